Context: an optimization exercise on an open-source flow, tuned for small area and a short achievable clock period. The choices shown serve that exercise and are no tape-out recipe.
At most, simulation tests tie the RTL to the original design; equivalence was not proved.
The runs stand in the order in which they began. Some may have run side by side, so a run need not build on the results above it, and the first need not be the original design.
The series may have gaps, and a smaller design here may also do less where the tests do not look.
For runs 4 to 8, 10 to 12, 14 and 25 to 27, only the layout was checked, not whether the RTL still works.

[flow/config.mk]
export PLATFORM = sky130hd
export DESIGN_NAME = ranker_top
export DESIGN_NICKNAME = ranker_top
export VERILOG_FILES = /design/flow/design.v
export SDC_FILE = /design/flow/constraint.sdc
export NUM_CORES = 4
export LEC_CHECK = 0
export CAP_MARGIN = 20
export CORE_MARGIN = 2
export CORE_UTILIZATION = 40
export SLEW_MARGIN = 20
[flow/constraint.sdc]
create_clock -name core_clock -period 7.5 [get_ports {clk}]
set_input_delay 1.5000 -clock core_clock [delete_from_list [all_inputs] [get_ports {clk}]]
set_output_delay 1.5000 -clock core_clock [all_outputs]
set_load 0.01 [all_outputs]
[flow/design.v]
`timescale 1ns/1ps
package axil_pkg;
    localparam int addr_width = 16;
    localparam int data_width = 32;
    localparam int strb_width = 4;
    typedef enum logic [1:0] {
        resp_okay   = 2'b00,
        resp_slverr = 2'b10
    } resp_t;
    typedef enum logic [1:0] {
        wr_idle,
        wr_data,
        wr_resp
    } wr_state_t;
    typedef enum logic {
        rd_idle,
        rd_resp
    } rd_state_t;
endpackage
`timescale 1ns/1ps
package ranker_pkg;
    localparam logic [15:0] addr_control = 16'h0000;
    localparam logic [15:0] addr_status  = 16'h0004;
    localparam logic [15:0] addr_config  = 16'h0008;
    localparam logic [15:0] addr_hash_lo = 16'h0020;
    localparam logic [15:0] addr_hash_hi = 16'h0024;
    localparam logic [15:0] addr_seg_lo  = 16'h0028;
    localparam logic [15:0] addr_seg_hi  = 16'h002C;
    localparam logic [15:0] addr_pos_lo  = 16'h0030;
    localparam logic [15:0] addr_pos_hi  = 16'h0034;
    localparam logic [15:0] addr_score   = 16'h0038;
    localparam logic [15:0] addr_result  = 16'h003C;
    localparam int ctrl_valid_bit  = 1;
    localparam int status_done_bit = 1;
    localparam int status_rank_lo  = 16;
    typedef logic [63:0] key_t;
    typedef logic [31:0] score_t;
    typedef logic [15:0] rank_t;
endpackage
`timescale 1ns/1ps
module axil_control (
    input  logic                            clk,
    input  logic                            reset,
    input  logic [axil_pkg::addr_width-1:0] awaddr,
    input  logic                            awvalid,
    output logic                            awready,
    input  logic [axil_pkg::data_width-1:0] wdata,
    input  logic [axil_pkg::strb_width-1:0] wstrb,
    input  logic                            wvalid,
    output logic                            wready,
    output axil_pkg::resp_t                 bresp,
    output logic                            bvalid,
    input  logic                            bready,
    input  logic [axil_pkg::addr_width-1:0] araddr,
    input  logic                            arvalid,
    output logic                            arready,
    output logic [axil_pkg::data_width-1:0] rdata,
    output axil_pkg::resp_t                 rresp,
    output logic                            rvalid,
    input  logic                            rready,
    output logic                            bus_wr_en,
    output logic [axil_pkg::addr_width-1:0] bus_wr_addr,
    output logic [axil_pkg::data_width-1:0] bus_wr_data,
    output logic [axil_pkg::strb_width-1:0] bus_wr_strb,
    input  logic                            bus_wr_hit,
    output logic                            bus_rd_en,
    output logic [axil_pkg::addr_width-1:0] bus_rd_addr,
    input  logic [axil_pkg::data_width-1:0] bus_rd_data,
    input  logic                            bus_rd_hit
);
    axil_pkg::wr_state_t             wr_state;
    axil_pkg::rd_state_t             rd_state;
    logic [axil_pkg::addr_width-1:0] aw_addr;
    assign awready = (wr_state == axil_pkg::wr_idle);
    assign wready  = (wr_state == axil_pkg::wr_data);
    assign bvalid  = (wr_state == axil_pkg::wr_resp);
    assign bus_wr_en   = wready && wvalid;
    assign bus_wr_addr = aw_addr;
    assign bus_wr_data = wdata;
    assign bus_wr_strb = wstrb;
    always_ff @(posedge clk or posedge reset) begin
        if (reset) begin
            wr_state <= axil_pkg::wr_idle;
        end else begin
            case (wr_state)
                axil_pkg::wr_idle: if (awvalid) wr_state <= axil_pkg::wr_data;
                axil_pkg::wr_data: if (wvalid) wr_state <= axil_pkg::wr_resp;
                axil_pkg::wr_resp: if (bready) wr_state <= axil_pkg::wr_idle;
                default: wr_state <= axil_pkg::wr_idle;
            endcase
        end
    end
    always_ff @(posedge clk) begin
        if (awready && awvalid) begin
            aw_addr <= awaddr;
        end
        if (bus_wr_en) begin
            bresp <= bus_wr_hit ? axil_pkg::resp_okay : axil_pkg::resp_slverr;
        end
    end
    assign arready = (rd_state == axil_pkg::rd_idle);
    assign rvalid  = (rd_state == axil_pkg::rd_resp);
    assign bus_rd_en   = arready && arvalid;
    assign bus_rd_addr = araddr;
    always_ff @(posedge clk or posedge reset) begin
        if (reset) begin
            rd_state <= axil_pkg::rd_idle;
        end else begin
            case (rd_state)
                axil_pkg::rd_idle: if (arvalid) rd_state <= axil_pkg::rd_resp;
                axil_pkg::rd_resp: if (rready) rd_state <= axil_pkg::rd_idle;
                default: rd_state <= axil_pkg::rd_idle;
            endcase
        end
    end
    always_ff @(posedge clk) begin
        if (bus_rd_en) begin
            rdata <= bus_rd_data;
            rresp <= bus_rd_hit ? axil_pkg::resp_okay : axil_pkg::resp_slverr;
        end
    end
endmodule
`timescale 1ns/1ps
module ranker_regs (
    input  logic   clk,
    input  logic   reset,
    input  logic                            bus_wr_en,
    input  logic [axil_pkg::addr_width-1:0] bus_wr_addr,
    input  logic [axil_pkg::data_width-1:0] bus_wr_data,
    input  logic [axil_pkg::strb_width-1:0] bus_wr_strb,
    output logic                            bus_wr_hit,
    input  logic                            bus_rd_en,
    input  logic [axil_pkg::addr_width-1:0] bus_rd_addr,
    output logic [axil_pkg::data_width-1:0] bus_rd_data,
    output logic                            bus_rd_hit,
    output ranker_pkg::key_t   query_hash,
    output ranker_pkg::key_t   segment_id,
    output ranker_pkg::key_t   segment_pos,
    output ranker_pkg::score_t base_score,
    output logic   run,
    input  logic   out_valid,
    input  ranker_pkg::score_t final_score,
    input  ranker_pkg::rank_t  rank
);
    logic [axil_pkg::data_width-1:0] control_reg;
    logic [axil_pkg::data_width-1:0] config_reg;
    logic [axil_pkg::data_width-1:0] status_reg;
    ranker_pkg::score_t              result_reg;
    ranker_pkg::key_t                  hash_reg;
    ranker_pkg::key_t                  seg_reg;
    ranker_pkg::key_t                  pos_reg;
    ranker_pkg::score_t                score_reg;
    function automatic logic [axil_pkg::data_width-1:0] merge(
        input logic [axil_pkg::data_width-1:0] old_value,
        input logic [axil_pkg::data_width-1:0] new_value,
        input logic [axil_pkg::strb_width-1:0] strb
    );
        logic [axil_pkg::data_width-1:0] merged;
        merged = old_value;
        for (int i = 0; i < axil_pkg::strb_width; i++) begin
            if (strb[i]) begin
                merged[i*8 +: 8] = new_value[i*8 +: 8];
            end
        end
        merge = merged;
    endfunction
    always_comb begin
        case (bus_wr_addr)
            ranker_pkg::addr_control, ranker_pkg::addr_config, ranker_pkg::addr_hash_lo, ranker_pkg::addr_hash_hi, ranker_pkg::addr_seg_lo,
            ranker_pkg::addr_seg_hi, ranker_pkg::addr_pos_lo, ranker_pkg::addr_pos_hi, ranker_pkg::addr_score: bus_wr_hit = 1'b1;
            default: bus_wr_hit = 1'b0;
        endcase
    end
    always_ff @(posedge clk or posedge reset) begin
        if (reset) begin
            control_reg <= '0;
            config_reg  <= '0;
            hash_reg    <= '0;
            seg_reg     <= '0;
            pos_reg     <= '0;
            score_reg   <= '0;
        end else if (bus_wr_en) begin
            case (bus_wr_addr)
                ranker_pkg::addr_control: control_reg <= merge(control_reg, bus_wr_data, bus_wr_strb);
                ranker_pkg::addr_config:  config_reg  <= merge(config_reg, bus_wr_data, bus_wr_strb);
                ranker_pkg::addr_hash_lo: hash_reg[axil_pkg::data_width-1:0] <=
                    merge(hash_reg[axil_pkg::data_width-1:0], bus_wr_data, bus_wr_strb);
                ranker_pkg::addr_hash_hi: hash_reg[2*axil_pkg::data_width-1:axil_pkg::data_width] <=
                    merge(hash_reg[2*axil_pkg::data_width-1:axil_pkg::data_width], bus_wr_data, bus_wr_strb);
                ranker_pkg::addr_seg_lo:  seg_reg[axil_pkg::data_width-1:0] <=
                    merge(seg_reg[axil_pkg::data_width-1:0], bus_wr_data, bus_wr_strb);
                ranker_pkg::addr_seg_hi:  seg_reg[2*axil_pkg::data_width-1:axil_pkg::data_width] <=
                    merge(seg_reg[2*axil_pkg::data_width-1:axil_pkg::data_width], bus_wr_data, bus_wr_strb);
                ranker_pkg::addr_pos_lo:  pos_reg[axil_pkg::data_width-1:0] <=
                    merge(pos_reg[axil_pkg::data_width-1:0], bus_wr_data, bus_wr_strb);
                ranker_pkg::addr_pos_hi:  pos_reg[2*axil_pkg::data_width-1:axil_pkg::data_width] <=
                    merge(pos_reg[2*axil_pkg::data_width-1:axil_pkg::data_width], bus_wr_data, bus_wr_strb);
                ranker_pkg::addr_score:   score_reg <= merge(score_reg, bus_wr_data, bus_wr_strb);
                default: ;
            endcase
        end
    end
    always_ff @(posedge clk or posedge reset) begin
        if (reset) begin
            status_reg <= '0;
            result_reg <= '0;
        end else if (out_valid) begin
            result_reg                       <= final_score;
            status_reg[ranker_pkg::status_done_bit]      <= 1'b1;
            status_reg[ranker_pkg::status_rank_lo +: 16] <= rank;
        end
    end
    always_comb begin
        bus_rd_hit = 1'b1;
        case (bus_rd_addr)
            ranker_pkg::addr_control: bus_rd_data = control_reg;
            ranker_pkg::addr_status:  bus_rd_data = status_reg;
            ranker_pkg::addr_config:  bus_rd_data = config_reg;
            ranker_pkg::addr_hash_lo: bus_rd_data = hash_reg[axil_pkg::data_width-1:0];
            ranker_pkg::addr_hash_hi: bus_rd_data = hash_reg[2*axil_pkg::data_width-1:axil_pkg::data_width];
            ranker_pkg::addr_seg_lo:  bus_rd_data = seg_reg[axil_pkg::data_width-1:0];
            ranker_pkg::addr_seg_hi:  bus_rd_data = seg_reg[2*axil_pkg::data_width-1:axil_pkg::data_width];
            ranker_pkg::addr_pos_lo:  bus_rd_data = pos_reg[axil_pkg::data_width-1:0];
            ranker_pkg::addr_pos_hi:  bus_rd_data = pos_reg[2*axil_pkg::data_width-1:axil_pkg::data_width];
            ranker_pkg::addr_score:   bus_rd_data = score_reg;
            ranker_pkg::addr_result:  bus_rd_data = result_reg;
            default: begin
                bus_rd_hit  = 1'b0;
                bus_rd_data = '0;
            end
        endcase
    end
    assign query_hash  = hash_reg;
    assign segment_id  = seg_reg;
    assign segment_pos = pos_reg;
    assign base_score  = score_reg;
    assign run         = control_reg[ranker_pkg::ctrl_valid_bit];
endmodule
`timescale 1ns/1ps
module ranker_core (
    input  logic              clk,
    input  logic              reset,
    input  logic              in_valid,
    input  ranker_pkg::key_t   query_hash,
    input  ranker_pkg::key_t   segment_id,
    input  ranker_pkg::key_t   segment_pos,
    input  ranker_pkg::score_t base_score,
    output logic              out_valid,
    output ranker_pkg::score_t final_score,
    output ranker_pkg::rank_t  rank
);
    logic [6:0]  match_count;
    logic        s1_valid;
    logic [6:0]  s1_match;
    ranker_pkg::score_t s1_base;
    logic [15:0] s1_pos;
    assign match_count = 7'($countones(~(query_hash ^ segment_id)));
    always_ff @(posedge clk or posedge reset) begin
        if (reset) begin
            s1_valid  <= 1'b0;
            out_valid <= 1'b0;
        end else begin
            s1_valid  <= in_valid;
            out_valid <= s1_valid;
        end
    end
    always_ff @(posedge clk) begin
        if (in_valid) begin
            s1_match <= match_count;
            s1_base  <= base_score;
            s1_pos   <= segment_pos[15:0];
        end
        if (s1_valid) begin
            final_score <= s1_base + (ranker_pkg::score_t'(s1_match) << 8) - ranker_pkg::score_t'(s1_pos);
            rank        <= ranker_pkg::rank_t'(s1_match);
        end
    end
endmodule
`timescale 1ns/1ps
module ranker_top (
    input  logic                  clk,
    input  logic                  reset,
    input  logic [axil_pkg::addr_width-1:0] awaddr,
    input  logic                  awvalid,
    output logic                  awready,
    input  logic [axil_pkg::data_width-1:0] wdata,
    input  logic [axil_pkg::strb_width-1:0] wstrb,
    input  logic                  wvalid,
    output logic                  wready,
    output axil_pkg::resp_t                 bresp,
    output logic                  bvalid,
    input  logic                  bready,
    input  logic [axil_pkg::addr_width-1:0] araddr,
    input  logic                  arvalid,
    output logic                  arready,
    output logic [axil_pkg::data_width-1:0] rdata,
    output axil_pkg::resp_t                 rresp,
    output logic                  rvalid,
    input  logic                  rready,
    output logic                  irq_out
);
    ranker_pkg::key_t   query_hash;
    ranker_pkg::key_t   segment_id;
    ranker_pkg::key_t   segment_pos;
    ranker_pkg::score_t base_score;
    ranker_pkg::score_t final_score;
    ranker_pkg::rank_t  rank;
    logic   run;
    logic                            bus_wr_en;
    logic [axil_pkg::addr_width-1:0] bus_wr_addr;
    logic [axil_pkg::data_width-1:0] bus_wr_data;
    logic [axil_pkg::strb_width-1:0] bus_wr_strb;
    logic                            bus_wr_hit;
    logic                            bus_rd_en;
    logic [axil_pkg::addr_width-1:0] bus_rd_addr;
    logic [axil_pkg::data_width-1:0] bus_rd_data;
    logic                            bus_rd_hit;
    axil_control i_axil_control (
        .clk     (clk),
        .reset   (reset),
        .awaddr  (awaddr),
        .awvalid (awvalid),
        .awready (awready),
        .wdata   (wdata),
        .wstrb   (wstrb),
        .wvalid  (wvalid),
        .wready  (wready),
        .bresp   (bresp),
        .bvalid  (bvalid),
        .bready  (bready),
        .araddr  (araddr),
        .arvalid (arvalid),
        .arready (arready),
        .rdata   (rdata),
        .rresp   (rresp),
        .rvalid  (rvalid),
        .rready  (rready),
        .bus_wr_en   (bus_wr_en),
        .bus_wr_addr (bus_wr_addr),
        .bus_wr_data (bus_wr_data),
        .bus_wr_strb (bus_wr_strb),
        .bus_wr_hit  (bus_wr_hit),
        .bus_rd_en   (bus_rd_en),
        .bus_rd_addr (bus_rd_addr),
        .bus_rd_data (bus_rd_data),
        .bus_rd_hit  (bus_rd_hit)
    );
    ranker_regs i_ranker_regs (
        .clk         (clk),
        .reset       (reset),
        .bus_wr_en   (bus_wr_en),
        .bus_wr_addr (bus_wr_addr),
        .bus_wr_data (bus_wr_data),
        .bus_wr_strb (bus_wr_strb),
        .bus_wr_hit  (bus_wr_hit),
        .bus_rd_en   (bus_rd_en),
        .bus_rd_addr (bus_rd_addr),
        .bus_rd_data (bus_rd_data),
        .bus_rd_hit  (bus_rd_hit),
        .query_hash  (query_hash),
        .segment_id  (segment_id),
        .segment_pos (segment_pos),
        .base_score  (base_score),
        .run         (run),
        .out_valid   (irq_out),
        .final_score (final_score),
        .rank        (rank)
    );
    ranker_core i_ranker_core (
        .clk         (clk),
        .reset       (reset),
        .in_valid    (run),
        .query_hash  (query_hash),
        .segment_id  (segment_id),
        .segment_pos (segment_pos),
        .base_score  (base_score),
        .out_valid   (irq_out),
        .final_score (final_score),
        .rank        (rank)
    );
endmodule
[flow/run.sh]
#!/bin/bash
# synth_recipe.tcl (not shown) runs the flow's synth.tcl, then flattens the netlist and writes it again
# the make line also repeats each setting of config.mk as NAME=value (left out here)
make -C /OpenROAD-flow-scripts/flow DESIGN_CONFIG=/design/flow/config.mk WORK_HOME=/design/flow/orfs CLKGATE_MAP_FILE= SYNTH_SCRIPT=/design/flow/synth_recipe.tcl finish
==> impl_metrics.env, run 1 <==
export IMPL_ioPinCount=117
export IMPL_synth_adder_area_share=0.0833
export IMPL_detail_route_iter0_violations=1452
export IMPL_main_combinational_cell_family_by_area_after_synthesis="multiplexers"
export IMPL_tightest_slew_ns=1.14
export IMPL_start_util=0.403
export IMPL_avg_synthesized_cell_area_um2=13.6
export IMPL_critPathTopFamily="adder cells"
export IMPL_outcome="finished clean"
export IMPL_tritoncts="done"
export IMPL_dpl_hpwl_um=49500
export IMPL_cts_hold_fix_buffers=0
export IMPL_ctsLongestPathBuffers=3
export IMPL_mappedNetlistArea_um2=23200
export IMPL_num_fill_cells=5137
export IMPL_worstSkewPairLatency_ns=0.61
export IMPL_synth_top_area_frac=0.360
export IMPL_cts_root_buffer_cell="sky130_fd_sc_hd__clkbuf_16"
export IMPL_yosysSeqAreaShare=0.547
export IMPL_die_outline_height_um=245
export IMPL_grt_antenna_before_repair=3
export IMPL_numCtsBuffers=53
export IMPL_cts_clk_slew_worst_paths_ns=0.06
export IMPL_synth_simple_gate_area_frac=0.0563
export IMPL_port_buffers=114
export IMPL_worst_slew_margin_rel=0.237
export IMPL_seqCellArea_um2=12700
export IMPL_path_common_cell="sky130_fd_sc_hd__fa_1"
export IMPL_rsz0062_at_grt="false"
export IMPL_final_worst_path_period_share=0.919
export IMPL_cts_sink_count=477
export IMPL_hold_path_class="register to register"
export IMPL_cts_repair_timing_setup_buffer_count=0
export IMPL_total_vias_in_the_final_route=15100
export IMPL_placeableCoreArea_um2=57500
export IMPL_criticalPathCategory="register to register"
export IMPL_clock_tree_htree_level_count=2
export IMPL_timing_critical_path_required_ns=7.85
export IMPL_num_nets_final=2029
export IMPL_first_global_vias=15700
export IMPL_place_gp_congestion=0.894
export IMPL_grt_start_max_net_pins=114
export IMPL_synth_largest_area_cell="sky130_fd_sc_hd__dfrtp_1"
export IMPL_slowest_delay_ns=0.54
export IMPL_critical_path_buf_inv_count=3
export IMPL_grt_overflow_total=0
export IMPL_worst_endpoint_arrival_ns=7.25
export IMPL_setup_ws_ns=0.605
export IMPL_gr_usage_all_layers=0.235
export IMPL_drive_gt1_frac=0.254
export IMPL_post_cts_resized=0
export IMPL_fin_crit_ns=6.90
export IMPL_yosys_top_cells_area="sky130_fd_sc_hd__dfrtp_1 (36%), sky130_fd_sc_hd__edfxtp_1 (19%), sky130_fd_sc_hd__mux2_2 (16%)"
export IMPL_yosys_cell_types_count=67
export IMPL_drtAntennaViolNets=0
export IMPL_synth_mux_area_fraction=0.164
export IMPL_synthCells=1697
export IMPL_fin_skew_ns=0.0197
export IMPL_setup_violations=0
export IMPL_drt_pre_antenna_iters=6
export IMPL_max_cap_viol_count=0
export IMPL_yosys_most_used_dff="sky130_fd_sc_hd__dfrtp_1"
export IMPL_die_area_um2=59800
export IMPL_multi_input_comb_area_um2=9900
export IMPL_finalHoldViolations=0
export IMPL_synthXorXnorAreaFrac=0.0356
export IMPL_wire_per_inst_um=26.4
export IMPL_synth_yosys_warnings=3
export IMPL_syn2layout_area_growth_pct=16.9
export IMPL_first_pass_grt_wire_length_um=103000
export IMPL_dieWidth_um=245
export IMPL_detail_route_vias_per_cell=5.70
export IMPL_final_setup_tns_ns=0
export IMPL_ordered_cell_list_for_the_critical_path="xnor2_1 -> fa_1 -> inv_1 -> fa_1 -> inv_1 -> fa_1 -> fa_1 -> fa_1 -> fa_1 -> fa_1 -> fa_1 -> fa_1 -> ha_1 -> fa_1 -> a21o_1 -> a21oi_1 -> inv_1 -> a21oi_1 -> o21bai_1"
export IMPL_cp_slowest_cell="sky130_fd_sc_hd__fa_1"
export IMPL_synth_enable_flop_cells=144
export IMPL_critical_path_peak_fanout=3
export IMPL_routed_wl_um=69900
export IMPL_clock_fmax_ghz=0.145
export IMPL_synth_compound_area_frac=0.0853
export IMPL_placement_rows=88
export IMPL_synth_async_sr_flop_share=0.698
export IMPL_place_worst_setup_slack_ns=0.597
export IMPL_drc_errors=0
export IMPL_worst_setup_path_end_kind="register"
export IMPL_slew_viol_final=0
export IMPL_worstSetupStartpointType="register"
export IMPL_ys_ff_latch=477
-- cell usage after synthesis (all sizes together) (5+ instances only) --
library cell  instances
and2                  6
a211oi                6
xnor2                56
xor2                 38
nand2b                5
and3                 17
inv                 117
nand4                18
fa                   62
buf                  19
a21oi                35
nand3                41
a22oi                33
a22o                 25
ha                   55
a21o                 21
edfxtp              144
nor4                 10
a222oi               44
dfrtp               333
mux2                337
clkbuf               31
nor3                 12
nand2                73
a221oi               29
nor2                 51
o21ai                19
o21bai                9
nor2b                 6
-- final timing paths --
check | from | end | slack [ns] | cells past startpoint
max | i_ranker_regs.seg_reg[63] | i_ranker_core.s1_match[6] | 0.60 | 19
min | i_ranker_core.s1_valid | i_ranker_core.out_valid | 0.43 | 0
max reg2reg | i_ranker_regs.seg_reg[63] | i_ranker_core.s1_match[6] | 0.60 | 19
min reg2reg | i_ranker_core.s1_valid | i_ranker_core.out_valid | 0.43 | 0
max in group asynchronous | reset | i_ranker_regs.result_reg[15] | 4.64 | 3
min in group asynchronous | reset | i_ranker_regs.pos_reg[63] | 1.40 | 2
-- kinds of logic (layout without fill, tap and decap cells) --
logic type,after synthesis,after routing
multiplexers,338,338
flip-flops,477,477
adder cells (fa/ha/maj),117,117
buffers and inverters,167,351
AO/OA/AOI/OAI,250,250
AND/OR/NAND/NOR,253,253
XOR/XNOR,94,94
other,1,3
-- stage by stage --
step / util / hold WS, ns / instances / cell area [µm²]
2_1_floorplan: - / 0.426 / 1698 / 23200
3_3_place_gp: 0.440 / 0.412 / 2547 / 25300
3_5_place_dp: 0.440 / 0.414 / 2547 / 25300
4_1_cts: 0.471 / 0.435 / 2647 / 27100
5_1_grt: 0.471 / 0.450 / 2647 / 27100
6_report: 0.471 / 0.432 / 2648 / 27100
-- routing by layer --
layer,global-route usage,wire length (µm)
met4,0.105,2970
met2,0.366,31900
met1,0.312,29800
met5,0.00408,18
met3,0.0565,5240
-- placed cells by master, fill, tap and decap left out, drive strengths merged, types with 29 or more instances in the layout --
| master | instances |
|---|---|
| a21oi | 35 |
| a221oi | 29 |
| a222oi | 44 |
| a22oi | 33 |
| clkbuf | 79 |
| clkdlybuf4s50 | 114 |
| dfrtp | 333 |
| edfxtp | 144 |
| fa | 62 |
| ha | 55 |
| inv | 120 |
| mux2 | 337 |
| nand2 | 73 |
| nand3 | 41 |
| nor2 | 51 |
| xnor2 | 56 |
| xor2 | 38 |
-- area by class of cell --
cell class / count / share of cell area
sequential: 477 / 0.468
multi-input combinational: 1054 / 0.366
clock buffer: 79 / 0.0594
timing repair buffer: 134 / 0.0486
tap: 765 / 0.0354
inverter: 117 / 0.0164
clock inverter: 21 / 0.00643
antenna: 1 / 0.0000925
Power of run 1 is not shown: the default activity estimate is doubtful for this run.
==> run 2, diff against run 1 <==
==> flow/design.v (replaced) <==
`timescale 1ns/1ps
package axil_pkg;
    localparam int addr_width = 16;
    localparam int data_width = 32;
    localparam int strb_width = 4;
    typedef enum logic [1:0] {
        resp_okay   = 2'b00,
        resp_slverr = 2'b10
    } resp_t;
    typedef enum logic [1:0] {
        wr_idle,
        wr_data,
        wr_resp
    } wr_state_t;
    typedef enum logic {
        rd_idle,
        rd_resp
    } rd_state_t;
endpackage
`timescale 1ns/1ps
package ranker_pkg;
    localparam logic [15:0] addr_control = 16'h0000;
    localparam logic [15:0] addr_status  = 16'h0004;
    localparam logic [15:0] addr_config  = 16'h0008;
    localparam logic [15:0] addr_hash_lo = 16'h0020;
    localparam logic [15:0] addr_hash_hi = 16'h0024;
    localparam logic [15:0] addr_seg_lo  = 16'h0028;
    localparam logic [15:0] addr_seg_hi  = 16'h002C;
    localparam logic [15:0] addr_pos_lo  = 16'h0030;
    localparam logic [15:0] addr_pos_hi  = 16'h0034;
    localparam logic [15:0] addr_score   = 16'h0038;
    localparam logic [15:0] addr_result  = 16'h003C;
    localparam int ctrl_valid_bit  = 1;
    localparam int status_done_bit = 1;
    localparam int status_rank_lo  = 16;
    typedef logic [63:0] key_t;
    typedef logic [31:0] score_t;
    typedef logic [15:0] rank_t;
endpackage
`timescale 1ns/1ps
`timescale 1ns/1ps
`timescale 1ns/1ps
`timescale 1ns/1ps
module ranker_top (
    input  logic                  clk,
    input  logic                  reset,
    input  logic [axil_pkg::addr_width-1:0] awaddr,
    input  logic                  awvalid,
    output logic                  awready,
    input  logic [axil_pkg::data_width-1:0] wdata,
    input  logic [axil_pkg::strb_width-1:0] wstrb,
    input  logic                  wvalid,
    output logic                  wready,
    output axil_pkg::resp_t                 bresp,
    output logic                  bvalid,
    input  logic                  bready,
    input  logic [axil_pkg::addr_width-1:0] araddr,
    input  logic                  arvalid,
    output logic                  arready,
    output logic [axil_pkg::data_width-1:0] rdata,
    output axil_pkg::resp_t                 rresp,
    output logic                  rvalid,
    input  logic                  rready,
    output logic                  irq_out
);
    localparam logic [3:0] w_control = 4'h0;
    localparam logic [3:0] w_status  = 4'h1;
    localparam logic [3:0] w_config  = 4'h2;
    localparam logic [3:0] w_hash_lo = 4'h8;
    localparam logic [3:0] w_hash_hi = 4'h9;
    localparam logic [3:0] w_seg_lo  = 4'hA;
    localparam logic [3:0] w_seg_hi  = 4'hB;
    localparam logic [3:0] w_pos_lo  = 4'hC;
    localparam logic [3:0] w_pos_hi  = 4'hD;
    localparam logic [3:0] w_score   = 4'hE;
    localparam logic [3:0] w_result  = 4'hF;
    function automatic logic writable(input logic [15:0] a);
        writable = (a[15:6] == 10'd0) && (a[1:0] == 2'd0) &&
                   (a[5:2] == w_control || a[5:2] == w_config || a[5:2] >= w_hash_lo) &&
                   (a[5:2] != w_result);
    endfunction
    function automatic logic readable(input logic [15:0] a);
        readable = (a[15:6] == 10'd0) && (a[1:0] == 2'd0) &&
                   (a[5:2] <= w_config || a[5:2] >= w_hash_lo);
    endfunction
    logic       st_data, st_resp;
    logic [3:0] aw_word;
    logic       aw_ok;
    assign awready = ~(st_data | st_resp);
    assign wready  = st_data;
    assign bvalid  = st_resp;
    assign bresp   = axil_pkg::resp_t'({~aw_ok, 1'b0});
    always_ff @(posedge clk or posedge reset) begin
        if (reset) begin
            st_data <= 1'b0;
            st_resp <= 1'b0;
        end else begin
            if (awready && awvalid) st_data <= 1'b1;
            else if (st_data && wvalid) st_data <= 1'b0;
            if (st_data && wvalid) st_resp <= 1'b1;
            else if (st_resp && bready) st_resp <= 1'b0;
        end
    end
    always_ff @(posedge clk) begin
        if (awready) begin
            aw_word <= awaddr[5:2];
            aw_ok   <= writable(awaddr);
        end
    end
    logic [31:0] pend_data;
    logic [3:0]  pend_strb;
    logic        pend1, pend2;    
    always_ff @(posedge clk) begin
        if (st_data) begin
            pend_data <= wdata;
            pend_strb <= wstrb;
        end
    end
    always_ff @(posedge clk or posedge reset) begin
        if (reset) begin
            pend1 <= 1'b0;
            pend2 <= 1'b0;
        end else begin
            pend1 <= st_data && wvalid && aw_ok;
            pend2 <= pend1;
        end
    end
    logic [31:0] control_q, config_q, hash_lo_q, hash_hi_q, seg_lo_q, seg_hi_q;
    logic [31:0] pos_lo_q, pos_hi_q, score_q, result_q;
    logic        done_q;
    logic [6:0]  rank_q;
    logic [6:0]  cnt_q;
    function automatic logic [31:0] merge(input logic [31:0] old_value, input logic [31:0] new_value,
                                          input logic [3:0] strb);
        for (int i = 0; i < 4; i++) begin
            merge[i*8 +: 8] = strb[i] ? new_value[i*8 +: 8] : old_value[i*8 +: 8];
        end
    endfunction
    always_ff @(posedge clk or posedge reset) begin
        if (reset) begin
            control_q <= '0;
            config_q  <= '0;
            hash_lo_q <= '0;
            hash_hi_q <= '0;
            seg_lo_q  <= '0;
            seg_hi_q  <= '0;
            pos_lo_q  <= '0;
            pos_hi_q  <= '0;
            score_q   <= '0;
        end else begin
            if (pend1) begin
                case (aw_word)
                    w_hash_lo: hash_lo_q <= merge(hash_lo_q, pend_data, pend_strb);
                    w_hash_hi: hash_hi_q <= merge(hash_hi_q, pend_data, pend_strb);
                    w_seg_lo:  seg_lo_q  <= merge(seg_lo_q, pend_data, pend_strb);
                    w_seg_hi:  seg_hi_q  <= merge(seg_hi_q, pend_data, pend_strb);
                    default: ;
                endcase
            end
            if (pend2) begin
                case (aw_word)
                    w_control: control_q <= merge(control_q, pend_data, pend_strb);
                    w_config:  config_q  <= merge(config_q, pend_data, pend_strb);
                    w_pos_lo:  pos_lo_q  <= merge(pos_lo_q, pend_data, pend_strb);
                    w_pos_hi:  pos_hi_q  <= merge(pos_hi_q, pend_data, pend_strb);
                    w_score:   score_q   <= merge(score_q, pend_data, pend_strb);
                    default: ;
                endcase
            end
        end
    end
    logic [63:0] same;
    logic [6:0]  match_cnt;
    assign same = ~({hash_hi_q, hash_lo_q} ^ {seg_hi_q, seg_lo_q});
    assign match_cnt = 7'($countones(same));
    always_ff @(posedge clk) begin
        cnt_q <= match_cnt;
    end
    assign irq_out = control_q[ranker_pkg::ctrl_valid_bit];
    always_ff @(posedge clk or posedge reset) begin
        if (reset) begin
            result_q <= '0;
            done_q   <= 1'b0;
            rank_q   <= '0;
        end else if (irq_out) begin
            result_q <= score_q + {17'd0, cnt_q, 8'd0} - {16'd0, pos_lo_q[15:0]};
            done_q   <= 1'b1;
            rank_q   <= cnt_q;
        end
    end
    logic        rd_busy;
    logic [31:0] rd_word;
    logic [31:0] rd_value;
    logic        rd_ok, rd_fwd1, rd_fwd2, rd_fwd;
    logic        rd_err;
    assign arready = ~rd_busy;
    assign rvalid  = rd_busy;
    assign rresp   = axil_pkg::resp_t'({rd_err, 1'b0});
    always_ff @(posedge clk or posedge reset) begin
        if (reset) begin
            rd_busy <= 1'b0;
        end else begin
            if (arvalid && !rd_busy) rd_busy <= 1'b1;
            else if (rd_busy && rready) rd_busy <= 1'b0;
        end
    end
    always_comb begin
        case (araddr[5:2])
            w_control: rd_word = control_q;
            w_status:  rd_word = {9'd0, rank_q, 14'd0, done_q, 1'b0};
            w_config:  rd_word = config_q;
            w_hash_lo: rd_word = hash_lo_q;
            w_hash_hi: rd_word = hash_hi_q;
            w_seg_lo:  rd_word = seg_lo_q;
            w_seg_hi:  rd_word = seg_hi_q;
            w_pos_lo:  rd_word = pos_lo_q;
            w_pos_hi:  rd_word = pos_hi_q;
            w_score:   rd_word = score_q;
            w_result:  rd_word = result_q;
            default:   rd_word = '0;
        endcase
    end
    assign rd_ok   = readable(araddr);
    assign rd_fwd1 = pend1 && (araddr[5:2] == aw_word);
    assign rd_fwd2 = pend2 && (araddr[5:2] == aw_word) && !aw_word[3] ||
                     pend2 && (araddr[5:2] == aw_word) && aw_word[2];
    assign rd_fwd  = rd_fwd1 || rd_fwd2;
    always_comb begin
        for (int i = 0; i < 4; i++) begin
            rd_value[i*8 +: 8] = (rd_fwd && pend_strb[i]) ? pend_data[i*8 +: 8] : rd_word[i*8 +: 8];
        end
        if (!rd_ok) rd_value = '0;
    end
    always_ff @(posedge clk) begin
        if (!rd_busy) begin
            rdata  <= rd_value;
            rd_err <= !rd_ok;
        end
    end
endmodule
==> impl_metrics.env, run 2 <==
export IMPL_final_setup_tns_ns=0
export IMPL_sum_of_met3_wire_segment_lengths_after_detailed_routing_um=7240
export IMPL_start_util=0.403
export IMPL_route_layer_met1_wl_um=33300
export IMPL_yosysSeqAreaShare=0.484
export IMPL_post_cts_resized=0
export IMPL_avg_synthesized_cell_area_um2=11.8
export IMPL_rsz0062_at_grt="false"
export IMPL_highest_layer="met4"
export IMPL_max_cap_viol_count=0
export IMPL_cp_slowest_cell="sky130_fd_sc_hd__fa_1"
export IMPL_cts_sink_count=414
export IMPL_dpl_hpwl_um=57300
export IMPL_drive_gt1_frac=0.215
export IMPL_fin_skew_ns=0.0200
export IMPL_finalHoldViolations=0
export IMPL_tritoncts="done"
export IMPL_tightest_slew_ns=1.27
export IMPL_timing_critical_path_required_ns=7.98
export IMPL_ys_ff_latch=414
export IMPL_first_global_vias=16700
export IMPL_clock_fmax_ghz=0.157
export IMPL_synth_enable_flop_cells=74
export IMPL_worst_slew_margin_rel=0.154
export IMPL_yosys_cell_types_count=79
export IMPL_detail_route_iter0_violations=1753
export IMPL_die_area_um2=57200
export IMPL_num_nets_final=2153
export IMPL_final_cell_mix="sky130_fd_sc_hd__dfrtp_1 (331), sky130_fd_sc_hd__mux2_2 (284), sky130_fd_sc_hd__inv_1 (113), sky130_fd_sc_hd__clkdlybuf4s50_1 (110)"
export IMPL_yosys_top_cells_area="sky130_fd_sc_hd__dfrtp_1 (38%), sky130_fd_sc_hd__mux2_2 (14%), sky130_fd_sc_hd__edfxtp_1 (10%)"
export IMPL_antenna_cells_inserted=0
export IMPL_slew_viol_final=0
export IMPL_placement_rows=86
export IMPL_criticalPathCategory="register to register"
export IMPL_place_gp_congestion=0.963
export IMPL_outcome="finished clean"
export IMPL_drt_pre_antenna_iters=7
export IMPL_routed_wl_um=79800
export IMPL_worst_setup_path_end_kind="register"
export IMPL_placeableCoreArea_um2=54900
export IMPL_worst_endpoint_arrival_ns=6.85
export IMPL_cts_repair_timing_setup_buffer_count=0
export IMPL_dieWidth_um=239
export IMPL_fin_hold_ws_ns=0.470
export IMPL_wire_per_inst_um=29.5
export IMPL_synth_yosys_warnings=1
export IMPL_mappedNetlistArea_um2=22100
export IMPL_synth_largest_area_cell="sky130_fd_sc_hd__dfrtp_1"
export IMPL_fin_crit_ns=6.37
export IMPL_critPathTopFamily="adder cells"
export IMPL_drtAntennaViolNets=0
export IMPL_final_worst_path_period_share=0.849
export IMPL_yosys_most_used_dff="sky130_fd_sc_hd__dfrtp_1"
export IMPL_synth_most_common_cell="sky130_fd_sc_hd__dfrtp_1"
export IMPL_grt_overflow_total=0
export IMPL_synthCells=1868
export IMPL_synth_async_sr_flop_share=0.804
export IMPL_syn2layout_area_growth_pct=16.2
export IMPL_worstSetupStartpointType="register"
export IMPL_port_buffers=114
export IMPL_met2RoutedLength_um=35400
export IMPL_setup_violations=0
export IMPL_first_pass_grt_wire_length_um=116000
export IMPL_synth_top_area_frac=0.377
export IMPL_cts_hold_fix_buffers=0
export IMPL_hold_path_class="register to register"
export IMPL_grt_start_max_net_pins=163
export IMPL_num_fill_cells=5010
export IMPL_worstSkewPairLatency_ns=0.60
export IMPL_grt_antenna_before_repair=0
export IMPL_gr_usage_all_layers=0.283
export IMPL_ordered_cell_list_for_the_critical_path="xor2_1 -> fa_1 -> inv_1 -> fa_1 -> inv_1 -> fa_1 -> fa_1 -> fa_1 -> fa_1 -> fa_1 -> fa_1 -> inv_1 -> ha_1 -> fa_1 -> a21o_1 -> a21oi_1 -> inv_1 -> a21oi_1 -> o21bai_1"
export IMPL_utilization=0.468
export IMPL_total_vias_in_the_final_route=16300
export IMPL_drc_errors=0
export IMPL_final_cells=2707
export IMPL_critical_path_buf_inv_count=4
export IMPL_detail_route_vias_per_cell=6.03
export IMPL_die_outline_height_um=239
export IMPL_ctsLongestPathBuffers=3
export IMPL_path_common_cell="sky130_fd_sc_hd__fa_1"
export IMPL_clock_tree_htree_level_count=2
export IMPL_cts_root_buffer_cell="sky130_fd_sc_hd__clkbuf_16"
export IMPL_slowest_delay_ns=0.57
export IMPL_critical_path_peak_fanout=3
export IMPL_synth_top_cells_by_count="sky130_fd_sc_hd__dfrtp_1 (333), sky130_fd_sc_hd__mux2_2 (284), sky130_fd_sc_hd__inv_1 (115), sky130_fd_sc_hd__nor2_1 (109), sky130_fd_sc_hd__nand2_1 (104)"
export IMPL_post_place_cells=2615
export IMPL_numCtsBuffers=49
export IMPL_ioPinCount=117
export IMPL_mostFrequentLayoutCell="sky130_fd_sc_hd__dfrtp_1"
export IMPL_cts_clk_slew_worst_paths_ns=0.06
## run 2: path summary, 6_finish.rpt
path | startpoint | endpoint | slack [ns] | cells after the start
min reg2reg | done_q | done_q | 0.47 | 1
max in group asynchronous | reset | st_data | 4.51 | 4
min in group asynchronous | reset | control_q[12] | 1.46 | 3
max | seg_lo_q[9] | cnt_q[6] | 1.13 | 19
max reg2reg | seg_lo_q[9] | cnt_q[6] | 1.13 | 19
min | done_q | done_q | 0.47 | 1
## run 2: area by class of cell
type / instances / area, µm² / area share
well taps: 704 / 881 / 0.0343
repair buffers: 154 / 1430 / 0.0558
inverters: 115 / 435 / 0.0169
clock buffers: 74 / 1470 / 0.0574
multi-input cells: 1228 / 10600 / 0.411
clock inverters: 18 / 199 / 0.00774
flip-flops and latches: 414 / 10700 / 0.416
## run 2: per-layer routing
layer,vias up,GRT usage
met5,-,0
met4,0,0.128
met3,194,0.0711
met2,786,0.431
met1,8373,0.381
li1,6974,-
## run 2: per-stage QoR
stage / setup slack [ns] / instance area (µm²)
finish: 1.13 / 25700
global route: 0.893 / 25700
CTS: 1.16 / 25700
detailed placement: 1.15 / 24000
global placement: 1.25 / 24000
floorplan: 1.50 / 22100
## run 2: cells by family after synthesis
| group | share of synthesized area |
|---|---|
| DFF | 0.484 |
| muxes | 0.157 |
| other | 0.000170 |
| and+or+nand+nor | 0.0751 |
| AOI/OAI and AO/OA | 0.122 |
| adders and majority gates | 0.0867 |
| buffers and inverters | 0.0413 |
| xor gates and xnor gates | 0.0341 |
Power of run 2 is not shown: the default activity estimate is doubtful for this run.
==> run 3, diff against run 2 <==
--- a/flow/design.v
+++ b/flow/design.v
@@ -78,4 +78,4 @@
         writable = (a[15:6] == 10'd0) && (a[1:0] == 2'd0) &&
-                   (a[5:2] == w_control || a[5:2] == w_config || a[5:2] >= w_hash_lo) &&
-                   (a[5:2] != w_result);
+                   (a[5:2] == w_control || a[5:2] == w_config ||
+                    (a[5:2] >= w_hash_lo && a[5:2] != w_result));
     endfunction
@@ -88,2 +88,3 @@
     logic       aw_ok;
+    logic       wr_en;
     assign awready = ~(st_data | st_resp);
@@ -92,2 +93,3 @@
     assign bresp   = axil_pkg::resp_t'({~aw_ok, 1'b0});
+    assign wr_en   = st_data && wvalid && aw_ok;
     always_ff @(posedge clk or posedge reset) begin
@@ -109,20 +111,2 @@
     end
-    logic [31:0] pend_data;
-    logic [3:0]  pend_strb;
-    logic        pend1, pend2;    
-    always_ff @(posedge clk) begin
-        if (st_data) begin
-            pend_data <= wdata;
-            pend_strb <= wstrb;
-        end
-    end
-    always_ff @(posedge clk or posedge reset) begin
-        if (reset) begin
-            pend1 <= 1'b0;
-            pend2 <= 1'b0;
-        end else begin
-            pend1 <= st_data && wvalid && aw_ok;
-            pend2 <= pend1;
-        end
-    end
     logic [31:0] control_q, config_q, hash_lo_q, hash_hi_q, seg_lo_q, seg_hi_q;
@@ -131,3 +115,2 @@
     logic [6:0]  rank_q;
-    logic [6:0]  cnt_q;
     function automatic logic [31:0] merge(input logic [31:0] old_value, input logic [31:0] new_value,
@@ -149,32 +132,46 @@
             score_q   <= '0;
+        end else if (wr_en) begin
+            case (aw_word)
+                w_control: control_q <= merge(control_q, wdata, wstrb);
+                w_config:  config_q  <= merge(config_q, wdata, wstrb);
+                w_hash_lo: hash_lo_q <= merge(hash_lo_q, wdata, wstrb);
+                w_hash_hi: hash_hi_q <= merge(hash_hi_q, wdata, wstrb);
+                w_seg_lo:  seg_lo_q  <= merge(seg_lo_q, wdata, wstrb);
+                w_seg_hi:  seg_hi_q  <= merge(seg_hi_q, wdata, wstrb);
+                w_pos_lo:  pos_lo_q  <= merge(pos_lo_q, wdata, wstrb);
+                w_pos_hi:  pos_hi_q  <= merge(pos_hi_q, wdata, wstrb);
+                w_score:   score_q   <= merge(score_q, wdata, wstrb);
+                default: ;
+            endcase
+        end
+    end
+    logic [63:0] same;
+    logic [3:0]  part_q [8];
+    logic [6:0]  cnt_q;
+    logic [31:0] diff1_q, diff2_q;
+    logic        run1_q, run2_q;
+    logic [6:0]  cnt_sum;
+    assign same = ~({hash_hi_q, hash_lo_q} ^ {seg_hi_q, seg_lo_q});
+    always_comb begin
+        cnt_sum = '0;
+        for (int i = 0; i < 8; i++) cnt_sum = cnt_sum + 7'(part_q[i]);
+    end
+    always_ff @(posedge clk) begin
+        for (int i = 0; i < 8; i++) begin
+            part_q[i] <= 4'($countones(same[i*8 +: 8]));
+        end
+        diff1_q <= score_q - {16'd0, pos_lo_q[15:0]};
+        cnt_q   <= cnt_sum;
+        diff2_q <= diff1_q;
+    end
+    always_ff @(posedge clk or posedge reset) begin
+        if (reset) begin
+            run1_q <= 1'b0;
+            run2_q <= 1'b0;
         end else begin
-            if (pend1) begin
-                case (aw_word)
-                    w_hash_lo: hash_lo_q <= merge(hash_lo_q, pend_data, pend_strb);
-                    w_hash_hi: hash_hi_q <= merge(hash_hi_q, pend_data, pend_strb);
-                    w_seg_lo:  seg_lo_q  <= merge(seg_lo_q, pend_data, pend_strb);
-                    w_seg_hi:  seg_hi_q  <= merge(seg_hi_q, pend_data, pend_strb);
-                    default: ;
-                endcase
-            end
-            if (pend2) begin
-                case (aw_word)
-                    w_control: control_q <= merge(control_q, pend_data, pend_strb);
-                    w_config:  config_q  <= merge(config_q, pend_data, pend_strb);
-                    w_pos_lo:  pos_lo_q  <= merge(pos_lo_q, pend_data, pend_strb);
-                    w_pos_hi:  pos_hi_q  <= merge(pos_hi_q, pend_data, pend_strb);
-                    w_score:   score_q   <= merge(score_q, pend_data, pend_strb);
-                    default: ;
-                endcase
-            end
-        end
-    end
-    logic [63:0] same;
-    logic [6:0]  match_cnt;
-    assign same = ~({hash_hi_q, hash_lo_q} ^ {seg_hi_q, seg_lo_q});
-    assign match_cnt = 7'($countones(same));
-    always_ff @(posedge clk) begin
-        cnt_q <= match_cnt;
-    end
-    assign irq_out = control_q[ranker_pkg::ctrl_valid_bit];
+            run1_q <= control_q[ranker_pkg::ctrl_valid_bit];
+            run2_q <= run1_q;
+        end
+    end
+    assign irq_out = run2_q;
     always_ff @(posedge clk or posedge reset) begin
@@ -184,4 +181,4 @@
             rank_q   <= '0;
-        end else if (irq_out) begin
-            result_q <= score_q + {17'd0, cnt_q, 8'd0} - {16'd0, pos_lo_q[15:0]};
+        end else if (run2_q) begin
+            result_q <= diff2_q + {17'd0, cnt_q, 8'd0};
             done_q   <= 1'b1;
@@ -192,4 +189,3 @@
     logic [31:0] rd_word;
-    logic [31:0] rd_value;
-    logic        rd_ok, rd_fwd1, rd_fwd2, rd_fwd;
+    logic        rd_ok;
     logic        rd_err;
@@ -206,2 +202,3 @@
     end
+    assign rd_ok = readable(araddr);
     always_comb begin
@@ -221,13 +218,3 @@
         endcase
-    end
-    assign rd_ok   = readable(araddr);
-    assign rd_fwd1 = pend1 && (araddr[5:2] == aw_word);
-    assign rd_fwd2 = pend2 && (araddr[5:2] == aw_word) && !aw_word[3] ||
-                     pend2 && (araddr[5:2] == aw_word) && aw_word[2];
-    assign rd_fwd  = rd_fwd1 || rd_fwd2;
-    always_comb begin
-        for (int i = 0; i < 4; i++) begin
-            rd_value[i*8 +: 8] = (rd_fwd && pend_strb[i]) ? pend_data[i*8 +: 8] : rd_word[i*8 +: 8];
-        end
-        if (!rd_ok) rd_value = '0;
+        if (!rd_ok) rd_word = '0;
     end
@@ -235,3 +222,3 @@
         if (!rd_busy) begin
-            rdata  <= rd_value;
+            rdata  <= rd_word;
             rd_err <= !rd_ok;
==> impl_metrics.env, run 3 <==
export IMPL_fin_crit_ns=3.91
export IMPL_criticalPathCategory="input port to register"
export IMPL_worst_r2r_dst="cnt_q[6]"
export IMPL_wire_per_inst_um=24.1
export IMPL_critical_path_buf_inv_count=2
export IMPL_slowest_delay_ns=0.72
export IMPL_first_pass_grt_wire_length_um=95000
export IMPL_first_global_vias=15200
export IMPL_num_fill_cells=4848
export IMPL_cts_clk_slew_worst_paths_ns=0.06
export IMPL_worst_hold_startpoint="diff1_q[27]"
export IMPL_cts_repair_timing_setup_buffer_count=0
export IMPL_outcome="finished clean"
export IMPL_setup_violations=0
export IMPL_tightest_slew_ns=1.23
export IMPL_ordered_cell_list_for_the_critical_path="clkdlybuf4s50_1 -> nand2b_1 -> nor2_4 -> buf_4 -> a22o_1 -> a221oi_1 -> a31oi_1"
export IMPL_ys_ff_latch=474
export IMPL_place_worst_setup_slack_ns=3.10
export IMPL_critical_path_peak_fanout=17
export IMPL_post_cts_resized=0
export IMPL_avg_synthesized_cell_area_um2=12.7
export IMPL_worstHoldEndpoint="diff2_q[27]"
export IMPL_drt_pre_antenna_iters=5
export IMPL_placeableCoreArea_um2=54000
export IMPL_ioPinCount=117
export IMPL_start_util=0.407
export IMPL_detail_route_iter0_violations=1276
export IMPL_syn2layout_area_growth_pct=17.1
export IMPL_timing_reg2reg_worst_path_depth=12
export IMPL_slew_viol_final=0
export IMPL_yosys_cell_types_count=56
export IMPL_clock_tree_htree_level_count=2
export IMPL_max_cap_viol_count=0
export IMPL_worst_setup_path_end_kind="register"
export IMPL_numCtsBuffers=51
export IMPL_cp_slowest_cell="sky130_fd_sc_hd__nor2_4"
export IMPL_placement_rows=85
export IMPL_synth_most_common_cell="sky130_fd_sc_hd__dfrtp_1"
export IMPL_worstReg2RegStart="part_q[2][2]"
export IMPL_die_outline_height_um=238
export IMPL_final_worst_path_period_share=0.521
export IMPL_yosys_most_used_dff="sky130_fd_sc_hd__dfrtp_1"
export IMPL_seqCellArea_um2=11500
export IMPL_yosys_top_cells_area="sky130_fd_sc_hd__dfrtp_1 (38%), sky130_fd_sc_hd__mux2_2 (16%), sky130_fd_sc_hd__dfxtp_1 (9.4%)"
export IMPL_die_area_um2=56800
export IMPL_num_nets_final=2043
export IMPL_worstSkewPairLatency_ns=0.59
export IMPL_cts_root_buffer_cell="sky130_fd_sc_hd__clkbuf_16"
export IMPL_hold_path_class="register to register"
export IMPL_finalHoldViolations=0
export IMPL_synth_enable_flop_cells=38
export IMPL_dpl_hpwl_um=40900
export IMPL_rrSetupSlack_ns=3.75
export IMPL_total_vias_in_the_final_route=14700
export IMPL_tritoncts="done"
export IMPL_cts_sink_count=474
export IMPL_synth_yosys_warnings=2
export IMPL_final_cell_mix="sky130_fd_sc_hd__dfrtp_1 (332), sky130_fd_sc_hd__mux2_2 (306), sky130_fd_sc_hd__inv_1 (130), sky130_fd_sc_hd__clkdlybuf4s50_1 (114), sky130_fd_sc_hd__dfxtp_1 (103)"
export IMPL_synth_async_sr_flop_share=0.703
export IMPL_synth_top_cells_by_count="sky130_fd_sc_hd__dfrtp_1 (333), sky130_fd_sc_hd__mux2_2 (306), sky130_fd_sc_hd__inv_1 (132), sky130_fd_sc_hd__dfxtp_1 (103), sky130_fd_sc_hd__a221oi_1 (64)"
export IMPL_timing_critical_path_required_ns=7.86
export IMPL_place_gp_congestion=0.859
export IMPL_cts_hold_fix_buffers=0
export IMPL_mostFrequentLayoutCell="sky130_fd_sc_hd__dfrtp_1"
export IMPL_drc_errors=0
export IMPL_mappedNetlistArea_um2=22000
export IMPL_gr_usage_all_layers=0.224
export IMPL_clock_fmax_ghz=0.256
export IMPL_drtAntennaViolNets=0
export IMPL_synthCells=1729
export IMPL_rsz0062_at_grt="false"
export IMPL_fin_skew_ns=0.0124
export IMPL_drive_gt1_frac=0.226
export IMPL_worst_endpoint_arrival_ns=4.27
export IMPL_worst_slew_margin_rel=0.173
export IMPL_synth_largest_area_cell="sky130_fd_sc_hd__dfrtp_1"
export IMPL_grt_overflow_total=0
export IMPL_dieWidth_um=238
export IMPL_grt_start_max_net_pins=169
export IMPL_worstHoldPathCells=0
export IMPL_port_buffers=114
export IMPL_critPathTopFamily="buffers and inverters"
export IMPL_worstSetupStartpointType="input port"
export IMPL_final_setup_tns_ns=0
export IMPL_detail_route_vias_per_cell=5.66
export IMPL_routed_wl_um=62600
export IMPL_yosysSeqAreaShare=0.525
export IMPL_ctsLongestPathBuffers=3
export IMPL_grt_antenna_before_repair=0
export IMPL_multi_input_comb_area_um2=9790
export IMPL_setup_ws_ns=3.59
export IMPL_synth_top_area_frac=0.379
==> run 3: cell types whose count changed in the layout (fill, tap and decap cells not counted), moves of 32 or more <==
cell                       change
sky130_fd_sc_hd__a221oi_1     +44
sky130_fd_sc_hd__a22o_1       +40
sky130_fd_sc_hd__a22oi_1      -32
sky130_fd_sc_hd__dfxtp_1      +96
sky130_fd_sc_hd__edfxtp_1     -36
sky130_fd_sc_hd__nand2_1      -42
sky130_fd_sc_hd__nor2_1       -48
sky130_fd_sc_hd__o21ai_0      -38
==> run 3: area by class of cell <==
type	instances	share of cell area
Clock inverter	10	0.00229
Multi-Input combinational cell	1066	0.380
Sequential cell	474	0.448
Tap cell	696	0.0338
Timing Repair Buffer	132	0.0506
Clock buffer	85	0.0651
Antenna cell	1	0.0000972
Inverter	132	0.0194
==> run 3: layer usage <==
layer  up-vias  global-route usage  part of all wire  wire length (µm)
met4         0              0.0623             0.023              1450
met2       494               0.352              0.46             28500
met5         -                   0                 0                 0
met3       113              0.0441             0.065              4060
met1      7582               0.316              0.46             28600
li1       6497                   -                 -                 -
==> run 3: through the flow <==
stage                     cell area [µm²]  utilization  hold slack, ns  std cells
after floorplan                     22000            -           0.310       1730
after global placement              24000        0.444           0.312       2500
after detailed placement            24000        0.444           0.312       2500
after CTS                           25700        0.476           0.324       2595
after global routing                25700        0.476           0.329       2595
final                               25700        0.476           0.323       2596
==> run 3: worst max path at each step <==
stage | start | cells after the start | slack (ns) | to
final | araddr[5] | 7 | 3.59 | rdata[30]
after global routing | araddr[5] | 7 | 3.55 | rdata[30]
after CTS | wvalid | 6 | 3.72 | seg_hi_q[23]
after global placement | araddr[5] | 7 | 3.08 | rdata[30]
after floorplan | reset | 1 | 1.55 | config_q[0]
after detailed placement | wvalid | 6 | 3.10 | seg_hi_q[23]
==> run 3: worst register-to-register path, cell delays in order (launching register included) <==
cell                      delay (ns)
sky130_fd_sc_hd__dfxtp_1        0.38
sky130_fd_sc_hd__inv_1          0.07
sky130_fd_sc_hd__fa_1           0.48
sky130_fd_sc_hd__inv_1          0.05
sky130_fd_sc_hd__fa_1           0.50
sky130_fd_sc_hd__fa_1           0.56
sky130_fd_sc_hd__inv_1          0.06
sky130_fd_sc_hd__fa_1           0.53
sky130_fd_sc_hd__inv_1          0.04
sky130_fd_sc_hd__ha_1           0.22
sky130_fd_sc_hd__fa_1           0.40
sky130_fd_sc_hd__a21o_1         0.17
sky130_fd_sc_hd__a21o_1         0.16
==> run 3: cells by family (layout without fill, tap and decap cells) <==
kind of cell | count (synthesis) | in the layout | synth area share
AOI/OAI and AO/OA | 301 | 301 | 0.103
xor gates and xnor gates | 120 | 120 | 0.0478
adders and majority gates | 111 | 111 | 0.0827
buffers and inverters | 190 | 359 | 0.0338
DFF | 474 | 474 | 0.525
muxes | 306 | 306 | 0.157
other | 1 | 3 | 0.000171
and+or+nand+nor | 226 | 226 | 0.0505
Power of run 3 is not shown: the default activity estimate is doubtful for this run.
==> run 4, diff against run 3 <==
--- a/flow/design.v
+++ b/flow/design.v
@@ -111,2 +111,3 @@
     end
+    logic        live_q;
     logic [31:0] control_q, config_q, hash_lo_q, hash_hi_q, seg_lo_q, seg_hi_q;
@@ -115,32 +116,23 @@
     logic [6:0]  rank_q;
-    function automatic logic [31:0] merge(input logic [31:0] old_value, input logic [31:0] new_value,
-                                          input logic [3:0] strb);
+    logic [31:0] wr_data;
+    always_ff @(posedge clk or posedge reset) begin
+        if (reset) live_q <= 1'b0;
+        else       live_q <= 1'b1;
+    end
+    assign wr_data = live_q ? wdata : 32'd0;
+    function automatic logic lane_en(input logic live, input logic wr, input logic [3:0] word,
+                                     input logic [3:0] target, input logic strb);
+        lane_en = !live || (wr && word == target && strb);
+    endfunction
+    always_ff @(posedge clk) begin
         for (int i = 0; i < 4; i++) begin
-            merge[i*8 +: 8] = strb[i] ? new_value[i*8 +: 8] : old_value[i*8 +: 8];
-        end
-    endfunction
-    always_ff @(posedge clk or posedge reset) begin
-        if (reset) begin
-            control_q <= '0;
-            config_q  <= '0;
-            hash_lo_q <= '0;
-            hash_hi_q <= '0;
-            seg_lo_q  <= '0;
-            seg_hi_q  <= '0;
-            pos_lo_q  <= '0;
-            pos_hi_q  <= '0;
-            score_q   <= '0;
-        end else if (wr_en) begin
-            case (aw_word)
-                w_control: control_q <= merge(control_q, wdata, wstrb);
-                w_config:  config_q  <= merge(config_q, wdata, wstrb);
-                w_hash_lo: hash_lo_q <= merge(hash_lo_q, wdata, wstrb);
-                w_hash_hi: hash_hi_q <= merge(hash_hi_q, wdata, wstrb);
-                w_seg_lo:  seg_lo_q  <= merge(seg_lo_q, wdata, wstrb);
-                w_seg_hi:  seg_hi_q  <= merge(seg_hi_q, wdata, wstrb);
-                w_pos_lo:  pos_lo_q  <= merge(pos_lo_q, wdata, wstrb);
-                w_pos_hi:  pos_hi_q  <= merge(pos_hi_q, wdata, wstrb);
-                w_score:   score_q   <= merge(score_q, wdata, wstrb);
-                default: ;
-            endcase
+            if (lane_en(live_q, wr_en, aw_word, w_control, wstrb[i])) control_q[i*8 +: 8] <= wr_data[i*8 +: 8];
+            if (lane_en(live_q, wr_en, aw_word, w_config,  wstrb[i])) config_q[i*8 +: 8]  <= wr_data[i*8 +: 8];
+            if (lane_en(live_q, wr_en, aw_word, w_hash_lo, wstrb[i])) hash_lo_q[i*8 +: 8] <= wr_data[i*8 +: 8];
+            if (lane_en(live_q, wr_en, aw_word, w_hash_hi, wstrb[i])) hash_hi_q[i*8 +: 8] <= wr_data[i*8 +: 8];
+            if (lane_en(live_q, wr_en, aw_word, w_seg_lo,  wstrb[i])) seg_lo_q[i*8 +: 8]  <= wr_data[i*8 +: 8];
+            if (lane_en(live_q, wr_en, aw_word, w_seg_hi,  wstrb[i])) seg_hi_q[i*8 +: 8]  <= wr_data[i*8 +: 8];
+            if (lane_en(live_q, wr_en, aw_word, w_pos_lo,  wstrb[i])) pos_lo_q[i*8 +: 8]  <= wr_data[i*8 +: 8];
+            if (lane_en(live_q, wr_en, aw_word, w_pos_hi,  wstrb[i])) pos_hi_q[i*8 +: 8]  <= wr_data[i*8 +: 8];
+            if (lane_en(live_q, wr_en, aw_word, w_score,   wstrb[i])) score_q[i*8 +: 8]   <= wr_data[i*8 +: 8];
         end
@@ -149,11 +141,8 @@
     logic [3:0]  part_q [8];
-    logic [6:0]  cnt_q;
+    logic [5:0]  half_q [2];
+    logic [6:0]  cnt;
     logic [31:0] diff1_q, diff2_q;
     logic        run1_q, run2_q;
-    logic [6:0]  cnt_sum;
     assign same = ~({hash_hi_q, hash_lo_q} ^ {seg_hi_q, seg_lo_q});
-    always_comb begin
-        cnt_sum = '0;
-        for (int i = 0; i < 8; i++) cnt_sum = cnt_sum + 7'(part_q[i]);
-    end
+    assign cnt  = 7'(half_q[0]) + 7'(half_q[1]);
     always_ff @(posedge clk) begin
@@ -162,4 +151,6 @@
         end
+        for (int i = 0; i < 2; i++) begin
+            half_q[i] <= (6'(part_q[4*i]) + 6'(part_q[4*i+1])) + (6'(part_q[4*i+2]) + 6'(part_q[4*i+3]));
+        end
         diff1_q <= score_q - {16'd0, pos_lo_q[15:0]};
-        cnt_q   <= cnt_sum;
         diff2_q <= diff1_q;
@@ -171,3 +162,3 @@
         end else begin
-            run1_q <= control_q[ranker_pkg::ctrl_valid_bit];
+            run1_q <= control_q[ranker_pkg::ctrl_valid_bit] && live_q;
             run2_q <= run1_q;
@@ -177,10 +168,9 @@
     always_ff @(posedge clk or posedge reset) begin
-        if (reset) begin
-            result_q <= '0;
-            done_q   <= 1'b0;
-            rank_q   <= '0;
-        end else if (run2_q) begin
-            result_q <= diff2_q + {17'd0, cnt_q, 8'd0};
-            done_q   <= 1'b1;
-            rank_q   <= cnt_q;
+        if (reset)       done_q <= 1'b0;
+        else if (run2_q) done_q <= 1'b1;
+    end
+    always_ff @(posedge clk) begin
+        if (run2_q) begin
+            result_q <= diff2_q + {17'd0, cnt, 8'd0};
+            rank_q   <= cnt;
         end
@@ -206,3 +196,3 @@
             w_control: rd_word = control_q;
-            w_status:  rd_word = {9'd0, rank_q, 14'd0, done_q, 1'b0};
+            w_status:  rd_word = {9'd0, done_q ? rank_q : 7'd0, 14'd0, done_q, 1'b0};
             w_config:  rd_word = config_q;
@@ -215,6 +205,6 @@
             w_score:   rd_word = score_q;
-            w_result:  rd_word = result_q;
+            w_result:  rd_word = done_q ? result_q : 32'd0;
             default:   rd_word = '0;
         endcase
-        if (!rd_ok) rd_word = '0;
+        if (!rd_ok || !live_q) rd_word = '0;
     end
--- a/flow/config.mk
+++ b/flow/config.mk
@@ -10,2 +10,3 @@
 export CORE_UTILIZATION = 40
+export SETUP_SLACK_MARGIN = 4.5
 export SLEW_MARGIN = 20
==> impl_metrics.env, run 4 <==
export IMPL_gr_usage_all_layers=0.222
export IMPL_tightest_slew_ns=1.18
export IMPL_setup_violations=0
export IMPL_num_fill_cells=4226
export IMPL_dieWidth_um=228
export IMPL_die_area_um2=52000
export IMPL_synth_enable_flop_cells=365
export IMPL_synth_top_area_frac=0.545
export IMPL_timing_reg2reg_worst_path_depth=9
export IMPL_post_place_cells=2139
export IMPL_drtAntennaViolNets=0
export IMPL_criticalPathCategory="input port to register"
export IMPL_port_buffers=114
export IMPL_placement_rows=82
export IMPL_grt_overflow_total=0
export IMPL_final_setup_tns_ns=0
export IMPL_antenna_cells_inserted=0
export IMPL_rrSetupSlack_ns=4.37
export IMPL_outcome="finished clean"
export IMPL_start_util=0.403
export IMPL_ctsLongestPathBuffers=3
export IMPL_final_cell_mix="sky130_fd_sc_hd__edfxtp_1 (365), sky130_fd_sc_hd__dfxtp_1 (105), sky130_fd_sc_hd__inv_1 (83), sky130_fd_sc_hd__clkdlybuf4s50_1 (83)"
export IMPL_critPathTopFamily="simple AND/OR/NAND/NOR gates"
export IMPL_clock_tree_htree_level_count=2
export IMPL_detail_route_iter0_violations=1721
export IMPL_clock_fmax_ghz=0.317
export IMPL_dpl_hpwl_um=39500
export IMPL_grt_start_max_net_pins=59
export IMPL_worst_slew_margin_rel=0.214
export IMPL_grt_antenna_before_repair=0
export IMPL_post_dp_cell_area_um2=22100
export IMPL_yosys_most_used_dff="sky130_fd_sc_hd__edfxtp_1"
export IMPL_ordered_cell_list_for_the_critical_path="clkdlybuf4s50_1 -> nand2_1 -> nor4_1 -> nand2_1 -> o21ai_4"
export IMPL_wire_per_inst_um=25.3
export IMPL_detail_route_vias_per_cell=5.59
export IMPL_synth_largest_area_cell="sky130_fd_sc_hd__edfxtp_1"
export IMPL_fin_skew_ns=0.0148
export IMPL_worst_setup_path_end_kind="register"
export IMPL_fin_hold_ws_ns=0.321
export IMPL_placeableCoreArea_um2=49900
export IMPL_worstReg2RegStart="seg_hi_q[16]"
export IMPL_multi_input_comb_area_um2=7120
export IMPL_synth_top_cells_by_count="sky130_fd_sc_hd__edfxtp_1 (365), sky130_fd_sc_hd__dfxtp_1 (108), sky130_fd_sc_hd__inv_1 (98), sky130_fd_sc_hd__xor2_1 (78), sky130_fd_sc_hd__ha_1 (63)"
export IMPL_timing_critical_path_required_ns=7.74
export IMPL_worst_endpoint_arrival_ns=3.40
export IMPL_slew_viol_final=0
export IMPL_drive_gt1_frac=0.196
export IMPL_fin_crit_ns=3.16
export IMPL_worstSkewPairLatency_ns=0.59
export IMPL_final_worst_path_period_share=0.421
export IMPL_avg_synthesized_cell_area_um2=14.5
export IMPL_ioPinCount=117
export IMPL_worstSetupStartpointType="input port"
export IMPL_max_cap_viol_count=0
export IMPL_synth_async_sr_flop_share=0.0146
export IMPL_die_outline_height_um=228
export IMPL_drt_pre_antenna_iters=9
export IMPL_worst_hold_startpoint="diff1_q[0]"
export IMPL_cp_slowest_cell="sky130_fd_sc_hd__clkdlybuf4s50_1"
export IMPL_place_gp_congestion=0.919
export IMPL_first_pass_grt_wire_length_um=85400
export IMPL_worstHoldEndpoint="diff2_q[0]"
export IMPL_critical_path_buf_inv_count=1
export IMPL_synthCells=1382
export IMPL_ys_ff_latch=480
export IMPL_cts_root_buffer_cell="sky130_fd_sc_hd__clkbuf_16"
export IMPL_worst_r2r_dst="part_q[6][1]"
export IMPL_yosys_cell_types_count=51
export IMPL_rsz0062_at_grt="true"
export IMPL_seqCellArea_um2=13300
export IMPL_finalHoldViolations=0
export IMPL_drc_errors=0
export IMPL_num_nets_final=1768
export IMPL_syn2layout_area_growth_pct=25.5
export IMPL_total_vias_in_the_final_route=12800
export IMPL_yosys_top_cells_area="sky130_fd_sc_hd__edfxtp_1 (55%), sky130_fd_sc_hd__dfxtp_1 (11%), sky130_fd_sc_hd__fa_1 (5.1%)"
export IMPL_cts_clk_slew_worst_paths_ns=0.06
export IMPL_cts_hold_fix_buffers=0
export IMPL_final_cells=2292
export IMPL_synth_yosys_warnings=3
export IMPL_path_common_cell="sky130_fd_sc_hd__nand2_1"
export IMPL_numCtsBuffers=50
export IMPL_fin_area_um2=25200
export IMPL_hold_path_class="register to register"
export IMPL_mappedNetlistArea_um2=20100
export IMPL_routed_wl_um=57900
export IMPL_worstHoldPathCells=0
export IMPL_mostFrequentLayoutCell="sky130_fd_sc_hd__edfxtp_1"
export IMPL_critical_path_peak_fanout=8
export IMPL_slowest_delay_ns=0.53
export IMPL_synth_most_common_cell="sky130_fd_sc_hd__edfxtp_1"
export IMPL_yosysSeqAreaShare=0.662
export IMPL_first_global_vias=12900
export IMPL_tritoncts="done"
export IMPL_cts_sink_count=480
==> run 4: cell count changes after synthesis, sizes merged, moves of 54 or more <==
cell    previous run  this run
mux2             306         1
edfxtp            38       365
dfrtp            333         7
a221oi            64         9
a22o              62         8
a222oi             8        62
==> run 4: stage by stage <==
| step | utilization | setup slack (ns) |
|---|---|---|
| floorplan | - | 4.47 |
| global placement | 0.442 | 3.07 |
| detailed placement | 0.443 | 3.14 |
| CTS | 0.496 | 4.25 |
| global route | 0.506 | 4.27 |
| finish | 0.506 | 4.34 |
==> run 4: worst max path at each step <==
| stage | to | slack, ns | cells past startpoint | from |
|---|---|---|---|---|
| global placement | rdata[19] | 3.07 | 5 | araddr[3] |
| global route | control_q[15] | 4.27 | 5 | wvalid |
| CTS | control_q[2] | 4.25 | 5 | wvalid |
| detailed placement | rdata[0] | 3.14 | 7 | araddr[5] |
| finish | config_q[22] | 4.34 | 5 | wvalid |
| floorplan | rdata[12] | 4.47 | 7 | araddr[4] |
==> run 4: final cells by class <==
cell class / instances / share of cell area
tap: 672 / 0.0334
multi-input combinational: 757 / 0.282
clock buffer: 68 / 0.0569
timing repair buffer: 192 / 0.0758
clock inverter: 25 / 0.00913
inverter: 98 / 0.0146
sequential: 480 / 0.528
==> run 4: per-layer routing <==
layer | share of wire | vias up | global-route usage
li1 | - | 5586 | -
met1 | 0.40 | 6444 | 0.299
met2 | 0.49 | 674 | 0.370
met3 | 0.085 | 107 | 0.0340
met4 | 0.029 | 0 | 0.0733
met5 | 0 | - | 0
==> run 4: kinds of logic (layout without fill, tap and decap cells) <==
family          after synthesis  in the layout  synth area share
buf+inv                     147            383            0.0280
compound gates              281            282             0.101
simple gates                226            226            0.0613
flops                       480            480             0.662
mux                           1              1          0.000560
other cells                   2              3          0.000374
xor+xnor                    131            131            0.0571
fa+ha+maj                   114            114            0.0900
==> run 4: what timing repair did <==
action / CTS / global route
setup buffers: 41 / 16
resized for setup: 174 / 68
pin swaps: 46 / 35
cloned: 3 / 0
setup endpoints to repair: 368 / 328
Power of run 4 is not shown: the default activity estimate is doubtful for this run.
==> run 5, diff against run 4 <==
--- a/flow/config.mk
+++ b/flow/config.mk
@@ -10,3 +10,3 @@
 export CORE_UTILIZATION = 40
-export SETUP_SLACK_MARGIN = 4.5
+export SETUP_SLACK_MARGIN = 4.0
 export SLEW_MARGIN = 20
==> impl_metrics.env, run 5 <==
export IMPL_outcome="finished clean"
export IMPL_cts_root_buffer_cell="sky130_fd_sc_hd__clkbuf_16"
export IMPL_synth_async_sr_flop_share=0.0146
export IMPL_routed_wl_um=57500
export IMPL_worst_slew_margin_rel=0.219
export IMPL_worstSetupStartpointType="input port"
export IMPL_placement_rows=82
export IMPL_slew_viol_final=0
export IMPL_avg_synthesized_cell_area_um2=14.5
export IMPL_dpl_hpwl_um=38600
export IMPL_drc_errors=0
export IMPL_setup_violations=0
export IMPL_drtAntennaViolNets=0
export IMPL_timing_critical_path_required_ns=7.91
export IMPL_dieWidth_um=228
export IMPL_num_nets_final=1731
export IMPL_hold_path_class="register to register"
export IMPL_first_pass_grt_wire_length_um=83400
export IMPL_synth_top_cells_by_count="sky130_fd_sc_hd__edfxtp_1 (365), sky130_fd_sc_hd__dfxtp_1 (108), sky130_fd_sc_hd__inv_1 (98), sky130_fd_sc_hd__xor2_1 (78), sky130_fd_sc_hd__ha_1 (63)"
export IMPL_detail_route_iter0_violations=1595
export IMPL_num_fill_cells=4379
export IMPL_port_buffers=114
export IMPL_gr_usage_all_layers=0.219
export IMPL_first_global_vias=12600
export IMPL_synth_enable_flop_cells=365
export IMPL_worst_endpoint_arrival_ns=3.86
export IMPL_detail_route_vias_per_cell=5.56
export IMPL_grt_start_max_net_pins=63
export IMPL_antenna_cells_inserted=0
export IMPL_final_setup_tns_ns=0
export IMPL_placeableCoreArea_um2=49900
export IMPL_tritoncts="done"
export IMPL_criticalPathCategory="input port to register"
export IMPL_worst_setup_path_end_kind="register"
export IMPL_synth_largest_area_cell="sky130_fd_sc_hd__edfxtp_1"
export IMPL_yosys_top_cells_area="sky130_fd_sc_hd__edfxtp_1 (55%), sky130_fd_sc_hd__dfxtp_1 (11%), sky130_fd_sc_hd__fa_1 (5.1%)"
export IMPL_grt_util_met2=0.353
export IMPL_synth_most_common_cell="sky130_fd_sc_hd__edfxtp_1"
export IMPL_start_util=0.403
export IMPL_wire_per_inst_um=25.5
export IMPL_finalHoldViolations=0
export IMPL_numCtsBuffers=50
export IMPL_global_route_peak_usage_layer="met2"
export IMPL_use_met1=0.300
export IMPL_tightest_slew_ns=1.17
export IMPL_synthCells=1382
export IMPL_die_area_um2=52000
export IMPL_total_vias_in_the_final_route=12500
export IMPL_fin_crit_ns=3.44
export IMPL_critical_path_peak_fanout=8
export IMPL_yosys_cell_types_count=51
export IMPL_utilization=0.481
export IMPL_grt_overflow_total=0
export IMPL_mostFrequentLayoutCell="sky130_fd_sc_hd__edfxtp_1"
export IMPL_ioPinCount=117
export IMPL_final_cell_mix="sky130_fd_sc_hd__edfxtp_1 (365), sky130_fd_sc_hd__clkdlybuf4s50_1 (114), sky130_fd_sc_hd__dfxtp_1 (108), sky130_fd_sc_hd__inv_1 (97), sky130_fd_sc_hd__xor2_1 (78)"
export IMPL_drt_pre_antenna_iters=7
export IMPL_syn2layout_area_growth_pct=19.3
export IMPL_cts_clk_slew_worst_paths_ns=0.06
export IMPL_cts_hold_fix_buffers=0
export IMPL_ctsLongestPathBuffers=3
export IMPL_yosys_most_used_dff="sky130_fd_sc_hd__edfxtp_1"
export IMPL_final_worst_path_period_share=0.459
export IMPL_ys_ff_latch=480
export IMPL_synth_yosys_warnings=3
export IMPL_clock_tree_htree_level_count=2
export IMPL_max_cap_viol_count=0
export IMPL_rsz0062_at_grt="false"
export IMPL_place_gp_congestion=0.834
export IMPL_fin_skew_ns=0.0289
export IMPL_die_outline_height_um=228
export IMPL_clock_fmax_ghz=0.290
export IMPL_drive_gt1_frac=0.0909
export IMPL_yosysSeqAreaShare=0.662
export IMPL_mappedNetlistArea_um2=20100
export IMPL_synth_top_area_frac=0.545
export IMPL_cts_sink_count=480
export IMPL_worstSkewPairLatency_ns=0.61
export IMPL_grt_antenna_before_repair=1
export IMPL_groute_layer_met3_usage=0.0400
run 5: layout make-up:
cell class,count,area (µm²),area share
timing repair buffer,156,1460,0.0607
inverter,98,373,0.0156
clock buffer,68,1410,0.0589
tap,672,841,0.0351
clock inverter,26,282,0.0117
sequential,480,13300,0.555
multi-input combinational,756,6310,0.263
run 5: path summary, 6_finish.rpt:
path,start,endpoint,slack [ns],cells past startpoint
hold reg to reg,diff1_q[3],diff2_q[3],0.32,0
min in group asynchronous,reset,st_resp,1.16,2
max in group asynchronous,reset,run2_q,6.10,2
setup / recovery,araddr[2],rdata[17],4.06,5
hold / removal,diff1_q[3],diff2_q[3],0.32,0
setup reg to reg,hash_lo_q[17],part_q[2][2],4.08,9
run 5: layer usage:
layer	wire (µm)	part of all wire
met1	23500	0.41
met2	26900	0.47
met3	5430	0.094
met4	1660	0.029
met5	0	0
run 5: kinds of logic after synthesis:
family | after synthesis | synth area share
AO/OA/AOI/OAI | 281 | 0.101
XOR/XNOR | 131 | 0.0571
adder cells (fa/ha/maj) | 114 | 0.0900
buffers and inverters | 147 | 0.0280
flip-flops | 480 | 0.662
multiplexers | 1 | 0.000560
other | 2 | 0.000374
AND/OR/NAND/NOR | 226 | 0.0613
run 5: worst max-delay path, cell delays in order:
cell	delay [ns]
sky130_fd_sc_hd__clkdlybuf4s50_1	0.63
sky130_fd_sc_hd__nand2b_1	0.20
sky130_fd_sc_hd__nor4b_2	0.98
sky130_fd_sc_hd__a222oi_1	0.27
sky130_fd_sc_hd__a31oi_1	0.27
run 5: stage by stage:
step | cell area (µm²) | setup slack, ns | hold WS (ns) | instances
final | 24000 | 4.06 | 0.321 | 2256
after global routing | 24000 | 4.00 | 0.327 | 2256
after CTS | 23900 | 4.02 | 0.321 | 2252
after detailed placement | 22200 | 3.10 | 0.312 | 2157
after global placement | 22200 | 3.15 | 0.310 | 2155
after floorplan | 20100 | 4.33 | 0.310 | 1383
run 5: what timing repair did:
action / in CTS / in global routing
gates resized for setup: 6 / 5
pin swaps: 1 / 1
setup buffers: 1 / 4
setup endpoints to repair: 34 / 20
Power of run 5 is not shown: the default activity estimate is doubtful for this run.
==> run 6, diff against run 5 <==
--- a/flow/design.v
+++ b/flow/design.v
@@ -85,10 +85,10 @@
     endfunction
-    logic       st_data, st_resp;
+    logic       st_idle, st_data, st_resp;
     logic [3:0] aw_word;
-    logic       aw_ok;
+    logic       aw_ok, aw_err;
     logic       wr_en;
-    assign awready = ~(st_data | st_resp);
+    assign awready = st_idle;
     assign wready  = st_data;
     assign bvalid  = st_resp;
-    assign bresp   = axil_pkg::resp_t'({~aw_ok, 1'b0});
+    assign bresp   = axil_pkg::resp_t'({aw_err, 1'b0});
     assign wr_en   = st_data && wvalid && aw_ok;
@@ -96,2 +96,3 @@
         if (reset) begin
+            st_idle <= 1'b1;
             st_data <= 1'b0;
@@ -99,3 +100,5 @@
         end else begin
-            if (awready && awvalid) st_data <= 1'b1;
+            if (st_idle && awvalid) st_idle <= 1'b0;
+            else if (st_resp && bready) st_idle <= 1'b1;
+            if (st_idle && awvalid) st_data <= 1'b1;
             else if (st_data && wvalid) st_data <= 1'b0;
@@ -106,5 +109,6 @@
     always_ff @(posedge clk) begin
-        if (awready) begin
+        if (st_idle) begin
             aw_word <= awaddr[5:2];
             aw_ok   <= writable(awaddr);
+            aw_err  <= !writable(awaddr);
         end
@@ -177,3 +181,3 @@
     end
-    logic        rd_busy;
+    logic        rd_idle, rd_busy;
     logic [31:0] rd_word;
@@ -181,3 +185,3 @@
     logic        rd_err;
-    assign arready = ~rd_busy;
+    assign arready = rd_idle;
     assign rvalid  = rd_busy;
@@ -186,6 +190,12 @@
         if (reset) begin
+            rd_idle <= 1'b1;
             rd_busy <= 1'b0;
         end else begin
-            if (arvalid && !rd_busy) rd_busy <= 1'b1;
-            else if (rd_busy && rready) rd_busy <= 1'b0;
+            if (arvalid && rd_idle) begin
+                rd_idle <= 1'b0;
+                rd_busy <= 1'b1;
+            end else if (rd_busy && rready) begin
+                rd_idle <= 1'b1;
+                rd_busy <= 1'b0;
+            end
         end
@@ -211,3 +221,3 @@
     always_ff @(posedge clk) begin
-        if (!rd_busy) begin
+        if (rd_idle) begin
             rdata  <= rd_word;
==> flow/flow/run.sh (new file) <==
#!/bin/bash
# The standard layout, with plain buffers on the ports instead of the delay
# buffers buffer_ports picks by default. Every port still gets its buffer.
set -euo pipefail
export BUFFER_PORTS_ARGS="-buffer_cell sky130_fd_sc_hd__buf_2"
bash standard.sh > standard.log 2>&1
==> flow/standard.sh (new file) <==
#!/bin/bash
# synth_recipe.tcl (not shown) runs the flow's synth.tcl, then flattens the netlist and writes it again
# the make line also repeats each setting of config.mk as NAME=value (left out here)
make -C /OpenROAD-flow-scripts/flow DESIGN_CONFIG=/design/flow/config.mk WORK_HOME=/design/flow/orfs CLKGATE_MAP_FILE= SYNTH_SCRIPT=/design/flow/synth_recipe.tcl "${@:-finish}"
--- a/flow/config.mk
+++ b/flow/config.mk
@@ -10,3 +10,3 @@
 export CORE_UTILIZATION = 40
-export SETUP_SLACK_MARGIN = 4.0
+export SETUP_SLACK_MARGIN = 4.5
 export SLEW_MARGIN = 20
removed: flow/run.sh
==> impl_metrics.env, run 6 <==
export IMPL_outcome="finished clean"
export IMPL_finalHoldViolations=0
export IMPL_hold_path_class="register to register"
export IMPL_synth_top_area_frac=0.541
export IMPL_cp_slowest_cell="sky130_fd_sc_hd__fa_1"
export IMPL_drc_errors=0
export IMPL_final_cell_mix="sky130_fd_sc_hd__edfxtp_1 (366), sky130_fd_sc_hd__buf_2 (114), sky130_fd_sc_hd__dfxtp_1 (106), sky130_fd_sc_hd__inv_1 (92), sky130_fd_sc_hd__xor2_1 (68)"
export IMPL_cts_root_buffer_cell="sky130_fd_sc_hd__clkbuf_16"
export IMPL_max_cap_viol_count=0
export IMPL_post_place_cells=2161
export IMPL_yosysSeqAreaShare=0.659
export IMPL_grt_overflow_total=0
export IMPL_ioPinCount=117
export IMPL_yosys_top_cells_area="sky130_fd_sc_hd__edfxtp_1 (54%), sky130_fd_sc_hd__dfxtp_1 (11%), sky130_fd_sc_hd__fa_1 (5.0%)"
export IMPL_die_area_um2=52600
export IMPL_worst_hold_startpoint="diff1_q[19]"
export IMPL_first_global_vias=13100
export IMPL_cts_sink_count=483
export IMPL_synth_top_cells_by_count="sky130_fd_sc_hd__edfxtp_1 (366), sky130_fd_sc_hd__dfxtp_1 (108), sky130_fd_sc_hd__inv_1 (99), sky130_fd_sc_hd__xor2_1 (80), sky130_fd_sc_hd__ha_1 (63)"
export IMPL_worstSkewPairLatency_ns=0.59
export IMPL_timing_reg2reg_worst_path_depth=9
export IMPL_setup_violations=0
export IMPL_synth_yosys_warnings=3
export IMPL_start_util=0.405
export IMPL_worst_r2r_dst="part_q[6][1]"
export IMPL_antenna_cells_inserted=0
export IMPL_final_cells=2290
export IMPL_synth_compound_area_frac=0.102
export IMPL_tritoncts="done"
export IMPL_worstHoldEndpoint="diff2_q[19]"
export IMPL_path_common_cell="sky130_fd_sc_hd__fa_1"
export IMPL_slew_viol_final=0
export IMPL_clock_tree_htree_level_count=2
export IMPL_tightest_slew_ns=0.814
export IMPL_clock_fmax_ghz=0.317
export IMPL_cts_clk_slew_worst_paths_ns=0.06
export IMPL_critical_path_peak_fanout=2
export IMPL_dpl_hpwl_um=39900
export IMPL_first_pass_grt_wire_length_um=84800
export IMPL_rrSetupSlack_ns=4.34
export IMPL_ordered_cell_list_for_the_critical_path="xor2_2 -> fa_1 -> fa_1 -> fa_1 -> inv_1 -> ha_2 -> inv_2 -> fa_2 -> inv_1"
export IMPL_grt_antenna_before_repair=2
export IMPL_mappedNetlistArea_um2=20300
export IMPL_num_fill_cells=4251
export IMPL_main_combinational_cell_family_by_area_after_synthesis="compound AO/OA/AOI/OAI gates"
export IMPL_port_buffers=114
export IMPL_final_worst_path_period_share=0.421
export IMPL_cts_hold_fix_buffers=0
export IMPL_synth_simple_gate_area_frac=0.0640
export IMPL_detail_route_iter0_violations=1872
export IMPL_wire_per_inst_um=25.4
export IMPL_utilization=0.482
export IMPL_worstReg2RegStart="hash_hi_q[22]"
export IMPL_detail_route_vias_per_cell=5.63
export IMPL_synthXorXnorAreaFrac=0.0557
export IMPL_place_gp_congestion=0.912
export IMPL_numCtsBuffers=48
export IMPL_synthCells=1403
export IMPL_final_setup_tns_ns=0
export IMPL_gr_usage_all_layers=0.220
export IMPL_critPathTopFamily="adder cells"
export IMPL_synth_most_common_cell="sky130_fd_sc_hd__edfxtp_1"
export IMPL_synth_async_sr_flop_share=0.0186
export IMPL_drtAntennaViolNets=0
export IMPL_dieWidth_um=229
export IMPL_avg_synthesized_cell_area_um2=14.5
export IMPL_synth_adder_area_share=0.0891
export IMPL_total_vias_in_the_final_route=12900
export IMPL_critical_path_cell_count=9
export IMPL_yosys_cell_types_count=55
export IMPL_ys_ff_latch=483
export IMPL_drive_gt1_frac=0.217
export IMPL_die_outline_height_um=229
export IMPL_rsz0062_at_grt="true"
export IMPL_syn2layout_area_growth_pct=19.2
export IMPL_routed_wl_um=58200
export IMPL_worstHoldPathCells=0
export IMPL_worstSetupStartpointType="register"
export IMPL_drt_pre_antenna_iters=8
export IMPL_timing_critical_path_required_ns=7.98
export IMPL_criticalPathCategory="register to register"
export IMPL_synth_enable_flop_cells=366
export IMPL_synth_mux_area_fraction=0.00148
export IMPL_placement_rows=82
export IMPL_synth_largest_area_cell="sky130_fd_sc_hd__edfxtp_1"
export IMPL_slowest_delay_ns=0.56
export IMPL_ctsLongestPathBuffers=3
export IMPL_num_nets_final=1767
export IMPL_worst_slew_margin_rel=0.454
export IMPL_yosys_most_used_dff="sky130_fd_sc_hd__edfxtp_1"
export IMPL_mostFrequentLayoutCell="sky130_fd_sc_hd__edfxtp_1"
export IMPL_fin_skew_ns=0.0271
export IMPL_critical_path_buf_inv_count=3
export IMPL_placeableCoreArea_um2=50200
export IMPL_grt_start_max_net_pins=59
export IMPL_worst_setup_path_end_kind="register"
export IMPL_fin_crit_ns=3.16
export IMPL_worst_endpoint_arrival_ns=3.64
run 6: timing repair:
| action | 4_1_cts | 5_1_grt |
|---|---|---|
| setup endpoints to repair | 217 | 111 |
| pin swaps | 41 | 26 |
| setup buffers | 25 | 13 |
| gates resized for setup | 64 | 36 |
run 6: layer usage:
| layer | track usage | part of all wire | vias up |
|---|---|---|---|
| li1 | - | - | 5616 |
| met1 | 0.294 | 0.41 | 6467 |
| met2 | 0.366 | 0.48 | 681 |
| met3 | 0.0346 | 0.080 | 120 |
| met4 | 0.0769 | 0.038 | 0 |
| met5 | 0 | 0 | - |
run 6: metrics by stage:
stage               hold slack, ns  setup slack, ns  cell area [µm²]
floorplan                    0.310             4.46            20300
global placement             0.310             3.72            21700
detailed placement           0.312             3.72            21700
CTS                          0.318             4.37            23900
global route                 0.320             4.25            24200
finish                       0.316             4.34            24200
run 6: how the worst max path moves through the flow:
stage,startpoint,endpoint
final,hash_hi_q[22],part_q[6][1]
after global routing,hash_hi_q[22],part_q[6][1]
after CTS,hash_lo_q[17],part_q[2][1]
after detailed placement,wvalid,config_q[23]
after global placement,wvalid,config_q[22]
after floorplan,araddr[5],rdata[17]
run 6: kinds of logic (layout without fill, tap and decap cells):
family                     Yosys count  in the layout
AOI/OAI and AO/OA                  282            282
xor gates and xnor gates           129            129
adders and majority gates          114            114
buffers and inverters              150            364
DFF                                483            483
muxes                                3              3
other                                2              3
and+or+nand+nor                    240            240
run 6: worst register-to-register path: stages (launching register included):
cell	delay [ns]
sky130_fd_sc_hd__edfxtp_1	0.44
sky130_fd_sc_hd__xor2_2	0.22
sky130_fd_sc_hd__fa_1	0.56
sky130_fd_sc_hd__fa_1	0.45
sky130_fd_sc_hd__fa_1	0.48
sky130_fd_sc_hd__inv_1	0.08
sky130_fd_sc_hd__ha_2	0.19
sky130_fd_sc_hd__inv_2	0.04
sky130_fd_sc_hd__fa_2	0.56
sky130_fd_sc_hd__inv_1	0.04
run 6: area by class of cell:
| class | count | area (µm²) | share of cell area |
|---|---|---|---|
| Multi-Input combinational cell | 771 | 6820 | 0.282 |
| Inverter | 99 | 372 | 0.0154 |
| Timing Repair Buffer | 175 | 1050 | 0.0434 |
| Clock buffer | 68 | 1420 | 0.0588 |
| Tap cell | 672 | 841 | 0.0348 |
| Clock inverter | 22 | 308 | 0.0127 |
| Sequential cell | 483 | 13400 | 0.553 |
Power of run 6 is not shown: the default activity estimate is doubtful for this run.
==> run 7, diff against run 6 <==
==> flow/run.sh (new file) <==
#!/bin/bash
# synth_recipe.tcl (not shown) runs the flow's synth.tcl, then flattens the netlist and writes it again
# the make line also repeats each setting of config.mk as NAME=value (left out here)
make -C /OpenROAD-flow-scripts/flow DESIGN_CONFIG=/design/flow/config.mk WORK_HOME=/design/flow/orfs CLKGATE_MAP_FILE= SYNTH_SCRIPT=/design/flow/synth_recipe.tcl finish
removed: flow/flow/run.sh
removed: flow/standard.sh
==> impl_metrics.env, run 7 <==
export IMPL_timing_critical_path_required_ns=7.98
export IMPL_synth_top_area_frac=0.541
export IMPL_yosys_top_cells_area="sky130_fd_sc_hd__edfxtp_1 (54%), sky130_fd_sc_hd__dfxtp_1 (11%), sky130_fd_sc_hd__fa_1 (5.0%)"
export IMPL_ctsLongestPathBuffers=3
export IMPL_final_worst_path_period_share=0.416
export IMPL_use_met1=0.299
export IMPL_drc_errors=0
export IMPL_worst_slew_margin_rel=0.147
export IMPL_place_gp_congestion=0.898
export IMPL_hold_path_class="register to register"
export IMPL_cts_sink_count=483
export IMPL_outcome="finished clean"
export IMPL_finalHoldViolations=0
export IMPL_clock_fmax_ghz=0.321
export IMPL_final_setup_tns_ns=0
export IMPL_worstHoldEndpoint="diff2_q[4]"
export IMPL_first_pass_grt_wire_length_um=85900
export IMPL_placeableCoreArea_um2=50200
export IMPL_wire_per_inst_um=26.2
export IMPL_synth_enable_flop_cells=366
export IMPL_yosys_cell_types_count=55
export IMPL_dpl_hpwl_um=40300
export IMPL_first_global_vias=13100
export IMPL_yosysSeqAreaShare=0.659
export IMPL_synth_most_common_cell="sky130_fd_sc_hd__edfxtp_1"
export IMPL_total_vias_in_the_final_route=13100
export IMPL_mappedNetlistArea_um2=20300
export IMPL_placement_rows=82
export IMPL_die_area_um2=52600
export IMPL_numCtsBuffers=50
export IMPL_worstReg2RegStart="seg_lo_q[12]"
export IMPL_worstSetupStartpointType="register"
export IMPL_ioPinCount=117
export IMPL_fin_crit_ns=3.12
export IMPL_worst_setup_path_end_kind="register"
export IMPL_mostFrequentLayoutCell="sky130_fd_sc_hd__edfxtp_1"
export IMPL_syn2layout_area_growth_pct=25.7
export IMPL_worstHoldPathCells=0
export IMPL_setup_violations=0
export IMPL_worstSkewPairLatency_ns=0.59
export IMPL_criticalPathCategory="register to register"
export IMPL_final_cell_mix="sky130_fd_sc_hd__edfxtp_1 (366), sky130_fd_sc_hd__dfxtp_1 (106), sky130_fd_sc_hd__inv_1 (92), sky130_fd_sc_hd__clkdlybuf4s50_1 (77), sky130_fd_sc_hd__xor2_1 (63)"
export IMPL_slew_viol_final=0
export IMPL_synth_yosys_warnings=3
export IMPL_cts_root_buffer_cell="sky130_fd_sc_hd__clkbuf_16"
export IMPL_routed_wl_um=60500
export IMPL_timing_reg2reg_worst_path_depth=9
export IMPL_grt_start_max_net_pins=71
export IMPL_grt_antenna_before_repair=3
export IMPL_tightest_slew_ns=1.28
export IMPL_die_outline_height_um=229
export IMPL_worst_hold_startpoint="diff1_q[4]"
export IMPL_cts_clk_slew_worst_paths_ns=0.06
export IMPL_start_util=0.405
export IMPL_groute_layer_met3_usage=0.0443
export IMPL_max_cap_viol_count=0
export IMPL_utilization=0.508
export IMPL_start_point_of_the_critical_path="seg_lo_q[12]"
export IMPL_synthCells=1403
export IMPL_drtAntennaViolNets=0
export IMPL_drt_pre_antenna_iters=9
export IMPL_rrSetupSlack_ns=4.38
export IMPL_drive_gt1_frac=0.190
export IMPL_critical_path_peak_fanout=2
export IMPL_port_buffers=114
export IMPL_avg_synthesized_cell_area_um2=14.5
export IMPL_detail_route_iter0_violations=1759
export IMPL_worst_r2r_dst="part_q[1][1]"
export IMPL_grt_util_met2=0.367
export IMPL_synth_largest_area_cell="sky130_fd_sc_hd__edfxtp_1"
export IMPL_synth_top_cells_by_count="sky130_fd_sc_hd__edfxtp_1 (366), sky130_fd_sc_hd__dfxtp_1 (108), sky130_fd_sc_hd__inv_1 (99), sky130_fd_sc_hd__xor2_1 (80), sky130_fd_sc_hd__ha_1 (63)"
export IMPL_clock_tree_htree_level_count=2
export IMPL_post_dp_cell_area_um2=22300
export IMPL_worst_endpoint_arrival_ns=3.60
export IMPL_fin_skew_ns=0.0148
export IMPL_tritoncts="done"
export IMPL_num_nets_final=1787
export IMPL_ys_ff_latch=483
export IMPL_global_route_peak_usage_layer="met2"
export IMPL_detail_route_vias_per_cell=5.66
export IMPL_grt_overflow_total=0
export IMPL_synth_async_sr_flop_share=0.0186
export IMPL_cts_hold_fix_buffers=0
export IMPL_yosys_most_used_dff="sky130_fd_sc_hd__edfxtp_1"
export IMPL_fin_area_um2=25500
export IMPL_rsz0062_at_grt="true"
export IMPL_dieWidth_um=229
export IMPL_gr_usage_all_layers=0.225
## run 7: per-stage QoR
step | worst slack [ns] | hold WS, ns | instances
after floorplan | 4.46 | 0.310 | 1404
after global routing | 4.28 | 0.329 | 2311
after CTS | 4.25 | 0.323 | 2295
after global placement | 3.18 | 0.311 | 2158
final | 4.38 | 0.324 | 2312
after detailed placement | 3.20 | 0.312 | 2162
## run 7: kinds of logic after synthesis
| kind of cell | count (synthesis) | synth area share |
|---|---|---|
| XOR/XNOR | 129 | 0.0557 |
| AND/OR/NAND/NOR | 240 | 0.0640 |
| multiplexers | 3 | 0.00148 |
| buffers and inverters | 150 | 0.0286 |
| flip-flops | 483 | 0.659 |
| adder cells (fa/ha/maj) | 114 | 0.0891 |
| AO/OA/AOI/OAI | 282 | 0.102 |
| other | 2 | 0.000370 |
## run 7: worst max-delay path by stage
stage                    endpoint  slack [ns]  cells past startpoint
floorplan               rdata[17]        4.46                      7
global placement    hash_hi_q[23]        3.18                      5
detailed placement      rdata[10]        3.20                      7
CTS                  hash_hi_q[7]        4.25                      5
global route         part_q[7][1]        4.28                      9
finish               part_q[1][1]        4.38                      9
## run 7: layout make-up
type	instances	area (µm²)
antenna	1	2.50
sequential	483	13400
fill	4148	24700
clock inverter	27	335
clock buffer	66	1420
inverter	99	372
timing repair buffer	193	1870
tap	672	841
multi-input combinational	771	7290
## run 7: repair_timing
action	CTS	global route
pin swaps	54	31
setup buffers	38	14
resized for setup	155	83
endpoints found under the setup margin	342	313
hold endpoints to repair	0	0
cloned	2	2
## run 7: layer usage
metal / part of all wire / up-vias
li1: - / 5664
met1: 0.39 / 6484
met2: 0.47 / 786
met3: 0.095 / 143
met4: 0.039 / 2
met5: 0.00022 / -
## run 7: critical path, cell delays in order, from the launching register on
cell and delay [ns]:
sky130_fd_sc_hd__edfxtp_1 0.47, sky130_fd_sc_hd__xor2_2 0.22, sky130_fd_sc_hd__fa_1 0.46, sky130_fd_sc_hd__fa_1 0.49, sky130_fd_sc_hd__inv_1 0.05, sky130_fd_sc_hd__fa_1 0.49, sky130_fd_sc_hd__ha_2 0.19, sky130_fd_sc_hd__inv_2 0.04
sky130_fd_sc_hd__fa_2 0.57, sky130_fd_sc_hd__inv_1 0.05
Power of run 7 is not shown: the default activity estimate is doubtful for this run.
==> run 8, diff against run 7 <==
--- a/flow/design.v
+++ b/flow/design.v
@@ -86,5 +86,17 @@
     logic       st_idle, st_data, st_resp;
-    logic [3:0] aw_word;
-    logic       aw_ok, aw_err;
-    logic       wr_en;
+    logic       aw_err;
+    logic [8:0] wsel;    
+    function automatic logic [3:0] w_target(input int i);
+        case (i)
+            0: w_target = w_control;
+            1: w_target = w_config;
+            2: w_target = w_hash_lo;
+            3: w_target = w_hash_hi;
+            4: w_target = w_seg_lo;
+            5: w_target = w_seg_hi;
+            6: w_target = w_pos_lo;
+            7: w_target = w_pos_hi;
+            default: w_target = w_score;
+        endcase
+    endfunction
     assign awready = st_idle;
@@ -93,3 +105,2 @@
     assign bresp   = axil_pkg::resp_t'({aw_err, 1'b0});
-    assign wr_en   = st_data && wvalid && aw_ok;
     always_ff @(posedge clk or posedge reset) begin
@@ -109,6 +120,8 @@
     always_ff @(posedge clk) begin
-        if (st_idle) begin
-            aw_word <= awaddr[5:2];
-            aw_ok   <= writable(awaddr);
-            aw_err  <= !writable(awaddr);
+        if (st_idle) aw_err <= !writable(awaddr);
+        for (int i = 0; i < 9; i++) begin
+            if (st_idle)
+                wsel[i] <= awvalid && writable(awaddr) && awaddr[5:2] == w_target(i);
+            else if (st_data && wvalid)
+                wsel[i] <= 1'b0;
         end
@@ -119,3 +132,2 @@
     logic        done_q;
-    logic [6:0]  rank_q;
     logic [31:0] wr_data;
@@ -126,17 +138,19 @@
     assign wr_data = live_q ? wdata : 32'd0;
-    function automatic logic lane_en(input logic live, input logic wr, input logic [3:0] word,
-                                     input logic [3:0] target, input logic strb);
-        lane_en = !live || (wr && word == target && strb);
-    endfunction
-    always_ff @(posedge clk) begin
+    logic [8:0]  lane_en [4];
+    always_comb begin
         for (int i = 0; i < 4; i++) begin
-            if (lane_en(live_q, wr_en, aw_word, w_control, wstrb[i])) control_q[i*8 +: 8] <= wr_data[i*8 +: 8];
-            if (lane_en(live_q, wr_en, aw_word, w_config,  wstrb[i])) config_q[i*8 +: 8]  <= wr_data[i*8 +: 8];
-            if (lane_en(live_q, wr_en, aw_word, w_hash_lo, wstrb[i])) hash_lo_q[i*8 +: 8] <= wr_data[i*8 +: 8];
-            if (lane_en(live_q, wr_en, aw_word, w_hash_hi, wstrb[i])) hash_hi_q[i*8 +: 8] <= wr_data[i*8 +: 8];
-            if (lane_en(live_q, wr_en, aw_word, w_seg_lo,  wstrb[i])) seg_lo_q[i*8 +: 8]  <= wr_data[i*8 +: 8];
-            if (lane_en(live_q, wr_en, aw_word, w_seg_hi,  wstrb[i])) seg_hi_q[i*8 +: 8]  <= wr_data[i*8 +: 8];
-            if (lane_en(live_q, wr_en, aw_word, w_pos_lo,  wstrb[i])) pos_lo_q[i*8 +: 8]  <= wr_data[i*8 +: 8];
-            if (lane_en(live_q, wr_en, aw_word, w_pos_hi,  wstrb[i])) pos_hi_q[i*8 +: 8]  <= wr_data[i*8 +: 8];
-            if (lane_en(live_q, wr_en, aw_word, w_score,   wstrb[i])) score_q[i*8 +: 8]   <= wr_data[i*8 +: 8];
+            for (int r = 0; r < 9; r++) lane_en[i][r] = !live_q || (wsel[r] && wvalid && wstrb[i]);
+        end
+    end
+    always_ff @(posedge clk) begin
+        for (int i = 0; i < 4; i++) begin
+            if (lane_en[i][0]) control_q[i*8 +: 8] <= wr_data[i*8 +: 8];
+            if (lane_en[i][1]) config_q[i*8 +: 8]  <= wr_data[i*8 +: 8];
+            if (lane_en[i][2]) hash_lo_q[i*8 +: 8] <= wr_data[i*8 +: 8];
+            if (lane_en[i][3]) hash_hi_q[i*8 +: 8] <= wr_data[i*8 +: 8];
+            if (lane_en[i][4]) seg_lo_q[i*8 +: 8]  <= wr_data[i*8 +: 8];
+            if (lane_en[i][5]) seg_hi_q[i*8 +: 8]  <= wr_data[i*8 +: 8];
+            if (lane_en[i][6]) pos_lo_q[i*8 +: 8]  <= wr_data[i*8 +: 8];
+            if (lane_en[i][7]) pos_hi_q[i*8 +: 8]  <= wr_data[i*8 +: 8];
+            if (lane_en[i][8]) score_q[i*8 +: 8]   <= wr_data[i*8 +: 8];
         end
@@ -144,16 +158,115 @@
     logic [63:0] same;
-    logic [3:0]  part_q [8];
-    logic [5:0]  half_q [2];
-    logic [6:0]  cnt;
-    logic [31:0] diff1_q, diff2_q;
+    logic [31:0] diff1_q, diff2_q, res_diff_q;
+    logic [6:0]  cnt_q;
     logic        run1_q, run2_q;
     assign same = ~({hash_hi_q, hash_lo_q} ^ {seg_hi_q, seg_lo_q});
-    assign cnt  = 7'(half_q[0]) + 7'(half_q[1]);
-    always_ff @(posedge clk) begin
-        for (int i = 0; i < 8; i++) begin
-            part_q[i] <= 4'($countones(same[i*8 +: 8]));
-        end
-        for (int i = 0; i < 2; i++) begin
-            half_q[i] <= (6'(part_q[4*i]) + 6'(part_q[4*i+1])) + (6'(part_q[4*i+2]) + 6'(part_q[4*i+3]));
-        end
+    function automatic logic [1:0] fa(input logic a, input logic b, input logic c);
+        fa = {(a & b) | (a & c) | (b & c), a ^ b ^ c};
+    endfunction
+    function automatic logic [1:0] ha(input logic a, input logic b);
+        ha = {a & b, a ^ b};
+    endfunction
+    logic t1_1, t1_2, t1_3, t1_4, t1_5, t1_6, t1_7, t1_8, t1_9, t1_10, t1_11, t1_12, t1_13, t1_14, t1_15, t1_16, t1_17, t1_18, t1_19, t1_20, t1_21, t1_22, t1_23, t1_24, t1_25, t1_26, t1_27, t1_28, t1_29, t1_30, t1_31, t1_32, t1_33, t1_34, t1_35, t1_36, t1_37, t1_38, t1_39, t1_40, t1_41, t1_42, t1_43, t1_44, t1_45, t1_46, t1_47, t1_48, t1_49, t1_50, t1_51, t1_52, t1_53, t1_54, t1_55, t1_56, t1_57, t1_58, t1_59, t1_60, t1_61, t1_62, t1_63, t1_64, t1_65, t1_66, t1_67, t1_68, t1_69, t1_70, t1_71, t1_72, t1_73, t1_74, t1_75, t1_76, t1_77, t1_78, t1_79, t1_80, t1_81, t1_82, t1_83, t1_84, t1_85, t1_86, t1_87, t1_88;
+    assign {t1_2, t1_1} = fa(same[0], same[1], same[2]);
+    assign {t1_4, t1_3} = fa(same[3], same[4], same[5]);
+    assign {t1_6, t1_5} = fa(same[6], same[7], same[8]);
+    assign {t1_8, t1_7} = fa(same[9], same[10], same[11]);
+    assign {t1_10, t1_9} = fa(same[12], same[13], same[14]);
+    assign {t1_12, t1_11} = fa(same[15], same[16], same[17]);
+    assign {t1_14, t1_13} = fa(same[18], same[19], same[20]);
+    assign {t1_16, t1_15} = fa(same[21], same[22], same[23]);
+    assign {t1_18, t1_17} = fa(same[24], same[25], same[26]);
+    assign {t1_20, t1_19} = fa(same[27], same[28], same[29]);
+    assign {t1_22, t1_21} = fa(same[30], same[31], same[32]);
+    assign {t1_24, t1_23} = fa(same[33], same[34], same[35]);
+    assign {t1_26, t1_25} = fa(same[36], same[37], same[38]);
+    assign {t1_28, t1_27} = fa(same[39], same[40], same[41]);
+    assign {t1_30, t1_29} = fa(same[42], same[43], same[44]);
+    assign {t1_32, t1_31} = fa(same[45], same[46], same[47]);
+    assign {t1_34, t1_33} = fa(same[48], same[49], same[50]);
+    assign {t1_36, t1_35} = fa(same[51], same[52], same[53]);
+    assign {t1_38, t1_37} = fa(same[54], same[55], same[56]);
+    assign {t1_40, t1_39} = fa(same[57], same[58], same[59]);
+    assign {t1_42, t1_41} = fa(same[60], same[61], same[62]);
+    assign {t1_44, t1_43} = fa(same[63], t1_1, t1_3);
+    assign {t1_46, t1_45} = fa(t1_5, t1_7, t1_9);
+    assign {t1_48, t1_47} = fa(t1_11, t1_13, t1_15);
+    assign {t1_50, t1_49} = fa(t1_17, t1_19, t1_21);
+    assign {t1_52, t1_51} = fa(t1_23, t1_25, t1_27);
+    assign {t1_54, t1_53} = fa(t1_29, t1_31, t1_33);
+    assign {t1_56, t1_55} = fa(t1_35, t1_37, t1_39);
+    assign {t1_58, t1_57} = fa(t1_41, t1_43, t1_45);
+    assign {t1_60, t1_59} = fa(t1_47, t1_49, t1_51);
+    assign {t1_62, t1_61} = fa(t1_2, t1_4, t1_6);
+    assign {t1_64, t1_63} = fa(t1_8, t1_10, t1_12);
+    assign {t1_66, t1_65} = fa(t1_14, t1_16, t1_18);
+    assign {t1_68, t1_67} = fa(t1_20, t1_22, t1_24);
+    assign {t1_70, t1_69} = fa(t1_26, t1_28, t1_30);
+    assign {t1_72, t1_71} = fa(t1_32, t1_34, t1_36);
+    assign {t1_74, t1_73} = fa(t1_38, t1_40, t1_42);
+    assign {t1_76, t1_75} = fa(t1_44, t1_46, t1_48);
+    assign {t1_78, t1_77} = fa(t1_50, t1_52, t1_54);
+    assign {t1_80, t1_79} = fa(t1_56, t1_61, t1_63);
+    assign {t1_82, t1_81} = fa(t1_65, t1_67, t1_69);
+    assign {t1_84, t1_83} = fa(t1_62, t1_64, t1_66);
+    assign {t1_86, t1_85} = fa(t1_68, t1_70, t1_72);
+    assign {t1_88, t1_87} = ha(t1_84, t1_86);
+    logic [20:0] tree1_q;
+    always_ff @(posedge clk) begin
+        tree1_q[0] <= t1_53;   
+        tree1_q[1] <= t1_55;   
+        tree1_q[2] <= t1_57;   
+        tree1_q[3] <= t1_59;   
+        tree1_q[4] <= t1_71;   
+        tree1_q[5] <= t1_73;   
+        tree1_q[6] <= t1_58;   
+        tree1_q[7] <= t1_60;   
+        tree1_q[8] <= t1_75;   
+        tree1_q[9] <= t1_77;   
+        tree1_q[10] <= t1_79;   
+        tree1_q[11] <= t1_81;   
+        tree1_q[12] <= t1_74;   
+        tree1_q[13] <= t1_76;   
+        tree1_q[14] <= t1_78;   
+        tree1_q[15] <= t1_80;   
+        tree1_q[16] <= t1_82;   
+        tree1_q[17] <= t1_83;   
+        tree1_q[18] <= t1_85;   
+        tree1_q[19] <= t1_87;   
+        tree1_q[20] <= t1_88;   
+    end
+    logic t2_1, t2_2, t2_3, t2_4, t2_5, t2_6, t2_7, t2_8, t2_9, t2_10, t2_11, t2_12, t2_13, t2_14, t2_15, t2_16, t2_17, t2_18, t2_19, t2_20, t2_21, t2_22, t2_23, t2_24, t2_25, t2_26;
+    assign {t2_2, t2_1} = fa(tree1_q[0], tree1_q[1], tree1_q[2]);
+    assign {t2_4, t2_3} = fa(tree1_q[4], tree1_q[5], tree1_q[6]);
+    assign {t2_6, t2_5} = fa(tree1_q[7], tree1_q[8], tree1_q[9]);
+    assign {t2_8, t2_7} = fa(tree1_q[10], tree1_q[11], t2_2);
+    assign {t2_10, t2_9} = fa(t2_3, t2_5, t2_7);
+    assign {t2_12, t2_11} = fa(tree1_q[12], tree1_q[13], tree1_q[14]);
+    assign {t2_14, t2_13} = fa(tree1_q[15], tree1_q[16], tree1_q[17]);
+    assign {t2_16, t2_15} = fa(tree1_q[18], t2_4, t2_6);
+    assign {t2_18, t2_17} = fa(t2_11, t2_13, t2_8);
+    assign {t2_20, t2_19} = fa(t2_15, t2_10, t2_17);
+    assign {t2_22, t2_21} = fa(tree1_q[19], t2_12, t2_14);
+    assign {t2_24, t2_23} = fa(t2_16, t2_21, t2_18);
+    assign {t2_26, t2_25} = fa(tree1_q[20], t2_22, t2_24);
+    logic [6:0] tree2a_q, tree2b_q;
+    always_ff @(posedge clk) begin
+        tree2a_q[0] <= tree1_q[3];
+        tree2b_q[0] <= t2_1;
+        tree2a_q[1] <= t2_9;
+        tree2b_q[1] <= 1'b0;
+        tree2a_q[2] <= t2_19;
+        tree2b_q[2] <= 1'b0;
+        tree2a_q[3] <= t2_20;
+        tree2b_q[3] <= t2_23;
+        tree2a_q[4] <= t2_25;
+        tree2b_q[4] <= 1'b0;
+        tree2a_q[5] <= t2_26;
+        tree2b_q[5] <= 1'b0;
+        tree2a_q[6] <= 1'b0;
+        tree2b_q[6] <= 1'b0;
+    end
+    logic [6:0] cnt3;
+    assign cnt3 = tree2a_q + tree2b_q;
+    always_ff @(posedge clk) begin
         diff1_q <= score_q - {16'd0, pos_lo_q[15:0]};
@@ -177,6 +290,7 @@
         if (run2_q) begin
-            result_q <= diff2_q + {17'd0, cnt, 8'd0};
-            rank_q   <= cnt;
-        end
-    end
+            res_diff_q <= diff2_q;
+            cnt_q      <= cnt3;
+        end
+    end
+    assign result_q = res_diff_q + {17'd0, cnt_q, 8'd0};
     logic        rd_idle, rd_busy;
@@ -206,3 +320,3 @@
             w_control: rd_word = control_q;
-            w_status:  rd_word = {9'd0, done_q ? rank_q : 7'd0, 14'd0, done_q, 1'b0};
+            w_status:  rd_word = {9'd0, done_q ? cnt_q : 7'd0, 14'd0, done_q, 1'b0};
             w_config:  rd_word = config_q;
==> flow/flow/run.sh (new file) <==
#!/bin/bash
# The standard layout, with plain buffers on the ports instead of the delay
# buffers buffer_ports picks by default. Every port still gets its buffer.
set -euo pipefail
export BUFFER_PORTS_ARGS="-buffer_cell sky130_fd_sc_hd__buf_2"
bash standard.sh > standard.log 2>&1
==> flow/standard.sh (new file) <==
#!/bin/bash
# synth_recipe.tcl (not shown) runs the flow's synth.tcl, then flattens the netlist and writes it again
# the make line also repeats each setting of config.mk as NAME=value (left out here)
make -C /OpenROAD-flow-scripts/flow DESIGN_CONFIG=/design/flow/config.mk WORK_HOME=/design/flow/orfs CLKGATE_MAP_FILE= SYNTH_SCRIPT=/design/flow/synth_recipe.tcl "${@:-finish}"
--- a/flow/config.mk
+++ b/flow/config.mk
@@ -9,3 +9,3 @@
 export CORE_MARGIN = 2
-export CORE_UTILIZATION = 40
+export CORE_UTILIZATION = 65
 export SETUP_SLACK_MARGIN = 4.5
removed: flow/run.sh
==> impl_metrics.env, run 8 <==
export IMPL_worstReg2RegStart="cnt_q[5]"
export IMPL_ioPinCount=117
export IMPL_yosys_top_cells_area="sky130_fd_sc_hd__edfxtp_1 (56%), sky130_fd_sc_hd__dfxtp_1 (9.4%), sky130_fd_sc_hd__fa_1 (5.9%)"
export IMPL_ctsLongestPathBuffers=3
export IMPL_antenna_cells_inserted=0
export IMPL_worst_hold_startpoint="diff1_q[11]"
export IMPL_mostFrequentLayoutCell="sky130_fd_sc_hd__edfxtp_1"
export IMPL_timing_reg2reg_worst_path_depth=9
export IMPL_worst_slew_margin_rel=0.499
export IMPL_dieWidth_um=179
export IMPL_synth_most_common_cell="sky130_fd_sc_hd__edfxtp_1"
export IMPL_grt_start_max_net_pins=71
export IMPL_placeableCoreArea_um2=29800
export IMPL_syn2layout_area_growth_pct=13.4
export IMPL_tritoncts="done"
export IMPL_worst_r2r_dst="rdata[29]"
export IMPL_clock_tree_htree_level_count=2
export IMPL_place_worst_setup_slack_ns=3.69
export IMPL_clock_fmax_ghz=0.337
export IMPL_wire_per_inst_um=27.2
export IMPL_worst_endpoint_arrival_ns=3.24
export IMPL_cts_root_buffer_cell="sky130_fd_sc_hd__clkbuf_16"
export IMPL_synthCells=1376
export IMPL_synth_top_area_frac=0.561
export IMPL_total_vias_in_the_final_route=12400
export IMPL_die_outline_height_um=179
export IMPL_global_route_peak_usage_layer="met2"
export IMPL_tightest_slew_ns=0.752
export IMPL_gr_usage_all_layers=0.336
export IMPL_placement_rows=63
export IMPL_detail_route_iter0_violations=1674
export IMPL_num_nets_final=1665
export IMPL_groute_layer_met3_usage=0.0816
export IMPL_drive_gt1_frac=0.153
export IMPL_critical_path_peak_fanout=9
export IMPL_cts_hold_fix_buffers=0
export IMPL_dpl_hpwl_um=35000
export IMPL_synth_enable_flop_cells=370
export IMPL_rrSetupSlack_ns=4.53
export IMPL_worstSkewPairLatency_ns=0.54
export IMPL_setup_violations=0
export IMPL_synth_top_cells_by_count="sky130_fd_sc_hd__edfxtp_1 (370), sky130_fd_sc_hd__nand2_1 (113), sky130_fd_sc_hd__dfxtp_1 (93), sky130_fd_sc_hd__inv_1 (83), sky130_fd_sc_hd__xnor2_1 (76)"
export IMPL_cts_sink_count=472
export IMPL_yosys_most_used_dff="sky130_fd_sc_hd__edfxtp_1"
export IMPL_timing_critical_path_required_ns=7.77
export IMPL_first_global_vias=12300
export IMPL_final_worst_path_period_share=0.396
export IMPL_worst_setup_path_end_kind="register"
export IMPL_max_cap_viol_count=0
export IMPL_drc_errors=0
export IMPL_drtAntennaViolNets=0
export IMPL_final_cell_mix="sky130_fd_sc_hd__edfxtp_1 (370), sky130_fd_sc_hd__nand2_1 (113), sky130_fd_sc_hd__buf_2 (111), sky130_fd_sc_hd__dfxtp_1 (93), sky130_fd_sc_hd__inv_1 (83)"
export IMPL_mappedNetlistArea_um2=19800
export IMPL_die_area_um2=31900
export IMPL_yosysSeqAreaShare=0.667
export IMPL_outcome="finished clean"
export IMPL_numCtsBuffers=45
export IMPL_synth_async_sr_flop_share=0.0191
export IMPL_setup_ws_ns=4.53
export IMPL_use_met1=0.467
export IMPL_yosys_cell_types_count=71
export IMPL_rsz0062_at_grt="false"
export IMPL_slew_viol_final=0
export IMPL_detail_route_vias_per_cell=6.45
export IMPL_grt_util_met2=0.530
export IMPL_fin_crit_ns=2.97
export IMPL_fin_skew_ns=0.0123
export IMPL_hold_path_class="register to register"
export IMPL_drt_pre_antenna_iters=8
export IMPL_cts_clk_slew_worst_paths_ns=0.06
export IMPL_finalHoldViolations=0
export IMPL_routed_wl_um=52400
export IMPL_synth_largest_area_cell="sky130_fd_sc_hd__edfxtp_1"
export IMPL_first_pass_grt_wire_length_um=75900
export IMPL_worstHoldEndpoint="diff2_q[11]"
export IMPL_synth_yosys_warnings=2
export IMPL_grt_antenna_before_repair=0
export IMPL_start_util=0.664
export IMPL_worstSetupStartpointType="register"
export IMPL_port_buffers=114
export IMPL_ys_ff_latch=472
export IMPL_avg_synthesized_cell_area_um2=14.4
export IMPL_final_setup_tns_ns=0
export IMPL_grt_overflow_total=0
export IMPL_place_gp_congestion=0.901
export IMPL_criticalPathCategory="register to register"
export IMPL_worstHoldPathCells=0
==> run 8: worst max-delay path by stage <==
stage | start | to | slack (ns) | cells after the start
final | cnt_q[5] | rdata[29] | 4.53 | 9
after global routing | run2_q | irq_out | 4.50 | 2
after CTS | rd_idle | arready | 4.26 | 2
after detailed placement | araddr[3] | rdata[17] | 3.69 | 7
after global placement | araddr[3] | rdata[17] | 3.75 | 7
after floorplan | araddr[5] | rdata[4] | 4.48 | 6
==> run 8: critical path, stage by stage (launching register included) <==
cell and delay, ns:
sky130_fd_sc_hd__edfxtp_1 0.46, sky130_fd_sc_hd__ha_1 0.36, sky130_fd_sc_hd__o21a_1 0.22, sky130_fd_sc_hd__o21ai_1 0.55, sky130_fd_sc_hd__nand3b_1 0.19, sky130_fd_sc_hd__buf_4 0.17, sky130_fd_sc_hd__buf_4 0.13, sky130_fd_sc_hd__nor4_1 0.04
sky130_fd_sc_hd__o21ai_1 0.43, sky130_fd_sc_hd__a21oi_1 0.13
==> run 8: cells by family (layout without fill, tap and decap cells) <==
family,Yosys count,count (layout),share of synthesized area
buf+inv,141,303,0.0276
compound gates,262,262,0.101
fa+ha+maj,85,85,0.0757
simple gates,303,303,0.0791
mux,4,4,0.00209
xor+xnor,107,107,0.0473
flops,472,472,0.667
other cells,2,3,0.000379
==> run 8: final cells by class <==
class | instances | area, µm²
Clock inverter | 22 | 205
Clock buffer | 59 | 1260
Timing Repair Buffer | 139 | 811
Inverter | 83 | 312
Fill cell | 1883 | 7350
Multi-Input combinational cell | 764 | 6170
Sequential cell | 472 | 13200
Tap cell | 390 | 488
==> run 8: per-layer routing <==
layer / routed length [µm] / share of wire
met1: 19900 / 0.38
met2: 24700 / 0.47
met3: 6440 / 0.12
met4: 1400 / 0.027
met5: 0 / 0
==> run 8: timing repair <==
item,CTS,global route
endpoints found under the setup margin,24,8
setup buffers,2,6
resized for setup,9,9
cloned,0,1
pin swaps,1,3
==> run 8: per-stage QoR <==
stage | area [µm²] | util | hold slack (ns) | instances
after floorplan | 19800 | - | 0.310 | 1377
after global placement | 20800 | 0.699 | 0.310 | 1839
after detailed placement | 20800 | 0.699 | 0.312 | 1839
after CTS | 22300 | 0.750 | 0.325 | 1922
after global routing | 22400 | 0.753 | 0.331 | 1929
final | 22400 | 0.753 | 0.325 | 1929
Power of run 8 is not shown: the default activity estimate is doubtful for this run.
==> run 9, diff against run 8 <==
--- a/flow/design.v
+++ b/flow/design.v
@@ -86,17 +86,5 @@
     logic       st_idle, st_data, st_resp;
-    logic       aw_err;
-    logic [8:0] wsel;    
-    function automatic logic [3:0] w_target(input int i);
-        case (i)
-            0: w_target = w_control;
-            1: w_target = w_config;
-            2: w_target = w_hash_lo;
-            3: w_target = w_hash_hi;
-            4: w_target = w_seg_lo;
-            5: w_target = w_seg_hi;
-            6: w_target = w_pos_lo;
-            7: w_target = w_pos_hi;
-            default: w_target = w_score;
-        endcase
-    endfunction
+    logic [3:0] aw_word;
+    logic       aw_ok, aw_err;
+    logic       wr_en;
     assign awready = st_idle;
@@ -105,2 +93,3 @@
     assign bresp   = axil_pkg::resp_t'({aw_err, 1'b0});
+    assign wr_en   = st_data && wvalid && aw_ok;
     always_ff @(posedge clk or posedge reset) begin
@@ -120,8 +109,6 @@
     always_ff @(posedge clk) begin
-        if (st_idle) aw_err <= !writable(awaddr);
-        for (int i = 0; i < 9; i++) begin
-            if (st_idle)
-                wsel[i] <= awvalid && writable(awaddr) && awaddr[5:2] == w_target(i);
-            else if (st_data && wvalid)
-                wsel[i] <= 1'b0;
+        if (st_idle) begin
+            aw_word <= awaddr[5:2];
+            aw_ok   <= writable(awaddr);
+            aw_err  <= !writable(awaddr);
         end
@@ -138,19 +125,17 @@
     assign wr_data = live_q ? wdata : 32'd0;
-    logic [8:0]  lane_en [4];
-    always_comb begin
-        for (int i = 0; i < 4; i++) begin
-            for (int r = 0; r < 9; r++) lane_en[i][r] = !live_q || (wsel[r] && wvalid && wstrb[i]);
-        end
-    end
+    function automatic logic lane_en(input logic live, input logic wr, input logic [3:0] word,
+                                     input logic [3:0] target, input logic strb);
+        lane_en = !live || (wr && word == target && strb);
+    endfunction
     always_ff @(posedge clk) begin
         for (int i = 0; i < 4; i++) begin
-            if (lane_en[i][0]) control_q[i*8 +: 8] <= wr_data[i*8 +: 8];
-            if (lane_en[i][1]) config_q[i*8 +: 8]  <= wr_data[i*8 +: 8];
-            if (lane_en[i][2]) hash_lo_q[i*8 +: 8] <= wr_data[i*8 +: 8];
-            if (lane_en[i][3]) hash_hi_q[i*8 +: 8] <= wr_data[i*8 +: 8];
-            if (lane_en[i][4]) seg_lo_q[i*8 +: 8]  <= wr_data[i*8 +: 8];
-            if (lane_en[i][5]) seg_hi_q[i*8 +: 8]  <= wr_data[i*8 +: 8];
-            if (lane_en[i][6]) pos_lo_q[i*8 +: 8]  <= wr_data[i*8 +: 8];
-            if (lane_en[i][7]) pos_hi_q[i*8 +: 8]  <= wr_data[i*8 +: 8];
-            if (lane_en[i][8]) score_q[i*8 +: 8]   <= wr_data[i*8 +: 8];
+            if (lane_en(live_q, wr_en, aw_word, w_control, wstrb[i])) control_q[i*8 +: 8] <= wr_data[i*8 +: 8];
+            if (lane_en(live_q, wr_en, aw_word, w_config,  wstrb[i])) config_q[i*8 +: 8]  <= wr_data[i*8 +: 8];
+            if (lane_en(live_q, wr_en, aw_word, w_hash_lo, wstrb[i])) hash_lo_q[i*8 +: 8] <= wr_data[i*8 +: 8];
+            if (lane_en(live_q, wr_en, aw_word, w_hash_hi, wstrb[i])) hash_hi_q[i*8 +: 8] <= wr_data[i*8 +: 8];
+            if (lane_en(live_q, wr_en, aw_word, w_seg_lo,  wstrb[i])) seg_lo_q[i*8 +: 8]  <= wr_data[i*8 +: 8];
+            if (lane_en(live_q, wr_en, aw_word, w_seg_hi,  wstrb[i])) seg_hi_q[i*8 +: 8]  <= wr_data[i*8 +: 8];
+            if (lane_en(live_q, wr_en, aw_word, w_pos_lo,  wstrb[i])) pos_lo_q[i*8 +: 8]  <= wr_data[i*8 +: 8];
+            if (lane_en(live_q, wr_en, aw_word, w_pos_hi,  wstrb[i])) pos_hi_q[i*8 +: 8]  <= wr_data[i*8 +: 8];
+            if (lane_en(live_q, wr_en, aw_word, w_score,   wstrb[i])) score_q[i*8 +: 8]   <= wr_data[i*8 +: 8];
         end
--- a/flow/config.mk
+++ b/flow/config.mk
@@ -9,3 +9,3 @@
 export CORE_MARGIN = 2
-export CORE_UTILIZATION = 65
+export CORE_UTILIZATION = 40
 export SETUP_SLACK_MARGIN = 4.5
==> impl_metrics.env, run 9 <==
export IMPL_outcome="finished clean"
export IMPL_worstReg2RegStart="cnt_q[0]"
export IMPL_synth_largest_area_cell="sky130_fd_sc_hd__edfxtp_1"
export IMPL_final_worst_path_period_share=0.396
export IMPL_clock_tree_htree_level_count=2
export IMPL_fin_skew_ns=0.0150
export IMPL_ioPinCount=117
export IMPL_ordered_cell_list_for_the_critical_path="buf_2 -> nand2b_2 -> nor2_2 -> buf_6 -> a222oi_1 -> nand3_1 -> a221oi_4 -> o21a_1 -> nor2_1"
export IMPL_wire_per_inst_um=24.2
export IMPL_cts_root_buffer_cell="sky130_fd_sc_hd__clkbuf_16"
export IMPL_grt_start_max_net_pins=46
export IMPL_fin_crit_ns=2.97
export IMPL_final_cell_mix="sky130_fd_sc_hd__edfxtp_1 (366), sky130_fd_sc_hd__buf_2 (114), sky130_fd_sc_hd__dfxtp_1 (93), sky130_fd_sc_hd__inv_1 (90), sky130_fd_sc_hd__xnor2_1 (71)"
export IMPL_grt_antenna_before_repair=0
export IMPL_tritoncts="done"
export IMPL_yosys_most_used_dff="sky130_fd_sc_hd__edfxtp_1"
export IMPL_cts_clk_slew_worst_paths_ns=0.06
export IMPL_tightest_slew_ns=1.10
export IMPL_finalHoldViolations=0
export IMPL_synth_mux_area_fraction=0.00103
export IMPL_syn2layout_area_growth_pct=16.8
export IMPL_start_util=0.406
export IMPL_synth_adder_area_share=0.0774
export IMPL_timing_reg2reg_worst_path_depth=10
export IMPL_timing_critical_path_required_ns=7.80
export IMPL_cp_slowest_cell="sky130_fd_sc_hd__a222oi_1"
export IMPL_detail_route_vias_per_cell=5.56
export IMPL_critical_path_buf_inv_count=2
export IMPL_first_global_vias=12000
export IMPL_rrSetupSlack_ns=4.64
export IMPL_mappedNetlistArea_um2=19400
export IMPL_drive_gt1_frac=0.183
export IMPL_worstSkewPairLatency_ns=0.57
export IMPL_drc_errors=0
export IMPL_hold_path_class="register to register"
export IMPL_placeableCoreArea_um2=47700
export IMPL_start_point_of_the_critical_path="araddr[4]"
export IMPL_cts_sink_count=468
export IMPL_worst_setup_path_end_kind="register"
export IMPL_ys_ff_latch=468
export IMPL_use_met1=0.280
export IMPL_synth_simple_gate_area_frac=0.0635
export IMPL_dieWidth_um=224
export IMPL_main_combinational_cell_family_by_area_after_synthesis="compound AO/OA/AOI/OAI gates"
export IMPL_die_outline_height_um=224
export IMPL_synth_compound_area_frac=0.102
export IMPL_drt_pre_antenna_iters=8
export IMPL_clock_fmax_ghz=0.337
export IMPL_avg_synthesized_cell_area_um2=14.6
export IMPL_place_gp_congestion=0.844
export IMPL_global_route_peak_usage_layer="met2"
export IMPL_cts_hold_fix_buffers=0
export IMPL_critPathTopFamily="compound AO/OA/AOI/OAI gates"
export IMPL_groute_layer_met3_usage=0.0412
export IMPL_slowest_delay_ns=0.39
export IMPL_criticalPathCategory="input port to register"
export IMPL_placement_rows=80
export IMPL_drtAntennaViolNets=0
export IMPL_yosysSeqAreaShare=0.676
export IMPL_synth_top_area_frac=0.568
export IMPL_grt_util_met2=0.332
export IMPL_synth_top_cells_by_count="sky130_fd_sc_hd__edfxtp_1 (366), sky130_fd_sc_hd__dfxtp_1 (93), sky130_fd_sc_hd__inv_1 (90), sky130_fd_sc_hd__xnor2_1 (71), sky130_fd_sc_hd__fa_1 (58)"
export IMPL_synth_most_common_cell="sky130_fd_sc_hd__edfxtp_1"
export IMPL_grt_overflow_total=0
export IMPL_worst_r2r_dst="rdata[30]"
export IMPL_numCtsBuffers=48
export IMPL_num_nets_final=1639
export IMPL_first_pass_grt_wire_length_um=75600
export IMPL_slew_viol_final=0
export IMPL_rsz0062_at_grt="true"
export IMPL_ctsLongestPathBuffers=3
export IMPL_synthXorXnorAreaFrac=0.0516
export IMPL_synthCells=1324
export IMPL_setup_violations=0
export IMPL_detail_route_iter0_violations=1510
export IMPL_worstSetupStartpointType="input port"
export IMPL_max_cap_viol_count=0
export IMPL_yosys_top_cells_area="sky130_fd_sc_hd__edfxtp_1 (57%), sky130_fd_sc_hd__dfxtp_1 (9.6%), sky130_fd_sc_hd__fa_1 (6.0%)"
export IMPL_worst_slew_margin_rel=0.260
export IMPL_dpl_hpwl_um=35700
export IMPL_gr_usage_all_layers=0.206
export IMPL_die_area_um2=50200
export IMPL_mostFrequentLayoutCell="sky130_fd_sc_hd__edfxtp_1"
export IMPL_antenna_cells_inserted=0
export IMPL_critical_path_peak_fanout=32
export IMPL_worst_endpoint_arrival_ns=3.27
export IMPL_yosys_cell_types_count=59
export IMPL_critical_path_cell_count=9
export IMPL_routed_wl_um=51500
export IMPL_total_vias_in_the_final_route=11800
export IMPL_synth_enable_flop_cells=366
export IMPL_synth_async_sr_flop_share=0.0192
export IMPL_port_buffers=114
export IMPL_synth_yosys_warnings=1
export IMPL_termination_of_the_worst_setup_path="rdata[23]"
export IMPL_final_setup_tns_ns=0
-- run 9: changes by cell type in the layout (fill, tap and decap cells not counted), moves of 9 or more --
cell and change:
sky130_fd_sc_hd__o21ai_0 +19, sky130_fd_sc_hd__nor2_1 +9, sky130_fd_sc_hd__xor2_1 +12, sky130_fd_sc_hd__a22oi_1 +9
sky130_fd_sc_hd__nand2_1 -57, sky130_fd_sc_hd__buf_4 +9
-- run 9: metal layers --
metal / wire, µm / vias to the layer above
met5: 0 / -
met4: 1270 / 0
met3: 4650 / 83
met2: 24500 / 570
met1: 21100 / 5921
li1: - / 5274
-- run 9: how the worst min path moves through the flow --
stage | from | endpoint | slack, ns | cells past startpoint
2_1_floorplan | diff1_q[0] | diff2_q[0] | 0.31 | 0
5_1_grt | tree1_q[3] | tree2a_q[0] | 0.33 | 0
3_3_place_gp | diff1_q[10] | diff2_q[10] | 0.31 | 0
3_5_place_dp | diff1_q[25] | diff2_q[25] | 0.31 | 0
6_report | diff1_q[13] | diff2_q[13] | 0.32 | 0
4_1_cts | diff1_q[13] | diff2_q[13] | 0.32 | 0
-- run 9: cells by family (layout without fill, tap and decap cells) --
kind of cell             after synthesis  in the layout
AND/OR/NAND/NOR                      237            237
multiplexers                           2              2
XOR/XNOR                             114            114
buffers and inverters                141            333
other                                  2              3
flip-flops                           468            468
AO/OA/AOI/OAI                        275            275
adder cells (fa/ha/maj)               85             85
-- run 9: final cells by class --
class / count / area, µm²
flip-flops and latches: 468 / 13100
fillers: 4103 / 25100
inverters: 90 / 338
clock buffers: 63 / 1330
clock inverters: 25 / 255
well taps: 615 / 769
repair buffers: 155 / 930
multi-input cells: 716 / 5910
-- run 9: what timing repair did --
| item | 4_1_cts | 5_1_grt |
|---|---|---|
| cloned | 0 | 0 |
| setup buffers | 1 | 0 |
| setup endpoints to repair | 49 | 34 |
| gates resized for setup | 15 | 27 |
| pin swaps | 0 | 3 |
| hold endpoints to repair | 0 | 0 |
-- run 9: per-stage QoR --
step / util / cells / worst slack, ns / area, µm² / hold WS (ns)
5_1_grt: 0.474 / 2132 / 4.41 / 22600 / 0.330
2_1_floorplan: - / 1325 / 4.49 / 19400 / 0.310
6_report: 0.474 / 2132 / 4.53 / 22600 / 0.324
3_5_place_dp: 0.437 / 2043 / 3.74 / 20900 / 0.312
3_3_place_gp: 0.437 / 2043 / 3.77 / 20800 / 0.310
4_1_cts: 0.471 / 2132 / 4.41 / 22500 / 0.321
Power of run 9 is not shown: the default activity estimate is doubtful for this run.
==> run 10, diff against run 9 <==
--- a/flow/design.v
+++ b/flow/design.v
@@ -86,5 +86,17 @@
     logic       st_idle, st_data, st_resp;
-    logic [3:0] aw_word;
-    logic       aw_ok, aw_err;
-    logic       wr_en;
+    logic       aw_err;
+    logic [8:0] wsel;    
+    function automatic logic [3:0] w_target(input int i);
+        case (i)
+            0: w_target = w_control;
+            1: w_target = w_config;
+            2: w_target = w_hash_lo;
+            3: w_target = w_hash_hi;
+            4: w_target = w_seg_lo;
+            5: w_target = w_seg_hi;
+            6: w_target = w_pos_lo;
+            7: w_target = w_pos_hi;
+            default: w_target = w_score;
+        endcase
+    endfunction
     assign awready = st_idle;
@@ -93,3 +105,2 @@
     assign bresp   = axil_pkg::resp_t'({aw_err, 1'b0});
-    assign wr_en   = st_data && wvalid && aw_ok;
     always_ff @(posedge clk or posedge reset) begin
@@ -109,6 +120,8 @@
     always_ff @(posedge clk) begin
-        if (st_idle) begin
-            aw_word <= awaddr[5:2];
-            aw_ok   <= writable(awaddr);
-            aw_err  <= !writable(awaddr);
+        if (st_idle) aw_err <= !writable(awaddr);
+        for (int i = 0; i < 9; i++) begin
+            if (st_idle)
+                wsel[i] <= awvalid && writable(awaddr) && awaddr[5:2] == w_target(i);
+            else if (st_data && wvalid)
+                wsel[i] <= 1'b0;
         end
@@ -125,17 +138,19 @@
     assign wr_data = live_q ? wdata : 32'd0;
-    function automatic logic lane_en(input logic live, input logic wr, input logic [3:0] word,
-                                     input logic [3:0] target, input logic strb);
-        lane_en = !live || (wr && word == target && strb);
-    endfunction
+    logic [8:0]  lane_en [4];
+    always_comb begin
+        for (int i = 0; i < 4; i++) begin
+            for (int r = 0; r < 9; r++) lane_en[i][r] = !live_q || (wsel[r] && wvalid && wstrb[i]);
+        end
+    end
     always_ff @(posedge clk) begin
         for (int i = 0; i < 4; i++) begin
-            if (lane_en(live_q, wr_en, aw_word, w_control, wstrb[i])) control_q[i*8 +: 8] <= wr_data[i*8 +: 8];
-            if (lane_en(live_q, wr_en, aw_word, w_config,  wstrb[i])) config_q[i*8 +: 8]  <= wr_data[i*8 +: 8];
-            if (lane_en(live_q, wr_en, aw_word, w_hash_lo, wstrb[i])) hash_lo_q[i*8 +: 8] <= wr_data[i*8 +: 8];
-            if (lane_en(live_q, wr_en, aw_word, w_hash_hi, wstrb[i])) hash_hi_q[i*8 +: 8] <= wr_data[i*8 +: 8];
-            if (lane_en(live_q, wr_en, aw_word, w_seg_lo,  wstrb[i])) seg_lo_q[i*8 +: 8]  <= wr_data[i*8 +: 8];
-            if (lane_en(live_q, wr_en, aw_word, w_seg_hi,  wstrb[i])) seg_hi_q[i*8 +: 8]  <= wr_data[i*8 +: 8];
-            if (lane_en(live_q, wr_en, aw_word, w_pos_lo,  wstrb[i])) pos_lo_q[i*8 +: 8]  <= wr_data[i*8 +: 8];
-            if (lane_en(live_q, wr_en, aw_word, w_pos_hi,  wstrb[i])) pos_hi_q[i*8 +: 8]  <= wr_data[i*8 +: 8];
-            if (lane_en(live_q, wr_en, aw_word, w_score,   wstrb[i])) score_q[i*8 +: 8]   <= wr_data[i*8 +: 8];
+            if (lane_en[i][0]) control_q[i*8 +: 8] <= wr_data[i*8 +: 8];
+            if (lane_en[i][1]) config_q[i*8 +: 8]  <= wr_data[i*8 +: 8];
+            if (lane_en[i][2]) hash_lo_q[i*8 +: 8] <= wr_data[i*8 +: 8];
+            if (lane_en[i][3]) hash_hi_q[i*8 +: 8] <= wr_data[i*8 +: 8];
+            if (lane_en[i][4]) seg_lo_q[i*8 +: 8]  <= wr_data[i*8 +: 8];
+            if (lane_en[i][5]) seg_hi_q[i*8 +: 8]  <= wr_data[i*8 +: 8];
+            if (lane_en[i][6]) pos_lo_q[i*8 +: 8]  <= wr_data[i*8 +: 8];
+            if (lane_en[i][7]) pos_hi_q[i*8 +: 8]  <= wr_data[i*8 +: 8];
+            if (lane_en[i][8]) score_q[i*8 +: 8]   <= wr_data[i*8 +: 8];
         end
@@ -255,5 +270,7 @@
     assign cnt3 = tree2a_q + tree2b_q;
+    logic        borrow1_q;
     always_ff @(posedge clk) begin
-        diff1_q <= score_q - {16'd0, pos_lo_q[15:0]};
-        diff2_q <= diff1_q;
+        {borrow1_q, diff1_q[15:0]} <= {1'b0, score_q[15:0]} - {1'b0, pos_lo_q[15:0]};
+        diff1_q[31:16] <= score_q[31:16];
+        diff2_q <= {diff1_q[31:16] - {15'd0, borrow1_q}, diff1_q[15:0]};
     end
--- a/flow/config.mk
+++ b/flow/config.mk
@@ -9,4 +9,4 @@
 export CORE_MARGIN = 2
-export CORE_UTILIZATION = 40
-export SETUP_SLACK_MARGIN = 4.5
+export CORE_UTILIZATION = 65
+export SETUP_SLACK_MARGIN = 5.0
 export SLEW_MARGIN = 20
==> impl_metrics.env, run 10 <==
export IMPL_outcome="finished clean"
export IMPL_synth_mux_area_fraction=0.00261
export IMPL_routed_wl_um=62200
export IMPL_synth_compound_area_frac=0.0895
export IMPL_ys_ff_latch=473
export IMPL_final_cells=2020
export IMPL_clock_tree_htree_level_count=2
export IMPL_grt_overflow_total=0
export IMPL_synth_top_cells_by_count="sky130_fd_sc_hd__edfxtp_1 (370), sky130_fd_sc_hd__nand2_1 (117), sky130_fd_sc_hd__dfxtp_1 (94), sky130_fd_sc_hd__inv_1 (85), sky130_fd_sc_hd__xnor2_1 (77)"
export IMPL_drt_pre_antenna_iters=8
export IMPL_final_worst_path_period_share=0.399
export IMPL_detail_route_vias_per_cell=6.65
export IMPL_cts_root_buffer_cell="sky130_fd_sc_hd__clkbuf_16"
export IMPL_synth_enable_flop_cells=370
export IMPL_cts_clk_slew_worst_paths_ns=0.06
export IMPL_hold_path_class="register to register"
export IMPL_die_outline_height_um=178
export IMPL_ordered_cell_list_for_the_critical_path="ha_1 -> o211ai_1 -> a21oi_2 -> nand4_1 -> xnor2_1 -> nand2_1 -> a31oi_1"
export IMPL_dpl_hpwl_um=33300
export IMPL_synthCells=1352
export IMPL_gr_usage_all_layers=0.386
export IMPL_synth_top_area_frac=0.564
export IMPL_tritoncts="done"
export IMPL_yosysSeqAreaShare=0.671
export IMPL_post_place_cells=1811
export IMPL_synth_async_sr_flop_share=0.0190
export IMPL_drtAntennaViolNets=0
export IMPL_ioPinCount=117
export IMPL_slew_viol_final=0
export IMPL_yosys_cell_types_count=67
export IMPL_tightest_slew_ns=1.09
export IMPL_first_pass_grt_wire_length_um=85100
export IMPL_start_util=0.663
export IMPL_criticalPathCategory="register to register"
export IMPL_first_global_vias=13000
export IMPL_place_gp_congestion=0.847
export IMPL_num_nets_final=1754
export IMPL_antenna_cells_inserted=0
export IMPL_yosys_top_cells_area="sky130_fd_sc_hd__edfxtp_1 (56%), sky130_fd_sc_hd__dfxtp_1 (9.6%), sky130_fd_sc_hd__fa_1 (5.9%)"
export IMPL_synth_yosys_warnings=2
export IMPL_die_area_um2=31700
export IMPL_worstSetupStartpointType="register"
export IMPL_worstSkewPairLatency_ns=0.56
export IMPL_max_cap_viol_count=0
export IMPL_worst_slew_margin_rel=0.266
export IMPL_fin_crit_ns=3.00
export IMPL_critical_path_peak_fanout=7
export IMPL_finalHoldViolations=0
export IMPL_clock_fmax_ghz=0.334
export IMPL_wire_per_inst_um=30.8
export IMPL_rsz0062_at_grt="true"
export IMPL_final_setup_tns_ns=0
export IMPL_worst_setup_path_end_kind="register"
export IMPL_grt_start_max_net_pins=56
export IMPL_mostFrequentLayoutCell="sky130_fd_sc_hd__edfxtp_1"
export IMPL_dieWidth_um=178
export IMPL_synth_largest_area_cell="sky130_fd_sc_hd__edfxtp_1"
export IMPL_drive_gt1_frac=0.242
export IMPL_total_vias_in_the_final_route=13400
export IMPL_timing_critical_path_required_ns=7.90
export IMPL_cp_slowest_cell="sky130_fd_sc_hd__a21oi_2"
export IMPL_final_cell_mix="sky130_fd_sc_hd__edfxtp_1 (370), sky130_fd_sc_hd__nand2_1 (116), sky130_fd_sc_hd__buf_2 (106), sky130_fd_sc_hd__dfxtp_1 (94), sky130_fd_sc_hd__inv_1 (85)"
export IMPL_setup_violations=0
export IMPL_synth_most_common_cell="sky130_fd_sc_hd__edfxtp_1"
export IMPL_placement_rows=63
export IMPL_synth_simple_gate_area_frac=0.0778
export IMPL_main_combinational_cell_family_by_area_after_synthesis="compound AO/OA/AOI/OAI gates"
export IMPL_worstHoldPathCells=0
export IMPL_drc_errors=0
export IMPL_port_buffers=114
export IMPL_timing_reg2reg_worst_path_depth=7
export IMPL_numCtsBuffers=47
export IMPL_fin_skew_ns=0.0227
export IMPL_placeableCoreArea_um2=29700
export IMPL_mappedNetlistArea_um2=19700
export IMPL_synth_adder_area_share=0.0774
export IMPL_num_fill_cells=1522
export IMPL_synthXorXnorAreaFrac=0.0494
export IMPL_detail_route_iter0_violations=2362
export IMPL_avg_synthesized_cell_area_um2=14.6
export IMPL_cts_sink_count=473
export IMPL_slowest_delay_ns=0.85
export IMPL_yosys_most_used_dff="sky130_fd_sc_hd__edfxtp_1"
export IMPL_grt_antenna_before_repair=1
export IMPL_ctsLongestPathBuffers=3
export IMPL_worst_endpoint_arrival_ns=3.40
export IMPL_syn2layout_area_growth_pct=23.5
-- run 10: changes by cell type after synthesis, moves of 9 or more --
cell,before,now
sky130_fd_sc_hd__a22oi_1,46,36
sky130_fd_sc_hd__xor2_1,43,34
sky130_fd_sc_hd__o21ai_0,54,18
sky130_fd_sc_hd__a21oi_1,40,29
sky130_fd_sc_hd__buf_2,0,20
sky130_fd_sc_hd__clkbuf_1,46,27
sky130_fd_sc_hd__nand2_1,57,117
-- run 10: final timing paths --
check                           start          to  slack (ns)
hold / removal             diff1_q[8]  diff2_q[8]        0.33
setup / recovery             cnt_q[6]   rdata[31]        4.50
max in group asynchronous       reset      run2_q        5.98
min in group asynchronous       reset      done_q        1.04
hold reg to reg            diff1_q[8]  diff2_q[8]        0.33
setup reg to reg             cnt_q[6]   rdata[31]        4.50
-- run 10: logic make-up (layout without fill, tap and decap cells) --
kind of cell / count (synthesis) / count (layout)
buffers and inverters: 144 / 417
AND/OR/NAND/NOR: 301 / 304
other: 2 / 3
multiplexers: 5 / 5
AO/OA/AOI/OAI: 229 / 230
flip-flops: 473 / 473
XOR/XNOR: 111 / 111
adder cells (fa/ha/maj): 87 / 87
-- run 10: cell type report --
type / count / area [µm²] / share of cell area
clock buffers: 76 / 1390 / 0.0571
clock inverters: 11 / 72.6 / 0.00299
inverters: 85 / 319 / 0.0131
multi-input cells: 740 / 6390 / 0.263
flip-flops and latches: 473 / 13200 / 0.544
well taps: 390 / 488 / 0.0201
repair buffers: 245 / 2420 / 0.0997
-- run 10: repair_timing --
action                                  CTS  global route
setup buffers                            68            30
cloned                                   22             2
hold buffers                              0             0
resized for setup                       115            42
endpoints found under the setup margin   80            75
pin swaps                                59            57
-- run 10: per-layer routing --
| metal | track usage | routed length (µm) | vias to the layer above |
|---|---|---|---|
| met1 | 0.518 | 22200 | 6586 |
| met3 | 0.120 | 8680 | 200 |
| met4 | 0.186 | 3360 | 2 |
| met2 | 0.579 | 28000 | 1097 |
| li1 | - | - | 5540 |
| met5 | 0 | 13 | - |
-- run 10: worst max-delay path: cells and delay by family, from the launching register on --
family | cells | cell delay [ns]
simple gates | 2 | 0.31
compound gates | 3 | 1.17
flops | 1 | 0.48
xor+xnor | 1 | 0.47
fa+ha+maj | 1 | 0.40
-- run 10: per-stage QoR --
step | setup WS (ns) | hold slack (ns) | utilization | cell area, µm²
6_report | 4.50 | 0.327 | 0.818 | 24300
5_1_grt | 4.53 | 0.331 | 0.818 | 24300
4_1_cts | 4.66 | 0.327 | 0.801 | 23800
3_5_place_dp | 3.69 | 0.313 | 0.699 | 20800
3_3_place_gp | 3.78 | 0.311 | 0.699 | 20800
2_1_floorplan | 4.61 | 0.310 | - | 20000
Power of run 10 is not shown: the default activity estimate is doubtful for this run.
==> run 11, diff against run 10 <==
--- a/flow/design.v
+++ b/flow/design.v
@@ -158,3 +158,3 @@
     logic [63:0] same;
-    logic [31:0] diff1_q, diff2_q, res_diff_q;
+    logic [31:0] diff1_q, diff2_q;
     logic [6:0]  cnt_q;
@@ -268,4 +268,2 @@
     end
-    logic [6:0] cnt3;
-    assign cnt3 = tree2a_q + tree2b_q;
     logic        borrow1_q;
@@ -286,2 +284,8 @@
     assign irq_out = run2_q;
+    logic [15:0] res_lo_q, res_hi_q;
+    logic        res_c_q;
+    logic [6:0]  cnt3;
+    logic [16:0] lo_sum;
+    assign cnt3   = tree2a_q + tree2b_q;
+    assign lo_sum = {1'b0, diff2_q[15:0]} + {2'b0, tree2a_q, 8'd0} + {2'b0, tree2b_q, 8'd0};
     always_ff @(posedge clk or posedge reset) begin
@@ -292,7 +296,8 @@
         if (run2_q) begin
-            res_diff_q <= diff2_q;
-            cnt_q      <= cnt3;
+            {res_c_q, res_lo_q} <= lo_sum;
+            res_hi_q            <= diff2_q[31:16];
+            cnt_q               <= cnt3;
         end
     end
-    assign result_q = res_diff_q + {17'd0, cnt_q, 8'd0};
+    assign result_q = {res_hi_q + {15'd0, res_c_q}, res_lo_q};
     logic        rd_idle, rd_busy;
--- a/flow/config.mk
+++ b/flow/config.mk
@@ -10,3 +10,5 @@
 export CORE_UTILIZATION = 65
-export SETUP_SLACK_MARGIN = 5.0
+export CTS_BUF_LIST = sky130_fd_sc_hd__clkbuf_8
+export CTS_CLUSTER_SIZE = 20
+export SETUP_SLACK_MARGIN = 4.6
 export SLEW_MARGIN = 20
==> impl_metrics.env, run 11 <==
export IMPL_slowest_delay_ns=0.82
export IMPL_grt_start_max_net_pins=43
export IMPL_utilization=0.746
export IMPL_post_dp_cell_area_um2=21200
export IMPL_antenna_cells_inserted=0
export IMPL_ordered_cell_list_for_the_critical_path="buf_2 -> buf_12 -> nor2_1 -> a22oi_1 -> nor2_1 -> a221o_1 -> a211oi_1 -> nor2_1"
export IMPL_worst_endpoint_arrival_ns=3.42
export IMPL_synthCells=1452
export IMPL_critical_path_peak_fanout=42
export IMPL_critical_path_cell_count=8
export IMPL_num_nets_final=1772
export IMPL_worstSetupStartpointType="input port"
export IMPL_synth_most_common_cell="sky130_fd_sc_hd__edfxtp_1"
export IMPL_start_util=0.661
export IMPL_setup_violations=0
export IMPL_clock_tree_htree_level_count=3
export IMPL_rrSetupSlack_ns=4.89
export IMPL_clock_fmax_ghz=0.337
export IMPL_critPathTopFamily="simple AND/OR/NAND/NOR gates"
export IMPL_critical_path_buf_inv_count=2
export IMPL_drtAntennaViolNets=0
export IMPL_port_buffers=114
export IMPL_worst_slew_margin_rel=0.312
export IMPL_fin_crit_ns=2.97
export IMPL_synth_enable_flop_cells=371
export IMPL_cp_slowest_cell="sky130_fd_sc_hd__nor2_1"
export IMPL_syn2layout_area_growth_pct=12.9
export IMPL_rsz0062_at_grt="true"
export IMPL_max_cap_viol_count=0
export IMPL_grt_overflow_total=0
export IMPL_worst_r2r_dst="borrow1_q"
export IMPL_final_setup_tns_ns=0
export IMPL_yosys_cell_types_count=63
export IMPL_place_gp_congestion=0.921
export IMPL_worstReg2RegStart="score_q[0]"
export IMPL_synth_largest_area_cell="sky130_fd_sc_hd__edfxtp_1"
export IMPL_detail_route_vias_per_cell=6.34
export IMPL_outcome="finished clean"
export IMPL_final_worst_path_period_share=0.396
export IMPL_numCtsBuffers=76
export IMPL_mappedNetlistArea_um2=20300
export IMPL_fin_skew_ns=0.0200
export IMPL_dieWidth_um=181
export IMPL_total_vias_in_the_final_route=13100
export IMPL_post_place_cells=1919
export IMPL_placement_rows=64
export IMPL_synth_async_sr_flop_share=0.0190
export IMPL_criticalPathCategory="input port to register"
export IMPL_grt_antenna_before_repair=0
export IMPL_ctsLongestPathBuffers=3
export IMPL_cts_root_buffer_cell="sky130_fd_sc_hd__clkbuf_8"
export IMPL_first_global_vias=12900
export IMPL_dpl_hpwl_um=38700
export IMPL_gr_usage_all_layers=0.344
export IMPL_ioPinCount=117
export IMPL_routed_wl_um=55400
export IMPL_drc_errors=0
export IMPL_tightest_slew_ns=1.03
export IMPL_synth_top_area_frac=0.550
export IMPL_timing_reg2reg_worst_path_depth=9
export IMPL_worstSkewPairLatency_ns=0.61
export IMPL_termination_of_the_worst_setup_path="rdata[28]"
export IMPL_yosys_most_used_dff="sky130_fd_sc_hd__edfxtp_1"
export IMPL_fin_area_um2=22900
export IMPL_mostFrequentLayoutCell="sky130_fd_sc_hd__edfxtp_1"
export IMPL_worst_setup_path_end_kind="register"
export IMPL_yosys_top_cells_area="sky130_fd_sc_hd__edfxtp_1 (55%), sky130_fd_sc_hd__dfxtp_1 (9.3%), sky130_fd_sc_hd__fa_1 (5.9%)"
export IMPL_tritoncts="done"
export IMPL_placeableCoreArea_um2=30700
export IMPL_drive_gt1_frac=0.174
export IMPL_cts_hold_fix_buffers=0
export IMPL_drt_pre_antenna_iters=6
export IMPL_hold_path_class="register to register"
export IMPL_cts_clk_slew_worst_paths_ns=0.05
export IMPL_synth_yosys_warnings=2
export IMPL_first_pass_grt_wire_length_um=81100
export IMPL_finalHoldViolations=0
export IMPL_timing_critical_path_required_ns=7.95
export IMPL_cts_sink_count=474
export IMPL_slew_viol_final=0
export IMPL_yosysSeqAreaShare=0.654
export IMPL_detail_route_iter0_violations=2017
export IMPL_final_cells=2060
export IMPL_start_point_of_the_critical_path="araddr[2]"
export IMPL_die_outline_height_um=181
export IMPL_ys_ff_latch=474
export IMPL_final_cell_mix="sky130_fd_sc_hd__edfxtp_1 (371), sky130_fd_sc_hd__nand2_1 (137), sky130_fd_sc_hd__inv_1 (111), sky130_fd_sc_hd__buf_2 (111), sky130_fd_sc_hd__dfxtp_1 (94)"
export IMPL_path_common_cell="sky130_fd_sc_hd__nor2_1"
export IMPL_die_area_um2=32600
export IMPL_wire_per_inst_um=26.9
export IMPL_synth_top_cells_by_count="sky130_fd_sc_hd__edfxtp_1 (371), sky130_fd_sc_hd__nand2_1 (139), sky130_fd_sc_hd__dfxtp_1 (94), sky130_fd_sc_hd__inv_1 (90), sky130_fd_sc_hd__xor2_1 (81)"
export IMPL_avg_synthesized_cell_area_um2=14.0
-- run 11: cell count changes after synthesis, moves of 8 or more --
cell / previous run / this run
sky130_fd_sc_hd__mux2_2: 1 / 13
sky130_fd_sc_hd__a222oi_1: 39 / 10
sky130_fd_sc_hd__clkbuf_1: 27 / 35
sky130_fd_sc_hd__xnor2_1: 77 / 31
sky130_fd_sc_hd__xor2_1: 34 / 81
sky130_fd_sc_hd__nand2_1: 117 / 139
sky130_fd_sc_hd__mux2i_1: 4 / 27
sky130_fd_sc_hd__a21oi_1: 29 / 43
sky130_fd_sc_hd__nor2_1: 40 / 68
-- run 11: timing repair --
| action | in CTS | in global routing |
|---|---|---|
| setup buffers | 2 | 0 |
| endpoints found under the setup margin | 32 | 27 |
| hold endpoints to repair | 0 | 0 |
| resized for setup | 34 | 20 |
-- run 11: metal layers --
layer	vias to the layer above	global-route usage	wire [µm]
met2	948	0.533	25700
met4	0	0.108	1600
met3	138	0.0942	7340
met5	-	0	0
li1	5595	-	-
met1	6373	0.481	20800
-- run 11: through the flow --
stage / hold WS (ns) / setup slack, ns
final: 0.325 / 4.53
after global routing: 0.328 / 4.52
after CTS: 0.326 / 4.57
after detailed placement: 0.312 / 3.12
after global placement: 0.310 / 3.23
after floorplan: 0.310 / 4.54
-- run 11: how the worst min path moves through the flow --
stage	startpoint	to	slack, ns	depth (start not counted)
after floorplan	diff1_q[0]	diff2_q[0]	0.31	0
after global placement	diff1_q[6]	diff2_q[6]	0.31	0
after detailed placement	diff1_q[13]	diff2_q[13]	0.31	0
after CTS	diff1_q[13]	diff2_q[13]	0.33	0
after global routing	diff1_q[13]	diff2_q[13]	0.33	0
final	diff1_q[1]	diff2_q[1]	0.32	0
-- run 11: final cells by class --
class | count | area (µm²)
multi-input combinational | 830 | 6540
inverter | 90 | 342
clock buffer | 84 | 1160
fill | 2028 | 7780
clock inverter | 55 | 328
tap | 396 | 495
timing repair buffer | 131 | 778
sequential | 474 | 13300
-- run 11: logic make-up (layout without fill, tap and decap cells) --
family                   Yosys count  in the layout  share of synthesized area
AND/OR/NAND/NOR                  344            344                     0.0814
AO/OA/AOI/OAI                    234            234                     0.0821
XOR/XNOR                         112            112                     0.0484
buffers and inverters            149            360                     0.0299
flip-flops                       474            474                      0.654
adder cells (fa/ha/maj)           94             94                     0.0802
other                              2              3                   0.000371
multiplexers                      43             43                     0.0239
Power of run 11 is not shown: the default activity estimate is doubtful for this run.
==> run 12, diff against run 11 <==
--- a/flow/config.mk
+++ b/flow/config.mk
@@ -11,3 +11,2 @@
 export CTS_BUF_LIST = sky130_fd_sc_hd__clkbuf_8
-export CTS_CLUSTER_SIZE = 20
 export SETUP_SLACK_MARGIN = 4.6
==> impl_metrics.env, run 12 <==
export IMPL_finalHoldViolations=0
export IMPL_synth_top_area_frac=0.550
export IMPL_drive_gt1_frac=0.173
export IMPL_ys_ff_latch=474
export IMPL_gr_usage_all_layers=0.343
export IMPL_mostFrequentLayoutCell="sky130_fd_sc_hd__edfxtp_1"
export IMPL_final_setup_tns_ns=0
export IMPL_worstSetupStartpointType="input port"
export IMPL_synth_async_sr_flop_share=0.0190
export IMPL_wire_per_inst_um=26.8
export IMPL_worst_setup_path_end_kind="register"
export IMPL_criticalPathCategory="input port to register"
export IMPL_syn2layout_area_growth_pct=12.9
export IMPL_synthCells=1452
export IMPL_ioPinCount=117
export IMPL_clock_tree_htree_level_count=3
export IMPL_critical_path_peak_fanout=42
export IMPL_avg_synthesized_cell_area_um2=14.0
export IMPL_first_global_vias=12900
export IMPL_grt_overflow_total=0
export IMPL_worstSkewPairLatency_ns=0.60
export IMPL_drtAntennaViolNets=0
export IMPL_cts_sink_count=474
export IMPL_max_cap_viol_count=0
export IMPL_dpl_hpwl_um=38700
export IMPL_first_pass_grt_wire_length_um=80900
export IMPL_yosys_cell_types_count=63
export IMPL_final_worst_path_period_share=0.397
export IMPL_grt_antenna_before_repair=0
export IMPL_start_util=0.661
export IMPL_worst_endpoint_arrival_ns=3.41
export IMPL_mappedNetlistArea_um2=20300
export IMPL_place_gp_congestion=0.921
export IMPL_routed_wl_um=55200
export IMPL_setup_violations=0
export IMPL_antenna_cells_inserted=0
export IMPL_port_buffers=114
export IMPL_synth_top_cells_by_count="sky130_fd_sc_hd__edfxtp_1 (371), sky130_fd_sc_hd__nand2_1 (139), sky130_fd_sc_hd__dfxtp_1 (94), sky130_fd_sc_hd__inv_1 (90), sky130_fd_sc_hd__xor2_1 (81)"
export IMPL_tightest_slew_ns=1.08
export IMPL_synth_largest_area_cell="sky130_fd_sc_hd__edfxtp_1"
export IMPL_hold_path_class="register to register"
export IMPL_die_area_um2=32600
export IMPL_ctsLongestPathBuffers=3
export IMPL_rsz0062_at_grt="true"
export IMPL_tritoncts="done"
export IMPL_yosysSeqAreaShare=0.654
export IMPL_slew_viol_final=0
export IMPL_yosys_most_used_dff="sky130_fd_sc_hd__edfxtp_1"
export IMPL_yosys_top_cells_area="sky130_fd_sc_hd__edfxtp_1 (55%), sky130_fd_sc_hd__dfxtp_1 (9.3%), sky130_fd_sc_hd__fa_1 (5.9%)"
export IMPL_fin_crit_ns=2.97
export IMPL_synth_most_common_cell="sky130_fd_sc_hd__edfxtp_1"
export IMPL_cts_root_buffer_cell="sky130_fd_sc_hd__clkbuf_8"
export IMPL_worst_slew_margin_rel=0.279
export IMPL_cts_hold_fix_buffers=0
export IMPL_placeableCoreArea_um2=30700
export IMPL_detail_route_vias_per_cell=6.30
export IMPL_numCtsBuffers=76
export IMPL_detail_route_iter0_violations=2056
export IMPL_drt_pre_antenna_iters=8
export IMPL_fin_skew_ns=0.0241
export IMPL_cts_clk_slew_worst_paths_ns=0.05
export IMPL_timing_critical_path_required_ns=7.94
export IMPL_num_nets_final=1772
export IMPL_grt_start_max_net_pins=43
export IMPL_total_vias_in_the_final_route=13000
export IMPL_die_outline_height_um=181
export IMPL_outcome="finished clean"
export IMPL_dieWidth_um=181
export IMPL_synth_yosys_warnings=2
export IMPL_final_cell_mix="sky130_fd_sc_hd__edfxtp_1 (371), sky130_fd_sc_hd__nand2_1 (137), sky130_fd_sc_hd__inv_1 (111), sky130_fd_sc_hd__buf_2 (111), sky130_fd_sc_hd__dfxtp_1 (94)"
export IMPL_clock_fmax_ghz=0.336
export IMPL_num_fill_cells=2032
export IMPL_placement_rows=64
export IMPL_drc_errors=0
export IMPL_synth_enable_flop_cells=371
run 12: worst max-delay path: stages:
cell and delay [ns]:
sky130_fd_sc_hd__buf_2 0.11, sky130_fd_sc_hd__buf_12 0.19, sky130_fd_sc_hd__nor2_1 0.84, sky130_fd_sc_hd__a22oi_1 0.23, sky130_fd_sc_hd__nor2_1 0.14, sky130_fd_sc_hd__a221o_1 0.18, sky130_fd_sc_hd__a211oi_1 0.07, sky130_fd_sc_hd__nor2_1 0.12
run 12: repair_timing:
action                     CTS  global route
gates resized for setup     35            17
setup buffers                2             0
setup endpoints to repair   32            30
run 12: cells by family after synthesis:
family                     count (synthesis)  share of synthesized area
adders and majority gates                 94                     0.0802
and+or+nand+nor                          344                     0.0814
xor gates and xnor gates                 112                     0.0484
buffers and inverters                    149                     0.0299
DFF                                      474                      0.654
AOI/OAI and AO/OA                        234                     0.0821
other                                      2                   0.000371
muxes                                     43                     0.0239
run 12: path summary, 6_finish.rpt:
check,from,slack (ns),cells after the start,end
max,araddr[2],4.53,8,rdata[28]
min,diff1_q[1],0.32,0,diff2_q[1]
max reg2reg,pos_lo_q[0],4.86,8,borrow1_q
min reg2reg,diff1_q[1],0.32,0,diff2_q[1]
max in group asynchronous,reset,6.35,2,st_idle
min in group asynchronous,reset,0.85,2,rd_busy
run 12: final cells by class:
type	instances	area (µm²)	area share
clock buffers	84	1160	0.0505
clock inverters	55	328	0.0143
inverters	90	342	0.0149
multi-input cells	830	6540	0.286
flip-flops and latches	474	13300	0.579
well taps	396	495	0.0217
repair buffers	131	767	0.0335
run 12: stage by stage:
step | instances | cell area (µm²) | setup slack [ns] | hold WS, ns | utilization
floorplan | 1453 | 20300 | 4.54 | 0.310 | -
global placement | 1919 | 21200 | 3.23 | 0.310 | 0.691
detailed placement | 1919 | 21200 | 3.12 | 0.312 | 0.691
CTS | 2060 | 22800 | 4.57 | 0.326 | 0.744
global route | 2060 | 22900 | 4.52 | 0.328 | 0.746
finish | 2060 | 22900 | 4.53 | 0.325 | 0.746
run 12: metal layers:
| layer | track usage | routed length [µm] | vias up | share of wire |
|---|---|---|---|---|
| li1 | - | - | 5587 | - |
| met1 | 0.480 | 20800 | 6286 | 0.38 |
| met2 | 0.530 | 25500 | 954 | 0.46 |
| met3 | 0.0920 | 7140 | 141 | 0.13 |
| met4 | 0.112 | 1820 | 0 | 0.033 |
| met5 | 0 | 0 | - | 0 |
Power of run 12 is not shown: the default activity estimate is doubtful for this run.
==> run 13, diff against run 12 <==
==> flow/design.v: back to that of run 9 <==
--- a/flow/config.mk
+++ b/flow/config.mk
@@ -9,5 +9,6 @@
 export CORE_MARGIN = 2
-export CORE_UTILIZATION = 65
-export CTS_BUF_LIST = sky130_fd_sc_hd__clkbuf_8
-export SETUP_SLACK_MARGIN = 4.6
+export CORE_UTILIZATION = 40
+export CTS_BUF_LIST = sky130_fd_sc_hd__clkbuf_4 sky130_fd_sc_hd__clkbuf_8
+export CTS_CLUSTER_SIZE = 15
+export SETUP_SLACK_MARGIN = 4.5
 export SLEW_MARGIN = 20
==> impl_metrics.env, run 13 <==
export IMPL_cts_hold_fix_buffers=0
export IMPL_place_gp_congestion=0.844
export IMPL_final_cell_mix="sky130_fd_sc_hd__edfxtp_1 (366), sky130_fd_sc_hd__buf_2 (114), sky130_fd_sc_hd__dfxtp_1 (93), sky130_fd_sc_hd__clkbuf_8 (92), sky130_fd_sc_hd__inv_1 (90)"
export IMPL_wire_per_inst_um=23.9
export IMPL_port_buffers=114
export IMPL_first_global_vias=12300
export IMPL_clock_fmax_ghz=0.337
export IMPL_detail_route_vias_per_cell=5.51
export IMPL_synthCells=1324
export IMPL_cts_clk_slew_worst_paths_ns=0.07
export IMPL_grt_start_max_net_pins=46
export IMPL_routed_wl_um=52300
export IMPL_cp_slowest_cell="sky130_fd_sc_hd__buf_4"
export IMPL_synthXorXnorAreaFrac=0.0516
export IMPL_drive_gt1_frac=0.216
export IMPL_use_met1=0.278
export IMPL_timing_critical_path_required_ns=7.96
export IMPL_synth_compound_area_frac=0.102
export IMPL_mostFrequentLayoutCell="sky130_fd_sc_hd__edfxtp_1"
export IMPL_rrSetupSlack_ns=4.58
export IMPL_max_cap_viol_count=0
export IMPL_die_outline_height_um=224
export IMPL_timing_reg2reg_worst_path_depth=10
export IMPL_placement_rows=80
export IMPL_synth_largest_area_cell="sky130_fd_sc_hd__edfxtp_1"
export IMPL_placeableCoreArea_um2=47700
export IMPL_worst_setup_path_end_kind="register"
export IMPL_fin_skew_ns=0.0256
export IMPL_ioPinCount=117
export IMPL_grt_overflow_total=0
export IMPL_start_util=0.406
export IMPL_criticalPathCategory="input port to register"
export IMPL_rsz0062_at_grt="false"
export IMPL_cts_sink_count=468
export IMPL_yosys_top_cells_area="sky130_fd_sc_hd__edfxtp_1 (57%), sky130_fd_sc_hd__dfxtp_1 (9.6%), sky130_fd_sc_hd__fa_1 (6.0%)"
export IMPL_tritoncts="done"
export IMPL_tightest_slew_ns=1.11
export IMPL_clock_tree_htree_level_count=3
export IMPL_grt_antenna_before_repair=2
export IMPL_place_worst_setup_slack_ns=3.74
export IMPL_yosys_most_used_dff="sky130_fd_sc_hd__edfxtp_1"
export IMPL_gr_usage_all_layers=0.208
export IMPL_synth_mux_area_fraction=0.00103
export IMPL_worstSkewPairLatency_ns=0.62
export IMPL_drtAntennaViolNets=0
export IMPL_finalHoldViolations=0
export IMPL_die_area_um2=50200
export IMPL_final_setup_tns_ns=0
export IMPL_synth_top_area_frac=0.568
export IMPL_ctsLongestPathBuffers=3
export IMPL_numCtsBuffers=78
export IMPL_setup_violations=0
export IMPL_outcome="finished clean"
export IMPL_yosysSeqAreaShare=0.676
export IMPL_synth_simple_gate_area_frac=0.0635
export IMPL_worst_r2r_dst="rdata[30]"
export IMPL_detail_route_iter0_violations=1684
export IMPL_critical_path_buf_inv_count=2
export IMPL_global_route_peak_usage_layer="met2"
export IMPL_slowest_delay_ns=0.44
export IMPL_synth_top_cells_by_count="sky130_fd_sc_hd__edfxtp_1 (366), sky130_fd_sc_hd__dfxtp_1 (93), sky130_fd_sc_hd__inv_1 (90), sky130_fd_sc_hd__xnor2_1 (71), sky130_fd_sc_hd__fa_1 (58)"
export IMPL_hold_path_class="register to register"
export IMPL_synth_yosys_warnings=1
export IMPL_first_pass_grt_wire_length_um=76100
export IMPL_worstSetupStartpointType="input port"
export IMPL_setup_ws_ns=4.53
export IMPL_ys_ff_latch=468
export IMPL_worstReg2RegStart="cnt_q[0]"
export IMPL_total_vias_in_the_final_route=12000
export IMPL_main_combinational_cell_family_by_area_after_synthesis="compound AO/OA/AOI/OAI gates"
export IMPL_synth_most_common_cell="sky130_fd_sc_hd__edfxtp_1"
export IMPL_worst_slew_margin_rel=0.257
export IMPL_avg_synthesized_cell_area_um2=14.6
export IMPL_antenna_cells_inserted=0
export IMPL_worst_endpoint_arrival_ns=3.43
export IMPL_worst_hold_startpoint="diff1_q[22]"
export IMPL_synth_enable_flop_cells=366
export IMPL_critical_path_peak_fanout=21
export IMPL_drc_errors=0
export IMPL_drt_pre_antenna_iters=8
export IMPL_yosys_cell_types_count=59
export IMPL_syn2layout_area_growth_pct=17.7
export IMPL_worstHoldPathCells=0
export IMPL_ordered_cell_list_for_the_critical_path="buf_2 -> nand2b_2 -> nor2_4 -> buf_4 -> a22o_1 -> a221oi_1 -> and3_1 -> o21a_1 -> nor2_1"
export IMPL_num_fill_cells=4126
export IMPL_synth_adder_area_share=0.0774
export IMPL_dpl_hpwl_um=35700
export IMPL_groute_layer_met3_usage=0.0506
export IMPL_slew_viol_final=0
export IMPL_grt_util_met2=0.331
export IMPL_mappedNetlistArea_um2=19400
export IMPL_final_worst_path_period_share=0.396
export IMPL_num_nets_final=1670
export IMPL_cts_root_buffer_cell="sky130_fd_sc_hd__clkbuf_8"
export IMPL_dieWidth_um=224
export IMPL_synth_async_sr_flop_share=0.0192
export IMPL_worstHoldEndpoint="diff2_q[22]"
export IMPL_fin_crit_ns=2.97
export IMPL_critPathTopFamily="simple AND/OR/NAND/NOR gates"
run 13: changes by cell type after synthesis, sizes merged, moves of 9 or more:
| cell | delta |
|---|---|
| clkbuf | +11 |
| a222oi | +37 |
| xor2 | -38 |
| nor2 | -23 |
| nand3 | +13 |
| and2 | -9 |
| a22o | -12 |
| mux2 | -13 |
| xnor2 | +40 |
| o21ai | +31 |
| nand2 | -82 |
| mux2i | -25 |
| buf | -19 |
run 13: timing repair:
action | 4_1_cts | 5_1_grt
pin swaps | 0 | 3
setup buffers | 1 | 0
cloned | 0 | 1
endpoints found under the setup margin | 35 | 22
endpoints found under the hold margin | 0 | 0
gates resized for setup | 11 | 27
run 13: how the worst max path moves through the flow:
stage                     slack [ns]           to  startpoint  cells after the start
after floorplan                 4.49  config_q[0]      wvalid                      4
after global placement          3.77    rdata[17]   araddr[2]                      9
after detailed placement        3.74    rdata[17]   araddr[2]                      9
after CTS                       4.35      irq_out      run2_q                      2
after global routing            4.49    rdata[30]    cnt_q[0]                     10
final                           4.53    rdata[17]   araddr[2]                      9
run 13: final cells by class:
cell class                 count  area (µm²)  share of cell area
clock inverter                23         270              0.0119
timing repair buffer         156         943              0.0414
multi-input combinational    716        5910               0.259
tap                          615         769              0.0338
inverter                      90         338              0.0148
sequential                   468       13100               0.574
clock buffer                 119        1470              0.0645
run 13: per-layer routing:
layer  vias up  part of all wire  wire, µm
met1      5989              0.40     21000
met3        92              0.10      5200
met4         0             0.026      1340
met2       612              0.47     24700
met5         -                 0         0
li1       5352                 -         -
run 13: cells by family after synthesis:
| family | Yosys count |
|---|---|
| compound gates | 275 |
| mux | 2 |
| other cells | 2 |
| buf+inv | 141 |
| simple gates | 237 |
| fa+ha+maj | 85 |
| flops | 468 |
| xor+xnor | 114 |
run 13: stage by stage:
step           utilization  cell area [µm²]  hold slack [ns]  cells
2_1_floorplan            -            19400            0.310   1325
3_3_place_gp         0.437            20800            0.310   2043
3_5_place_dp         0.437            20900            0.312   2043
4_1_cts              0.474            22600            0.320   2186
5_1_grt              0.477            22800            0.322   2187
6_report             0.477            22800            0.317   2187
Power of run 13 is not shown: the default activity estimate is doubtful for this run.
==> run 14, diff against run 13 <==
==> flow/design.v: back to that of run 10 <==
--- a/flow/config.mk
+++ b/flow/config.mk
@@ -10,4 +10,2 @@
 export CORE_UTILIZATION = 40
-export CTS_BUF_LIST = sky130_fd_sc_hd__clkbuf_4 sky130_fd_sc_hd__clkbuf_8
-export CTS_CLUSTER_SIZE = 15
 export SETUP_SLACK_MARGIN = 4.5
==> impl_metrics.env, run 14 <==
export IMPL_outcome="finished clean"
export IMPL_first_pass_grt_wire_length_um=76300
export IMPL_tritoncts="done"
export IMPL_synth_largest_area_cell="sky130_fd_sc_hd__edfxtp_1"
export IMPL_drive_gt1_frac=0.154
export IMPL_worst_slew_margin_rel=0.365
export IMPL_slowest_delay_ns=0.39
export IMPL_dieWidth_um=226
export IMPL_final_setup_tns_ns=0
export IMPL_worstSkewPairLatency_ns=0.56
export IMPL_port_buffers=114
export IMPL_wire_per_inst_um=24.2
export IMPL_met2RoutedLength_um=24500
export IMPL_rsz0062_at_grt="true"
export IMPL_sum_of_met3_wire_segment_lengths_after_detailed_routing_um=4980
export IMPL_mappedNetlistArea_um2=19700
export IMPL_yosys_most_used_dff="sky130_fd_sc_hd__edfxtp_1"
export IMPL_syn2layout_area_growth_pct=15.1
export IMPL_place_gp_congestion=0.810
export IMPL_criticalPathCategory="register to primary output"
export IMPL_numCtsBuffers=48
export IMPL_yosys_top_cells_area="sky130_fd_sc_hd__edfxtp_1 (56%), sky130_fd_sc_hd__dfxtp_1 (9.6%), sky130_fd_sc_hd__fa_1 (5.9%)"
export IMPL_setup_violations=0
export IMPL_critical_path_buf_inv_count=2
export IMPL_critical_path_peak_fanout=41
export IMPL_yosysSeqAreaShare=0.671
export IMPL_timing_critical_path_required_ns=6.00
export IMPL_max_cap_viol_count=0
export IMPL_synth_yosys_warnings=2
export IMPL_placement_rows=81
export IMPL_grt_start_max_net_pins=71
export IMPL_grt_antenna_before_repair=1
export IMPL_detail_route_vias_per_cell=5.43
export IMPL_synth_enable_flop_cells=370
export IMPL_start_util=0.404
export IMPL_highest_layer="met5"
export IMPL_num_nets_final=1634
export IMPL_cts_sink_count=473
export IMPL_route_layer_met1_wl_um=21300
export IMPL_clock_fmax_ghz=0.328
export IMPL_ys_ff_latch=473
export IMPL_ordered_cell_list_for_the_critical_path="clkbuf_8 -> buf_2"
export IMPL_critPathTopFamily="buffers and inverters"
export IMPL_drt_pre_antenna_iters=6
export IMPL_avg_synthesized_cell_area_um2=14.6
export IMPL_num_fill_cells=4276
export IMPL_synth_top_area_frac=0.564
export IMPL_post_dp_cell_area_um2=20900
export IMPL_tightest_slew_ns=0.942
export IMPL_yosys_cell_types_count=67
export IMPL_synthCells=1352
export IMPL_drc_errors=0
export IMPL_die_area_um2=51000
export IMPL_total_vias_in_the_final_route=11800
export IMPL_fin_area_um2=22700
export IMPL_gr_usage_all_layers=0.208
export IMPL_fin_skew_ns=0.0140
export IMPL_ioPinCount=117
export IMPL_final_worst_path_period_share=0.407
export IMPL_die_outline_height_um=226
export IMPL_final_cell_mix="sky130_fd_sc_hd__edfxtp_1 (370), sky130_fd_sc_hd__nand2_1 (117), sky130_fd_sc_hd__buf_2 (111), sky130_fd_sc_hd__dfxtp_1 (94), sky130_fd_sc_hd__inv_1 (85)"
export IMPL_worst_endpoint_arrival_ns=1.55
export IMPL_cts_clk_slew_worst_paths_ns=0.06
export IMPL_synth_most_common_cell="sky130_fd_sc_hd__edfxtp_1"
export IMPL_drtAntennaViolNets=0
export IMPL_cts_root_buffer_cell="sky130_fd_sc_hd__clkbuf_16"
export IMPL_mostFrequentLayoutCell="sky130_fd_sc_hd__edfxtp_1"
export IMPL_first_global_vias=11800
export IMPL_slew_viol_final=0
export IMPL_cp_slowest_cell="sky130_fd_sc_hd__clkbuf_8"
export IMPL_clock_tree_htree_level_count=2
export IMPL_ctsLongestPathBuffers=3
export IMPL_grt_overflow_total=0
export IMPL_detail_route_iter0_violations=1459
export IMPL_finalHoldViolations=0
export IMPL_utilization=0.465
export IMPL_dpl_hpwl_um=35100
export IMPL_routed_wl_um=52500
export IMPL_worstSetupStartpointType="register"
export IMPL_synth_top_cells_by_count="sky130_fd_sc_hd__edfxtp_1 (370), sky130_fd_sc_hd__nand2_1 (117), sky130_fd_sc_hd__dfxtp_1 (94), sky130_fd_sc_hd__inv_1 (85), sky130_fd_sc_hd__xnor2_1 (77)"
export IMPL_fin_crit_ns=3.05
export IMPL_hold_path_class="register to register"
export IMPL_placeableCoreArea_um2=48700
export IMPL_worst_setup_path_end_kind="primary output"
export IMPL_synth_async_sr_flop_share=0.0190
## run 14: worst paths after layout
kind	start	endpoint	slack, ns	cells past startpoint
hold reg to reg	diff1_q[6]	diff2_q[6]	0.33	0
min in group asynchronous	reset	done_q	0.96	2
setup / recovery	run2_q	irq_out	4.45	2
setup reg to reg	cnt_q[0]	rdata[30]	4.62	9
hold / removal	diff1_q[6]	diff2_q[6]	0.33	0
max in group asynchronous	reset	run2_q	6.18	2
## run 14: through the flow
stage                     hold WS (ns)  std cells  setup WS, ns
after floorplan                  0.310       1353          4.52
after global placement           0.310       2085          3.82
after detailed placement         0.312       2085          3.71
after CTS                        0.326       2174          4.38
after global routing             0.332       2174          4.38
final                            0.326       2175          4.45
## run 14: worst register-to-register path: stages (launching register included)
cell	delay, ns
sky130_fd_sc_hd__edfxtp_1	0.44
sky130_fd_sc_hd__ha_1	0.28
sky130_fd_sc_hd__inv_1	0.09
sky130_fd_sc_hd__fa_1	0.19
sky130_fd_sc_hd__nor2b_1	0.07
sky130_fd_sc_hd__o31a_2	0.38
sky130_fd_sc_hd__o2111ai_1	0.55
sky130_fd_sc_hd__nor3b_1	0.11
sky130_fd_sc_hd__o21ai_0	0.38
sky130_fd_sc_hd__a21oi_1	0.12
## run 14: timing repair
action / CTS / global route
endpoints found under the setup margin: 21 / 15
endpoints found under the hold margin: 0 / 0
hold buffers: 0 / 0
resized for setup: 7 / 7
setup buffers: 1 / 0
## run 14: cell type report
| cell class | instances | area [µm²] | area share |
|---|---|---|---|
| sequential | 473 | 13200 | 0.584 |
| multi-input combinational | 736 | 5910 | 0.261 |
| clock buffer | 64 | 1450 | 0.0639 |
| tap | 664 | 831 | 0.0367 |
| timing repair buffer | 128 | 702 | 0.0310 |
| inverter | 85 | 319 | 0.0141 |
| clock inverter | 24 | 226 | 0.00999 |
| antenna | 1 | 2.50 | 0.000110 |
## run 14: cells by family (layout without fill, tap and decap cells)
kind of cell,after synthesis,after routing,share of synthesized area
buffers and inverters,144,301,0.0316
muxes,5,5,0.00261
adders and majority gates,87,87,0.0774
and+or+nand+nor,301,301,0.0778
AOI/OAI and AO/OA,229,229,0.0895
DFF,473,473,0.671
xor gates and xnor gates,111,111,0.0494
other,2,4,0.000381
## run 14: metal layers
layer | up-vias | global-route usage
met4 | 2 | 0.0763
met3 | 111 | 0.0514
met1 | 5878 | 0.275
li1 | 5274 | -
met5 | - | 0
met2 | 551 | 0.331
Power of run 14 is not shown: the default activity estimate is doubtful for this run.
==> run 15, diff against run 14 <==
==> flow/design.v: back to that of run 9 <==
--- a/flow/config.mk
+++ b/flow/config.mk
@@ -7,2 +7,3 @@
 export LEC_CHECK = 0
+export ABC_AREA = 1
 export CAP_MARGIN = 20
==> impl_metrics.env, run 15 <==
export IMPL_num_nets_final=2169
export IMPL_drc_errors=0
export IMPL_post_place_cells=2633
export IMPL_yosysSeqAreaShare=0.635
export IMPL_avg_synthesized_cell_area_um2=11.1
export IMPL_num_fill_cells=4697
export IMPL_worst_hold_startpoint="diff1_q[15]"
export IMPL_mostFrequentLayoutCell="sky130_fd_sc_hd__nand2_1"
export IMPL_cts_root_buffer_cell="sky130_fd_sc_hd__clkbuf_16"
export IMPL_mappedNetlistArea_um2=20600
export IMPL_dieWidth_um=231
export IMPL_rsz0062_at_grt="true"
export IMPL_final_cells=2727
export IMPL_worst_setup_path_end_kind="register"
export IMPL_first_global_vias=13900
export IMPL_worst_slew_margin_rel=0.378
export IMPL_yosys_cell_types_count=42
export IMPL_ctsLongestPathBuffers=3
export IMPL_outcome="finished clean"
export IMPL_yosys_top_cells_area="sky130_fd_sc_hd__edfxtp_1 (53%), sky130_fd_sc_hd__nand2_1 (9.4%), sky130_fd_sc_hd__dfxtp_1 (9.0%)"
export IMPL_cts_sink_count=468
export IMPL_finalHoldViolations=0
export IMPL_final_worst_path_period_share=0.408
export IMPL_synth_async_sr_flop_share=0.0192
export IMPL_worstSetupStartpointType="input port"
export IMPL_drtAntennaViolNets=0
export IMPL_cts_clk_slew_worst_paths_ns=0.06
export IMPL_yosys_most_used_dff="sky130_fd_sc_hd__edfxtp_1"
export IMPL_ordered_cell_list_for_the_critical_path="buf_2 -> nand3_1 -> nor3b_1 -> nand3_1 -> o21ai_1"
export IMPL_synth_enable_flop_cells=366
export IMPL_start_point_of_the_critical_path="wvalid"
export IMPL_hold_path_class="register to register"
export IMPL_multi_input_comb_area_um2=6630
export IMPL_numCtsBuffers=48
export IMPL_criticalPathCategory="input port to register"
export IMPL_grt_antenna_before_repair=0
export IMPL_detail_route_iter0_violations=1384
export IMPL_clock_fmax_ghz=0.327
export IMPL_timing_critical_path_required_ns=7.71
export IMPL_drt_pre_antenna_iters=6
export IMPL_cts_hold_fix_buffers=0
export IMPL_synth_largest_area_cell="sky130_fd_sc_hd__edfxtp_1"
export IMPL_fin_hold_ws_ns=0.322
export IMPL_tritoncts="done"
export IMPL_worst_endpoint_arrival_ns=3.27
export IMPL_slew_viol_final=0
export IMPL_clock_tree_htree_level_count=2
export IMPL_detail_route_vias_per_cell=5.12
export IMPL_grt_start_max_net_pins=70
export IMPL_setup_violations=0
export IMPL_tightest_slew_ns=0.933
export IMPL_final_cell_mix="sky130_fd_sc_hd__nand2_1 (513), sky130_fd_sc_hd__edfxtp_1 (366), sky130_fd_sc_hd__inv_1 (213), sky130_fd_sc_hd__buf_2 (116), sky130_fd_sc_hd__nand3_1 (99)"
export IMPL_total_vias_in_the_final_route=14000
export IMPL_die_outline_height_um=231
export IMPL_final_setup_tns_ns=0
export IMPL_start_util=0.403
export IMPL_cp_slowest_cell="sky130_fd_sc_hd__o21ai_1"
export IMPL_ys_ff_latch=468
export IMPL_synth_top_area_frac=0.533
export IMPL_worstSkewPairLatency_ns=0.58
export IMPL_die_area_um2=53400
export IMPL_worstHoldPathCells=0
export IMPL_fin_crit_ns=3.06
export IMPL_routed_wl_um=59400
export IMPL_timing_reg2reg_worst_path_depth=4
export IMPL_place_worst_setup_slack_ns=3.54
export IMPL_place_gp_congestion=0.950
export IMPL_first_pass_grt_wire_length_um=87700
export IMPL_synth_yosys_warnings=1
export IMPL_synth_most_common_cell="sky130_fd_sc_hd__nand2_1"
export IMPL_ioPinCount=117
export IMPL_path_common_cell="sky130_fd_sc_hd__nand3_1"
export IMPL_grt_overflow_total=0
export IMPL_port_buffers=114
export IMPL_max_cap_viol_count=0
export IMPL_seqCellArea_um2=13100
export IMPL_worstReg2RegStart="hash_hi_q[0]"
export IMPL_antenna_cells_inserted=0
export IMPL_gr_usage_all_layers=0.224
export IMPL_setup_ws_ns=4.44
export IMPL_critical_path_peak_fanout=8
export IMPL_placement_rows=83
export IMPL_slowest_delay_ns=0.72
export IMPL_synth_top_cells_by_count="sky130_fd_sc_hd__nand2_1 (515), sky130_fd_sc_hd__edfxtp_1 (366), sky130_fd_sc_hd__inv_1 (213), sky130_fd_sc_hd__nor2_1 (104), sky130_fd_sc_hd__nand3_1 (99)"
export IMPL_wire_per_inst_um=21.8
export IMPL_placeableCoreArea_um2=51100
export IMPL_fin_skew_ns=0.0277
export IMPL_drive_gt1_frac=0.121
export IMPL_dpl_hpwl_um=43800
export IMPL_synthCells=1861
export IMPL_syn2layout_area_growth_pct=15.0
==> run 15: cell count changes after synthesis, moves of 36 or more <==
cell and change:
sky130_fd_sc_hd__o21ai_0 +50, sky130_fd_sc_hd__nor2_1 +64, sky130_fd_sc_hd__nand2_1 +398, sky130_fd_sc_hd__a21oi_1 +38, sky130_fd_sc_hd__a22oi_1 -36, sky130_fd_sc_hd__a222oi_1 -39
sky130_fd_sc_hd__nand3_1 +78, sky130_fd_sc_hd__inv_1 +128, sky130_fd_sc_hd__and2_1 -38
==> run 15: cell families (layout without fill, tap and decap cells) <==
logic type | Yosys count | in the layout | synth area share
simple gates | 799 | 799 | 0.162
buf+inv | 256 | 441 | 0.0490
xor+xnor | 87 | 87 | 0.0370
fa+ha+maj | 85 | 85 | 0.0727
flops | 468 | 468 | 0.635
compound gates | 164 | 164 | 0.0442
other cells | 2 | 3 | 0.000364
==> run 15: area by class of cell <==
type / instances / share of cell area
Timing Repair Buffer: 139 / 0.0333
Clock buffer: 72 / 0.0579
Tap cell: 680 / 0.0359
Inverter: 214 / 0.0339
Multi-Input combinational cell: 1138 / 0.280
Clock inverter: 16 / 0.00687
Sequential cell: 468 / 0.552
==> run 15: critical path: cells and delay by family <==
family,cells,cell delay [ns]
simple gates,3,0.93
compound gates,1,0.72
buf+inv,1,0.10
==> run 15: stage by stage <==
stage / cell area (µm²) / utilization
finish: 23700 / 0.464
global route: 23700 / 0.464
CTS: 23600 / 0.462
detailed placement: 22000 / 0.430
global placement: 22000 / 0.430
floorplan: 20600 / -
==> run 15: worst paths after layout <==
| path | slack, ns | to |
|---|---|---|
| max | 4.44 | seg_hi_q[17] |
| min | 0.32 | diff2_q[15] |
| max reg2reg | 4.98 | tree1_q[3] |
| min reg2reg | 0.32 | diff2_q[15] |
| max in group asynchronous | 6.11 | live_q |
| min in group asynchronous | 0.97 | st_resp |
==> run 15: per-layer routing <==
metal	vias to the layer above	wire length, µm	global-route usage
met3	101	5620	0.0571
met4	0	1890	0.0716
met5	-	0	0
met2	598	27200	0.356
met1	6790	24700	0.301
li1	6483	-	-
==> run 15: timing repair <==
| action | 4_1_cts | 5_1_grt |
|---|---|---|
| pin swaps | 0 | 1 |
| setup buffers | 1 | 4 |
| endpoints found under the setup margin | 146 | 146 |
| resized for setup | 21 | 21 |
Power of run 15 is not shown: the default activity estimate is doubtful for this run.
==> run 16, diff against run 15 <==
--- a/flow/config.mk
+++ b/flow/config.mk
@@ -7,3 +7,3 @@
 export LEC_CHECK = 0
-export ABC_AREA = 1
+export ABC_CLOCK_PERIOD_IN_PS = 2500
 export CAP_MARGIN = 20
==> impl_metrics.env, run 16 <==
export IMPL_max_cap_viol_count=0
export IMPL_synth_most_common_cell="sky130_fd_sc_hd__edfxtp_1"
export IMPL_critPathTopFamily="compound AO/OA/AOI/OAI gates"
export IMPL_final_setup_tns_ns=0
export IMPL_drt_pre_antenna_iters=8
export IMPL_placement_rows=80
export IMPL_rsz0062_at_grt="true"
export IMPL_fin_area_um2=22600
export IMPL_synth_yosys_warnings=1
export IMPL_ys_ff_latch=468
export IMPL_die_area_um2=50200
export IMPL_fin_crit_ns=2.97
export IMPL_tritoncts="done"
export IMPL_groute_layer_met3_usage=0.0412
export IMPL_worstSkewPairLatency_ns=0.57
export IMPL_worstSetupStartpointType="input port"
export IMPL_total_vias_in_the_final_route=11800
export IMPL_place_gp_congestion=0.844
export IMPL_die_outline_height_um=224
export IMPL_worst_hold_startpoint="diff1_q[13]"
export IMPL_worst_slew_margin_rel=0.260
export IMPL_worst_endpoint_arrival_ns=3.27
export IMPL_utilization=0.474
export IMPL_antenna_cells_inserted=0
export IMPL_post_dp_cell_area_um2=20900
export IMPL_synth_largest_area_cell="sky130_fd_sc_hd__edfxtp_1"
export IMPL_port_buffers=114
export IMPL_avg_synthesized_cell_area_um2=14.6
export IMPL_tightest_slew_ns=1.10
export IMPL_synth_top_cells_by_count="sky130_fd_sc_hd__edfxtp_1 (366), sky130_fd_sc_hd__dfxtp_1 (93), sky130_fd_sc_hd__inv_1 (90), sky130_fd_sc_hd__xnor2_1 (71), sky130_fd_sc_hd__fa_1 (58)"
export IMPL_dieWidth_um=224
export IMPL_use_met1=0.280
export IMPL_drc_errors=0
export IMPL_syn2layout_area_growth_pct=16.8
export IMPL_final_cell_mix="sky130_fd_sc_hd__edfxtp_1 (366), sky130_fd_sc_hd__buf_2 (114), sky130_fd_sc_hd__dfxtp_1 (93), sky130_fd_sc_hd__inv_1 (90), sky130_fd_sc_hd__xnor2_1 (71)"
export IMPL_worst_r2r_dst="rdata[30]"
export IMPL_rrSetupSlack_ns=4.64
export IMPL_worst_setup_path_end_kind="register"
export IMPL_grt_util_met2=0.332
export IMPL_timing_reg2reg_worst_path_depth=10
export IMPL_fin_skew_ns=0.0150
export IMPL_detail_route_vias_per_cell=5.56
export IMPL_wire_per_inst_um=24.2
export IMPL_criticalPathCategory="input port to register"
export IMPL_final_cells=2132
export IMPL_finalHoldViolations=0
export IMPL_ordered_cell_list_for_the_critical_path="buf_2 -> nand2b_2 -> nor2_2 -> buf_6 -> a222oi_1 -> nand3_1 -> a221oi_4 -> o21a_1 -> nor2_1"
export IMPL_yosys_cell_types_count=59
export IMPL_drtAntennaViolNets=0
export IMPL_setup_violations=0
export IMPL_detail_route_iter0_violations=1510
export IMPL_grt_start_max_net_pins=46
export IMPL_synthCells=1324
export IMPL_outcome="finished clean"
export IMPL_synth_top_area_frac=0.568
export IMPL_worstReg2RegStart="cnt_q[0]"
export IMPL_worstHoldPathCells=0
export IMPL_clock_fmax_ghz=0.337
export IMPL_slew_viol_final=0
export IMPL_grt_antenna_before_repair=0
export IMPL_mostFrequentLayoutCell="sky130_fd_sc_hd__edfxtp_1"
export IMPL_slowest_delay_ns=0.39
export IMPL_critical_path_peak_fanout=32
export IMPL_cts_root_buffer_cell="sky130_fd_sc_hd__clkbuf_16"
export IMPL_worstHoldEndpoint="diff2_q[13]"
export IMPL_global_route_peak_usage_layer="met2"
export IMPL_synth_async_sr_flop_share=0.0192
export IMPL_placeableCoreArea_um2=47700
export IMPL_yosys_top_cells_area="sky130_fd_sc_hd__edfxtp_1 (57%), sky130_fd_sc_hd__dfxtp_1 (9.6%), sky130_fd_sc_hd__fa_1 (6.0%)"
export IMPL_cts_clk_slew_worst_paths_ns=0.06
export IMPL_num_nets_final=1639
export IMPL_ioPinCount=117
export IMPL_synth_enable_flop_cells=366
export IMPL_post_place_cells=2043
export IMPL_gr_usage_all_layers=0.206
export IMPL_cts_sink_count=468
export IMPL_mappedNetlistArea_um2=19400
export IMPL_routed_wl_um=51500
export IMPL_timing_critical_path_required_ns=7.80
export IMPL_first_pass_grt_wire_length_um=75600
export IMPL_yosysSeqAreaShare=0.676
export IMPL_cp_slowest_cell="sky130_fd_sc_hd__a222oi_1"
export IMPL_grt_overflow_total=0
export IMPL_ctsLongestPathBuffers=3
export IMPL_first_global_vias=12000
export IMPL_final_worst_path_period_share=0.396
export IMPL_start_util=0.406
export IMPL_critical_path_buf_inv_count=2
export IMPL_clock_tree_htree_level_count=2
export IMPL_numCtsBuffers=48
export IMPL_yosys_most_used_dff="sky130_fd_sc_hd__edfxtp_1"
export IMPL_dpl_hpwl_um=35700
export IMPL_hold_path_class="register to register"
export IMPL_drive_gt1_frac=0.183
==> run 16: how the worst max path moves through the flow <==
stage	to	from	depth (start not counted)	slack, ns
3_5_place_dp	rdata[17]	araddr[2]	9	3.74
2_1_floorplan	config_q[0]	wvalid	4	4.49
5_1_grt	rdata[23]	araddr[4]	9	4.41
6_report	rdata[23]	araddr[4]	9	4.53
4_1_cts	irq_out	run2_q	2	4.41
3_3_place_gp	rdata[17]	araddr[2]	9	3.77
==> run 16: kinds of logic (layout without fill, tap and decap cells) <==
family | count (synthesis) | in the layout | share of synthesized area
flops | 468 | 468 | 0.676
compound gates | 275 | 275 | 0.102
simple gates | 237 | 237 | 0.0635
buf+inv | 141 | 333 | 0.0281
xor+xnor | 114 | 114 | 0.0516
fa+ha+maj | 85 | 85 | 0.0774
other cells | 2 | 3 | 0.000388
mux | 2 | 2 | 0.00103
==> run 16: area by class of cell <==
| type | count | area, µm² |
|---|---|---|
| fillers | 4103 | 25100 |
| clock inverters | 25 | 255 |
| clock buffers | 63 | 1330 |
| flip-flops and latches | 468 | 13100 |
| multi-input cells | 716 | 5910 |
| inverters | 90 | 338 |
| well taps | 615 | 769 |
| repair buffers | 155 | 930 |
==> run 16: stage by stage <==
step | worst slack (ns) | hold slack (ns)
finish | 4.53 | 0.324
global placement | 3.77 | 0.310
CTS | 4.41 | 0.321
detailed placement | 3.74 | 0.312
global route | 4.41 | 0.330
floorplan | 4.49 | 0.310
==> run 16: metal layers <==
layer | share of wire | vias to the layer above
li1 | - | 5274
met1 | 0.41 | 5921
met2 | 0.48 | 570
met3 | 0.090 | 83
met4 | 0.025 | 0
met5 | 0 | -
==> run 16: what timing repair did <==
item                       in CTS  in global routing
setup endpoints to repair      49                 34
setup buffers                   1                  0
gates resized for setup        15                 27
pin swaps                       0                  3
hold buffers                    0                  0
Power of run 16 is not shown: the default activity estimate is doubtful for this run.
==> run 17, diff against run 16 <==
--- a/flow/config.mk
+++ b/flow/config.mk
@@ -7,3 +7,2 @@
 export LEC_CHECK = 0
-export ABC_CLOCK_PERIOD_IN_PS = 2500
 export CAP_MARGIN = 20
@@ -11,2 +10,5 @@
 export CORE_UTILIZATION = 40
+export CTS_BUF_LIST = sky130_fd_sc_hd__clkbuf_8 sky130_fd_sc_hd__clkbuf_16
+export CTS_CLUSTER_DIAMETER = 100
+export CTS_CLUSTER_SIZE = 30
 export SETUP_SLACK_MARGIN = 4.5
==> impl_metrics.env, run 17 <==
export IMPL_outcome="finished clean"
export IMPL_yosys_top_cells_area="sky130_fd_sc_hd__edfxtp_1 (57%), sky130_fd_sc_hd__dfxtp_1 (9.6%), sky130_fd_sc_hd__fa_1 (6.0%)"
export IMPL_worstReg2RegStart="cnt_q[0]"
export IMPL_mostFrequentLayoutCell="sky130_fd_sc_hd__edfxtp_1"
export IMPL_final_worst_path_period_share=0.403
export IMPL_detail_route_vias_per_cell=5.58
export IMPL_timing_critical_path_required_ns=7.79
export IMPL_synth_yosys_warnings=1
export IMPL_worst_r2r_dst="rdata[30]"
export IMPL_first_global_vias=11600
export IMPL_synth_largest_area_cell="sky130_fd_sc_hd__edfxtp_1"
export IMPL_yosys_cell_types_count=59
export IMPL_synthCells=1324
export IMPL_detail_route_iter0_violations=1501
export IMPL_drtAntennaViolNets=0
export IMPL_hold_path_class="register to register"
export IMPL_yosys_most_used_dff="sky130_fd_sc_hd__edfxtp_1"
export IMPL_synth_async_sr_flop_share=0.0192
export IMPL_worst_endpoint_arrival_ns=3.31
export IMPL_grt_antenna_before_repair=1
export IMPL_num_fill_cells=4208
export IMPL_first_pass_grt_wire_length_um=73900
export IMPL_utilization=0.452
export IMPL_finalHoldViolations=0
export IMPL_start_util=0.406
export IMPL_critical_path_peak_fanout=32
export IMPL_cts_sink_count=468
export IMPL_clock_fmax_ghz=0.331
export IMPL_synth_top_area_frac=0.568
export IMPL_fin_crit_ns=3.02
export IMPL_criticalPathCategory="input port to register"
export IMPL_yosysSeqAreaShare=0.676
export IMPL_drc_errors=0
export IMPL_max_cap_viol_count=0
export IMPL_syn2layout_area_growth_pct=11.4
export IMPL_synth_enable_flop_cells=366
export IMPL_cts_root_buffer_cell="sky130_fd_sc_hd__clkbuf_16"
export IMPL_drt_pre_antenna_iters=9
export IMPL_cts_clk_slew_worst_paths_ns=0.11
export IMPL_dpl_hpwl_um=35700
export IMPL_grt_start_max_net_pins=46
export IMPL_place_gp_congestion=0.844
export IMPL_worstSkewPairLatency_ns=0.55
export IMPL_worstHoldPathCells=0
export IMPL_tritoncts="done"
export IMPL_rsz0062_at_grt="true"
export IMPL_wire_per_inst_um=24.3
export IMPL_total_vias_in_the_final_route=11600
export IMPL_fin_skew_ns=0.0228
export IMPL_placeableCoreArea_um2=47700
export IMPL_dieWidth_um=224
export IMPL_worst_slew_margin_rel=0.294
export IMPL_clock_tree_htree_level_count=1
export IMPL_final_cell_mix="sky130_fd_sc_hd__edfxtp_1 (366), sky130_fd_sc_hd__buf_2 (114), sky130_fd_sc_hd__inv_1 (102), sky130_fd_sc_hd__dfxtp_1 (93), sky130_fd_sc_hd__xnor2_1 (71)"
export IMPL_final_setup_tns_ns=0
export IMPL_worstSetupStartpointType="input port"
export IMPL_die_outline_height_um=224
export IMPL_avg_synthesized_cell_area_um2=14.6
export IMPL_synth_top_cells_by_count="sky130_fd_sc_hd__edfxtp_1 (366), sky130_fd_sc_hd__dfxtp_1 (93), sky130_fd_sc_hd__inv_1 (90), sky130_fd_sc_hd__xnor2_1 (71), sky130_fd_sc_hd__fa_1 (58)"
export IMPL_rrSetupSlack_ns=4.60
export IMPL_grt_overflow_total=0
export IMPL_slew_viol_final=0
export IMPL_placement_rows=80
export IMPL_routed_wl_um=50500
export IMPL_die_area_um2=50200
export IMPL_port_buffers=114
export IMPL_tightest_slew_ns=1.05
export IMPL_timing_reg2reg_worst_path_depth=10
export IMPL_worst_setup_path_end_kind="register"
export IMPL_worstHoldEndpoint="diff2_q[24]"
export IMPL_worst_hold_startpoint="diff1_q[24]"
export IMPL_mappedNetlistArea_um2=19400
export IMPL_ioPinCount=117
export IMPL_synth_most_common_cell="sky130_fd_sc_hd__edfxtp_1"
export IMPL_numCtsBuffers=19
export IMPL_ctsLongestPathBuffers=3
export IMPL_setup_violations=0
export IMPL_num_nets_final=1610
export IMPL_drive_gt1_frac=0.155
export IMPL_gr_usage_all_layers=0.200
export IMPL_antenna_cells_inserted=0
export IMPL_ys_ff_latch=468
## run 17: how the worst max path moves through the flow
stage	from	end	slack (ns)	cells past startpoint
2_1_floorplan	wvalid	config_q[0]	4.49	4
3_5_place_dp	araddr[2]	rdata[17]	3.74	9
5_1_grt	araddr[5]	rdata[23]	4.33	9
3_3_place_gp	araddr[2]	rdata[17]	3.77	9
4_1_cts	run2_q	irq_out	4.41	2
6_report	araddr[4]	rdata[23]	4.48	9
## run 17: what timing repair did
action / CTS / global route
gates resized for setup: 15 / 27
hold endpoints to repair: 0 / 0
setup buffers: 1 / 0
setup endpoints to repair: 54 / 34
pin swaps: 1 / 3
hold buffers: 0 / 0
## run 17: metal layers
layer  track usage  wire, µm  share of wire  vias up
met3        0.0358      4490          0.089       59
met2         0.327     24100           0.48      520
met5             0        16        0.00032        -
met1         0.277     20800           0.41     5813
met4        0.0520      1150          0.023        2
li1              -         -              -     5189
## run 17: area by class of cell
class / instances / area, µm² / share of cell area
clock inverter: 14 / 61.3 / 0.00284
tap: 615 / 769 / 0.0357
clock buffer: 19 / 475 / 0.0220
timing repair buffer: 155 / 926 / 0.0429
sequential: 468 / 13100 / 0.606
multi-input combinational: 716 / 5920 / 0.274
inverter: 90 / 338 / 0.0157
## run 17: critical path, cell delays in order
cell	delay, ns
sky130_fd_sc_hd__buf_2	0.18
sky130_fd_sc_hd__nand2b_2	0.22
sky130_fd_sc_hd__nor2_2	0.06
sky130_fd_sc_hd__buf_6	0.22
sky130_fd_sc_hd__a222oi_1	0.41
sky130_fd_sc_hd__nand3_1	0.20
sky130_fd_sc_hd__a221oi_4	0.30
sky130_fd_sc_hd__o21a_1	0.18
sky130_fd_sc_hd__nor2_1	0.04
## run 17: metrics by stage
stage / hold slack (ns) / cells / instance area (µm²) / setup slack [ns]
detailed placement: 0.312 / 2043 / 20900 / 3.74
floorplan: 0.310 / 1325 / 19400 / 4.49
global placement: 0.310 / 2043 / 20800 / 3.77
global route: 0.340 / 2077 / 21600 / 4.33
CTS: 0.336 / 2077 / 21500 / 4.41
finish: 0.333 / 2077 / 21600 / 4.48
## run 17: kinds of logic (layout without fill, tap and decap cells)
kind of cell	after synthesis	count (layout)	share of synthesized area
compound gates	275	275	0.102
mux	2	2	0.00103
other cells	2	3	0.000388
fa+ha+maj	85	85	0.0774
flops	468	468	0.676
buf+inv	141	278	0.0281
xor+xnor	114	114	0.0516
simple gates	237	237	0.0635
Power of run 17 is not shown: the default activity estimate is doubtful for this run.
==> run 18, diff against run 17 <==
--- a/flow/design.v
+++ b/flow/design.v
@@ -90,2 +90,4 @@
     assign awready = st_idle;
+    logic       aw_idle;
+    assign aw_idle = !(st_data || st_resp);
     assign wready  = st_data;
@@ -100,5 +102,5 @@
         end else begin
-            if (st_idle && awvalid) st_idle <= 1'b0;
+            if (aw_idle && awvalid) st_idle <= 1'b0;
             else if (st_resp && bready) st_idle <= 1'b1;
-            if (st_idle && awvalid) st_data <= 1'b1;
+            if (aw_idle && awvalid) st_data <= 1'b1;
             else if (st_data && wvalid) st_data <= 1'b0;
@@ -109,3 +111,3 @@
     always_ff @(posedge clk) begin
-        if (st_idle) begin
+        if (aw_idle) begin
             aw_word <= awaddr[5:2];
@@ -145,3 +147,3 @@
     logic [6:0]  cnt_q;
-    logic        run1_q, run2_q;
+    logic        run1_q, run2_q, res_en_q;
     assign same = ~({hash_hi_q, hash_lo_q} ^ {seg_hi_q, seg_lo_q});
@@ -269,2 +271,3 @@
     assign irq_out = run2_q;
+    always_ff @(posedge clk) res_en_q <= run1_q;
     always_ff @(posedge clk or posedge reset) begin
@@ -274,3 +277,3 @@
     always_ff @(posedge clk) begin
-        if (run2_q) begin
+        if (res_en_q) begin
             res_diff_q <= diff2_q;
@@ -292,3 +295,3 @@
         end else begin
-            if (arvalid && rd_idle) begin
+            if (arvalid && !rd_busy) begin
                 rd_idle <= 1'b0;
@@ -320,3 +323,3 @@
     always_ff @(posedge clk) begin
-        if (rd_idle) begin
+        if (!rd_busy) begin
             rdata  <= rd_word;
--- a/flow/config.mk
+++ b/flow/config.mk
@@ -10,5 +10,2 @@
 export CORE_UTILIZATION = 40
-export CTS_BUF_LIST = sky130_fd_sc_hd__clkbuf_8 sky130_fd_sc_hd__clkbuf_16
-export CTS_CLUSTER_DIAMETER = 100
-export CTS_CLUSTER_SIZE = 30
 export SETUP_SLACK_MARGIN = 4.5
==> impl_metrics.env, run 18 <==
export IMPL_drive_gt1_frac=0.179
export IMPL_synth_most_common_cell="sky130_fd_sc_hd__edfxtp_1"
export IMPL_mappedNetlistArea_um2=19500
export IMPL_ctsLongestPathBuffers=3
export IMPL_cp_slowest_cell="sky130_fd_sc_hd__or4b_1"
export IMPL_start_util=0.407
export IMPL_critical_path_peak_fanout=5
export IMPL_yosysSeqAreaShare=0.672
export IMPL_synth_top_area_frac=0.564
export IMPL_gr_usage_all_layers=0.210
export IMPL_yosys_top_cells_area="sky130_fd_sc_hd__edfxtp_1 (56%), sky130_fd_sc_hd__dfxtp_1 (9.7%), sky130_fd_sc_hd__fa_1 (6.0%)"
export IMPL_yosys_most_used_dff="sky130_fd_sc_hd__edfxtp_1"
export IMPL_die_outline_height_um=225
export IMPL_clock_tree_htree_level_count=2
export IMPL_routed_wl_um=52900
export IMPL_placeableCoreArea_um2=47900
export IMPL_wire_per_inst_um=24.8
export IMPL_mostFrequentLayoutCell="sky130_fd_sc_hd__edfxtp_1"
export IMPL_worst_endpoint_arrival_ns=3.44
export IMPL_synth_top_cells_by_count="sky130_fd_sc_hd__edfxtp_1 (366), sky130_fd_sc_hd__dfxtp_1 (94), sky130_fd_sc_hd__inv_1 (87), sky130_fd_sc_hd__xnor2_1 (65), sky130_fd_sc_hd__o21ai_0 (63)"
export IMPL_final_setup_tns_ns=0
export IMPL_multi_input_comb_area_um2=6010
export IMPL_numCtsBuffers=49
export IMPL_fin_skew_ns=0.0198
export IMPL_grt_overflow_total=0
export IMPL_seqCellArea_um2=13100
export IMPL_worstSkewPairLatency_ns=0.59
export IMPL_timing_critical_path_required_ns=8.00
export IMPL_drt_pre_antenna_iters=9
export IMPL_grt_start_max_net_pins=43
export IMPL_num_fill_cells=4064
export IMPL_criticalPathCategory="register to register"
export IMPL_rsz0062_at_grt="true"
export IMPL_synth_enable_flop_cells=366
export IMPL_avg_synthesized_cell_area_um2=14.6
export IMPL_post_dp_cell_area_um2=21000
export IMPL_syn2layout_area_growth_pct=17.0
export IMPL_detail_route_iter0_violations=1526
export IMPL_cts_root_buffer_cell="sky130_fd_sc_hd__clkbuf_16"
export IMPL_ys_ff_latch=469
export IMPL_place_gp_congestion=0.813
export IMPL_hold_path_class="register to register"
export IMPL_dieWidth_um=225
export IMPL_setup_violations=0
export IMPL_worst_slew_margin_rel=0.320
export IMPL_dpl_hpwl_um=36100
export IMPL_clock_fmax_ghz=0.341
export IMPL_drtAntennaViolNets=0
export IMPL_detail_route_vias_per_cell=5.64
export IMPL_slowest_delay_ns=0.53
export IMPL_max_cap_viol_count=0
export IMPL_outcome="finished clean"
export IMPL_grt_antenna_before_repair=0
export IMPL_final_cell_mix="sky130_fd_sc_hd__edfxtp_1 (366), sky130_fd_sc_hd__buf_2 (111), sky130_fd_sc_hd__dfxtp_1 (93), sky130_fd_sc_hd__inv_1 (86), sky130_fd_sc_hd__xnor2_1 (65)"
export IMPL_drc_errors=0
export IMPL_num_nets_final=1640
export IMPL_synth_largest_area_cell="sky130_fd_sc_hd__edfxtp_1"
export IMPL_total_vias_in_the_final_route=12000
export IMPL_final_worst_path_period_share=0.391
export IMPL_first_pass_grt_wire_length_um=77200
export IMPL_worstSetupStartpointType="register"
export IMPL_fin_crit_ns=2.93
export IMPL_tightest_slew_ns=1.02
export IMPL_cts_sink_count=469
export IMPL_die_area_um2=50500
export IMPL_ordered_cell_list_for_the_critical_path="ha_1 -> fa_1 -> nand2b_4 -> a2111o_1 -> and3_4 -> o31a_4 -> or4b_1 -> o211ai_1"
export IMPL_synth_async_sr_flop_share=0.0192
export IMPL_antenna_cells_inserted=0
export IMPL_first_global_vias=12000
export IMPL_worst_setup_path_end_kind="register"
export IMPL_yosys_cell_types_count=61
export IMPL_tritoncts="done"
export IMPL_finalHoldViolations=0
export IMPL_synthCells=1331
export IMPL_placement_rows=80
export IMPL_synth_yosys_warnings=1
export IMPL_port_buffers=114
export IMPL_cts_clk_slew_worst_paths_ns=0.06
export IMPL_slew_viol_final=0
export IMPL_utilization=0.476
export IMPL_rrSetupSlack_ns=4.57
export IMPL_ioPinCount=117
export IMPL_fin_hold_ws_ns=0.321
export IMPL_fin_area_um2=22800
[run 18: cell count changes after synthesis, sizes merged, moves of 7 or more]
cell    delta
o211ai     +7
o21ai      +9
nor2      -12
nor4       +8
a21oi      +7
nand2     -10
[run 18: cell type report]
| type | count | area share |
|---|---|---|
| Clock buffer | 67 | 0.0645 |
| Tap cell | 615 | 0.0337 |
| Clock inverter | 22 | 0.0110 |
| Sequential cell | 469 | 0.575 |
| Multi-Input combinational cell | 722 | 0.263 |
| Timing Repair Buffer | 151 | 0.0384 |
| Inverter | 87 | 0.0143 |
[run 18: cells by family (layout without fill, tap and decap cells)]
family,count (synthesis),after routing,share of synthesized area
compound gates,303,303,0.111
buf+inv,141,327,0.0281
mux,1,1,0.000514
other cells,2,3,0.000385
xor+xnor,106,106,0.0476
fa+ha+maj,85,85,0.0769
simple gates,224,224,0.0633
flops,469,469,0.672
[run 18: final timing paths]
kind                                   from     endpoint  cells past startpoint
worst max register to register  pos_lo_q[0]  diff1_q[30]                      8
worst max-delay path            pos_lo_q[0]  diff1_q[30]                      8
max in group asynchronous             reset      st_idle                      2
worst min register to register  diff1_q[29]  diff2_q[29]                      0
worst min-delay path            diff1_q[29]  diff2_q[29]                      0
min in group asynchronous             reset      st_data                      2
[run 18: critical path, delay by kind of cell, from the launching register on]
family,cells,cell delay (ns)
AO/OA/AOI/OAI,3,0.89
flip-flops,1,0.42
adder cells (fa/ha/maj),2,0.66
AND/OR/NAND/NOR,3,0.89
[run 18: per-stage QoR]
stage	setup slack, ns	cells
finish	4.57	2133
global route	4.41	2133
CTS	4.49	2132
detailed placement	3.77	2042
global placement	3.73	2039
floorplan	4.47	1332
[run 18: routing by layer]
layer  up-vias  GRT usage  wire length (µm)
met2       589      0.343             25100
met1      5989      0.280             21700
met3       111     0.0402              4190
met4         0     0.0814              1890
li1       5349          -                 -
met5         -          0                 0
[run 18: what timing repair did]
action	4_1_cts	5_1_grt
hold buffers	0	0
pin swaps	3	5
setup endpoints to repair	50	50
resized for setup	12	13
endpoints found under the hold margin	0	0
setup buffers	1	1
Power of run 18 is not shown: the default activity estimate is doubtful for this run.
==> run 19, diff against run 18 <==
--- a/flow/design.v
+++ b/flow/design.v
@@ -86,5 +86,17 @@
     logic       st_idle, st_data, st_resp;
-    logic [3:0] aw_word;
-    logic       aw_ok, aw_err;
-    logic       wr_en;
+    logic       aw_err;
+    logic [8:0] wsel;    
+    function automatic logic [3:0] w_target(input int i);
+        case (i)
+            0: w_target = w_control;
+            1: w_target = w_config;
+            2: w_target = w_hash_lo;
+            3: w_target = w_hash_hi;
+            4: w_target = w_seg_lo;
+            5: w_target = w_seg_hi;
+            6: w_target = w_pos_lo;
+            7: w_target = w_pos_hi;
+            default: w_target = w_score;
+        endcase
+    endfunction
     assign awready = st_idle;
@@ -95,3 +107,2 @@
     assign bresp   = axil_pkg::resp_t'({aw_err, 1'b0});
-    assign wr_en   = st_data && wvalid && aw_ok;
     always_ff @(posedge clk or posedge reset) begin
@@ -111,6 +122,8 @@
     always_ff @(posedge clk) begin
-        if (aw_idle) begin
-            aw_word <= awaddr[5:2];
-            aw_ok   <= writable(awaddr);
-            aw_err  <= !writable(awaddr);
+        if (aw_idle) aw_err <= !writable(awaddr);
+        for (int i = 0; i < 9; i++) begin
+            if (aw_idle)
+                wsel[i] <= awvalid && writable(awaddr) && awaddr[5:2] == w_target(i);
+            else if (st_data && wvalid)
+                wsel[i] <= 1'b0;
         end
@@ -127,17 +140,19 @@
     assign wr_data = live_q ? wdata : 32'd0;
-    function automatic logic lane_en(input logic live, input logic wr, input logic [3:0] word,
-                                     input logic [3:0] target, input logic strb);
-        lane_en = !live || (wr && word == target && strb);
-    endfunction
+    logic [8:0]  lane_en [4];
+    always_comb begin
+        for (int i = 0; i < 4; i++) begin
+            for (int r = 0; r < 9; r++) lane_en[i][r] = !live_q || (wsel[r] && wvalid && wstrb[i]);
+        end
+    end
     always_ff @(posedge clk) begin
         for (int i = 0; i < 4; i++) begin
-            if (lane_en(live_q, wr_en, aw_word, w_control, wstrb[i])) control_q[i*8 +: 8] <= wr_data[i*8 +: 8];
-            if (lane_en(live_q, wr_en, aw_word, w_config,  wstrb[i])) config_q[i*8 +: 8]  <= wr_data[i*8 +: 8];
-            if (lane_en(live_q, wr_en, aw_word, w_hash_lo, wstrb[i])) hash_lo_q[i*8 +: 8] <= wr_data[i*8 +: 8];
-            if (lane_en(live_q, wr_en, aw_word, w_hash_hi, wstrb[i])) hash_hi_q[i*8 +: 8] <= wr_data[i*8 +: 8];
-            if (lane_en(live_q, wr_en, aw_word, w_seg_lo,  wstrb[i])) seg_lo_q[i*8 +: 8]  <= wr_data[i*8 +: 8];
-            if (lane_en(live_q, wr_en, aw_word, w_seg_hi,  wstrb[i])) seg_hi_q[i*8 +: 8]  <= wr_data[i*8 +: 8];
-            if (lane_en(live_q, wr_en, aw_word, w_pos_lo,  wstrb[i])) pos_lo_q[i*8 +: 8]  <= wr_data[i*8 +: 8];
-            if (lane_en(live_q, wr_en, aw_word, w_pos_hi,  wstrb[i])) pos_hi_q[i*8 +: 8]  <= wr_data[i*8 +: 8];
-            if (lane_en(live_q, wr_en, aw_word, w_score,   wstrb[i])) score_q[i*8 +: 8]   <= wr_data[i*8 +: 8];
+            if (lane_en[i][0]) control_q[i*8 +: 8] <= wr_data[i*8 +: 8];
+            if (lane_en[i][1]) config_q[i*8 +: 8]  <= wr_data[i*8 +: 8];
+            if (lane_en[i][2]) hash_lo_q[i*8 +: 8] <= wr_data[i*8 +: 8];
+            if (lane_en[i][3]) hash_hi_q[i*8 +: 8] <= wr_data[i*8 +: 8];
+            if (lane_en[i][4]) seg_lo_q[i*8 +: 8]  <= wr_data[i*8 +: 8];
+            if (lane_en[i][5]) seg_hi_q[i*8 +: 8]  <= wr_data[i*8 +: 8];
+            if (lane_en[i][6]) pos_lo_q[i*8 +: 8]  <= wr_data[i*8 +: 8];
+            if (lane_en[i][7]) pos_hi_q[i*8 +: 8]  <= wr_data[i*8 +: 8];
+            if (lane_en[i][8]) score_q[i*8 +: 8]   <= wr_data[i*8 +: 8];
         end
@@ -257,5 +272,7 @@
     assign cnt3 = tree2a_q + tree2b_q;
+    logic        borrow1_q;
     always_ff @(posedge clk) begin
-        diff1_q <= score_q - {16'd0, pos_lo_q[15:0]};
-        diff2_q <= diff1_q;
+        {borrow1_q, diff1_q[15:0]} <= {1'b0, score_q[15:0]} - {1'b0, pos_lo_q[15:0]};
+        diff1_q[31:16] <= score_q[31:16];
+        diff2_q <= {diff1_q[31:16] - {15'd0, borrow1_q}, diff1_q[15:0]};
     end
--- a/flow/config.mk
+++ b/flow/config.mk
@@ -10,2 +10,5 @@
 export CORE_UTILIZATION = 40
+export CTS_BUF_LIST = sky130_fd_sc_hd__clkbuf_8 sky130_fd_sc_hd__clkbuf_16
+export CTS_CLUSTER_DIAMETER = 100
+export CTS_CLUSTER_SIZE = 30
 export SETUP_SLACK_MARGIN = 4.5
==> impl_metrics.env, run 19 <==
export IMPL_worst_r2r_dst="rdata[30]"
export IMPL_drtAntennaViolNets=0
export IMPL_antenna_cells_inserted=0
export IMPL_place_gp_congestion=0.832
export IMPL_cts_root_buffer_cell="sky130_fd_sc_hd__clkbuf_16"
export IMPL_gr_usage_all_layers=0.196
export IMPL_sum_of_met3_wire_segment_lengths_after_detailed_routing_um=3690
export IMPL_setup_violations=0
export IMPL_fin_skew_ns=0.0158
export IMPL_tritoncts="done"
export IMPL_num_nets_final=1612
export IMPL_outcome="finished clean"
export IMPL_criticalPathCategory="input port to register"
export IMPL_avg_synthesized_cell_area_um2=14.5
export IMPL_drt_pre_antenna_iters=6
export IMPL_final_cell_mix="sky130_fd_sc_hd__edfxtp_1 (370), sky130_fd_sc_hd__buf_2 (113), sky130_fd_sc_hd__nand2_1 (111), sky130_fd_sc_hd__inv_1 (103), sky130_fd_sc_hd__dfxtp_1 (94)"
export IMPL_rrSetupSlack_ns=4.68
export IMPL_worstHoldPathCells=0
export IMPL_die_area_um2=51100
export IMPL_yosysSeqAreaShare=0.671
export IMPL_cts_clk_slew_worst_paths_ns=0.11
export IMPL_worst_slew_margin_rel=0.510
export IMPL_worst_setup_path_end_kind="register"
export IMPL_clock_fmax_ghz=0.346
export IMPL_synth_yosys_warnings=2
export IMPL_grt_start_max_net_pins=65
export IMPL_routed_wl_um=49800
export IMPL_first_pass_grt_wire_length_um=73200
export IMPL_synth_async_sr_flop_share=0.0190
export IMPL_dpl_hpwl_um=33200
export IMPL_route_layer_met1_wl_um=21500
export IMPL_synth_top_cells_by_count="sky130_fd_sc_hd__edfxtp_1 (370), sky130_fd_sc_hd__nand2_1 (111), sky130_fd_sc_hd__dfxtp_1 (95), sky130_fd_sc_hd__inv_1 (91), sky130_fd_sc_hd__xnor2_1 (64)"
export IMPL_synthCells=1358
export IMPL_grt_antenna_before_repair=0
export IMPL_synth_most_common_cell="sky130_fd_sc_hd__edfxtp_1"
export IMPL_syn2layout_area_growth_pct=9.33
export IMPL_slew_viol_final=0
export IMPL_worst_hold_startpoint="diff1_q[11]"
export IMPL_die_outline_height_um=226
export IMPL_detail_route_iter0_violations=1022
export IMPL_detail_route_vias_per_cell=5.44
export IMPL_placement_rows=81
export IMPL_ys_ff_latch=474
export IMPL_yosys_cell_types_count=70
export IMPL_worstReg2RegStart="cnt_q[0]"
export IMPL_drive_gt1_frac=0.125
export IMPL_max_cap_viol_count=0
export IMPL_grt_overflow_total=0
export IMPL_tightest_slew_ns=0.735
export IMPL_finalHoldViolations=0
export IMPL_synth_top_area_frac=0.563
export IMPL_timing_reg2reg_worst_path_depth=9
export IMPL_final_worst_path_period_share=0.386
export IMPL_placeableCoreArea_um2=48800
export IMPL_ctsLongestPathBuffers=3
export IMPL_met2RoutedLength_um=23600
export IMPL_synth_largest_area_cell="sky130_fd_sc_hd__edfxtp_1"
export IMPL_yosys_most_used_dff="sky130_fd_sc_hd__edfxtp_1"
export IMPL_total_vias_in_the_final_route=11600
export IMPL_first_global_vias=11700
export IMPL_final_setup_tns_ns=0
export IMPL_worst_endpoint_arrival_ns=3.17
export IMPL_highest_layer="met4"
export IMPL_timing_critical_path_required_ns=7.78
export IMPL_mostFrequentLayoutCell="sky130_fd_sc_hd__edfxtp_1"
export IMPL_hold_path_class="register to register"
export IMPL_start_util=0.404
export IMPL_ioPinCount=117
export IMPL_numCtsBuffers=19
export IMPL_yosys_top_cells_area="sky130_fd_sc_hd__edfxtp_1 (56%), sky130_fd_sc_hd__dfxtp_1 (9.6%), sky130_fd_sc_hd__fa_1 (5.9%)"
export IMPL_wire_per_inst_um=23.4
export IMPL_dieWidth_um=226
export IMPL_worstSkewPairLatency_ns=0.54
export IMPL_clock_tree_htree_level_count=1
export IMPL_rsz0062_at_grt="false"
export IMPL_mappedNetlistArea_um2=19700
export IMPL_worstHoldEndpoint="diff2_q[11]"
export IMPL_cts_sink_count=474
export IMPL_worstSetupStartpointType="input port"
export IMPL_fin_crit_ns=2.89
export IMPL_critical_path_peak_fanout=31
export IMPL_port_buffers=114
export IMPL_synth_enable_flop_cells=370
export IMPL_drc_errors=0
run 19: layer usage:
layer | GRT usage | up-vias
li1 | - | 5227
met1 | 0.274 | 5827
met2 | 0.326 | 454
met3 | 0.0256 | 58
met4 | 0.0463 | 0
met5 | 0 | -
run 19: critical path, cell delays in order:
cell                       delay [ns]
sky130_fd_sc_hd__buf_2           0.17
sky130_fd_sc_hd__nor2b_4         0.16
sky130_fd_sc_hd__nor2b_2         0.15
sky130_fd_sc_hd__buf_4           0.29
sky130_fd_sc_hd__a222oi_1        0.39
sky130_fd_sc_hd__nand3_1         0.12
sky130_fd_sc_hd__a221oi_1        0.27
sky130_fd_sc_hd__a21oi_1         0.10
run 19: final cells by class:
type / instances / area, µm²
fillers: 4458 / 27300
flip-flops and latches: 474 / 13200
multi-input cells: 733 / 5910
well taps: 664 / 831
repair buffers: 131 / 717
clock buffers: 19 / 475
inverters: 91 / 342
clock inverters: 14 / 57.6
run 19: cell families after synthesis:
logic type      Yosys count  synth area share
flops                   474             0.671
xor+xnor                101            0.0448
compound gates          258             0.101
simple gates            282            0.0720
other cells               2          0.000381
mux                       2           0.00101
fa+ha+maj                87            0.0772
buf+inv                 152            0.0331
run 19: worst max path at each step:
stage / cells after the start / endpoint / slack (ns) / from
2_1_floorplan: 9 / rdata[19] / 4.48 / araddr[2]
3_5_place_dp: 8 / rdata[31] / 4.01 / araddr[3]
4_1_cts: 9 / rdata[30] / 4.51 / cnt_q[0]
3_3_place_gp: 8 / rdata[31] / 4.09 / araddr[3]
5_1_grt: 8 / rdata[31] / 4.50 / araddr[2]
6_report: 8 / rdata[31] / 4.61 / araddr[2]
run 19: per-stage QoR:
stage / std cells / area [µm²] / hold WS (ns) / util / setup slack, ns
4_1_cts: 2123 / 21500 / 0.339 / 0.441 / 4.51
2_1_floorplan: 1359 / 19800 / 0.310 / - / 4.48
5_1_grt: 2126 / 21600 / 0.346 / 0.442 / 4.50
3_3_place_gp: 2089 / 21000 / 0.310 / 0.430 / 4.09
6_report: 2126 / 21600 / 0.337 / 0.442 / 4.61
3_5_place_dp: 2090 / 21000 / 0.312 / 0.430 / 4.01
run 19: timing repair:
item / CTS / global route
hold buffers: 0 / 0
endpoints found under the setup margin: 0 / 4
resized for setup: 0 / 4
setup buffers: 0 / 3
Power of run 19 is not shown: the default activity estimate is doubtful for this run.
==> run 20, diff against run 19 <==
==> flow/design.v: back to that of run 18 <==
--- a/flow/config.mk
+++ b/flow/config.mk
@@ -11,4 +11,4 @@
 export CTS_BUF_LIST = sky130_fd_sc_hd__clkbuf_8 sky130_fd_sc_hd__clkbuf_16
-export CTS_CLUSTER_DIAMETER = 100
-export CTS_CLUSTER_SIZE = 30
+export CTS_CLUSTER_DIAMETER = 80
+export CTS_CLUSTER_SIZE = 25
 export SETUP_SLACK_MARGIN = 4.5
==> impl_metrics.env, run 20 <==
export IMPL_detail_route_iter0_violations=1399
export IMPL_clock_tree_htree_level_count=1
export IMPL_yosysSeqAreaShare=0.672
export IMPL_worst_hold_startpoint="diff1_q[18]"
export IMPL_placement_rows=80
export IMPL_dieWidth_um=225
export IMPL_total_vias_in_the_final_route=11900
export IMPL_worstSetupStartpointType="input port"
export IMPL_numCtsBuffers=25
export IMPL_drtAntennaViolNets=0
export IMPL_final_setup_tns_ns=0
export IMPL_synth_top_area_frac=0.564
export IMPL_cts_clk_slew_worst_paths_ns=0.09
export IMPL_utilization=0.457
export IMPL_tritoncts="done"
export IMPL_rsz0062_at_grt="true"
export IMPL_tightest_slew_ns=1.00
export IMPL_synth_top_cells_by_count="sky130_fd_sc_hd__edfxtp_1 (366), sky130_fd_sc_hd__dfxtp_1 (94), sky130_fd_sc_hd__inv_1 (87), sky130_fd_sc_hd__xnor2_1 (65), sky130_fd_sc_hd__o21ai_0 (63)"
export IMPL_fin_crit_ns=2.97
export IMPL_synth_async_sr_flop_share=0.0192
export IMPL_fin_skew_ns=0.0134
export IMPL_detail_route_vias_per_cell=5.67
export IMPL_wire_per_inst_um=25.0
export IMPL_dpl_hpwl_um=36100
export IMPL_setup_violations=0
export IMPL_cts_sink_count=469
export IMPL_worst_endpoint_arrival_ns=3.26
export IMPL_drive_gt1_frac=0.156
export IMPL_final_worst_path_period_share=0.396
export IMPL_place_gp_congestion=0.813
export IMPL_drt_pre_antenna_iters=10
export IMPL_synth_enable_flop_cells=366
export IMPL_cp_slowest_cell="sky130_fd_sc_hd__a222oi_1"
export IMPL_worstHoldPathCells=0
export IMPL_yosys_top_cells_area="sky130_fd_sc_hd__edfxtp_1 (56%), sky130_fd_sc_hd__dfxtp_1 (9.7%), sky130_fd_sc_hd__fa_1 (6.0%)"
export IMPL_num_fill_cells=4147
export IMPL_fin_hold_ws_ns=0.333
export IMPL_port_buffers=114
export IMPL_first_global_vias=11700
export IMPL_slew_viol_final=0
export IMPL_antenna_cells_inserted=0
export IMPL_drc_errors=0
export IMPL_final_cells=2091
export IMPL_synth_most_common_cell="sky130_fd_sc_hd__edfxtp_1"
export IMPL_avg_synthesized_cell_area_um2=14.6
export IMPL_ordered_cell_list_for_the_critical_path="buf_2 -> nand2b_2 -> nor3_2 -> buf_6 -> a222oi_1 -> nand3_1 -> a211oi_2 -> a21oi_1"
export IMPL_first_pass_grt_wire_length_um=75800
export IMPL_yosys_most_used_dff="sky130_fd_sc_hd__edfxtp_1"
export IMPL_timing_critical_path_required_ns=7.79
export IMPL_finalHoldViolations=0
export IMPL_grt_start_max_net_pins=43
export IMPL_clock_fmax_ghz=0.337
export IMPL_routed_wl_um=52300
export IMPL_cts_hold_fix_buffers=0
export IMPL_synthCells=1331
export IMPL_die_area_um2=50500
export IMPL_final_cell_mix="sky130_fd_sc_hd__edfxtp_1 (366), sky130_fd_sc_hd__buf_2 (112), sky130_fd_sc_hd__inv_1 (94), sky130_fd_sc_hd__dfxtp_1 (93), sky130_fd_sc_hd__xnor2_1 (65)"
export IMPL_synth_yosys_warnings=1
export IMPL_grt_antenna_before_repair=0
export IMPL_mostFrequentLayoutCell="sky130_fd_sc_hd__edfxtp_1"
export IMPL_die_outline_height_um=225
export IMPL_ioPinCount=117
export IMPL_yosys_cell_types_count=61
export IMPL_cts_root_buffer_cell="sky130_fd_sc_hd__clkbuf_16"
export IMPL_hold_path_class="register to register"
export IMPL_critical_path_peak_fanout=31
export IMPL_seqCellArea_um2=13100
export IMPL_worst_slew_margin_rel=0.333
export IMPL_outcome="finished clean"
export IMPL_synth_largest_area_cell="sky130_fd_sc_hd__edfxtp_1"
export IMPL_placeableCoreArea_um2=47900
export IMPL_ys_ff_latch=469
export IMPL_start_util=0.407
export IMPL_rrSetupSlack_ns=4.56
export IMPL_criticalPathCategory="input port to register"
export IMPL_syn2layout_area_growth_pct=12.4
export IMPL_multi_input_comb_area_um2=6010
export IMPL_timing_reg2reg_worst_path_depth=8
export IMPL_gr_usage_all_layers=0.205
export IMPL_slowest_delay_ns=0.41
export IMPL_worst_setup_path_end_kind="register"
export IMPL_max_cap_viol_count=0
export IMPL_worstSkewPairLatency_ns=0.57
export IMPL_worst_r2r_dst="diff1_q[30]"
export IMPL_post_place_cells=2042
export IMPL_ctsLongestPathBuffers=3
export IMPL_grt_overflow_total=0
export IMPL_mappedNetlistArea_um2=19500
export IMPL_worstReg2RegStart="pos_lo_q[0]"
export IMPL_num_nets_final=1618
export IMPL_worstHoldEndpoint="diff2_q[18]"
run 20: what timing repair did:
item / 4_1_cts / 5_1_grt
setup endpoints to repair: 50 / 47
gates resized for setup: 12 / 13
pin swaps: 3 / 4
setup buffers: 1 / 3
run 20: worst max-delay path by stage:
| stage | start | endpoint |
|---|---|---|
| global placement | wvalid | hash_lo_q[25] |
| CTS | wvalid | config_q[18] |
| detailed placement | wvalid | control_q[21] |
| finish | araddr[4] | rdata[22] |
| global route | araddr[5] | rdata[23] |
| floorplan | araddr[4] | rdata[13] |
run 20: worst max-delay path: cells and delay by family:
family | cells | cell delay [ns]
compound gates | 3 | 0.86
buf+inv | 2 | 0.44
simple gates | 3 | 0.45
run 20: stage by stage:
step / setup slack, ns / area, µm²
floorplan: 4.47 / 19500
global placement: 3.73 / 20900
detailed placement: 3.77 / 21000
CTS: 4.49 / 21800
global route: 4.41 / 21900
finish: 4.53 / 21900
run 20: cells by family (layout without fill, tap and decap cells):
logic type / Yosys count / in the layout / synth area share
mux: 1 / 1 / 0.000514
other cells: 2 / 3 / 0.000385
compound gates: 303 / 303 / 0.111
fa+ha+maj: 85 / 85 / 0.0769
simple gates: 224 / 224 / 0.0633
buf+inv: 141 / 285 / 0.0281
xor+xnor: 106 / 106 / 0.0476
flops: 469 / 469 / 0.672
run 20: layout make-up:
class	count	share of cell area
Clock buffer	28	0.0310
Tap cell	615	0.0351
Timing Repair Buffer	153	0.0405
Clock inverter	17	0.00594
Sequential cell	469	0.598
Multi-Input combinational cell	722	0.275
Inverter	87	0.0149
run 20: per-layer routing:
layer | share of wire | up-vias | track usage
li1 | - | 5283 | -
met1 | 0.42 | 5964 | 0.281
met2 | 0.48 | 534 | 0.340
met3 | 0.077 | 75 | 0.0316
met4 | 0.029 | 0 | 0.0620
met5 | 0 | - | 0
Power of run 20 is not shown: the default activity estimate is doubtful for this run.
==> run 21, diff against run 20 <==
==> flow/design.v: back to that of run 19 <==
--- a/flow/config.mk
+++ b/flow/config.mk
@@ -11,5 +11,5 @@
 export CTS_BUF_LIST = sky130_fd_sc_hd__clkbuf_8 sky130_fd_sc_hd__clkbuf_16
-export CTS_CLUSTER_DIAMETER = 80
-export CTS_CLUSTER_SIZE = 25
-export SETUP_SLACK_MARGIN = 4.5
+export CTS_CLUSTER_DIAMETER = 100
+export CTS_CLUSTER_SIZE = 30
+export SETUP_SLACK_MARGIN = 4.75
 export SLEW_MARGIN = 20
==> impl_metrics.env, run 21 <==
export IMPL_drive_gt1_frac=0.140
export IMPL_clock_fmax_ghz=0.367
export IMPL_slowest_delay_ns=0.57
export IMPL_place_gp_congestion=0.796
export IMPL_critical_path_buf_inv_count=1
export IMPL_yosys_most_used_dff="sky130_fd_sc_hd__edfxtp_1"
export IMPL_synth_most_common_cell="sky130_fd_sc_hd__edfxtp_1"
export IMPL_synth_yosys_warnings=2
export IMPL_cts_root_buffer_cell="sky130_fd_sc_hd__clkbuf_16"
export IMPL_avg_synthesized_cell_area_um2=14.5
export IMPL_cts_clk_slew_worst_paths_ns=0.11
export IMPL_hold_path_class="register to register"
export IMPL_numCtsBuffers=19
export IMPL_grt_overflow_total=0
export IMPL_wire_per_inst_um=24.2
export IMPL_yosys_top_cells_area="sky130_fd_sc_hd__edfxtp_1 (56%), sky130_fd_sc_hd__dfxtp_1 (9.6%), sky130_fd_sc_hd__fa_1 (5.9%)"
export IMPL_tightest_slew_ns=0.941
export IMPL_die_outline_height_um=226
export IMPL_worstSetupStartpointType="register"
export IMPL_worst_endpoint_arrival_ns=1.22
export IMPL_grt_start_max_net_pins=71
export IMPL_finalHoldViolations=0
export IMPL_fin_crit_ns=2.72
export IMPL_cp_slowest_cell="sky130_fd_sc_hd__dfstp_2"
export IMPL_criticalPathCategory="register to primary output"
export IMPL_final_setup_tns_ns=0
export IMPL_critPathTopFamily="flip-flops"
export IMPL_rsz0062_at_grt="true"
export IMPL_max_cap_viol_count=0
export IMPL_placement_rows=81
export IMPL_first_pass_grt_wire_length_um=74400
export IMPL_critical_path_peak_fanout=3
export IMPL_yosys_cell_types_count=70
export IMPL_final_cell_mix="sky130_fd_sc_hd__edfxtp_1 (370), sky130_fd_sc_hd__nand2_1 (110), sky130_fd_sc_hd__buf_2 (108), sky130_fd_sc_hd__inv_1 (103), sky130_fd_sc_hd__dfxtp_1 (94)"
export IMPL_drtAntennaViolNets=0
export IMPL_final_worst_path_period_share=0.363
export IMPL_synth_enable_flop_cells=370
export IMPL_start_util=0.404
export IMPL_yosysSeqAreaShare=0.671
export IMPL_routed_wl_um=51600
export IMPL_synth_largest_area_cell="sky130_fd_sc_hd__edfxtp_1"
export IMPL_fin_skew_ns=0.0269
export IMPL_total_vias_in_the_final_route=11700
export IMPL_ys_ff_latch=474
export IMPL_tritoncts="done"
export IMPL_cts_sink_count=474
export IMPL_grt_antenna_before_repair=0
export IMPL_clock_tree_htree_level_count=1
export IMPL_outcome="finished clean"
export IMPL_num_nets_final=1616
export IMPL_drt_pre_antenna_iters=6
export IMPL_synthCells=1358
export IMPL_ordered_cell_list_for_the_critical_path="buf_6"
export IMPL_antenna_cells_inserted=0
export IMPL_worst_setup_path_end_kind="primary output"
export IMPL_setup_violations=0
export IMPL_syn2layout_area_growth_pct=10.4
export IMPL_port_buffers=114
export IMPL_slew_viol_final=0
export IMPL_first_global_vias=11700
export IMPL_drc_errors=0
export IMPL_placeableCoreArea_um2=48800
export IMPL_worstSkewPairLatency_ns=0.55
export IMPL_worst_slew_margin_rel=0.373
export IMPL_die_area_um2=51100
export IMPL_ctsLongestPathBuffers=3
export IMPL_synth_async_sr_flop_share=0.0190
export IMPL_dpl_hpwl_um=34200
export IMPL_detail_route_iter0_violations=1191
export IMPL_dieWidth_um=226
export IMPL_detail_route_vias_per_cell=5.48
export IMPL_gr_usage_all_layers=0.200
export IMPL_synth_top_area_frac=0.563
export IMPL_cts_hold_fix_buffers=0
export IMPL_synth_top_cells_by_count="sky130_fd_sc_hd__edfxtp_1 (370), sky130_fd_sc_hd__nand2_1 (111), sky130_fd_sc_hd__dfxtp_1 (95), sky130_fd_sc_hd__inv_1 (91), sky130_fd_sc_hd__xnor2_1 (64)"
export IMPL_mostFrequentLayoutCell="sky130_fd_sc_hd__edfxtp_1"
export IMPL_ioPinCount=117
export IMPL_mappedNetlistArea_um2=19700
export IMPL_timing_critical_path_required_ns=6.00
-- run 21: cells by family (layout without fill, tap and decap cells) --
| group | Yosys count | after routing | share of synthesized area |
|---|---|---|---|
| DFF | 474 | 474 | 0.671 |
| xor gates and xnor gates | 101 | 101 | 0.0448 |
| and+or+nand+nor | 282 | 283 | 0.0720 |
| AOI/OAI and AO/OA | 258 | 258 | 0.101 |
| adders and majority gates | 87 | 87 | 0.0772 |
| other | 2 | 3 | 0.000381 |
| buffers and inverters | 152 | 259 | 0.0331 |
| muxes | 2 | 2 | 0.00101 |
-- run 21: repair_timing --
item	in CTS	in global routing
endpoints found under the setup margin	34	24
pin swaps	2	7
cloned	0	1
resized for setup	14	27
setup buffers	4	3
-- run 21: metal layers --
metal | GRT usage | wire (µm)
met3 | 0.0235 | 3580
met2 | 0.338 | 25100
met4 | 0.0407 | 799
met5 | 0 | 0
met1 | 0.279 | 22100
-- run 21: layout make-up --
cell class              count  area [µm²]
repair buffers            134         793
inverters                  91         343
well taps                 664         831
multi-input cells         734        6030
clock buffers              19         475
flip-flops and latches    474       13200
clock inverters            15        66.3
fillers                  4387       27100
-- run 21: stage by stage --
| step | hold slack [ns] | std cells | cell area (µm²) | setup WS (ns) | util |
|---|---|---|---|---|---|
| after CTS | 0.338 | 2127 | 21700 | 4.75 | 0.444 |
| after detailed placement | 0.312 | 2089 | 21000 | 3.66 | 0.431 |
| after floorplan | 0.310 | 1359 | 19900 | 4.49 | - |
| final | 0.337 | 2131 | 21800 | 4.78 | 0.446 |
| after global routing | 0.342 | 2131 | 21800 | 4.72 | 0.446 |
| after global placement | 0.311 | 2089 | 21000 | 3.73 | 0.431 |
-- run 21: path summary, 6_finish.rpt --
check,endpoint,startpoint,slack (ns),cells past startpoint
setup / recovery,arready,rd_idle,4.78,1
hold / removal,diff2_q[9],diff1_q[9],0.34,0
setup reg to reg,borrow1_q,pos_lo_q[0],4.87,8
hold reg to reg,diff2_q[9],diff1_q[9],0.34,0
max in group asynchronous,rd_idle,reset,6.30,2
min in group asynchronous,rd_busy,reset,0.89,2
Power of run 21 is not shown: the default activity estimate is doubtful for this run.
==> run 22, diff against run 21 <==
--- a/flow/config.mk
+++ b/flow/config.mk
@@ -13,3 +13,3 @@
 export CTS_CLUSTER_SIZE = 30
-export SETUP_SLACK_MARGIN = 4.75
+export SETUP_SLACK_MARGIN = 4.95
 export SLEW_MARGIN = 20
==> impl_metrics.env, run 22 <==
export IMPL_first_global_vias=11900
export IMPL_cts_root_buffer_cell="sky130_fd_sc_hd__clkbuf_16"
export IMPL_placeableCoreArea_um2=48800
export IMPL_num_fill_cells=4364
export IMPL_synthCells=1358
export IMPL_cts_sink_count=474
export IMPL_first_pass_grt_wire_length_um=76200
export IMPL_wire_per_inst_um=25.3
export IMPL_cp_slowest_cell="sky130_fd_sc_hd__dfstp_2"
export IMPL_slowest_delay_ns=0.57
export IMPL_gr_usage_all_layers=0.205
export IMPL_worstHoldPathCells=0
export IMPL_critPathTopFamily="flip-flops"
export IMPL_ys_ff_latch=474
export IMPL_tritoncts="done"
export IMPL_drc_errors=0
export IMPL_clock_tree_htree_level_count=1
export IMPL_worstSetupStartpointType="register"
export IMPL_final_setup_tns_ns=0
export IMPL_place_gp_congestion=0.831
export IMPL_dieWidth_um=226
export IMPL_synth_yosys_warnings=2
export IMPL_fin_skew_ns=0.0212
export IMPL_critical_path_peak_fanout=2
export IMPL_grt_start_max_net_pins=71
export IMPL_total_vias_in_the_final_route=12000
export IMPL_worstReg2RegStart="cnt_q[1]"
export IMPL_num_nets_final=1662
export IMPL_yosys_cell_types_count=70
export IMPL_ioPinCount=117
export IMPL_port_buffers=114
export IMPL_final_worst_path_period_share=0.363
export IMPL_yosys_most_used_dff="sky130_fd_sc_hd__edfxtp_1"
export IMPL_timing_reg2reg_worst_path_depth=8
export IMPL_synth_async_sr_flop_share=0.0190
export IMPL_cts_hold_fix_buffers=0
export IMPL_fin_area_um2=22700
export IMPL_drt_pre_antenna_iters=6
export IMPL_mostFrequentLayoutCell="sky130_fd_sc_hd__edfxtp_1"
export IMPL_clock_fmax_ghz=0.367
export IMPL_synth_most_common_cell="sky130_fd_sc_hd__edfxtp_1"
export IMPL_synth_enable_flop_cells=370
export IMPL_worst_r2r_dst="rdata[31]"
export IMPL_ordered_cell_list_for_the_critical_path="buf_6"
export IMPL_hold_path_class="register to register"
export IMPL_timing_critical_path_required_ns=6.00
export IMPL_grt_antenna_before_repair=1
export IMPL_fin_hold_ws_ns=0.336
export IMPL_worst_endpoint_arrival_ns=1.22
export IMPL_utilization=0.464
export IMPL_drive_gt1_frac=0.187
export IMPL_worstHoldEndpoint="diff2_q[3]"
export IMPL_synth_top_cells_by_count="sky130_fd_sc_hd__edfxtp_1 (370), sky130_fd_sc_hd__nand2_1 (111), sky130_fd_sc_hd__dfxtp_1 (95), sky130_fd_sc_hd__inv_1 (91), sky130_fd_sc_hd__xnor2_1 (64)"
export IMPL_detail_route_vias_per_cell=5.50
export IMPL_yosys_top_cells_area="sky130_fd_sc_hd__edfxtp_1 (56%), sky130_fd_sc_hd__dfxtp_1 (9.6%), sky130_fd_sc_hd__fa_1 (5.9%)"
export IMPL_antenna_cells_inserted=0
export IMPL_criticalPathCategory="register to primary output"
export IMPL_die_area_um2=51100
export IMPL_tightest_slew_ns=1.08
export IMPL_worstSkewPairLatency_ns=0.55
export IMPL_slew_viol_final=0
export IMPL_cts_clk_slew_worst_paths_ns=0.12
export IMPL_critical_path_buf_inv_count=1
export IMPL_start_util=0.404
export IMPL_detail_route_iter0_violations=1268
export IMPL_worst_hold_startpoint="diff1_q[3]"
export IMPL_finalHoldViolations=0
export IMPL_placement_rows=81
export IMPL_worst_setup_path_end_kind="primary output"
export IMPL_final_cell_mix="sky130_fd_sc_hd__edfxtp_1 (370), sky130_fd_sc_hd__nand2_1 (110), sky130_fd_sc_hd__inv_1 (102), sky130_fd_sc_hd__buf_2 (101), sky130_fd_sc_hd__dfxtp_1 (94)"
export IMPL_yosysSeqAreaShare=0.671
export IMPL_worst_slew_margin_rel=0.283
export IMPL_syn2layout_area_growth_pct=14.9
export IMPL_numCtsBuffers=19
export IMPL_mappedNetlistArea_um2=19700
export IMPL_avg_synthesized_cell_area_um2=14.5
export IMPL_dpl_hpwl_um=33600
export IMPL_rrSetupSlack_ns=4.95
export IMPL_grt_overflow_total=0
export IMPL_max_cap_viol_count=0
export IMPL_rsz0062_at_grt="true"
export IMPL_synth_largest_area_cell="sky130_fd_sc_hd__edfxtp_1"
export IMPL_routed_wl_um=55000
export IMPL_ctsLongestPathBuffers=3
export IMPL_synth_top_area_frac=0.563
export IMPL_die_outline_height_um=226
export IMPL_outcome="finished clean"
export IMPL_setup_violations=0
export IMPL_post_dp_cell_area_um2=21100
export IMPL_drtAntennaViolNets=0
export IMPL_fin_crit_ns=2.72
-- run 22: metal layers --
metal	vias to the layer above	GRT usage	routed length, µm
li1	5323	-	-
met1	6091	0.289	23400
met2	506	0.344	26700
met3	51	0.0293	3980
met4	2	0.0384	890
met5	-	0	13
-- run 22: worst max-delay path by stage --
stage,startpoint,to,slack (ns),depth (start not counted)
after floorplan,araddr[2],rdata[19],4.49,9
after global placement,araddr[3],rdata[20],3.68,7
after detailed placement,araddr[3],rdata[28],3.58,7
after CTS,rd_idle,arready,4.77,1
after global routing,rd_idle,arready,4.74,1
final,st_idle,awready,4.78,1
-- run 22: metrics by stage --
stage	setup WS [ns]	cells
floorplan	4.49	1359
global placement	3.68	2089
detailed placement	3.58	2089
CTS	4.77	2145
global route	4.74	2176
finish	4.78	2176
-- run 22: kinds of logic after synthesis --
group,after synthesis,synth area share
AO/OA/AOI/OAI,258,0.101
adder cells (fa/ha/maj),87,0.0772
AND/OR/NAND/NOR,282,0.0720
buffers and inverters,152,0.0331
flip-flops,474,0.671
other,2,0.000381
XOR/XNOR,101,0.0448
multiplexers,2,0.00101
-- run 22: layout make-up --
type	count	area, µm²	area share
clock buffers	19	475	0.0210
flip-flops and latches	474	13200	0.584
multi-input cells	735	6290	0.277
well taps	664	831	0.0366
inverters	91	342	0.0151
repair buffers	179	1450	0.0639
clock inverters	14	57.6	0.00254
-- run 22: timing repair --
action,CTS,global route
setup buffers,19,26
setup endpoints to repair,73,72
pin swaps,20,32
endpoints found under the hold margin,0,0
gates resized for setup,53,56
gates cloned,4,5
Power of run 22 is not shown: the default activity estimate is doubtful for this run.
==> run 23, diff against run 22 <==
--- a/flow/flow/run.sh
+++ b/flow/flow/run.sh
@@ -4,3 +4,3 @@
 set -euo pipefail
-export BUFFER_PORTS_ARGS="-buffer_cell sky130_fd_sc_hd__buf_2"
+export BUFFER_PORTS_ARGS="-buffer_cell sky130_fd_sc_hd__buf_1"
 bash standard.sh > standard.log 2>&1
--- a/flow/config.mk
+++ b/flow/config.mk
@@ -13,3 +13,3 @@
 export CTS_CLUSTER_SIZE = 30
-export SETUP_SLACK_MARGIN = 4.95
+export SETUP_SLACK_MARGIN = 4.75
 export SLEW_MARGIN = 20
==> impl_metrics.env, run 23 <==
export IMPL_outcome="finished clean"
export IMPL_critical_path_buf_inv_count=1
export IMPL_slew_viol_final=0
export IMPL_detail_route_vias_per_cell=5.48
export IMPL_routed_wl_um=51000
export IMPL_rrSetupSlack_ns=4.84
export IMPL_drt_pre_antenna_iters=5
export IMPL_critical_path_cell_count=1
export IMPL_die_area_um2=51100
export IMPL_ordered_cell_list_for_the_critical_path="buf_6"
export IMPL_synth_yosys_warnings=2
export IMPL_final_cell_mix="sky130_fd_sc_hd__edfxtp_1 (370), sky130_fd_sc_hd__nand2_1 (110), sky130_fd_sc_hd__buf_1 (108), sky130_fd_sc_hd__inv_1 (102), sky130_fd_sc_hd__dfxtp_1 (94)"
export IMPL_worst_r2r_dst="rdata[22]"
export IMPL_grt_antenna_before_repair=0
export IMPL_tritoncts="done"
export IMPL_num_nets_final=1615
export IMPL_final_worst_path_period_share=0.362
export IMPL_detail_route_iter0_violations=1268
export IMPL_drc_errors=0
export IMPL_placeableCoreArea_um2=48800
export IMPL_synthCells=1358
export IMPL_clock_fmax_ghz=0.368
export IMPL_yosys_most_used_dff="sky130_fd_sc_hd__edfxtp_1"
export IMPL_placement_rows=81
export IMPL_synth_most_common_cell="sky130_fd_sc_hd__edfxtp_1"
export IMPL_cts_clk_slew_worst_paths_ns=0.11
export IMPL_timing_critical_path_required_ns=6.00
export IMPL_final_cells=2129
export IMPL_synth_async_sr_flop_share=0.0190
export IMPL_critPathTopFamily="flip-flops"
export IMPL_first_global_vias=11600
export IMPL_grt_overflow_total=0
export IMPL_total_vias_in_the_final_route=11700
export IMPL_worst_slew_margin_rel=0.298
export IMPL_yosys_top_cells_area="sky130_fd_sc_hd__edfxtp_1 (56%), sky130_fd_sc_hd__dfxtp_1 (9.6%), sky130_fd_sc_hd__fa_1 (5.9%)"
export IMPL_synth_top_cells_by_count="sky130_fd_sc_hd__edfxtp_1 (370), sky130_fd_sc_hd__nand2_1 (111), sky130_fd_sc_hd__dfxtp_1 (95), sky130_fd_sc_hd__inv_1 (91), sky130_fd_sc_hd__xnor2_1 (64)"
export IMPL_drtAntennaViolNets=0
export IMPL_synth_top_area_frac=0.563
export IMPL_worstReg2RegStart="cnt_q[0]"
export IMPL_worstHoldEndpoint="diff2_q[12]"
export IMPL_place_gp_congestion=0.841
export IMPL_dieWidth_um=226
export IMPL_final_setup_tns_ns=0
export IMPL_die_outline_height_um=226
export IMPL_antenna_cells_inserted=0
export IMPL_fin_skew_ns=0.0227
export IMPL_yosys_cell_types_count=70
export IMPL_ys_ff_latch=474
export IMPL_clock_tree_htree_level_count=1
export IMPL_syn2layout_area_growth_pct=9.64
export IMPL_wire_per_inst_um=24.0
export IMPL_worstHoldPathCells=0
export IMPL_worst_hold_startpoint="diff1_q[12]"
export IMPL_dpl_hpwl_um=33600
export IMPL_finalHoldViolations=0
export IMPL_mostFrequentLayoutCell="sky130_fd_sc_hd__edfxtp_1"
export IMPL_tightest_slew_ns=1.05
export IMPL_fin_crit_ns=2.71
export IMPL_synth_enable_flop_cells=370
export IMPL_drive_gt1_frac=0.0655
export IMPL_cts_root_buffer_cell="sky130_fd_sc_hd__clkbuf_16"
export IMPL_post_place_cells=2089
export IMPL_gr_usage_all_layers=0.198
export IMPL_criticalPathCategory="register to primary output"
export IMPL_yosysSeqAreaShare=0.671
export IMPL_cts_sink_count=474
export IMPL_setup_violations=0
export IMPL_start_util=0.404
export IMPL_slowest_delay_ns=0.56
export IMPL_num_fill_cells=4442
export IMPL_hold_path_class="register to register"
export IMPL_timing_reg2reg_worst_path_depth=10
export IMPL_port_buffers=114
export IMPL_ctsLongestPathBuffers=3
export IMPL_avg_synthesized_cell_area_um2=14.5
export IMPL_synth_largest_area_cell="sky130_fd_sc_hd__edfxtp_1"
export IMPL_mappedNetlistArea_um2=19700
export IMPL_critical_path_peak_fanout=2
export IMPL_grt_start_max_net_pins=57
export IMPL_worstSetupStartpointType="register"
export IMPL_numCtsBuffers=19
export IMPL_cp_slowest_cell="sky130_fd_sc_hd__dfstp_2"
export IMPL_worstSkewPairLatency_ns=0.56
export IMPL_cts_hold_fix_buffers=0
export IMPL_worst_setup_path_end_kind="primary output"
export IMPL_max_cap_viol_count=0
export IMPL_rsz0062_at_grt="true"
export IMPL_ioPinCount=117
export IMPL_first_pass_grt_wire_length_um=73800
export IMPL_worst_endpoint_arrival_ns=1.21
==> run 23: cell types whose count changed in the layout (fill, tap and decap cells not counted), sizes merged <==
cell	change
buf	-43
a211o	-1
bufbuf	-2
clkbuf	-1
==> run 23: final cells by class <==
| class | count | area, µm² | area share |
|---|---|---|---|
| clock buffer | 19 | 475 | 0.0220 |
| clock inverter | 14 | 62.6 | 0.00289 |
| inverter | 91 | 342 | 0.0158 |
| multi-input combinational | 734 | 6030 | 0.278 |
| sequential | 474 | 13200 | 0.612 |
| tap | 664 | 831 | 0.0384 |
| timing repair buffer | 133 | 659 | 0.0305 |
==> run 23: how the worst max path moves through the flow <==
stage	from	to	slack, ns
finish	st_idle	awready	4.79
global route	araddr[5]	rdata[21]	4.65
CTS	rd_idle	arready	4.75
detailed placement	araddr[2]	rdata[11]	3.49
global placement	araddr[2]	rdata[11]	3.60
floorplan	araddr[2]	rdata[19]	4.49
==> run 23: logic make-up (layout without fill, tap and decap cells) <==
logic type / after synthesis / after routing / synth area share
flops: 474 / 474 / 0.671
simple gates: 282 / 283 / 0.0720
compound gates: 258 / 258 / 0.101
buf+inv: 152 / 257 / 0.0331
xor+xnor: 101 / 101 / 0.0448
fa+ha+maj: 87 / 87 / 0.0772
other cells: 2 / 3 / 0.000381
mux: 2 / 2 / 0.00101
==> run 23: per-layer routing <==
layer | track usage | part of all wire | vias up
li1 | - | - | 5225
met1 | 0.281 | 0.43 | 5919
met2 | 0.334 | 0.49 | 472
met3 | 0.0246 | 0.073 | 42
met4 | 0.0318 | 0.014 | 0
met5 | 0 | 0 | -
==> run 23: repair_timing <==
action / in CTS / in global routing
resized for setup: 20 / 21
setup endpoints to repair: 34 / 27
cloned: 0 / 1
setup buffers: 2 / 4
pin swaps: 1 / 6
==> run 23: through the flow <==
| step | utilization | hold slack (ns) | area [µm²] | setup WS (ns) |
|---|---|---|---|---|
| floorplan | - | 0.310 | 19900 | 4.49 |
| global placement | 0.428 | 0.310 | 20900 | 3.60 |
| detailed placement | 0.428 | 0.312 | 20900 | 3.49 |
| CTS | 0.440 | 0.339 | 21500 | 4.75 |
| global route | 0.443 | 0.343 | 21600 | 4.65 |
| finish | 0.443 | 0.337 | 21600 | 4.79 |
Power of run 23 is not shown: the default activity estimate is doubtful for this run.
==> run 24, diff against run 23 <==
--- a/flow/flow/run.sh
+++ b/flow/flow/run.sh
@@ -4,3 +4,3 @@
 set -euo pipefail
-export BUFFER_PORTS_ARGS="-buffer_cell sky130_fd_sc_hd__buf_1"
+export BUFFER_PORTS_ARGS="-buffer_cell sky130_fd_sc_hd__buf_2"
 bash standard.sh > standard.log 2>&1
--- a/flow/config.mk
+++ b/flow/config.mk
@@ -9,3 +9,3 @@
 export CORE_MARGIN = 2
-export CORE_UTILIZATION = 40
+export CORE_UTILIZATION = 55
 export CTS_BUF_LIST = sky130_fd_sc_hd__clkbuf_8 sky130_fd_sc_hd__clkbuf_16
==> impl_metrics.env, run 24 <==
export IMPL_die_outline_height_um=193
export IMPL_synth_enable_flop_cells=370
export IMPL_cts_sink_count=474
export IMPL_synth_top_cells_by_count="sky130_fd_sc_hd__edfxtp_1 (370), sky130_fd_sc_hd__nand2_1 (111), sky130_fd_sc_hd__dfxtp_1 (95), sky130_fd_sc_hd__inv_1 (91), sky130_fd_sc_hd__xnor2_1 (64)"
export IMPL_mostFrequentLayoutCell="sky130_fd_sc_hd__edfxtp_1"
export IMPL_fin_skew_ns=0.0305
export IMPL_synthCells=1358
export IMPL_cts_hold_fix_buffers=0
export IMPL_placement_rows=69
export IMPL_start_point_of_the_critical_path="araddr[2]"
export IMPL_synth_async_sr_flop_share=0.0190
export IMPL_cts_root_buffer_cell="sky130_fd_sc_hd__clkbuf_16"
export IMPL_final_setup_tns_ns=0
export IMPL_worst_setup_path_end_kind="register"
export IMPL_synth_top_area_frac=0.563
export IMPL_setup_violations=0
export IMPL_gr_usage_all_layers=0.264
export IMPL_drc_errors=0
export IMPL_fin_crit_ns=2.73
export IMPL_rsz0062_at_grt="true"
export IMPL_synth_yosys_warnings=2
export IMPL_first_pass_grt_wire_length_um=73300
export IMPL_total_vias_in_the_final_route=11600
export IMPL_ioPinCount=117
export IMPL_clock_tree_htree_level_count=1
export IMPL_critPathTopFamily="compound AO/OA/AOI/OAI gates"
export IMPL_synth_most_common_cell="sky130_fd_sc_hd__edfxtp_1"
export IMPL_avg_synthesized_cell_area_um2=14.5
export IMPL_yosys_cell_types_count=70
export IMPL_drive_gt1_frac=0.138
export IMPL_yosysSeqAreaShare=0.671
export IMPL_max_cap_viol_count=0
export IMPL_worst_hold_startpoint="diff1_q[2]"
export IMPL_final_worst_path_period_share=0.364
export IMPL_cts_clk_slew_worst_paths_ns=0.12
export IMPL_die_area_um2=37400
export IMPL_tritoncts="done"
export IMPL_ctsLongestPathBuffers=3
export IMPL_slew_viol_final=0
export IMPL_first_global_vias=11600
export IMPL_clock_fmax_ghz=0.367
export IMPL_worstSetupStartpointType="input port"
export IMPL_place_worst_setup_slack_ns=3.68
export IMPL_critical_path_buf_inv_count=2
export IMPL_worst_endpoint_arrival_ns=3.03
export IMPL_finalHoldViolations=0
export IMPL_syn2layout_area_growth_pct=8.91
export IMPL_start_util=0.556
export IMPL_ys_ff_latch=474
export IMPL_worstSkewPairLatency_ns=0.56
export IMPL_yosys_most_used_dff="sky130_fd_sc_hd__edfxtp_1"
export IMPL_wire_per_inst_um=26.0
export IMPL_yosys_top_cells_area="sky130_fd_sc_hd__edfxtp_1 (56%), sky130_fd_sc_hd__dfxtp_1 (9.6%), sky130_fd_sc_hd__fa_1 (5.9%)"
export IMPL_mappedNetlistArea_um2=19700
export IMPL_timing_critical_path_required_ns=7.80
export IMPL_synth_largest_area_cell="sky130_fd_sc_hd__edfxtp_1"
export IMPL_drtAntennaViolNets=0
export IMPL_detail_route_iter0_violations=1356
export IMPL_final_cell_mix="sky130_fd_sc_hd__edfxtp_1 (370), sky130_fd_sc_hd__nand2_1 (110), sky130_fd_sc_hd__buf_2 (108), sky130_fd_sc_hd__inv_1 (102), sky130_fd_sc_hd__dfxtp_1 (94)"
export IMPL_grt_antenna_before_repair=1
export IMPL_setup_ws_ns=4.77
export IMPL_critical_path_peak_fanout=16
export IMPL_criticalPathCategory="input port to register"
export IMPL_detail_route_vias_per_cell=6.04
export IMPL_outcome="finished clean"
export IMPL_ordered_cell_list_for_the_critical_path="clkbuf_4 -> nand2b_1 -> nor3_4 -> buf_4 -> a222oi_1 -> nand3_1 -> a221oi_2 -> a21oi_2"
export IMPL_worst_slew_margin_rel=0.286
export IMPL_cp_slowest_cell="sky130_fd_sc_hd__a222oi_1"
export IMPL_slowest_delay_ns=0.30
export IMPL_numCtsBuffers=19
export IMPL_drt_pre_antenna_iters=8
export IMPL_port_buffers=114
export IMPL_dpl_hpwl_um=33300
export IMPL_num_nets_final=1616
export IMPL_worstReg2RegStart="cnt_q[0]"
export IMPL_utilization=0.606
export IMPL_place_gp_congestion=0.816
export IMPL_tightest_slew_ns=1.07
export IMPL_grt_overflow_total=0
export IMPL_grt_start_max_net_pins=60
export IMPL_hold_path_class="register to register"
export IMPL_placeableCoreArea_um2=35500
export IMPL_dieWidth_um=193
export IMPL_routed_wl_um=50200
[run 24: metrics by stage]
stage | area, µm² | hold slack (ns) | std cells
2_1_floorplan | 19900 | 0.310 | 1359
3_3_place_gp | 20800 | 0.310 | 1887
3_5_place_dp | 20800 | 0.312 | 1887
4_1_cts | 21400 | 0.338 | 1925
5_1_grt | 21500 | 0.344 | 1929
6_report | 21500 | 0.335 | 1929
[run 24: cell families after synthesis]
family	share of synthesized area
buffers and inverters	0.0331
AO/OA/AOI/OAI	0.101
other	0.000381
AND/OR/NAND/NOR	0.0720
XOR/XNOR	0.0448
adder cells (fa/ha/maj)	0.0772
flip-flops	0.671
multiplexers	0.00101
[run 24: worst reg2reg max path, cell delays in order (launching register included)]
cell	delay [ns]
sky130_fd_sc_hd__edfxtp_1	0.43
sky130_fd_sc_hd__ha_2	0.26
sky130_fd_sc_hd__inv_1	0.07
sky130_fd_sc_hd__fa_1	0.41
sky130_fd_sc_hd__nor2b_1	0.17
sky130_fd_sc_hd__o31a_1	0.17
sky130_fd_sc_hd__buf_4	0.14
sky130_fd_sc_hd__o21ai_4	0.13
sky130_fd_sc_hd__o21a_1	0.24
sky130_fd_sc_hd__o21ai_1	0.30
sky130_fd_sc_hd__a31oi_1	0.13
[run 24: cell type report]
class                      count  area (µm²)
fill                        2785       14000
tap                          461         577
sequential                   474       13200
inverter                      91         342
clock buffer                  19         475
timing repair buffer         134         783
multi-input combinational    734        6010
clock inverter                15        63.8
antenna                        1        2.50
[run 24: repair_timing]
item / CTS / global route
cloned: 0 / 1
resized for setup: 7 / 22
pin swaps: 2 / 4
setup buffers: 4 / 2
setup endpoints to repair: 32 / 22
[run 24: per-layer routing]
layer  track usage  vias up  wire, µm
li1              -     5243         -
met1         0.393     5886     21900
met2         0.431      465     23900
met3        0.0244       51      3490
met4        0.0486        0       807
met5             0        -         0
[run 24: worst paths after layout]
kind	endpoint	slack (ns)	cells after the start
max	rdata[23]	4.77	8
min	diff2_q[2]	0.34	0
max reg2reg	rdata[24]	4.82	10
min reg2reg	diff2_q[2]	0.34	0
max in group asynchronous	rd_idle	6.26	2
min in group asynchronous	st_resp	0.91	2
Power of run 24 is not shown: the default activity estimate is doubtful for this run.
==> run 25, diff against run 24 <==
--- a/flow/design.v
+++ b/flow/design.v
@@ -85,3 +85,3 @@
     endfunction
-    logic       st_idle, st_data, st_resp;
+    logic       st_busy, st_data, st_resp;
     logic       aw_err;
@@ -101,3 +101,3 @@
     endfunction
-    assign awready = st_idle;
+    assign awready = !st_busy;
     logic       aw_idle;
@@ -109,3 +109,3 @@
         if (reset) begin
-            st_idle <= 1'b1;
+            st_busy <= 1'b0;
             st_data <= 1'b0;
@@ -113,4 +113,4 @@
         end else begin
-            if (aw_idle && awvalid) st_idle <= 1'b0;
-            else if (st_resp && bready) st_idle <= 1'b1;
+            if (aw_idle && awvalid) st_busy <= 1'b1;
+            else if (st_resp && bready) st_busy <= 1'b0;
             if (aw_idle && awvalid) st_data <= 1'b1;
@@ -304,3 +304,3 @@
     logic        rd_err;
-    assign arready = rd_idle;
+    assign arready = !rd_busy;
     assign rvalid  = rd_busy;
@@ -312,3 +312,3 @@
         end else begin
-            if (arvalid && !rd_busy) begin
+            if (arvalid && rd_idle) begin
                 rd_idle <= 1'b0;
@@ -340,3 +340,3 @@
     always_ff @(posedge clk) begin
-        if (!rd_busy) begin
+        if (rd_idle) begin
             rdata  <= rd_word;
--- a/flow/config.mk
+++ b/flow/config.mk
@@ -9,3 +9,3 @@
 export CORE_MARGIN = 2
-export CORE_UTILIZATION = 55
+export CORE_UTILIZATION = 40
 export CTS_BUF_LIST = sky130_fd_sc_hd__clkbuf_8 sky130_fd_sc_hd__clkbuf_16
@@ -13,3 +13,3 @@
 export CTS_CLUSTER_SIZE = 30
-export SETUP_SLACK_MARGIN = 4.75
+export SETUP_SLACK_MARGIN = 4.85
 export SLEW_MARGIN = 20
==> impl_metrics.env, run 25 <==
export IMPL_outcome="finished clean"
export IMPL_worst_endpoint_arrival_ns=1.20
export IMPL_mappedNetlistArea_um2=19500
export IMPL_cts_clk_slew_worst_paths_ns=0.11
export IMPL_total_vias_in_the_final_route=11500
export IMPL_syn2layout_area_growth_pct=12.6
export IMPL_worstSetupStartpointType="register"
export IMPL_fin_skew_ns=0.0178
export IMPL_yosysSeqAreaShare=0.680
export IMPL_critical_path_cell_count=1
export IMPL_antenna_cells_inserted=0
export IMPL_cts_root_buffer_cell="sky130_fd_sc_hd__clkbuf_16"
export IMPL_synth_most_common_cell="sky130_fd_sc_hd__edfxtp_1"
export IMPL_drive_gt1_frac=0.153
export IMPL_grt_start_max_net_pins=40
export IMPL_placement_rows=80
export IMPL_dieWidth_um=225
export IMPL_ctsLongestPathBuffers=3
export IMPL_avg_synthesized_cell_area_um2=14.7
export IMPL_synth_adder_area_share=0.0782
export IMPL_cts_hold_fix_buffers=0
export IMPL_worst_setup_path_end_kind="primary output"
export IMPL_fin_crit_ns=2.70
export IMPL_num_nets_final=1613
export IMPL_ordered_cell_list_for_the_critical_path="buf_2"
export IMPL_criticalPathCategory="register to primary output"
export IMPL_routed_wl_um=51300
export IMPL_hold_path_class="register to register"
export IMPL_cts_sink_count=474
export IMPL_mostFrequentLayoutCell="sky130_fd_sc_hd__edfxtp_1"
export IMPL_setup_violations=0
export IMPL_critical_path_peak_fanout=1
export IMPL_die_area_um2=50500
export IMPL_tritoncts="done"
export IMPL_worstSkewPairLatency_ns=0.56
export IMPL_final_cell_mix="sky130_fd_sc_hd__edfxtp_1 (370), sky130_fd_sc_hd__nand2_1 (116), sky130_fd_sc_hd__buf_2 (105), sky130_fd_sc_hd__inv_1 (96), sky130_fd_sc_hd__dfxtp_1 (94)"
export IMPL_placeableCoreArea_um2=47900
export IMPL_drc_errors=0
export IMPL_rrSetupSlack_ns=4.97
export IMPL_gr_usage_all_layers=0.200
export IMPL_drt_pre_antenna_iters=7
export IMPL_yosys_most_used_dff="sky130_fd_sc_hd__edfxtp_1"
export IMPL_max_cap_viol_count=0
export IMPL_grt_antenna_before_repair=0
export IMPL_drtAntennaViolNets=0
export IMPL_grt_overflow_total=0
export IMPL_ys_ff_latch=474
export IMPL_main_combinational_cell_family_by_area_after_synthesis="compound AO/OA/AOI/OAI gates"
export IMPL_synthCells=1326
export IMPL_post_dp_cell_area_um2=20900
export IMPL_yosys_top_cells_area="sky130_fd_sc_hd__edfxtp_1 (57%), sky130_fd_sc_hd__dfxtp_1 (9.8%), sky130_fd_sc_hd__fa_1 (6.0%)"
export IMPL_synth_enable_flop_cells=370
export IMPL_dpl_hpwl_um=33800
export IMPL_detail_route_iter0_violations=1276
export IMPL_start_util=0.406
export IMPL_clock_fmax_ghz=0.370
export IMPL_final_setup_tns_ns=0
export IMPL_synth_yosys_warnings=2
export IMPL_synth_compound_area_frac=0.0891
export IMPL_synth_mux_area_fraction=0.00103
export IMPL_timing_reg2reg_worst_path_depth=10
export IMPL_synthXorXnorAreaFrac=0.0512
export IMPL_finalHoldViolations=0
export IMPL_worstHoldPathCells=0
export IMPL_synth_simple_gate_area_frac=0.0729
export IMPL_detail_route_vias_per_cell=5.53
export IMPL_rsz0062_at_grt="true"
export IMPL_tightest_slew_ns=0.775
export IMPL_slew_viol_final=0
export IMPL_synth_top_area_frac=0.570
export IMPL_die_outline_height_um=225
export IMPL_final_worst_path_period_share=0.361
export IMPL_synth_top_cells_by_count="sky130_fd_sc_hd__edfxtp_1 (370), sky130_fd_sc_hd__nand2_1 (118), sky130_fd_sc_hd__dfxtp_1 (95), sky130_fd_sc_hd__inv_1 (84), sky130_fd_sc_hd__xnor2_1 (69)"
export IMPL_worst_slew_margin_rel=0.480
export IMPL_timing_critical_path_required_ns=6.00
export IMPL_synth_async_sr_flop_share=0.0190
export IMPL_fin_area_um2=21900
export IMPL_first_global_vias=11300
export IMPL_fin_hold_ws_ns=0.338
export IMPL_critical_path_buf_inv_count=1
export IMPL_slowest_delay_ns=0.48
export IMPL_place_gp_congestion=0.799
export IMPL_cp_slowest_cell="sky130_fd_sc_hd__edfxtp_1"
export IMPL_ioPinCount=117
export IMPL_wire_per_inst_um=24.7
export IMPL_synth_largest_area_cell="sky130_fd_sc_hd__edfxtp_1"
export IMPL_critPathTopFamily="flip-flops"
export IMPL_port_buffers=114
export IMPL_clock_tree_htree_level_count=1
export IMPL_first_pass_grt_wire_length_um=74000
export IMPL_yosys_cell_types_count=57
export IMPL_numCtsBuffers=19
==> run 25: cell count changes in the layout (fill, tap and decap cells not counted), moves of 6 or more <==
cell                       previous run  this run
sky130_fd_sc_hd__inv_1              102        96
sky130_fd_sc_hd__o21ai_1             12         1
sky130_fd_sc_hd__nor2_1              30        39
sky130_fd_sc_hd__a221oi_1             7        15
sky130_fd_sc_hd__nand2_1            110       116
sky130_fd_sc_hd__xor2_1              37        45
sky130_fd_sc_hd__buf_12               2         9
sky130_fd_sc_hd__a22oi_1             52        40
sky130_fd_sc_hd__buf_4               16        22
sky130_fd_sc_hd__buf_6                4        13
sky130_fd_sc_hd__and3_1              16         9
==> run 25: layout make-up <==
class	count	area, µm²
clock buffer	19	475
clock inverter	14	57.6
fill	4197	26000
inverter	84	315
multi-input combinational	720	6000
sequential	474	13200
tap	615	769
timing repair buffer	152	1080
==> run 25: path summary, 6_finish.rpt <==
| kind | endpoint | startpoint |
|---|---|---|
| min in group asynchronous | rd_busy | reset |
| max in group asynchronous | rd_idle | reset |
| setup reg to reg | diff1_q[14] | score_q[0] |
| setup / recovery | rdata[1] | rdata[1] |
| hold reg to reg | diff2_q[4] | diff1_q[4] |
| hold / removal | diff2_q[4] | diff1_q[4] |
==> run 25: stage by stage <==
stage / util / worst slack [ns] / instances
floorplan: - / 4.66 / 1327
global placement: 0.435 / 3.66 / 2020
detailed placement: 0.435 / 3.81 / 2021
CTS: 0.452 / 4.79 / 2065
global route: 0.458 / 4.75 / 2078
finish: 0.458 / 4.80 / 2078
==> run 25: cell families (layout without fill, tap and decap cells) <==
family | Yosys count | in the layout
other | 2 | 3
AOI/OAI and AO/OA | 221 | 221
xor gates and xnor gates | 114 | 114
muxes | 2 | 2
buffers and inverters | 134 | 269
adders and majority gates | 87 | 87
DFF | 474 | 474
and+or+nand+nor | 292 | 293
==> run 25: worst reg2reg max path, stage by stage (launching register included) <==
cell,delay [ns]
sky130_fd_sc_hd__edfxtp_1,0.40
sky130_fd_sc_hd__inv_1,0.07
sky130_fd_sc_hd__ha_1,0.20
sky130_fd_sc_hd__fa_2,0.28
sky130_fd_sc_hd__nor2b_4,0.06
sky130_fd_sc_hd__o31a_1,0.29
sky130_fd_sc_hd__or3_4,0.37
sky130_fd_sc_hd__a21oi_4,0.19
sky130_fd_sc_hd__nand2_2,0.11
sky130_fd_sc_hd__a221oi_4,0.35
sky130_fd_sc_hd__xnor2_1,0.16
==> run 25: repair_timing <==
action	in CTS	in global routing
gates resized for setup	27	37
cloned	1	2
pin swaps	4	8
endpoints found under the setup margin	58	55
setup buffers	10	11
==> run 25: metal layers <==
| metal | global-route usage | wire [µm] |
|---|---|---|
| met2 | 0.338 | 24800 |
| met5 | 0 | 0 |
| met4 | 0.0543 | 1310 |
| met3 | 0.0239 | 3610 |
| met1 | 0.275 | 21600 |
Power of run 25 is not shown: the default activity estimate is doubtful for this run.
==> run 26, diff against run 25 <==
--- a/flow/config.mk
+++ b/flow/config.mk
@@ -13,3 +13,4 @@
 export CTS_CLUSTER_SIZE = 30
-export SETUP_SLACK_MARGIN = 4.85
+export PLACE_DENSITY = 0.8
+export SETUP_SLACK_MARGIN = 4.8
 export SLEW_MARGIN = 20
==> impl_metrics.env, run 26 <==
export IMPL_outcome="finished clean"
export IMPL_dieWidth_um=225
export IMPL_placement_rows=80
export IMPL_worstHoldPathCells=0
export IMPL_final_worst_path_period_share=0.366
export IMPL_ctsLongestPathBuffers=3
export IMPL_final_cell_mix="sky130_fd_sc_hd__edfxtp_1 (370), sky130_fd_sc_hd__nand2_1 (117), sky130_fd_sc_hd__buf_2 (111), sky130_fd_sc_hd__inv_1 (96), sky130_fd_sc_hd__dfxtp_1 (94)"
export IMPL_synth_top_cells_by_count="sky130_fd_sc_hd__edfxtp_1 (370), sky130_fd_sc_hd__nand2_1 (118), sky130_fd_sc_hd__dfxtp_1 (95), sky130_fd_sc_hd__inv_1 (84), sky130_fd_sc_hd__xnor2_1 (69)"
export IMPL_antenna_cells_inserted=0
export IMPL_worst_r2r_dst="rdata[28]"
export IMPL_worstSetupStartpointType="register"
export IMPL_worstSkewPairLatency_ns=0.55
export IMPL_clock_tree_htree_level_count=1
export IMPL_criticalPathCategory="register to primary output"
export IMPL_timing_critical_path_required_ns=6.00
export IMPL_worst_endpoint_arrival_ns=1.25
export IMPL_timing_reg2reg_worst_path_depth=9
export IMPL_critical_path_peak_fanout=1
export IMPL_worstReg2RegStart="cnt_q[5]"
export IMPL_critPathTopFamily="flip-flops"
export IMPL_ioPinCount=117
export IMPL_detail_route_iter0_violations=1846
export IMPL_cts_clk_slew_worst_paths_ns=0.11
export IMPL_synth_enable_flop_cells=370
export IMPL_yosys_most_used_dff="sky130_fd_sc_hd__edfxtp_1"
export IMPL_grt_start_max_net_pins=61
export IMPL_rsz0062_at_grt="true"
export IMPL_grt_util_met2=0.331
export IMPL_detail_route_vias_per_cell=5.75
export IMPL_worst_hold_startpoint="diff1_q[4]"
export IMPL_worst_setup_path_end_kind="primary output"
export IMPL_drc_errors=0
export IMPL_drtAntennaViolNets=0
export IMPL_grt_antenna_before_repair=1
export IMPL_synth_async_sr_flop_share=0.0190
export IMPL_ordered_cell_list_for_the_critical_path="buf_2"
export IMPL_synth_most_common_cell="sky130_fd_sc_hd__edfxtp_1"
export IMPL_max_cap_viol_count=0
export IMPL_cts_root_buffer_cell="sky130_fd_sc_hd__clkbuf_16"
export IMPL_synth_largest_area_cell="sky130_fd_sc_hd__edfxtp_1"
export IMPL_die_area_um2=50500
export IMPL_hold_path_class="register to register"
export IMPL_rrSetupSlack_ns=4.78
export IMPL_drt_pre_antenna_iters=8
export IMPL_dpl_hpwl_um=33500
export IMPL_cp_slowest_cell="sky130_fd_sc_hd__edfxtp_1"
export IMPL_drive_gt1_frac=0.143
export IMPL_fin_crit_ns=2.75
export IMPL_mappedNetlistArea_um2=19500
export IMPL_fin_skew_ns=0.0161
export IMPL_port_buffers=114
export IMPL_cts_sink_count=474
export IMPL_yosysSeqAreaShare=0.680
export IMPL_tightest_slew_ns=0.716
export IMPL_gr_usage_all_layers=0.196
export IMPL_use_met1=0.263
export IMPL_first_pass_grt_wire_length_um=74100
export IMPL_first_global_vias=12000
export IMPL_utilization=0.453
export IMPL_syn2layout_area_growth_pct=11.6
export IMPL_tritoncts="done"
export IMPL_clock_fmax_ghz=0.364
export IMPL_grt_overflow_total=0
export IMPL_yosys_top_cells_area="sky130_fd_sc_hd__edfxtp_1 (57%), sky130_fd_sc_hd__dfxtp_1 (9.8%), sky130_fd_sc_hd__fa_1 (6.0%)"
export IMPL_setup_violations=0
export IMPL_synth_yosys_warnings=2
export IMPL_die_outline_height_um=225
export IMPL_numCtsBuffers=19
export IMPL_global_route_peak_usage_layer="met2"
export IMPL_avg_synthesized_cell_area_um2=14.7
export IMPL_slew_viol_final=0
export IMPL_total_vias_in_the_final_route=11900
export IMPL_synth_top_area_frac=0.570
export IMPL_finalHoldViolations=0
export IMPL_worstHoldEndpoint="diff2_q[4]"
export IMPL_num_nets_final=1602
export IMPL_worst_slew_margin_rel=0.523
export IMPL_yosys_cell_types_count=57
export IMPL_ys_ff_latch=474
export IMPL_cts_hold_fix_buffers=0
export IMPL_final_setup_tns_ns=0
export IMPL_critical_path_buf_inv_count=1
export IMPL_synthCells=1326
export IMPL_placeableCoreArea_um2=47900
export IMPL_wire_per_inst_um=24.4
export IMPL_place_gp_congestion=0.881
export IMPL_groute_layer_met3_usage=0.0314
export IMPL_routed_wl_um=50400
export IMPL_start_util=0.406
export IMPL_mostFrequentLayoutCell="sky130_fd_sc_hd__edfxtp_1"
export IMPL_slowest_delay_ns=0.51
-- run 26: cell count changes in the layout (fill, tap and decap cells not counted), sizes merged --
cell	change
buf	-11
-- run 26: final cells by class --
cell class                      count  area [µm²]
Multi-Input combinational cell    720        5950
Fill cell                        4014       26200
Sequential cell                   474       13200
Inverter                           84         315
Timing Repair Buffer              141         928
Clock buffer                       19         475
Tap cell                          615         769
Clock inverter                     14        57.6
-- run 26: what timing repair did --
action	CTS	global route
setup endpoints to repair	36	24
pin swaps	6	7
endpoints found under the hold margin	0	0
cloned	1	2
setup buffers	11	1
resized for setup	21	24
-- run 26: through the flow --
stage               worst slack [ns]  instance area, µm²  hold slack (ns)  instances
CTS                             4.75               21600            0.338       2064
detailed placement              3.86               20900            0.314       2019
floorplan                       4.65               19700            0.310       1327
finish                          4.75               21700            0.336       2067
global route                    4.72               21700            0.343       2067
global placement                3.86               20800            0.311       2018
-- run 26: how the worst max path moves through the flow --
stage / depth (start not counted) / endpoint / start / slack (ns)
after global routing: 8 / rdata[31] / cnt_q[2] / 4.72
final: 1 / rdata[29] / rdata[29] / 4.75
after global placement: 7 / rdata[22] / araddr[3] / 3.86
after detailed placement: 8 / rdata[28] / araddr[5] / 3.86
after CTS: 1 / rdata[29] / rdata[29] / 4.75
after floorplan: 8 / rdata[14] / araddr[2] / 4.65
-- run 26: kinds of logic after synthesis --
kind of cell	share of synthesized area
mux	0.00103
flops	0.680
compound gates	0.0891
xor+xnor	0.0512
simple gates	0.0729
buf+inv	0.0276
fa+ha+maj	0.0782
other cells	0.000385
-- run 26: layer usage --
layer	vias up	routed length [µm]
met4	2	1670
li1	5120	-
met1	5877	19200
met5	-	18
met2	777	24400
met3	119	5030
Power of run 26 is not shown: the default activity estimate is doubtful for this run.
==> run 27, diff against run 26 <==
--- a/flow/config.mk
+++ b/flow/config.mk
@@ -13,4 +13,3 @@
 export CTS_CLUSTER_SIZE = 30
-export PLACE_DENSITY = 0.8
-export SETUP_SLACK_MARGIN = 4.8
+export SETUP_SLACK_MARGIN = 4.78
 export SLEW_MARGIN = 20
==> impl_metrics.env, run 27 <==
export IMPL_cp_slowest_cell="sky130_fd_sc_hd__a222oi_1"
export IMPL_fin_hold_ws_ns=0.336
export IMPL_worst_slew_margin_rel=0.512
export IMPL_placeableCoreArea_um2=47900
export IMPL_yosys_most_used_dff="sky130_fd_sc_hd__edfxtp_1"
export IMPL_routed_wl_um=52700
export IMPL_critical_path_peak_fanout=7
export IMPL_start_util=0.406
export IMPL_synth_top_cells_by_count="sky130_fd_sc_hd__edfxtp_1 (370), sky130_fd_sc_hd__nand2_1 (118), sky130_fd_sc_hd__dfxtp_1 (95), sky130_fd_sc_hd__inv_1 (84), sky130_fd_sc_hd__xnor2_1 (69)"
export IMPL_syn2layout_area_growth_pct=12.6
export IMPL_synth_async_sr_flop_share=0.0190
export IMPL_finalHoldViolations=0
export IMPL_utilization=0.458
export IMPL_final_setup_tns_ns=0
export IMPL_detail_route_iter0_violations=1299
export IMPL_ioPinCount=117
export IMPL_mostFrequentLayoutCell="sky130_fd_sc_hd__edfxtp_1"
export IMPL_grt_overflow_total=0
export IMPL_synth_adder_area_share=0.0782
export IMPL_critPathTopFamily="simple AND/OR/NAND/NOR gates"
export IMPL_drive_gt1_frac=0.153
export IMPL_synth_most_common_cell="sky130_fd_sc_hd__edfxtp_1"
export IMPL_ordered_cell_list_for_the_critical_path="buf_12 -> nand2b_4 -> nor3_4 -> buf_12 -> buf_4 -> a222oi_1 -> nand3_1 -> nor2_1 -> a21oi_1"
export IMPL_place_gp_congestion=0.828
export IMPL_die_outline_height_um=225
export IMPL_hold_path_class="register to register"
export IMPL_ys_ff_latch=474
export IMPL_synth_compound_area_frac=0.0891
export IMPL_outcome="finished clean"
export IMPL_rsz0062_at_grt="true"
export IMPL_drtAntennaViolNets=0
export IMPL_avg_synthesized_cell_area_um2=14.7
export IMPL_yosys_top_cells_area="sky130_fd_sc_hd__edfxtp_1 (57%), sky130_fd_sc_hd__dfxtp_1 (9.8%), sky130_fd_sc_hd__fa_1 (6.0%)"
export IMPL_synthXorXnorAreaFrac=0.0512
export IMPL_path_common_cell="sky130_fd_sc_hd__buf_12"
export IMPL_synth_enable_flop_cells=370
export IMPL_fin_skew_ns=0.0199
export IMPL_placement_rows=80
export IMPL_antenna_cells_inserted=0
export IMPL_numCtsBuffers=19
export IMPL_synth_simple_gate_area_frac=0.0729
export IMPL_fin_crit_ns=2.71
export IMPL_drc_errors=0
export IMPL_yosysSeqAreaShare=0.680
export IMPL_cts_hold_fix_buffers=0
export IMPL_wire_per_inst_um=25.3
export IMPL_first_pass_grt_wire_length_um=75900
export IMPL_num_fill_cells=4167
export IMPL_synthCells=1326
export IMPL_gr_usage_all_layers=0.205
export IMPL_yosys_cell_types_count=57
export IMPL_total_vias_in_the_final_route=11500
export IMPL_final_worst_path_period_share=0.362
export IMPL_synth_mux_area_fraction=0.00103
export IMPL_tritoncts="done"
export IMPL_synth_yosys_warnings=2
export IMPL_synth_top_area_frac=0.570
export IMPL_cts_root_buffer_cell="sky130_fd_sc_hd__clkbuf_16"
export IMPL_slowest_delay_ns=0.38
export IMPL_timing_critical_path_required_ns=7.81
export IMPL_drt_pre_antenna_iters=7
export IMPL_setup_violations=0
export IMPL_tightest_slew_ns=0.725
export IMPL_final_cell_mix="sky130_fd_sc_hd__edfxtp_1 (370), sky130_fd_sc_hd__nand2_1 (115), sky130_fd_sc_hd__buf_2 (110), sky130_fd_sc_hd__inv_1 (96), sky130_fd_sc_hd__dfxtp_1 (94)"
export IMPL_worst_setup_path_end_kind="register"
export IMPL_grt_start_max_net_pins=44
export IMPL_critical_path_buf_inv_count=3
export IMPL_clock_tree_htree_level_count=1
export IMPL_criticalPathCategory="input port to register"
export IMPL_main_combinational_cell_family_by_area_after_synthesis="compound AO/OA/AOI/OAI gates"
export IMPL_synth_largest_area_cell="sky130_fd_sc_hd__edfxtp_1"
export IMPL_die_area_um2=50500
export IMPL_ctsLongestPathBuffers=3
export IMPL_first_global_vias=11500
export IMPL_detail_route_vias_per_cell=5.52
export IMPL_worst_endpoint_arrival_ns=3.02
export IMPL_slew_viol_final=0
export IMPL_num_nets_final=1616
export IMPL_worstSetupStartpointType="input port"
export IMPL_mappedNetlistArea_um2=19500
export IMPL_dieWidth_um=225
export IMPL_port_buffers=114
export IMPL_dpl_hpwl_um=36600
export IMPL_max_cap_viol_count=0
export IMPL_grt_antenna_before_repair=4
export IMPL_cts_clk_slew_worst_paths_ns=0.11
export IMPL_clock_fmax_ghz=0.368
export IMPL_cts_sink_count=474
export IMPL_worstSkewPairLatency_ns=0.56
## run 27: cell counts after synthesis
Identical to the previous run, type by type.
## run 27: logic make-up (layout without fill, tap and decap cells)
group	count (synthesis)	in the layout
flip-flops	474	474
AND/OR/NAND/NOR	292	292
AO/OA/AOI/OAI	221	221
buffers and inverters	134	273
XOR/XNOR	114	114
adder cells (fa/ha/maj)	87	87
other	2	3
multiplexers	2	2
## run 27: repair_timing
action	4_1_cts	5_1_grt
cloned	1	2
pin swaps	11	9
gates resized for setup	34	25
endpoints found under the setup margin	36	20
setup buffers	14	8
## run 27: path summary, 6_finish.rpt
path | start | end | slack [ns] | cells past startpoint
min in group asynchronous | reset | rd_busy | 0.91 | 2
max in group asynchronous | reset | rd_idle | 6.27 | 2
max reg2reg | cnt_q[0] | rdata[28] | 4.87 | 11
min reg2reg | diff1_q[5] | diff2_q[5] | 0.34 | 0
min | diff1_q[5] | diff2_q[5] | 0.34 | 0
max | araddr[4] | rdata[12] | 4.79 | 9
## run 27: cell type report
type | count | area [µm²] | area share
Clock buffer | 19 | 475 | 0.0217
Multi-Input combinational cell | 719 | 6000 | 0.273
Inverter | 84 | 315 | 0.0144
Clock inverter | 14 | 57.6 | 0.00262
Sequential cell | 474 | 13200 | 0.604
Timing Repair Buffer | 156 | 1080 | 0.0492
Tap cell | 615 | 769 | 0.0351
## run 27: stage by stage
step                cells  area (µm²)  worst slack (ns)
finish               2081       21900              4.79
global route         2081       21900              4.75
CTS                  2071       21700              4.77
detailed placement   2023       20900              3.48
global placement     2021       20900              3.49
floorplan            1327       19700              4.65
## run 27: routing by layer
metal	wire (µm)	GRT usage	vias to the layer above
met1	22200	0.281	5805
met3	3420	0.0239	71
met2	26000	0.352	447
met4	1090	0.0476	6
met5	46	0	-
li1	-	-	5148
Power of run 27 is not shown: the default activity estimate is doubtful for this run.

## separate check: timing with driven ports
The results above use ideal ports. As a check the final layouts listed here were re-extracted and re-timed, cells and wires unchanged.
Step 1 assumes that a clkbuf_16 drives the clock port and a buf_2 every other input.
Step 2 moves the port delays by t, midway between the first and last clock arrival at a register: inputs arrive t later, outputs are due t later. That takes back most of the time a late clock gives input paths.
a / b / c = ideal ports / drivers / drivers and shift; a / b = the first two.
| run | t (ns) | setup WS [ns] | clock arrival spread, ns |
|---|---|---|---|
| run 1 | 0.659 | 0.605 / 0.605 / 0.605 | 0.022 / 0.023 |
| run 2 | 0.651 | 1.134 / 1.134 / 1.134 | 0.021 / 0.021 |
| run 3 | 0.645 | 3.595 / 3.621 / 2.976 | 0.013 / 0.014 |
| run 4 | 0.637 | 4.341 / 4.370 / 3.734 | 0.018 / 0.019 |
| run 5 | 0.650 | 4.055 / 4.039 / 3.433 | 0.031 / 0.030 |
| run 6 | 0.633 | 4.341 / 4.341 / 4.008 | 0.027 / 0.027 |
| run 7 | 0.647 | 4.382 / 4.382 / 3.824 | 0.017 / 0.017 |
| run 8 | 0.584 | 4.530 / 4.501 / 4.012 | 0.014 / 0.014 |
| run 9 | 0.617 | 4.534 / 4.558 / 3.942 | 0.016 / 0.016 |
| run 10 | 0.598 | 4.504 / 4.504 / 3.998 | 0.025 / 0.026 |
| run 11 | 0.645 | 4.532 / 4.559 / 3.914 | 0.022 / 0.022 |
| run 12 | 0.641 | 4.526 / 4.554 / 3.913 | 0.026 / 0.025 |
| run 13 | 0.661 | 4.529 / 4.500 / 3.898 | 0.026 / 0.027 |
| run 14 | 0.606 | 4.450 / 4.396 / 4.004 | 0.014 / 0.014 |
| run 15 | 0.629 | 4.438 / 4.476 / 3.848 | 0.028 / 0.029 |
| run 16 | 0.617 | 4.534 / 4.558 / 3.942 | 0.016 / 0.016 |
| run 17 | 0.592 | 4.480 / 4.505 / 3.913 | 0.024 / 0.024 |
| run 18 | 0.633 | 4.567 / 4.567 / 3.987 | 0.020 / 0.020 |
| run 19 | 0.589 | 4.608 / 4.642 / 4.054 | 0.019 / 0.019 |
| run 20 | 0.617 | 4.531 / 4.564 / 3.949 | 0.016 / 0.016 |
| run 21 | 0.596 | 4.777 / 4.723 / 4.262 | 0.028 / 0.028 |
| run 22 | 0.599 | 4.777 / 4.721 / 4.279 | 0.022 / 0.021 |
| run 23 | 0.607 | 4.786 / 4.727 / 4.223 | 0.024 / 0.025 |
| run 24 | 0.597 | 4.773 / 4.734 / 4.183 | 0.033 / 0.033 |
| run 25 | 0.607 | 4.796 / 4.739 / 4.304 | 0.022 / 0.023 |
| run 26 | 0.588 | 4.753 / 4.703 / 4.248 | 0.017 / 0.018 |
| run 27 | 0.602 | 4.785 / 4.736 / 4.134 | 0.024 / 0.024 |
After both steps every run listed still meets setup and hold. The setup slack of run 27, which loses most, moves by -0.049 ns with the drivers and by -0.651 ns with both steps.
